What follows belongs to an exercise in optimizing a design on an open flow for small area; a production flow would make more cautious choices.
RTL that was checked went through simulation tests only; none was proved equivalent to the original.
Runs are listed by start time; runs that overlapped did not see each other's results, and the first one shown may already differ from the original design.
The series may have gaps, and a smaller design here may also do less where the tests do not look.
No functional check of the RTL was part of runs 9 to 11.
No driver is modelled on the clock port, so clocking that relies on it looks cheaper here than on a real chip.

==> flow/design.v <==
`timescale 1ns/100ps
`default_nettype none
package cpu_isa_pkg;
	localparam int xlen     = 32;
	localparam int imm_w    = 16;  
	localparam int target_w = 26;  
	typedef logic [xlen-1:0] word_t;
	typedef logic [4:0]      reg_addr_t;
	typedef logic [5:0]      opcode_t;
	typedef logic [5:0]      funct_t;
	localparam opcode_t op_special = 6'h00;
	localparam opcode_t op_j       = 6'h02;
	localparam opcode_t op_jal     = 6'h03;
	localparam opcode_t op_beq     = 6'h04;
	localparam opcode_t op_bne     = 6'h05;
	localparam opcode_t op_addiu   = 6'h09;
	localparam opcode_t op_slti    = 6'h0a;
	localparam opcode_t op_sltiu   = 6'h0b;
	localparam opcode_t op_andi    = 6'h0c;
	localparam opcode_t op_ori     = 6'h0d;
	localparam opcode_t op_xori    = 6'h0e;
	localparam opcode_t op_lui     = 6'h0f;
	localparam opcode_t op_lw      = 6'h23;
	localparam opcode_t op_sw      = 6'h2b;
	localparam funct_t fn_jr   = 6'h08;
	localparam funct_t fn_jalr = 6'h09;
	localparam funct_t fn_addu = 6'h21;
	localparam funct_t fn_subu = 6'h23;
	localparam funct_t fn_and  = 6'h24;
	localparam funct_t fn_or   = 6'h25;
	localparam funct_t fn_xor  = 6'h26;
	localparam funct_t fn_nor  = 6'h27;
	localparam funct_t fn_slt  = 6'h2a;
	localparam funct_t fn_sltu = 6'h2b;
	typedef enum logic [2:0] {
		alu_add, alu_sub, alu_and, alu_or, alu_xor, alu_nor, alu_slt, alu_sltu
	} alu_op_t;
	localparam reg_addr_t link_reg = 5'd31;  
	localparam word_t     reset_pc = 32'h0000_0000;
	localparam word_t     pc_step  = 32'd4;
endpackage
`default_nettype wire
`timescale 1ns/100ps
`default_nettype none
package cpu_bus_pkg;
	typedef enum logic [8:0] {
		st_init  = 9'b0_0000_0001,
		st_if    = 9'b0_0000_0010,
		st_iw    = 9'b0_0000_0100,
		st_id    = 9'b0_0000_1000,
		st_ex    = 9'b0_0001_0000,
		st_store = 9'b0_0010_0000,
		st_load  = 9'b0_0100_0000,
		st_rdw   = 9'b0_1000_0000,
		st_wb    = 9'b1_0000_0000
	} cpu_state_t;
	typedef struct packed {
		logic [31:0] addr;
		logic [31:0] wdata;
		logic [3:0]         wstrb;
		logic               read;
		logic               write;
	} mem_req_t;
	typedef struct packed {
		logic                   wen;
		logic [4:0] waddr;
		logic [31:0]     wdata;
		logic [31:0]     pc;
	} retire_t;
	typedef struct packed {
		logic [2:0] alu_op;
		logic use_imm;    
		logic zero_ext;   
		logic is_lui;
		logic is_load;
		logic is_store;
		logic is_branch;
		logic branch_ne;  
		logic is_jump;
		logic jump_reg;   
		logic link;
		logic writes_rd;
		logic writes_rt;
	} ctrl_t;
endpackage
`default_nettype wire
`timescale 1ns/100ps
`default_nettype none
module cpu_decode (
	input  cpu_isa_pkg::word_t                  ir,
	output cpu_bus_pkg::ctrl_t                  ctrl,
	output cpu_isa_pkg::reg_addr_t              rs,
	output cpu_isa_pkg::reg_addr_t              rt,
	output cpu_isa_pkg::reg_addr_t              rd,
	output logic [cpu_isa_pkg::imm_w-1:0]       imm,
	output logic [cpu_isa_pkg::target_w-1:0]    target,
	output logic                                nop
);
	cpu_isa_pkg::opcode_t opcode;
	cpu_isa_pkg::funct_t  funct;
	assign opcode = ir[31:26];
	assign rs     = ir[25:21];
	assign rt     = ir[20:16];
	assign rd     = ir[15:11];
	assign funct  = ir[5:0];
	assign imm    = ir[cpu_isa_pkg::imm_w-1:0];
	assign target = ir[cpu_isa_pkg::target_w-1:0];
	assign nop    = (ir == '0);  
	always_comb begin
		ctrl        = '0;
		ctrl.alu_op = cpu_isa_pkg::alu_add;
		case (opcode)
			cpu_isa_pkg::op_special: begin
				ctrl.writes_rd = 1'b1;
				case (funct)
					cpu_isa_pkg::fn_jr: begin
						ctrl.writes_rd = 1'b0;
						ctrl.is_jump   = 1'b1;
						ctrl.jump_reg  = 1'b1;
					end
					cpu_isa_pkg::fn_jalr: begin
						ctrl.is_jump  = 1'b1;
						ctrl.jump_reg = 1'b1;
						ctrl.link     = 1'b1;
					end
					cpu_isa_pkg::fn_addu: ctrl.alu_op = cpu_isa_pkg::alu_add;
					cpu_isa_pkg::fn_subu: ctrl.alu_op = cpu_isa_pkg::alu_sub;
					cpu_isa_pkg::fn_and:  ctrl.alu_op = cpu_isa_pkg::alu_and;
					cpu_isa_pkg::fn_or:   ctrl.alu_op = cpu_isa_pkg::alu_or;
					cpu_isa_pkg::fn_xor:  ctrl.alu_op = cpu_isa_pkg::alu_xor;
					cpu_isa_pkg::fn_nor:  ctrl.alu_op = cpu_isa_pkg::alu_nor;
					cpu_isa_pkg::fn_slt:  ctrl.alu_op = cpu_isa_pkg::alu_slt;
					cpu_isa_pkg::fn_sltu: ctrl.alu_op = cpu_isa_pkg::alu_sltu;
					default: ctrl.writes_rd = 1'b0;  
				endcase
			end
			cpu_isa_pkg::op_j:   ctrl.is_jump = 1'b1;
			cpu_isa_pkg::op_jal: begin
				ctrl.is_jump = 1'b1;
				ctrl.link    = 1'b1;
			end
			cpu_isa_pkg::op_beq, cpu_isa_pkg::op_bne: begin
				ctrl.is_branch = 1'b1;
				ctrl.branch_ne = (opcode == cpu_isa_pkg::op_bne);
				ctrl.alu_op    = cpu_isa_pkg::alu_sub;  
			end
			cpu_isa_pkg::op_addiu, cpu_isa_pkg::op_slti, cpu_isa_pkg::op_sltiu, cpu_isa_pkg::op_andi, cpu_isa_pkg::op_ori, cpu_isa_pkg::op_xori: begin
				ctrl.use_imm   = 1'b1;
				ctrl.writes_rt = 1'b1;
				case (opcode)
					cpu_isa_pkg::op_slti:  ctrl.alu_op = cpu_isa_pkg::alu_slt;
					cpu_isa_pkg::op_sltiu: ctrl.alu_op = cpu_isa_pkg::alu_sltu;  
					cpu_isa_pkg::op_andi:  ctrl.alu_op = cpu_isa_pkg::alu_and;
					cpu_isa_pkg::op_ori:   ctrl.alu_op = cpu_isa_pkg::alu_or;
					cpu_isa_pkg::op_xori:  ctrl.alu_op = cpu_isa_pkg::alu_xor;
					default:  ctrl.alu_op = cpu_isa_pkg::alu_add;
				endcase
				ctrl.zero_ext = (opcode == cpu_isa_pkg::op_andi) || (opcode == cpu_isa_pkg::op_ori) || (opcode == cpu_isa_pkg::op_xori);
			end
			cpu_isa_pkg::op_lui: begin
				ctrl.is_lui    = 1'b1;
				ctrl.writes_rt = 1'b1;
			end
			cpu_isa_pkg::op_lw: begin
				ctrl.is_load   = 1'b1;
				ctrl.use_imm   = 1'b1;
				ctrl.writes_rt = 1'b1;
			end
			cpu_isa_pkg::op_sw: begin
				ctrl.is_store = 1'b1;
				ctrl.use_imm  = 1'b1;
			end
			default: ctrl = '0;
		endcase
	end
endmodule
`default_nettype wire
`timescale 1ns/100ps
`default_nettype none
module cpu_alu (
	input  cpu_isa_pkg::word_t   a,
	input  cpu_isa_pkg::word_t   b,
	input  logic [2:0]           op,
	output cpu_isa_pkg::word_t   result,
	output logic                 zero
);
	always_comb begin
		case (op)
			cpu_isa_pkg::alu_add:  result = a + b;
			cpu_isa_pkg::alu_sub:  result = a - b;
			cpu_isa_pkg::alu_and:  result = a & b;
			cpu_isa_pkg::alu_or:   result = a | b;
			cpu_isa_pkg::alu_xor:  result = a ^ b;
			cpu_isa_pkg::alu_nor:  result = ~(a | b);
			cpu_isa_pkg::alu_slt:  result = {{(cpu_isa_pkg::xlen-1){1'b0}}, $signed(a) < $signed(b)};
			cpu_isa_pkg::alu_sltu: result = {{(cpu_isa_pkg::xlen-1){1'b0}}, a < b};
			default:  result = '0;
		endcase
	end
	assign zero = (result == '0);  
endmodule
`default_nettype wire
`timescale 1ns/100ps
`default_nettype none
module cpu_reg_file (
	input  logic                   clk,
	input  cpu_isa_pkg::reg_addr_t raddr1,
	input  cpu_isa_pkg::reg_addr_t raddr2,
	output cpu_isa_pkg::word_t     rdata1,
	output cpu_isa_pkg::word_t     rdata2,
	input  logic                   wen,
	input  cpu_isa_pkg::reg_addr_t waddr,
	input  cpu_isa_pkg::word_t     wdata
);
	cpu_isa_pkg::word_t regs [32];
	always_ff @(posedge clk) begin
		if (wen && (waddr != '0))
			regs[waddr] <= wdata;  
	end
	assign rdata1 = (raddr1 == '0) ? '0 : regs[raddr1];
	assign rdata2 = (raddr2 == '0) ? '0 : regs[raddr2];
endmodule
`default_nettype wire
`timescale 1ns/100ps
`default_nettype none
module cpu_control_fsm (
	input  logic                    clk,
	input  logic                    rst,
	input  logic                    is_load,
	input  logic                    is_store,
	input  logic                    wb_needed,
	input  logic                    nop,
	input  logic                    inst_req_ready,
	input  logic                    inst_valid,
	input  logic                    mem_req_ready,
	input  logic                    read_data_valid,
	output cpu_bus_pkg::cpu_state_t state,
	output logic                    inst_req_valid,
	output logic                    inst_ready,
	output logic                    mem_read,
	output logic                    mem_write,
	output logic                    read_data_ready
);
	cpu_bus_pkg::cpu_state_t next_state;
	always_ff @(posedge clk) begin
		if (rst)
			state <= cpu_bus_pkg::st_init;
		else
			state <= next_state;
	end
	always_comb begin
		next_state = state;  
		case (state)
			cpu_bus_pkg::st_init: next_state = cpu_bus_pkg::st_if;
			cpu_bus_pkg::st_if: begin
				if (inst_req_ready)
					next_state = cpu_bus_pkg::st_iw;
			end
			cpu_bus_pkg::st_iw: begin
				if (inst_valid)
					next_state = cpu_bus_pkg::st_id;
			end
			cpu_bus_pkg::st_id:   next_state = nop ? cpu_bus_pkg::st_if : cpu_bus_pkg::st_ex;
			cpu_bus_pkg::st_ex: begin
				if (is_store)
					next_state = cpu_bus_pkg::st_store;
				else if (is_load)
					next_state = cpu_bus_pkg::st_load;
				else if (wb_needed)
					next_state = cpu_bus_pkg::st_wb;
				else
					next_state = cpu_bus_pkg::st_if;  
			end
			cpu_bus_pkg::st_store: begin
				if (mem_req_ready)
					next_state = cpu_bus_pkg::st_if;
			end
			cpu_bus_pkg::st_load: begin
				if (mem_req_ready)
					next_state = cpu_bus_pkg::st_rdw;
			end
			cpu_bus_pkg::st_rdw: begin
				if (read_data_valid)
					next_state = cpu_bus_pkg::st_wb;
			end
			cpu_bus_pkg::st_wb:   next_state = cpu_bus_pkg::st_if;
			default: next_state = cpu_bus_pkg::st_init;
		endcase
	end
	assign inst_req_valid  = (state == cpu_bus_pkg::st_if);
	assign inst_ready      = (state == cpu_bus_pkg::st_iw);
	assign mem_write       = (state == cpu_bus_pkg::st_store);
	assign mem_read        = (state == cpu_bus_pkg::st_load);
	assign read_data_ready = (state == cpu_bus_pkg::st_rdw);
endmodule
`default_nettype wire
`timescale 1ns/100ps
`default_nettype none
module cpu_datapath (
	input  logic                    clk,
	input  logic                    rst,
	input  cpu_bus_pkg::cpu_state_t state,
	input  logic                    inst_valid,
	input  cpu_isa_pkg::word_t      instruction,
	input  logic                    read_data_valid,
	input  cpu_isa_pkg::word_t      read_data,
	input  logic                    mem_write,
	input  logic                    mem_read,
	output cpu_isa_pkg::word_t      pc,
	output cpu_bus_pkg::mem_req_t   mem_req,
	output cpu_bus_pkg::retire_t    retire,
	output logic                    is_load,
	output logic                    is_store,
	output logic                    wb_needed,
	output logic                    nop
);
	cpu_isa_pkg::word_t               ir;
	cpu_isa_pkg::word_t               mdr;
	cpu_isa_pkg::word_t               alu_out;
	cpu_isa_pkg::word_t               retired_pc;  
	cpu_bus_pkg::ctrl_t               ctrl;
	cpu_isa_pkg::reg_addr_t           rs;
	cpu_isa_pkg::reg_addr_t           rt;
	cpu_isa_pkg::reg_addr_t           rd;
	cpu_isa_pkg::reg_addr_t           waddr;
	logic [cpu_isa_pkg::imm_w-1:0]    imm;
	logic [cpu_isa_pkg::target_w-1:0] target;
	cpu_isa_pkg::word_t               rdata1;
	cpu_isa_pkg::word_t               rdata2;
	cpu_isa_pkg::word_t               imm_ext;
	cpu_isa_pkg::word_t               branch_off;
	cpu_isa_pkg::word_t               alu_a;
	cpu_isa_pkg::word_t               alu_b;
	cpu_isa_pkg::word_t               alu_result;
	cpu_isa_pkg::word_t               wb_data;
	logic [2:0]                       alu_op;
	logic                alu_zero;
	logic                branch_taken;
	logic                ir_load;
	logic                rf_wen;
	cpu_decode u_decode (
		.ir(ir), .ctrl(ctrl), .rs(rs), .rt(rt), .rd(rd),
		.imm(imm), .target(target), .nop(nop)
	);
	assign imm_ext    = ctrl.zero_ext ? {{(cpu_isa_pkg::xlen-cpu_isa_pkg::imm_w){1'b0}}, imm}
	                                  : {{(cpu_isa_pkg::xlen-cpu_isa_pkg::imm_w){imm[cpu_isa_pkg::imm_w-1]}}, imm};
	assign branch_off = {{(cpu_isa_pkg::xlen-cpu_isa_pkg::imm_w-2){imm[cpu_isa_pkg::imm_w-1]}}, imm, 2'b00};
	always_comb begin
		alu_a  = rdata1;
		alu_b  = ctrl.use_imm ? imm_ext : rdata2;
		alu_op = ctrl.alu_op;
		if (state == cpu_bus_pkg::st_iw) begin
			alu_a  = pc;
			alu_b  = cpu_isa_pkg::pc_step;
			alu_op = cpu_isa_pkg::alu_add;
		end else if (state == cpu_bus_pkg::st_id) begin
			alu_a  = pc;  
			alu_b  = branch_off;
			alu_op = cpu_isa_pkg::alu_add;
		end else if (ctrl.link) begin
			alu_a  = pc;  
			alu_b  = cpu_isa_pkg::pc_step;
			alu_op = cpu_isa_pkg::alu_add;
		end
	end
	cpu_alu u_alu (.a(alu_a), .b(alu_b), .op(alu_op), .result(alu_result), .zero(alu_zero));
	assign branch_taken = ctrl.is_branch && (alu_zero ^ ctrl.branch_ne);
	assign ir_load      = (state == cpu_bus_pkg::st_iw) && inst_valid;
	always_ff @(posedge clk) begin
		if (rst) begin
			pc         <= cpu_isa_pkg::reset_pc;
			retired_pc <= cpu_isa_pkg::reset_pc;
		end else if (ir_load) begin
			pc         <= alu_result;
			retired_pc <= pc;
		end else if (state == cpu_bus_pkg::st_ex) begin
			if (ctrl.is_jump && ctrl.jump_reg)
				pc <= rdata1;
			else if (ctrl.is_jump)
				pc <= {pc[31:28], target, 2'b00};
			else if (branch_taken)
				pc <= alu_out;  
		end
	end
	always_ff @(posedge clk) begin
		if (ir_load)
			ir <= instruction;
		if ((state == cpu_bus_pkg::st_id) || (state == cpu_bus_pkg::st_ex))
			alu_out <= alu_result;
		if ((state == cpu_bus_pkg::st_rdw) && read_data_valid)
			mdr <= read_data;
	end
	assign waddr   = ctrl.writes_rt ? rt : (ctrl.writes_rd ? rd : cpu_isa_pkg::link_reg);
	assign wb_data = ctrl.is_load ? mdr :
	                 ctrl.is_lui  ? {imm, {(cpu_isa_pkg::xlen-cpu_isa_pkg::imm_w){1'b0}}} : alu_out;
	assign rf_wen  = (state == cpu_bus_pkg::st_wb);
	cpu_reg_file u_reg_file (
		.clk(clk), .raddr1(rs), .raddr2(rt), .rdata1(rdata1), .rdata2(rdata2),
		.wen(rf_wen), .waddr(waddr), .wdata(wb_data)
	);
	assign mem_req = {{alu_out[cpu_isa_pkg::xlen-1:2], 2'b00},  
	                  rdata2,                                  
	                  mem_write ? 4'b1111 : 4'b0000,           
	                  mem_read,                                
	                  mem_write};                              
	assign retire = {rf_wen, waddr, wb_data, retired_pc};  
	assign is_load   = ctrl.is_load;
	assign is_store  = ctrl.is_store;
	assign wb_needed = ctrl.writes_rd || ctrl.writes_rt || ctrl.link;
endmodule
`default_nettype wire
`timescale 1ns/100ps
`default_nettype none
module cpu_core (
	input  logic                  clk,
	input  logic                  rst,
	output cpu_isa_pkg::word_t    pc,
	output logic                  inst_req_valid,
	input  logic                  inst_req_ready,
	input  cpu_isa_pkg::word_t    instruction,
	input  logic                  inst_valid,
	output logic                  inst_ready,
	output cpu_bus_pkg::mem_req_t mem_req,
	input  logic                  mem_req_ready,
	input  cpu_isa_pkg::word_t    read_data,
	input  logic                  read_data_valid,
	output logic                  read_data_ready,
	output cpu_bus_pkg::retire_t  retire
);
	cpu_bus_pkg::cpu_state_t state;
	logic       mem_read;
	logic       mem_write;
	logic       is_load;
	logic       is_store;
	logic       wb_needed;
	logic       nop;
	cpu_control_fsm u_control_fsm (
		.clk(clk), .rst(rst),
		.is_load(is_load), .is_store(is_store), .wb_needed(wb_needed), .nop(nop),
		.inst_req_ready(inst_req_ready), .inst_valid(inst_valid),
		.mem_req_ready(mem_req_ready), .read_data_valid(read_data_valid),
		.state(state),
		.inst_req_valid(inst_req_valid), .inst_ready(inst_ready),
		.mem_read(mem_read), .mem_write(mem_write), .read_data_ready(read_data_ready)
	);
	cpu_datapath u_datapath (
		.clk(clk), .rst(rst), .state(state),
		.inst_valid(inst_valid), .instruction(instruction),
		.read_data_valid(read_data_valid), .read_data(read_data),
		.mem_write(mem_write), .mem_read(mem_read),
		.pc(pc), .mem_req(mem_req), .retire(retire),
		.is_load(is_load), .is_store(is_store), .wb_needed(wb_needed), .nop(nop)
	);
endmodule
`default_nettype wire
==> flow/run.sh <==
#!/bin/bash
# synth_recipe.tcl (not shown) runs the flow's synth.tcl, then flattens the netlist and writes it again
# the make line also repeats each setting of config.mk as NAME=value (left out here)
make -C /OpenROAD-flow-scripts/flow DESIGN_CONFIG=/design/flow/config.mk WORK_HOME=/design/flow/orfs CLKGATE_MAP_FILE= SYNTH_SCRIPT=/design/flow/synth_recipe.tcl finish
==> flow/config.mk <==
export PLATFORM = sky130hd
export DESIGN_NAME = cpu_core
export DESIGN_NICKNAME = cpu_core
export VERILOG_FILES = /design/flow/design.v
export SDC_FILE = /design/flow/constraint.sdc
export NUM_CORES = 4
export LEC_CHECK = 0
export CAP_MARGIN = 20
export CORE_MARGIN = 2
export CORE_UTILIZATION = 40
export SLEW_MARGIN = 20
==> flow/constraint.sdc <==
create_clock -name core_clock -period 10.0 [get_ports {clk}]
set_input_delay 2.0000 -clock core_clock [delete_from_list [all_inputs] [get_ports {clk}]]
set_output_delay 2.0000 -clock core_clock [all_outputs]
set_load 0.01 [all_outputs]
==> impl_metrics.py, run 1 <==
metrics = {
    "cts": {
        "cts.htree.levels": 4,
        "post_cts_resized": 0,
        "cts_made_buffers": 135,
        "cts_hold_buf": 0,
        "clock_latency_ns": 0.80,
        "cts.sinks": 1203,
        "post-cts-setup-buffers": 0,
        "cts_buffer_depth": 3,
        "tritoncts": "done",
        "clockRootBuffer": "clkbuf_16",
        "cts.clk_slew.worst_paths_ns": 0.06,
    },
    "global_routing": {
        "grtUsageTotal_pct": 27.65,
        "gr-total-overflow": 0,
        "antenna_found_initial": 3,
        "grt_max_degree": 71,
        "grt_pass1_wl_um": 307000,
        "grt_pass1_vias": 39700,
    },
    "timing": {
        "maxSlewHeadroom_pct": 21.02,
        "worst_pin_slew_ns": 1.182,
        "max_freq_mhz": 109.0,
        "post-route-period-util_pct": 91.73,
        "setup_viol": 0,
        "min_period_ns": 9.173,
        "fin_worst_skew_ns": 0.03650,
        "rsz0062_at_grt": "false",
        "hold_viol_final": 0,
        "finalSetupTns_ns": 0,
        "fin_hold_ws_ns": 0.4523,
        "drv_slew": 0,
    },
    "route": {
        "routed_wl_um": 220200,
        "drt_iter0_markers": 5577,
        "drt-vias-per-instance": 6.354,
        "drc": 0,
        "wire_per_inst_um": 34.67,
        "ant_nets": 0,
        "dr.pass1.iters": 6,
        "vias": 40360,
    },
    "logic_synthesis": {
        "synth.most_common_cell": "edfxtp_1",
        "ys_ff_latch": 1203,
        "synth_edf_count": 1120,
        "ys_top_cells_by_count": "1120 x edfxtp_1, 640 x mux4_2, 320 x nand2_1, 261 x nor2_1, 207 x clkbuf_1",
        "synth_area_leaders": "edfxtp_1 54%, mux4_2 23%, dfxtp_1 2.7%",
        "syn_area_sq_mm": 0.06205,
        "synthFlopType": "edfxtp_1",
        "yosysSeqAreaShare_pct": 56.88,
        "syn_inst": 3938,
        "synth_top_area_share_pct": 54.20,
        "ys_types": 96,
        "syn_area_per_cell_sq_um": 15.76,
        "synthArstFlopShare_pct": 0,
        "synth_top_area_cell": "edfxtp_1",
        "synth.yosys.warnings": 5,
    },
    "placed_design": {
        "place_hpwl_um": 143800,
        "port_buffers": 242,
        "gp_congestion": 1.022,
    },
    "critical_path": {
        "cp_max_fo": 30,
        "timing.critical_path.buf_inv": 4,
        "path_delay_family": "simple AND/OR/NAND/NOR gates",
        "crit_slowest_cell": "o31ai_1",
        "slowest_delay_ns": 1.05,
        "worstPathRequired_ns": 10.69,
        "critPathKind": "flip-flop to flip-flop",
        "cpMostUsedCell": "nand2_1",
        "end_kind": "flip-flop",
        "arrival_ns": 9.86,
        "crit_path_start_kind": "flip-flop",
    },
    "hold_path": {
        "hp-class": "flip-flop to flip-flop",
    },
    "layout": {
        "drive_gt1_share_pct": 26.45,
        "layout.nets": 4367,
        "syn_to_final_growth_pct": 15.72,
        "fill_cells": 13230,
    },
    "run_status": {
        "status": "finished clean",
    },
    "die": {
        "start_util_pct": 40.28,
        "die-area_sq_mm": 0.1583,
        "core_region_area_sq_mm": 0.1540,
        "rows": 144,
        "ios": 245,
        "fp.dieH_um": 397.9,
        "dieWidth_um": 397.9,
    },
    "flow_run": {
        "drv_cap": 0,
    },
}
through the flow:
| step | instance area, sq um | std cells | setup slack (ns) | util, % |
|---|---|---|---|---|
| floorplan | 62170 | 3971 | 1.831 | - |
| global placement | 67600 | 6105 | 1.100 | 43.88 |
| global route | 71800 | 6350 | 0.6805 | 46.61 |
| detailed placement | 67610 | 6105 | 1.145 | 43.89 |
| finish | 71800 | 6351 | 0.8266 | 46.61 |
| CTS | 71780 | 6349 | 1.092 | 46.59 |
routing by layer:
layer  global-route usage [%]  up-vias  wire length [um]
met3                    5.903      406             19940
li1                         -    16420                 -
met2                    43.63     2229            103800
met5                        0        -                 0
met1                    37.07    21300             85940
met4                    11.94        0             10480
placed cells by master (no fill, tap or decap), types with 34 or more instances in the layout:
| cell type | count |
|---|---|
| edfxtp_1 | 1120 |
| nor3_1 | 38 |
| o21ai_0 | 73 |
| nand2_1 | 314 |
| conb_1 | 34 |
| ha_1 | 96 |
| dfxtp_1 | 73 |
| nor2_1 | 227 |
| inv_1 | 118 |
| buf_4 | 166 |
| mux2i_1 | 132 |
| mux4_2 | 640 |
| clkdlybuf4s50_1 | 241 |
| a21oi_1 | 155 |
| nand3_1 | 64 |
| a211oi_1 | 35 |
| clkbuf_16 | 137 |
worst min-delay path, cell delays in order (launching register included):
cell	delay (ns)
dfxtp_1	0.30
nand2_1	0.05
a21oi_1	0.05
area by class of cell:
cell class	instances	area (sq um)	share of cell area, %
flip-flops and latches	1203	35330	49.20
multi-input cells	2317	25360	35.31
diodes	1	2.502	0.003485
well taps	2044	2557	3.562
clock buffers	172	3580	4.986
inverters	121	456.7	0.6361
repair buffers	421	3934	5.479
clock inverters	72	588.1	0.8190
registers in the layout, indices dropped and copies added, names as in the netlist, named ones only:
signal	flops
u_datapath.retired_pc	32
u_datapath.alu_out	32
u_datapath.mdr	32
u_datapath.u_reg_file.regs	1024
u_datapath.ir	32
u_datapath.pc	32
u_control_fsm.state	9
final timing paths:
check	start	to	slack (ns)	depth (start not counted)
worst max-delay path	flip-flop	u_datapath.pc[27]$_SDFFE_PP0P_	0.83	27
worst min-delay path	u_datapath.retired_pc[0]$_SDFFE_PP0P_	u_datapath.retired_pc[0]$_SDFFE_PP0P_	0.45	2
worst max register to register	flip-flop	u_datapath.pc[27]$_SDFFE_PP0P_	0.83	27
worst min register to register	u_datapath.retired_pc[0]$_SDFFE_PP0P_	u_datapath.retired_pc[0]$_SDFFE_PP0P_	0.45	2
cells by family (layout without fill, tap and decap cells):
group | count (synthesis) | count (layout) | share of synthesized area (%)
multiplexers | 788 | 788 | 25.65
AND/OR/NAND/NOR | 847 | 847 | 6.227
AO/OA/AOI/OAI | 522 | 522 | 5.802
flip-flops | 1203 | 1203 | 56.88
other | 1 | 35 | 0.006044
adder cells (fa/ha/maj) | 98 | 98 | 2.000
buffers and inverters | 451 | 786 | 3.037
XOR/XNOR | 28 | 28 | 0.3952
Power of run 1 is not shown: the default activity estimate is doubtful for this run.
==> run 2: changes to the inputs <==
==> flow/design.v (replaced) <==
`timescale 1ns/100ps
`default_nettype none
package cpu_isa_pkg;
	localparam int xlen     = 32;
	localparam int imm_w    = 16;  
	localparam int target_w = 26;  
	typedef logic [xlen-1:0] word_t;
	typedef logic [4:0]      reg_addr_t;
	typedef logic [5:0]      opcode_t;
	typedef logic [5:0]      funct_t;
	localparam opcode_t op_special = 6'h00;
	localparam opcode_t op_j       = 6'h02;
	localparam opcode_t op_jal     = 6'h03;
	localparam opcode_t op_beq     = 6'h04;
	localparam opcode_t op_bne     = 6'h05;
	localparam opcode_t op_addiu   = 6'h09;
	localparam opcode_t op_slti    = 6'h0a;
	localparam opcode_t op_sltiu   = 6'h0b;
	localparam opcode_t op_andi    = 6'h0c;
	localparam opcode_t op_ori     = 6'h0d;
	localparam opcode_t op_xori    = 6'h0e;
	localparam opcode_t op_lui     = 6'h0f;
	localparam opcode_t op_lw      = 6'h23;
	localparam opcode_t op_sw      = 6'h2b;
	localparam funct_t fn_jr   = 6'h08;
	localparam funct_t fn_jalr = 6'h09;
	localparam funct_t fn_addu = 6'h21;
	localparam funct_t fn_subu = 6'h23;
	localparam funct_t fn_and  = 6'h24;
	localparam funct_t fn_or   = 6'h25;
	localparam funct_t fn_xor  = 6'h26;
	localparam funct_t fn_nor  = 6'h27;
	localparam funct_t fn_slt  = 6'h2a;
	localparam funct_t fn_sltu = 6'h2b;
	typedef enum logic [2:0] {
		alu_add, alu_sub, alu_and, alu_or, alu_xor, alu_nor, alu_slt, alu_sltu
	} alu_op_t;
	localparam reg_addr_t link_reg = 5'd31;  
	localparam word_t     reset_pc = 32'h0000_0000;
	localparam word_t     pc_step  = 32'd4;
endpackage
`default_nettype wire
`timescale 1ns/100ps
`default_nettype none
package cpu_bus_pkg;
	typedef enum logic [8:0] {
		st_init  = 9'b0_0000_0001,
		st_if    = 9'b0_0000_0010,
		st_iw    = 9'b0_0000_0100,
		st_id    = 9'b0_0000_1000,
		st_ex    = 9'b0_0001_0000,
		st_store = 9'b0_0010_0000,
		st_load  = 9'b0_0100_0000,
		st_rdw   = 9'b0_1000_0000,
		st_wb    = 9'b1_0000_0000
	} cpu_state_t;
	typedef struct packed {
		logic [31:0] addr;
		logic [31:0] wdata;
		logic [3:0]         wstrb;
		logic               read;
		logic               write;
	} mem_req_t;
	typedef struct packed {
		logic                   wen;
		logic [4:0] waddr;
		logic [31:0]     wdata;
		logic [31:0]     pc;
	} retire_t;
	typedef struct packed {
		logic [2:0] alu_op;
		logic use_imm;    
		logic zero_ext;   
		logic is_lui;
		logic is_load;
		logic is_store;
		logic is_branch;
		logic branch_ne;  
		logic is_jump;
		logic jump_reg;   
		logic link;
		logic writes_rd;
		logic writes_rt;
	} ctrl_t;
endpackage
`default_nettype wire
`timescale 1ns/100ps
`default_nettype none
module cpu_core (
	input  logic                  clk,
	input  logic                  rst,
	output cpu_isa_pkg::word_t    pc,
	output logic                  inst_req_valid,
	input  logic                  inst_req_ready,
	input  cpu_isa_pkg::word_t    instruction,
	input  logic                  inst_valid,
	output logic                  inst_ready,
	output cpu_bus_pkg::mem_req_t mem_req,
	input  logic                  mem_req_ready,
	input  cpu_isa_pkg::word_t    read_data,
	input  logic                  read_data_valid,
	output logic                  read_data_ready,
	output cpu_bus_pkg::retire_t  retire
);
	localparam logic [3:0] S_INIT  = 4'd0;
	localparam logic [3:0] S_F0    = 4'd1;   
	localparam logic [3:0] S_F1    = 4'd2;   
	localparam logic [3:0] S_CWAIT = 4'd3;   
	localparam logic [3:0] S_COPY  = 4'd4;   
	localparam logic [3:0] S_IWAIT = 4'd5;   
	localparam logic [3:0] S_EXEC  = 4'd6;
	localparam logic [3:0] S_FIXN  = 4'd7;   
	localparam logic [3:0] S_MREQ  = 4'd8;   
	localparam logic [3:0] S_NWAIT = 4'd9;   
	localparam logic [3:0] S_NPC   = 4'd10;  
	localparam logic [3:0] S_LWAIT = 4'd11;  
	logic [3:0]  state, state_n;
	logic [4:0]  cnt;
	logic [31:0] P, N, D;
	logic [4:0]  W;
	logic        c1, c2, ne, d1, d2, ld_pend;
	wire first = (cnt == 5'd0);
	wire last  = (cnt == 5'd31);
	wire [5:0] op  = instruction[31:26];
	wire [5:0] fn  = instruction[5:0];
	wire [4:0] rs  = instruction[25:21];
	wire [4:0] rt  = instruction[20:16];
	wire [4:0] rd  = instruction[15:11];
	wire op_sp   = (op == 6'h00);
	wire f_jr    = op_sp && (fn == 6'h08);
	wire f_jalr  = op_sp && (fn == 6'h09);
	wire f_addu  = op_sp && (fn == 6'h21);
	wire f_subu  = op_sp && (fn == 6'h23);
	wire f_and   = op_sp && (fn == 6'h24);
	wire f_or    = op_sp && (fn == 6'h25);
	wire f_xor   = op_sp && (fn == 6'h26);
	wire f_nor   = op_sp && (fn == 6'h27);
	wire f_slt   = op_sp && (fn == 6'h2a);
	wire f_sltu  = op_sp && (fn == 6'h2b);
	wire i_j     = (op == 6'h02);
	wire i_jal   = (op == 6'h03);
	wire i_beq   = (op == 6'h04);
	wire i_bne   = (op == 6'h05);
	wire i_addiu = (op == 6'h09);
	wire i_slti  = (op == 6'h0a);
	wire i_sltiu = (op == 6'h0b);
	wire i_andi  = (op == 6'h0c);
	wire i_ori   = (op == 6'h0d);
	wire i_xori  = (op == 6'h0e);
	wire i_lui   = (op == 6'h0f);
	wire i_lw    = (op == 6'h23);
	wire i_sw    = (op == 6'h2b);
	wire rtype   = f_addu | f_subu | f_and | f_or | f_xor | f_nor | f_slt | f_sltu;
	wire itype   = i_addiu | i_slti | i_sltiu | i_andi | i_ori | i_xori;
	wire zext    = i_andi | i_ori | i_xori;
	wire is_br   = i_beq | i_bne;
	wire is_jimm = i_j | i_jal;
	wire is_jreg = f_jr | f_jalr;
	wire link    = i_jal | f_jalr;
	wire op_sub  = f_subu | f_slt | f_sltu | i_slti | i_sltiu;
	wire op_slt  = f_slt | i_slti;
	wire op_sltu = f_sltu | i_sltiu;
	wire op_and  = f_and | i_andi;
	wire op_or   = f_or  | i_ori;
	wire op_xor  = f_xor | i_xori;
	wire op_nor  = f_nor;
	wire writes  = rtype | f_jalr | itype | i_lui | i_lw | i_jal;
	wire [4:0] dest = (rtype | f_jalr) ? rd : (i_jal ? 5'd31 : rt);
	logic [31:0] heads;
	logic        copy_en;
	assign heads[0] = 1'b0;
	genvar gi;
	generate
		for (gi = 1; gi < 32; gi++) begin : g_reg
			logic [31:0] r;
			always_ff @(posedge clk)
				r <= {(copy_en && (W == gi)) ? D[0] : r[0], r[31:1]};
			assign heads[gi] = r[0];
		end
	endgenerate
	wire a_rs = heads[rs];
	wire b_rt = heads[rt];
	wire ibit  = instruction[{cnt[4] & is_jimm, cnt[3:0]}];
	wire imm_s = cnt[4] ? (~zext & instruction[15]) : ibit;  
	wire lui_s = cnt[4] & ibit;                              
	wire raw   = is_jimm ? ibit : imm_s;
	wire dly   = (cnt[4:1] != 4'd0) & d2;                    
	wire cin2 = (cnt == 5'd2) | ((cnt > 5'd2) & c2);
	wire p4   = P[0] ^ cin2;
	logic alu_a, alu_b;
	always_comb begin
		if (is_br | link)
			alu_a = p4;
		else if (i_lui)
			alu_a = 1'b0;
		else
			alu_a = a_rs;
		if (is_br)
			alu_b = dly;
		else if (link)
			alu_b = (cnt == 5'd2);
		else if (i_lui)
			alu_b = lui_s;
		else if (rtype)
			alu_b = b_rt;
		else
			alu_b = imm_s;
	end
	wire bx   = alu_b ^ op_sub;
	wire cin1 = first ? op_sub : c1;
	wire sum  = alu_a ^ bx ^ cin1;
	wire cout = (alu_a & bx) | (alu_a & cin1) | (bx & cin1);
	wire lt   = op_sltu ? ~cout : ((alu_a ^ alu_b) ? alu_a : sum);
	logic res;
	always_comb begin
		if (op_and)       res = alu_a & alu_b;
		else if (op_or)   res = alu_a | alu_b;
		else if (op_xor)  res = alu_a ^ alu_b;
		else if (op_nor)  res = ~(alu_a | alu_b);
		else if (op_slt | op_sltu) res = 1'b0;
		else              res = sum;
	end
	wire ne_all = (~first & ne) | (a_rs ^ b_rt);
	wire taken  = i_bne ? ne_all : ~ne_all;
	wire st_init  = (state == S_INIT);
	wire st_f0    = (state == S_F0);
	wire st_f1    = (state == S_F1);
	wire st_cwait = (state == S_CWAIT);
	wire st_copy  = (state == S_COPY);
	wire st_iwait = (state == S_IWAIT);
	wire st_exec  = (state == S_EXEC);
	wire st_fixn  = (state == S_FIXN);
	wire st_mreq  = (state == S_MREQ);
	wire st_nwait = (state == S_NWAIT);
	wire st_npc   = (state == S_NPC);
	wire st_lwait = (state == S_LWAIT);
	assign copy_en = (st_f0 & inst_req_ready) | (st_f1 & inst_req_ready & first) |
	                 (st_cwait & first) | st_copy;
	wire npc_en    = (st_mreq & mem_req_ready & first) | (st_nwait & first) | st_npc;
	wire ld_done   = ~ld_pend | read_data_valid;
	always_comb begin
		state_n = state;
		case (state)
			S_INIT:  if (last) state_n = S_F0;
			S_F0:    state_n = inst_req_ready ? S_COPY : S_F1;
			S_F1:    if (inst_req_ready) state_n = first ? S_COPY : S_CWAIT;
			S_CWAIT: if (first) state_n = S_COPY;
			S_COPY:  if (last) state_n = inst_valid ? S_EXEC : S_IWAIT;
			S_IWAIT: if (last & inst_valid) state_n = S_EXEC;
			S_EXEC:  if (last) state_n = (i_lw | i_sw) ? S_MREQ : ((is_br & ~taken) ? S_FIXN : S_F0);
			S_FIXN:  if (last) state_n = S_F0;
			S_MREQ:  if (mem_req_ready) state_n = first ? S_NPC : S_NWAIT;
			S_NWAIT: if (first) state_n = S_NPC;
			S_NPC:   if (last) state_n = ld_done ? S_F0 : S_LWAIT;
			S_LWAIT: if (last & ld_done) state_n = S_F0;
			default: state_n = S_INIT;
		endcase
	end
	always_ff @(posedge clk) begin
		if (rst) begin
			state   <= S_INIT;
			cnt     <= 5'd0;
			ld_pend <= 1'b0;
		end else begin
			state   <= state_n;
			cnt     <= cnt + 5'd1;
			if (st_mreq & mem_req_ready & i_lw)
				ld_pend <= 1'b1;
			else if (read_data_valid)
				ld_pend <= 1'b0;  
		end
	end
	logic n_in, d_in;
	always_comb begin
		if (st_init)
			n_in = 1'b0;
		else if (st_fixn)
			n_in = D[0];
		else if (st_exec & (i_lw | i_sw | is_br))
			n_in = sum;
		else if (st_exec & is_jimm)
			n_in = (cnt[4:2] == 3'b111) ? p4 : dly;
		else if (st_exec & is_jreg)
			n_in = a_rs;
		else
			n_in = p4;
		if (i_sw)
			d_in = b_rt;
		else if (is_br)
			d_in = p4;
		else
			d_in = res;
	end
	wire n_sh = st_init | st_exec | st_fixn | npc_en | copy_en;
	wire d_sh = st_exec | st_fixn | copy_en;
	always_ff @(posedge clk) begin
		c1 <= cout;
		c2 <= P[0] & cin2;
		ne <= ne_all;
		d1 <= raw;
		d2 <= d1;
		P  <= {copy_en ? N[0] : P[0], P[31:1]};
		if (n_sh)
			N <= {n_in, N[31:1]};
		if (ld_pend & read_data_valid)
			D <= read_data;
		else if (d_sh) begin
			D <= {d_in, D[31:1]};
			if (st_exec & last & (op_slt | op_sltu))
				D[0] <= lt;
		end
		if (st_exec)
			W <= writes ? dest : 5'd0;
		else if (st_init)
			W <= 5'd0;
	end
	wire mem_write = st_mreq & i_sw;
	wire mem_read  = st_mreq & i_lw;
	assign pc              = N;
	assign inst_req_valid  = st_f0 | st_f1;
	assign inst_ready      = st_f0;
	assign read_data_ready = ld_pend;
	assign mem_req = {{N[31:2], 2'b00}, D, mem_write ? 4'b1111 : 4'b0000, mem_read, mem_write};
	assign retire  = {st_f0 & inst_valid & writes, W, D, P};
endmodule
`default_nettype wire
==> run 2 against run 1 <==
Against the previous run:
- via count is 70% lower
- flip-flop and latch count is 95 lower
- wire length is 78% lower
- still clean
- critical path type is now primary input to output port
==> impl_metrics.py, run 2 <==
metrics = {
    "run_status": {
        "status": "finished clean",
    },
    "flow_run": {
        "drv_cap": 0,
    },
    "cts": {
        "cts_hold_buf": 0,
        "cts.sinks": 1108,
        "post-cts-setup-buffers": 0,
        "cts_made_buffers": 97,
        "post_cts_resized": 0,
        "clockRootBuffer": "clkbuf_16",
        "cts_buffer_depth": 3,
        "cts.clk_slew.worst_paths_ns": 0.06,
        "tritoncts": "done",
        "cts.htree.levels": 3,
        "clock_latency_ns": 0.64,
    },
    "die": {
        "core_region_area_sq_mm": 0.06598,
        "dieWidth_um": 262.7,
        "ios": 245,
        "die-area_sq_mm": 0.06901,
        "fp.dieH_um": 262.7,
        "start_util_pct": 40.58,
        "rows": 94,
    },
    "route": {
        "drc": 0,
        "ant_nets": 0,
        "routed_wl_um": 47620,
        "drt-vias-per-instance": 4.335,
        "vias": 12220,
        "dr.pass1.iters": 6,
        "drt_iter0_markers": 720,
        "wire_per_inst_um": 16.90,
    },
    "logic_synthesis": {
        "synth_top_area_cell": "dfxtp_1",
        "ys_ff_latch": 1108,
        "synth_edf_count": 69,
        "synth.yosys.warnings": 1,
        "yosysSeqAreaShare_pct": 85.43,
        "synth-compound-area-share_pct": 2.369,
        "ys_top_cells_by_count": "1039 x dfxtp_1, 73 x buf_4, 69 x edfxtp_1, 57 x nand2_1, 57 x nor2_1",
        "syn_area_per_cell_sq_um": 16.34,
        "synth.most_common_cell": "dfxtp_1",
        "synth_xor_area_share_pct": 0.09814,
        "synthMuxAreaShare_pct": 5.033,
        "syn_inst": 1638,
        "synthArstFlopShare_pct": 0,
        "synth_area_leaders": "dfxtp_1 78%, edfxtp_1 7.7%, buf_4 2.0%",
        "syn_area_sq_mm": 0.02677,
        "synth_comb_area_leader": "multiplexers",
        "synthAdderAreaFrac_pct": 0.4019,
        "synth-simple-area-share_pct": 3.996,
        "ys_types": 69,
        "synth_top_area_share_pct": 77.69,
        "synthFlopType": "dfxtp_1",
    },
    "layout": {
        "syn_to_final_growth_pct": 22.68,
        "largest_reg_flops": 992,
        "finish.utilization_pct": 49.78,
        "largest_register": "g.r",
        "drive_gt1_share_pct": 11.05,
        "layout_commonest_cell": "dfxtp_1",
        "layout_common_cells": "1039 x dfxtp_1, 242 x clkdlybuf4s50_1, 102 x clkbuf_16",
        "stdcell_count": 2818,
        "diodes": 0,
        "layout.nets": 1958,
    },
    "hold_path": {
        "hold_path.startpoint": "g_reg[13].r[2]$_DFF_P_",
        "hp-class": "flip-flop to flip-flop",
    },
    "global_routing": {
        "gr-total-overflow": 0,
        "grt_max_degree": 34,
        "grtUsageTotal_pct": 13.81,
        "antenna_found_initial": 6,
        "grt_pass1_wl_um": 72600,
        "grt_pass1_vias": 11980,
    },
    "critical_path": {
        "end_kind": "output port",
        "arrival_ns": 5.28,
        "worstPathRequired_ns": 8.00,
        "crit_start": "instruction[28]",
        "crit_path_start_kind": "primary input",
        "r2r_start": "cnt[0]$_SDFF_PP0_",
        "critPathKind": "primary input to output port",
        "cp_max_fo": 13,
    },
    "timing": {
        "hold_viol_final": 0,
        "finalSetupTns_ns": 0,
        "post-route-period-util_pct": 72.83,
        "drv_slew": 0,
        "fin_worst_skew_ns": 0.02385,
        "maxSlewHeadroom_pct": 40.43,
        "min_period_ns": 7.283,
        "max_freq_mhz": 137.3,
        "worst_pin_slew_ns": 0.8916,
        "setup_viol": 0,
        "layout_setup_ws_ns": 2.717,
        "rsz0062_at_grt": "false",
    },
    "placed_design": {
        "port_buffers": 242,
        "gp_congestion": 0.9214,
        "pre_cts_slack_ns": 2.686,
        "placed_cells_incl_taps": 2645,
        "place_hpwl_um": 31990,
    },
}
## run 2: cell types whose count changed in the layout (fill, tap and decap cells not counted), sizes merged, moves of 49 or more
cell    before   now
ha          96     7
a21oi      155    25
o21ai       93    25
a211oi      59     3
mux4       640    20
nand3       64    15
inv        129    16
dfxtp       83  1039
mux2i      132    18
buf        180     4
edfxtp    1120    69
nand2      321    57
nor2       261    57
## run 2: layer usage
layer | track usage (%) | part of all wire (%) | vias to the layer above
met5 | 0 | 0.12 | -
met4 | 4.722 | 2.5 | 10
met3 | 4.132 | 6.3 | 99
met2 | 22.01 | 46 | 382
met1 | 17.93 | 45 | 5869
li1 | - | - | 5856
## run 2: layout make-up
class	count	area, sq um
Clock buffer	148	2897
Clock inverter	25	307.8
Fill cell	5497	33140
Inverter	11	41.29
Multi-Input combinational cell	416	3193
Sequential cell	1108	22870
Tap cell	864	1081
Timing Repair Buffer	246	2452
## run 2: metrics by stage
stage / instance area (sq um) / hold WS [ns]
global placement: 29640 / 0.3096
CTS: 32840 / 0.3075
global route: 32840 / 0.3136
detailed placement: 29640 / 0.3121
floorplan: 26780 / 0.3096
finish: 32840 / 0.3059
## run 2: cell families (layout without fill, tap and decap cells)
| logic type | Yosys count | after routing |
|---|---|---|
| compound gates | 98 | 98 |
| xor+xnor | 3 | 3 |
| fa+ha+maj | 8 | 8 |
| buf+inv | 115 | 430 |
| flops | 1108 | 1108 |
| mux | 101 | 101 |
| other cells | 1 | 2 |
| simple gates | 204 | 204 |
## run 2: path summary, 6_finish.rpt
kind,endpoint,slack [ns],cells after the start
min reg2reg,g_reg[13].r[1]$_DFF_P_,0.31,0
min,g_reg[13].r[1]$_DFF_P_,0.31,0
max,retire[69],2.72,6
max reg2reg,D[31]$_DFFE_PP_,6.11,12
## run 2: critical path: stages
cell	delay [ns]
clkdlybuf4s50_1	0.61
or4_1	0.66
nor4_4	0.31
a21boi_1	0.78
o211a_1	0.35
clkdlybuf4s50_1	0.56
Power of run 2 is not shown: the default activity estimate is doubtful for this run.
==> run 3: changes to the inputs <==
==> flow/flow/run.sh (new file) <==
#!/bin/bash
# Standard ORFS layout (standard.sh), with two layout-only changes:
#  - port buffers are sky130_fd_sc_hd__buf_1 instead of the flow's default pick
#  - CTS without dummy loads and with larger sink clusters
set -euo pipefail
export BUFFER_PORTS_ARGS="-buffer_cell sky130_fd_sc_hd__buf_1"
export CTS_ARGS="-sink_clustering_enable -repair_clock_nets -dont_use_dummy_load -sink_clustering_size 30 -sink_clustering_max_diameter 100"
bash standard.sh > standard_flow.log 2>&1
==> flow/standard.sh (new file) <==
#!/bin/bash
# synth_recipe.tcl (not shown) runs the flow's synth.tcl, then flattens the netlist and writes it again
# the make line also repeats each setting of config.mk as NAME=value (left out here)
make -C /OpenROAD-flow-scripts/flow DESIGN_CONFIG=/design/flow/config.mk WORK_HOME=/design/flow/orfs CLKGATE_MAP_FILE= SYNTH_SCRIPT=/design/flow/synth_recipe.tcl "${@:-finish}"
removed: flow/run.sh
==> run 3 against run 2 <==
Against the previous run:
- still clean
- setup slack improved by 0.81 ns
- hold slack got worse by 0.028 ns
- sequential share of layout area increased by 8.6 points
- die area unchanged
- via count decreased by 5.0%
- clock-buffer cell count decreased by 104
- critical endpoint unchanged
- highest routed layer unchanged
==> impl_metrics.py, run 3 <==
metrics = {
    "run_status": {
        "status": "finished clean",
    },
    "logic_synthesis": {
        "syn_inst": 1638,
        "synthFlopType": "dfxtp_1",
        "syn_area_sq_mm": 0.02677,
        "synth_area_leaders": "dfxtp_1 78%, edfxtp_1 7.7%, buf_4 2.0%",
        "yosysSeqAreaShare_pct": 85.43,
        "synth_edf_count": 69,
        "syn_area_per_cell_sq_um": 16.34,
        "ys_types": 69,
        "ys_top_cells_by_count": "1039 x dfxtp_1, 73 x buf_4, 69 x edfxtp_1, 57 x nand2_1, 57 x nor2_1",
        "synthArstFlopShare_pct": 0,
        "synth.most_common_cell": "dfxtp_1",
        "ys_ff_latch": 1108,
        "synth_top_area_cell": "dfxtp_1",
        "synth.yosys.warnings": 1,
        "synth_top_area_share_pct": 77.69,
    },
    "cts": {
        "cts_hold_buf": 0,
        "clock_latency_ns": 0.61,
        "post-cts-setup-buffers": 0,
        "cts.htree.levels": 2,
        "post_cts_resized": 0,
        "cts.sinks": 1108,
        "tritoncts": "done",
        "cts_made_buffers": 44,
        "cts_buffer_depth": 3,
        "cts.clk_slew.worst_paths_ns": 0.10,
        "clockRootBuffer": "clkbuf_16",
    },
    "critical_path": {
        "cpMostUsedCell": "buf_1",
        "cp_max_fo": 13,
        "crit_slowest_cell": "a21boi_1",
        "cp_cell_sequence": "buf_1 -> or4_1 -> nor4_4 -> a21boi_1 -> o211a_1 -> buf_1",
        "worstPathRequired_ns": 8.00,
        "slowest_delay_ns": 0.76,
        "rrSetupSlack_ns": 6.10,
        "r2r_cells": 12,
        "end_kind": "output port",
        "r2r-end": "D[31]$_DFFE_PP_",
        "arrival_ns": 4.48,
        "r2r_start": "cnt[0]$_SDFF_PP0_",
        "crit_path_start_kind": "primary input",
        "critPathKind": "primary input to output port",
    },
    "placed_design": {
        "gp_congestion": 0.9427,
        "port_buffers": 242,
        "place_hpwl_um": 30740,
    },
    "flow_run": {
        "drv_cap": 0,
    },
    "route": {
        "vias": 11600,
        "ant_nets": 0,
        "routed_wl_um": 44880,
        "dr.pass1.iters": 6,
        "drt_iter0_markers": 604,
        "drc": 0,
        "wire_per_inst_um": 16.65,
        "drt-vias-per-instance": 4.305,
    },
    "global_routing": {
        "grtUsageTotal_pct": 12.81,
        "grt_pass1_wl_um": 67960,
        "antenna_found_initial": 6,
        "grt_max_degree": 38,
        "gr-total-overflow": 0,
        "grt_pass1_vias": 11370,
    },
    "layout": {
        "largest_register": "g.r",
        "drive_gt1_share_pct": 6.353,
        "layout_common_cells": "1039 x dfxtp_1, 242 x buf_1, 69 x edfxtp_1",
        "layout_commonest_cell": "dfxtp_1",
        "layout.nets": 1906,
        "largest_reg_flops": 992,
        "syn_to_final_growth_pct": 9.244,
    },
    "timing": {
        "setup_viol": 0,
        "fin_worst_skew_ns": 0.04371,
        "post-route-period-util_pct": 64.77,
        "min_period_ns": 6.477,
        "worst_pin_slew_ns": 0.8640,
        "rsz0062_at_grt": "false",
        "maxSlewHeadroom_pct": 42.28,
        "max_freq_mhz": 154.4,
        "finalSetupTns_ns": 0,
        "hold_viol_final": 0,
        "drv_slew": 0,
    },
    "die": {
        "fp.dieH_um": 262.7,
        "ios": 245,
        "rows": 94,
        "die-area_sq_mm": 0.06901,
        "dieWidth_um": 262.7,
        "start_util_pct": 40.58,
        "core_region_area_sq_mm": 0.06598,
    },
    "hold_path": {
        "hold_depth": 0,
        "hp-class": "flip-flop to flip-flop",
        "min_to": "g_reg[24].r[22]$_DFF_P_",
        "hold_path.startpoint": "g_reg[24].r[23]$_DFF_P_",
    },
}
-- run 3: cell counts after synthesis --
Identical to the previous run, type by type.
-- run 3: critical path, delay by kind of cell --
family | cells | cell delay (ns)
AO/OA/AOI/OAI | 2 | 1.13
buffers and inverters | 2 | 0.41
AND/OR/NAND/NOR | 2 | 0.93
-- run 3: kinds of logic after synthesis --
| logic type | share of synthesized area, % |
|---|---|
| AOI/OAI and AO/OA | 2.370 |
| DFF | 85.43 |
| muxes | 5.033 |
| other | 0.01401 |
| and+or+nand+nor | 3.996 |
| xor gates and xnor gates | 0.09816 |
| adders and majority gates | 0.4019 |
| buffers and inverters | 2.655 |
-- run 3: cell type report --
| cell class | instances | area [sq um] |
|---|---|---|
| inverter | 11 | 41.29 |
| sequential | 1108 | 22870 |
| timing repair buffer | 247 | 945.9 |
| clock buffer | 44 | 1101 |
| tap | 864 | 1081 |
| multi-input combinational | 416 | 3193 |
| fill | 5856 | 36730 |
| antenna | 5 | 12.51 |
-- run 3: metrics by stage --
stage / utilization, % / area, sq um / hold slack, ns / setup WS (ns) / cells
after global routing: 44.31 / 29240 / 0.2753 / 3.280 / 2691
after CTS: 44.31 / 29230 / 0.2778 / 3.483 / 2690
after global placement: 42.64 / 28130 / 0.3098 / 3.557 / 2646
after floorplan: - / 26780 / 0.3096 / 4.387 / 1639
final: 44.33 / 29250 / 0.2782 / 3.523 / 2695
after detailed placement: 42.64 / 28130 / 0.3121 / 3.498 / 2646
-- run 3: routing by layer --
metal | part of all wire, % | GRT usage [%] | wire length (um) | vias to the layer above
li1 | - | - | - | 5665
met1 | 46 | 16.55 | 20550 | 5530
met2 | 44 | 20.10 | 19650 | 317
met3 | 6.1 | 3.373 | 2745 | 87
met4 | 4.3 | 6.027 | 1917 | 4
met5 | 0.045 | 0 | 20 | -
-- run 3: how the worst max path moves through the flow --
stage,from,to,slack [ns],depth (start not counted)
2_1_floorplan,instruction[30],retire[69],4.39,5
5_1_grt,instruction[28],retire[69],3.28,6
6_report,instruction[28],retire[69],3.52,6
3_3_place_gp,instruction[28],retire[69],3.56,6
3_5_place_dp,instruction[28],retire[69],3.50,6
4_1_cts,instruction[28],retire[69],3.48,6
Power of run 3 is not shown: the default activity estimate is doubtful for this run.
==> run 4: changes to the inputs <==
--- a/flow/flow/run.sh
+++ b/flow/flow/run.sh
@@ -6,3 +6,3 @@
 export BUFFER_PORTS_ARGS="-buffer_cell sky130_fd_sc_hd__buf_1"
-export CTS_ARGS="-sink_clustering_enable -repair_clock_nets -dont_use_dummy_load -sink_clustering_size 30 -sink_clustering_max_diameter 100"
+export CTS_ARGS="-sink_clustering_enable -repair_clock_nets -dont_use_dummy_load -sink_clustering_size 35 -sink_clustering_max_diameter 100"
 bash standard.sh > standard_flow.log 2>&1
==> run 4 against run 3 <==
Against the previous run:
- clock-buffer cell count shrank 6
- critical endpoint unchanged
- clock skew grew 0.014 ns
- setup slack gained 0.041 ns
- cell count shrank 0.22%
- largest cell class unchanged
- non-clock buffer count is the same
- cell area shrank 0.51%
==> impl_metrics.py, run 4 <==
metrics = {
    "timing": {
        "worst_pin_slew_ns": 0.8367,
        "maxSlewHeadroom_pct": 44.10,
        "setup_viol": 0,
        "hold_viol_final": 0,
        "fin_worst_skew_ns": 0.05786,
        "min_period_ns": 6.436,
        "finalSetupTns_ns": 0,
        "max_freq_mhz": 155.4,
        "post-route-period-util_pct": 64.36,
        "rsz0062_at_grt": "false",
        "drv_slew": 0,
    },
    "layout": {
        "largest_register": "g.r",
        "layout_common_cells": "1039 x dfxtp_1, 242 x buf_1, 69 x edfxtp_1",
        "drive_gt1_share_pct": 6.044,
        "largest_reg_flops": 992,
        "layout_commonest_cell": "dfxtp_1",
        "syn_to_final_growth_pct": 8.684,
        "layout.nets": 1900,
        "final_area_sq_mm": 0.02910,
    },
    "route": {
        "routed_wl_um": 44540,
        "drc": 0,
        "ant_nets": 0,
        "vias": 11610,
        "dr.pass1.iters": 7,
        "drt-vias-per-instance": 4.318,
        "drt_iter0_markers": 661,
        "wire_per_inst_um": 16.56,
    },
    "logic_synthesis": {
        "ys_types": 69,
        "synth_edf_count": 69,
        "synthArstFlopShare_pct": 0,
        "ys_top_cells_by_count": "1039 x dfxtp_1, 73 x buf_4, 69 x edfxtp_1, 57 x nand2_1, 57 x nor2_1",
        "synth_top_area_share_pct": 77.69,
        "synth.yosys.warnings": 1,
        "synth.most_common_cell": "dfxtp_1",
        "synth_top_area_cell": "dfxtp_1",
        "syn_inst": 1638,
        "yosysSeqAreaShare_pct": 85.43,
        "synthFlopType": "dfxtp_1",
        "syn_area_per_cell_sq_um": 16.34,
        "ys_ff_latch": 1108,
        "synth_area_leaders": "dfxtp_1 78%, edfxtp_1 7.7%, buf_4 2.0%",
        "syn_area_sq_mm": 0.02677,
    },
    "cts": {
        "cts.htree.levels": 2,
        "cts_hold_buf": 0,
        "clockRootBuffer": "clkbuf_16",
        "cts.sinks": 1108,
        "cts.clk_slew.worst_paths_ns": 0.12,
        "cts_made_buffers": 38,
        "tritoncts": "done",
        "post_cts_resized": 0,
        "clock_latency_ns": 0.59,
        "post-cts-setup-buffers": 0,
        "cts_buffer_depth": 3,
    },
    "global_routing": {
        "grt_pass1_vias": 11260,
        "gr-total-overflow": 0,
        "antenna_found_initial": 5,
        "grt_max_degree": 38,
        "grtUsageTotal_pct": 12.67,
        "grt_pass1_wl_um": 67310,
    },
    "critical_path": {
        "worstPathRequired_ns": 8.00,
        "critPathKind": "primary input to output port",
        "cp_max_fo": 13,
        "arrival_ns": 4.44,
        "r2r_cells": 12,
        "crit_path_start_kind": "primary input",
        "end_kind": "output port",
    },
    "die": {
        "fp.dieH_um": 262.7,
        "dieWidth_um": 262.7,
        "core_region_area_sq_mm": 0.06598,
        "ios": 245,
        "die-area_sq_mm": 0.06901,
        "rows": 94,
        "start_util_pct": 40.58,
    },
    "hold_path": {
        "hp-class": "flip-flop to flip-flop",
        "hold_depth": 0,
    },
    "placed_design": {
        "place_area_sq_mm": 0.02813,
        "gp_congestion": 0.9427,
        "port_buffers": 242,
        "place_hpwl_um": 30740,
    },
    "run_status": {
        "status": "finished clean",
    },
    "flow_run": {
        "drv_cap": 0,
    },
}
run 4: cell types whose count changed in the layout (fill, tap and decap cells not counted):
cell | before | now
clkbuf_16 | 44 | 38
run 4: metrics by stage:
stage | setup slack [ns] | hold slack (ns) | util, % | std cells
final | 3.564 | 0.2963 | 44.10 | 2689
after CTS | 3.483 | 0.3044 | 44.08 | 2684
after global placement | 3.557 | 0.3098 | 42.64 | 2646
after global routing | 3.280 | 0.3082 | 44.08 | 2685
after floorplan | 4.387 | 0.3096 | - | 1639
after detailed placement | 3.498 | 0.3121 | 42.64 | 2646
run 4: critical path, stage by stage:
cell      delay [ns]
buf_1           0.23
or4_1           0.63
nor4_4          0.30
a21boi_1        0.74
o211a_1         0.35
buf_1           0.18
run 4: kinds of logic after synthesis:
| logic type | after synthesis | synth area share, % |
|---|---|---|
| compound gates | 98 | 2.370 |
| xor+xnor | 3 | 0.09816 |
| fa+ha+maj | 8 | 0.4019 |
| buf+inv | 115 | 2.655 |
| flops | 1108 | 85.43 |
| mux | 101 | 5.033 |
| other cells | 1 | 0.01401 |
| simple gates | 204 | 3.996 |
run 4: area by class of cell:
cell class / instances / area, sq um
clock buffer: 38 / 950.9
fill: 5868 / 36880
sequential: 1108 / 22870
inverter: 11 / 41.29
multi-input combinational: 416 / 3193
timing repair buffer: 247 / 945.9
tap: 864 / 1081
antenna: 5 / 12.51
run 4: metal layers:
layer	routed length [um]	part of all wire [%]	vias to the layer above	track usage, %
met4	1958	4.4	4	6.244
met1	20350	46	5532	16.58
met5	23	0.052	-	0
met2	19450	44	334	19.87
li1	-	-	5651	-
met3	2762	6.2	91	2.877
run 4: path summary, 6_finish.rpt:
path / endpoint / startpoint / slack, ns
min reg2reg: g_reg[8].r[26]$_DFF_P_ / g_reg[8].r[27]$_DFF_P_ / 0.30
min: g_reg[8].r[26]$_DFF_P_ / g_reg[8].r[27]$_DFF_P_ / 0.30
max reg2reg: D[31]$_DFFE_PP_ / cnt[0]$_SDFF_PP0_ / 6.13
max: retire[69] / instruction[28] / 3.56
Power of run 4 is not shown: the default activity estimate is doubtful for this run.
==> run 5: changes to the inputs <==
--- a/flow/config.mk
+++ b/flow/config.mk
@@ -7,2 +7,3 @@
 export LEC_CHECK = 0
+export ABC_AREA = 1
 export CAP_MARGIN = 20
==> run 5 against run 4 <==
Against the previous run:
- still clean on timing, DRC and antenna
- setup slack improved by 0.79 ns
- register-to-register slack barely moved
- clock skew rose by 0.019 ns
- cell count rose by 12%
- die area rose by 1.0%
- via count rose by 11%
- first-iteration DRC count rose by 27%
==> impl_metrics.py, run 5 <==
metrics = {
    "critical_path": {
        "crit_slowest_cell": "buf_1",
        "cp_cell_sequence": "buf_1 -> nand2_1 -> nor3_1 -> inv_1 -> o21ai_0 -> nor3_1 -> nand2_1 -> nand3_1 -> inv_1 -> buf_1",
        "path_delay_family": "simple AND/OR/NAND/NOR gates",
        "slowest_delay_ns": 0.32,
        "crit_path_start_kind": "primary input",
        "cp_max_fo": 6,
        "critPathKind": "primary input to output port",
        "end_kind": "output port",
        "arrival_ns": 3.65,
        "timing.critical_path.buf_inv": 4,
        "worstPathRequired_ns": 8.00,
    },
    "placed_design": {
        "place_area_sq_mm": 0.02838,
        "place_hpwl_um": 30990,
        "gp_congestion": 0.8432,
        "port_buffers": 242,
    },
    "timing": {
        "hold_viol_final": 0,
        "max_freq_mhz": 177.1,
        "fin_worst_skew_ns": 0.07697,
        "post-route-period-util_pct": 56.46,
        "rsz0062_at_grt": "false",
        "worst_pin_slew_ns": 0.9780,
        "setup_viol": 0,
        "finalSetupTns_ns": 0,
        "min_period_ns": 5.646,
        "maxSlewHeadroom_pct": 34.73,
        "drv_slew": 0,
    },
    "route": {
        "dr_wl_met3_um": 2662,
        "dr.pass1.iters": 7,
        "drt_iter0_markers": 840,
        "drc": 0,
        "wire_per_inst_um": 15.08,
        "routed_wl_um": 45340,
        "vias": 12890,
        "met1_length_um": 22730,
        "top_layer": "met5",
        "ant_nets": 0,
        "drt-vias-per-instance": 4.285,
        "met2_length_um": 18960,
    },
    "logic_synthesis": {
        "synthArstFlopShare_pct": 0,
        "syn_area_per_cell_sq_um": 13.91,
        "synth_edf_count": 69,
        "synth.yosys.warnings": 1,
        "ys_ff_latch": 1108,
        "synth_top_area_share_pct": 76.92,
        "syn_inst": 1944,
        "synth_top_area_cell": "dfxtp_1",
        "ys_top_cells_by_count": "1039 x dfxtp_1, 301 x nand2_1, 104 x nand3_1, 74 x buf_4, 71 x inv_1",
        "yosysSeqAreaShare_pct": 84.58,
        "synth.most_common_cell": "dfxtp_1",
        "ys_types": 45,
        "syn_area_sq_mm": 0.02704,
        "synth_area_leaders": "dfxtp_1 77%, edfxtp_1 7.7%, nand2_1 4.2%",
        "synthFlopType": "dfxtp_1",
    },
    "layout": {
        "multi_input_area_sq_mm": 0.003122,
        "layout_common_cells": "1039 x dfxtp_1, 301 x nand2_1, 242 x buf_1",
        "layout_commonest_cell": "dfxtp_1",
        "syn_to_final_growth_pct": 8.574,
        "largest_register": "g.r",
        "layout.nets": 2212,
        "largest_reg_flops": 992,
        "drive_gt1_share_pct": 5.019,
        "final_area_sq_mm": 0.02936,
        "final-seq-area_sq_mm": 0.02287,
        "fill_cells": 6205,
    },
    "cts": {
        "clockRootBuffer": "clkbuf_16",
        "cts.sinks": 1108,
        "cts_made_buffers": 39,
        "cts_buffer_depth": 3,
        "cts.htree.levels": 2,
        "clock_latency_ns": 0.59,
        "cts_hold_buf": 0,
        "post-cts-setup-buffers": 0,
        "tritoncts": "done",
        "cts.clk_slew.worst_paths_ns": 0.12,
        "post_cts_resized": 0,
    },
    "die": {
        "dieWidth_um": 264.0,
        "fp.dieH_um": 264.0,
        "start_util_pct": 40.34,
        "core_region_area_sq_mm": 0.06704,
        "ios": 245,
        "die-area_sq_mm": 0.06970,
        "rows": 95,
    },
    "global_routing": {
        "gr-total-overflow": 0,
        "grt_pass1_vias": 12500,
        "grt_pass1_wl_um": 70680,
        "antenna_found_initial": 12,
        "grt_max_degree": 36,
        "grtUsageTotal_pct": 12.88,
    },
    "hold_path": {
        "hp-class": "flip-flop to flip-flop",
    },
    "flow_run": {
        "drv_cap": 0,
    },
    "run_status": {
        "status": "finished clean",
    },
}
run 5: metal layers:
metal	track usage (%)	vias to the layer above
li1	-	6415
met1	18.85	6152
met2	18.93	219
met3	3.290	79
met4	3.394	20
met5	0	-
run 5: worst paths after layout:
| path | start | end | slack (ns) | depth (start not counted) |
|---|---|---|---|---|
| setup / recovery | instruction[27] | retire[69] | 4.35 | 10 |
| hold / removal | g_reg[18].r[19]$_DFF_P_ | g_reg[18].r[18]$_DFF_P_ | 0.28 | 0 |
| setup reg to reg | cnt[0]$_SDFF_PP0_ | D[31]$_DFFE_PP_ | 6.12 | 26 |
| hold reg to reg | g_reg[18].r[19]$_DFF_P_ | g_reg[18].r[18]$_DFF_P_ | 0.28 | 0 |
run 5: final cells by class:
cell class,count,area share (%)
Inverter,92,1.210
Timing Repair Buffer,246,3.196
Clock buffer,39,3.324
Tap cell,873,3.720
Sequential cell,1108,77.90
Multi-Input combinational cell,647,10.63
Antenna cell,2,0.01705
run 5: kinds of logic (layout without fill, tap and decap cells):
kind of cell | Yosys count | after routing | synth area share [%]
AO/OA/AOI/OAI | 116 | 116 | 2.397
adder cells (fa/ha/maj) | 8 | 8 | 0.3979
buffers and inverters | 190 | 377 | 3.891
flip-flops | 1108 | 1108 | 84.58
multiplexers | 4 | 4 | 0.1573
other | 1 | 4 | 0.01387
AND/OR/NAND/NOR | 517 | 517 | 8.564
run 5: per-stage QoR:
stage / hold WS (ns) / worst slack (ns) / utilization, % / cells
after CTS: 0.2859 / 4.328 / 43.79 / 3005
after global placement: 0.3101 / 4.401 / 42.33 / 2966
after global routing: 0.2897 / 4.208 / 43.79 / 3005
final: 0.2846 / 4.354 / 43.80 / 3007
after detailed placement: 0.3121 / 4.333 / 42.33 / 2966
after floorplan: 0.3096 / 4.994 / - / 1945
Power of run 5 is not shown: the default activity estimate is doubtful for this run.
==> run 6: changes to the inputs <==
--- a/flow/flow/run.sh
+++ b/flow/flow/run.sh
@@ -6,3 +6,3 @@
 export BUFFER_PORTS_ARGS="-buffer_cell sky130_fd_sc_hd__buf_1"
-export CTS_ARGS="-sink_clustering_enable -repair_clock_nets -dont_use_dummy_load -sink_clustering_size 35 -sink_clustering_max_diameter 100"
+export CTS_ARGS="-sink_clustering_enable -repair_clock_nets -dont_use_dummy_load -sink_clustering_size 18 -sink_clustering_max_diameter 60 -buf_list sky130_fd_sc_hd__clkbuf_8"
 bash standard.sh > standard_flow.log 2>&1
--- a/flow/config.mk
+++ b/flow/config.mk
@@ -7,3 +7,2 @@
 export LEC_CHECK = 0
-export ABC_AREA = 1
 export CAP_MARGIN = 20
==> run 6 against run 5 <==
Against the previous run:
- flip-flop and latch count unchanged
- setup slack worse by 0.82 ns
- cell count down 9.3%
- register-to-register slack worse by 0.03 ns
- global-route usage up 0.12 points
- highest routed layer unchanged
==> impl_metrics.py, run 6 <==
metrics = {
    "run_status": {
        "status": "finished clean",
    },
    "critical_path": {
        "cp_cell_sequence": "buf_1 -> or4_1 -> nor4_4 -> a21boi_1 -> o211a_1 -> buf_1",
        "crit_slowest_cell": "a21boi_1",
        "end_kind": "output port",
        "slowest_delay_ns": 0.77,
        "arrival_ns": 4.47,
        "crit_path_start_kind": "primary input",
        "cpMostUsedCell": "buf_1",
        "critPathKind": "primary input to output port",
        "cp_max_fo": 13,
        "worstPathRequired_ns": 8.00,
    },
    "cts": {
        "cts.sinks": 1108,
        "post-cts-setup-buffers": 0,
        "clockRootBuffer": "clkbuf_8",
        "clock_latency_ns": 0.66,
        "cts_buffer_depth": 3,
        "cts.htree.levels": 3,
        "cts_made_buffers": 76,
        "post_cts_resized": 0,
        "tritoncts": "done",
        "cts_hold_buf": 0,
        "cts.clk_slew.worst_paths_ns": 0.09,
    },
    "logic_synthesis": {
        "ys_types": 69,
        "synth.yosys.warnings": 1,
        "ys_ff_latch": 1108,
        "syn_area_sq_mm": 0.02677,
        "synthFlopType": "dfxtp_1",
        "syn_area_per_cell_sq_um": 16.34,
        "syn_inst": 1638,
        "synth_top_area_share_pct": 77.69,
        "synth_top_area_cell": "dfxtp_1",
        "synth_area_leaders": "dfxtp_1 78%, edfxtp_1 7.7%, buf_4 2.0%",
        "synth_edf_count": 69,
        "yosysSeqAreaShare_pct": 85.43,
        "synth.most_common_cell": "dfxtp_1",
        "synthArstFlopShare_pct": 0,
        "ys_top_cells_by_count": "1039 x dfxtp_1, 73 x buf_4, 69 x edfxtp_1, 57 x nand2_1, 57 x nor2_1",
    },
    "die": {
        "rows": 94,
        "start_util_pct": 40.58,
        "ios": 245,
        "fp.dieH_um": 262.7,
        "die-area_sq_mm": 0.06901,
        "dieWidth_um": 262.7,
        "core_region_area_sq_mm": 0.06598,
    },
    "global_routing": {
        "top_usage_layer": "met2",
        "met2_usage_pct": 20.12,
        "grt_pass1_wl_um": 68630,
        "grt_pass1_vias": 11650,
        "gr-total-overflow": 0,
        "met3_usage_pct": 3.757,
        "grtUsageTotal_pct": 13.00,
        "grt_max_degree": 38,
        "use_met1_pct": 16.45,
        "antenna_found_initial": 5,
    },
    "layout": {
        "layout.nets": 1938,
        "layout_commonest_cell": "dfxtp_1",
        "final_area_sq_mm": 0.02919,
        "layout_common_cells": "1039 x dfxtp_1, 242 x buf_1, 76 x clkbuf_8",
        "drive_gt1_share_pct": 7.966,
        "largest_reg_flops": 992,
        "largest_register": "g.r",
        "syn_to_final_growth_pct": 9.048,
    },
    "placed_design": {
        "gp_congestion": 0.9427,
        "place_area_sq_mm": 0.02813,
        "place_hpwl_um": 30740,
        "port_buffers": 242,
    },
    "timing": {
        "hold_viol_final": 0,
        "post-route-period-util_pct": 64.66,
        "min_period_ns": 6.466,
        "finalSetupTns_ns": 0,
        "setup_viol": 0,
        "fin_worst_skew_ns": 0.06815,
        "max_freq_mhz": 154.7,
        "rsz0062_at_grt": "false",
        "maxSlewHeadroom_pct": 41.90,
        "drv_slew": 0,
        "worst_pin_slew_ns": 0.8696,
    },
    "route": {
        "routed_wl_um": 45070,
        "drt-vias-per-instance": 4.317,
        "ant_nets": 0,
        "drc": 0,
        "dr.pass1.iters": 5,
        "vias": 11780,
        "drt_iter0_markers": 558,
        "wire_per_inst_um": 16.52,
    },
    "flow_run": {
        "drv_cap": 0,
    },
    "hold_path": {
        "hp-class": "flip-flop to flip-flop",
    },
}
-- run 6: changes by cell type after synthesis, moves of 16 or more --
cell | before | now
mux2i_1 | 2 | 18
inv_1 | 71 | 10
mux4_2 | 0 | 18
o21ai_0 | 54 | 23
mux2_1 | 2 | 32
nor2b_1 | 0 | 18
nand2_1 | 301 | 57
nand3_1 | 104 | 14
mux2_2 | 0 | 31
-- run 6: cell families after synthesis --
group,after synthesis,share of synthesized area [%]
buffers and inverters,115,2.655
other,1,0.01401
AO/OA/AOI/OAI,98,2.370
XOR/XNOR,3,0.09816
multiplexers,101,5.033
flip-flops,1108,85.43
adder cells (fa/ha/maj),8,0.4019
AND/OR/NAND/NOR,204,3.996
-- run 6: path summary, 6_finish.rpt --
| check | cells after the start | slack (ns) | startpoint | end |
|---|---|---|---|---|
| worst min-delay path | 0 | 0.26 | g_reg[29].r[16]$_DFF_P_ | g_reg[29].r[15]$_DFF_P_ |
| worst max-delay path | 6 | 3.53 | instruction[28] | retire[69] |
| worst max register to register | 12 | 6.09 | cnt[1]$_SDFF_PP0_ | D[31]$_DFFE_PP_ |
| worst min register to register | 0 | 0.26 | g_reg[29].r[16]$_DFF_P_ | g_reg[29].r[15]$_DFF_P_ |
-- run 6: through the flow --
step	cells	util [%]	setup slack [ns]	hold slack, ns
after detailed placement	2646	42.64	3.498	0.3121
final	2728	44.25	3.534	0.2635
after global routing	2723	44.23	3.280	0.2762
after floorplan	1639	-	4.387	0.3096
after global placement	2646	42.64	3.557	0.3098
after CTS	2722	44.22	3.483	0.2661
-- run 6: area by class of cell --
type / instances / area [sq um]
fillers: 5862 / 36790
flip-flops and latches: 1108 / 22870
multi-input cells: 416 / 3193
well taps: 864 / 1081
clock buffers: 76 / 1046
repair buffers: 247 / 945.9
inverters: 11 / 41.29
diodes: 6 / 15.01
-- run 6: routing by layer --
layer | routed length (um) | vias up
met3 | 2970 | 120
met4 | 2214 | 4
li1 | - | 5720
met1 | 20070 | 5582
met2 | 19800 | 351
met5 | 20 | -
-- run 6: critical path, delay by kind of cell --
| kind | cells | cell delay, ns |
|---|---|---|
| buf+inv | 2 | 0.41 |
| compound gates | 2 | 1.12 |
| simple gates | 2 | 0.93 |
Power of run 6 is not shown: the default activity estimate is doubtful for this run.
==> run 7: changes to the inputs <==
--- a/flow/design.v
+++ b/flow/design.v
@@ -106,12 +106,15 @@
 	localparam logic [3:0] S_F0    = 4'd1;   
-	localparam logic [3:0] S_F1    = 4'd2;   
-	localparam logic [3:0] S_CWAIT = 4'd3;   
-	localparam logic [3:0] S_COPY  = 4'd4;   
-	localparam logic [3:0] S_IWAIT = 4'd5;   
-	localparam logic [3:0] S_EXEC  = 4'd6;
-	localparam logic [3:0] S_FIXN  = 4'd7;   
-	localparam logic [3:0] S_MREQ  = 4'd8;   
-	localparam logic [3:0] S_NWAIT = 4'd9;   
-	localparam logic [3:0] S_NPC   = 4'd10;  
-	localparam logic [3:0] S_LWAIT = 4'd11;  
+	localparam logic [3:0] S_WRC   = 4'd2;   
+	localparam logic [3:0] S_WRN   = 4'd3;   
+	localparam logic [3:0] S_WRA   = 4'd4;   
+	localparam logic [3:0] S_F1    = 4'd5;   
+	localparam logic [3:0] S_CWAIT = 4'd6;   
+	localparam logic [3:0] S_COPY  = 4'd7;   
+	localparam logic [3:0] S_IWAIT = 4'd8;   
+	localparam logic [3:0] S_EXEC  = 4'd9;
+	localparam logic [3:0] S_FIXN  = 4'd10;  
+	localparam logic [3:0] S_MREQ  = 4'd11;  
+	localparam logic [3:0] S_NWAIT = 4'd12;  
+	localparam logic [3:0] S_NPC   = 4'd13;  
+	localparam logic [3:0] S_LWAIT = 4'd14;  
 	logic [3:0]  state, state_n;
@@ -119,4 +122,3 @@
 	logic [31:0] P, N, D;
-	logic [4:0]  W;
-	logic        c1, c2, ne, d1, d2, ld_pend;
+	logic        c1, c2, ne, d1, d2, ld_pend, vld1;
 	wire first = (cnt == 5'd0);
@@ -168,4 +170,24 @@
 	wire [4:0] dest = (rtype | f_jalr) ? rd : (i_jal ? 5'd31 : rt);
+	wire st_init  = (state == S_INIT);
+	wire st_f0    = (state == S_F0);
+	wire st_wrc   = (state == S_WRC);
+	wire st_wrn   = (state == S_WRN);
+	wire st_wra   = (state == S_WRA);
+	wire st_f1    = (state == S_F1);
+	wire st_cwait = (state == S_CWAIT);
+	wire st_copy  = (state == S_COPY);
+	wire st_iwait = (state == S_IWAIT);
+	wire st_fixn  = (state == S_FIXN);
+	wire st_mreq  = (state == S_MREQ);
+	wire st_nwait = (state == S_NWAIT);
+	wire st_npc   = (state == S_NPC);
+	wire st_lwait = (state == S_LWAIT);
+	wire exec     = (state == S_EXEC) | (st_iwait & first & inst_valid);
+	wire wr_pass  = st_f0 | st_wrc | st_wrn | st_wra;
+	wire copy_en  = (st_f0 & inst_req_ready) | st_wrc | (st_f1 & inst_req_ready & first) | st_copy;
+	wire npc_en   = (st_mreq & mem_req_ready & first) | (st_nwait & first) | st_npc;
+	wire ld_pass  = (st_npc | st_lwait) & ld_pend;    
+	wire ld_got   = ld_pass & last & vld1;            
 	logic [31:0] heads;
-	logic        copy_en;
+	wire         wen = wr_pass & inst_valid & writes;
 	assign heads[0] = 1'b0;
@@ -176,3 +198,3 @@
 			always_ff @(posedge clk)
-				r <= {(copy_en && (W == gi)) ? D[0] : r[0], r[31:1]};
+				r <= {(wen && (dest == gi)) ? D[0] : r[0], r[31:1]};
 			assign heads[gi] = r[0];
@@ -187,2 +209,3 @@
 	wire dly   = (cnt[4:1] != 4'd0) & d2;                    
+	wire lbit  = read_data[cnt];
 	wire cin2 = (cnt == 5'd2) | ((cnt > 5'd2) & c2);
@@ -224,18 +247,2 @@
 	wire taken  = i_bne ? ne_all : ~ne_all;
-	wire st_init  = (state == S_INIT);
-	wire st_f0    = (state == S_F0);
-	wire st_f1    = (state == S_F1);
-	wire st_cwait = (state == S_CWAIT);
-	wire st_copy  = (state == S_COPY);
-	wire st_iwait = (state == S_IWAIT);
-	wire st_exec  = (state == S_EXEC);
-	wire st_fixn  = (state == S_FIXN);
-	wire st_mreq  = (state == S_MREQ);
-	wire st_nwait = (state == S_NWAIT);
-	wire st_npc   = (state == S_NPC);
-	wire st_lwait = (state == S_LWAIT);
-	assign copy_en = (st_f0 & inst_req_ready) | (st_f1 & inst_req_ready & first) |
-	                 (st_cwait & first) | st_copy;
-	wire npc_en    = (st_mreq & mem_req_ready & first) | (st_nwait & first) | st_npc;
-	wire ld_done   = ~ld_pend | read_data_valid;
 	always_comb begin
@@ -243,8 +250,12 @@
 		case (state)
-			S_INIT:  if (last) state_n = S_F0;
-			S_F0:    state_n = inst_req_ready ? S_COPY : S_F1;
-			S_F1:    if (inst_req_ready) state_n = first ? S_COPY : S_CWAIT;
-			S_CWAIT: if (first) state_n = S_COPY;
-			S_COPY:  if (last) state_n = inst_valid ? S_EXEC : S_IWAIT;
-			S_IWAIT: if (last & inst_valid) state_n = S_EXEC;
+			S_INIT:  if (last) state_n = S_F1;
+			S_F0:    state_n = inst_req_ready ? S_WRC : S_WRN;
+			S_WRC:   if (last) state_n = S_IWAIT;
+			S_WRN:   if (inst_req_ready) state_n = last ? S_COPY : S_WRA;
+			         else if (last) state_n = S_F1;
+			S_WRA:   if (last) state_n = S_COPY;
+			S_F1:    if (inst_req_ready) state_n = (first | last) ? S_COPY : S_CWAIT;
+			S_CWAIT: if (last) state_n = S_COPY;
+			S_COPY:  if (last) state_n = S_IWAIT;
+			S_IWAIT: if (first & inst_valid) state_n = S_EXEC;
 			S_EXEC:  if (last) state_n = (i_lw | i_sw) ? S_MREQ : ((is_br & ~taken) ? S_FIXN : S_F0);
@@ -253,4 +264,3 @@
 			S_NWAIT: if (first) state_n = S_NPC;
-			S_NPC:   if (last) state_n = ld_done ? S_F0 : S_LWAIT;
-			S_LWAIT: if (last & ld_done) state_n = S_F0;
+			S_NPC, S_LWAIT: if (last) state_n = (ld_pend & ~vld1) ? S_LWAIT : S_F0;
 			default: state_n = S_INIT;
@@ -268,4 +278,4 @@
 				ld_pend <= 1'b1;
-			else if (read_data_valid)
-				ld_pend <= 1'b0;  
+			else if (ld_got)
+				ld_pend <= 1'b0;
 		end
@@ -278,7 +288,7 @@
 			n_in = D[0];
-		else if (st_exec & (i_lw | i_sw | is_br))
+		else if (exec & (i_lw | i_sw | is_br))
 			n_in = sum;
-		else if (st_exec & is_jimm)
+		else if (exec & is_jimm)
 			n_in = (cnt[4:2] == 3'b111) ? p4 : dly;
-		else if (st_exec & is_jreg)
+		else if (exec & is_jreg)
 			n_in = a_rs;
@@ -286,3 +296,5 @@
 			n_in = p4;
-		if (i_sw)
+		if (~exec)
+			d_in = lbit;
+		else if (i_sw)
 			d_in = b_rt;
@@ -293,10 +305,12 @@
 	end
-	wire n_sh = st_init | st_exec | st_fixn | npc_en | copy_en;
-	wire d_sh = st_exec | st_fixn | copy_en;
+	wire n_sh = st_init | exec | st_fixn | npc_en | copy_en;
+	wire d_sh = exec | st_fixn | wr_pass | (ld_pass & ~first);
 	always_ff @(posedge clk) begin
-		c1 <= cout;
-		c2 <= P[0] & cin2;
-		ne <= ne_all;
-		d1 <= raw;
-		d2 <= d1;
+		c1   <= cout;
+		c2   <= P[0] & cin2;
+		ne   <= ne_all;
+		d1   <= raw;
+		d2   <= d1;
+		if (cnt == 5'd1)
+			vld1 <= read_data_valid;
 		P  <= {copy_en ? N[0] : P[0], P[31:1]};
@@ -304,13 +318,9 @@
 			N <= {n_in, N[31:1]};
-		if (ld_pend & read_data_valid)
-			D <= read_data;
-		else if (d_sh) begin
+		if (d_sh) begin
 			D <= {d_in, D[31:1]};
-			if (st_exec & last & (op_slt | op_sltu))
+			if (exec & last & (op_slt | op_sltu))
 				D[0] <= lt;
+			else if (ld_pass & last)
+				D[0] <= read_data[0];
 		end
-		if (st_exec)
-			W <= writes ? dest : 5'd0;
-		else if (st_init)
-			W <= 5'd0;
 	end
@@ -319,7 +329,7 @@
 	assign pc              = N;
-	assign inst_req_valid  = st_f0 | st_f1;
-	assign inst_ready      = st_f0;
-	assign read_data_ready = ld_pend;
+	assign inst_req_valid  = st_f0 | st_wrn | st_f1;
+	assign inst_ready      = (st_wrc | st_wrn | st_wra) & last;
+	assign read_data_ready = ld_got;
 	assign mem_req = {{N[31:2], 2'b00}, D, mem_write ? 4'b1111 : 4'b0000, mem_read, mem_write};
-	assign retire  = {st_f0 & inst_valid & writes, W, D, P};
+	assign retire  = {st_f0 & inst_valid & writes, dest, D, P};
 endmodule
==> flow/flow/run.sh (replaced) <==
#!/bin/bash
# Standard ORFS layout (standard.sh), with two layout-only changes:
#  - port buffers are sky130_fd_sc_hd__buf_1 instead of the flow's default pick
#  - CTS without dummy loads and with larger sink clusters
set -euo pipefail
export BUFFER_PORTS_ARGS="-buffer_cell sky130_fd_sc_hd__buf_1"
export CTS_ARGS="-sink_clustering_enable -repair_clock_nets -dont_use_dummy_load -sink_clustering_size 35 -sink_clustering_max_diameter 100"
bash standard.sh > standard_flow.log 2>&1
==> run 7 against run 6 <==
Against the previous run:
- area after synthesis fell by 0.29%
- register-to-register slack got worse by 0.11 ns
- cell area fell by 0.40%
- setup slack improved by 0.050 ns
- flip-flop and latch count fell by 4
- fmax rose by 0.78%
- wire length fell by 2.4%
- die area fell by 0.28%
- largest cell class unchanged
==> impl_metrics.py, run 7 <==
metrics = {
    "critical_path": {
        "rrSetupSlack_ns": 5.98,
        "path_delay_family": "simple AND/OR/NAND/NOR gates",
        "crit_start": "instruction[26]",
        "r2r-end": "D[31]$_DFFE_PP_",
        "arrival_ns": 4.42,
        "slowest_delay_ns": 0.69,
        "r2r_cells": 15,
        "cp_cell_sequence": "buf_1 -> nand2_1 -> nor4b_1 -> nand2_1 -> nor3_1 -> buf_1",
        "cp_max_fo": 12,
        "crit_slowest_cell": "nor4b_1",
        "end_kind": "output port",
        "r2r_start": "cnt[0]$_SDFF_PP0_",
        "crit_path_start_kind": "primary input",
        "critPathKind": "primary input to output port",
        "worstPathRequired_ns": 8.00,
        "timing.critical_path.buf_inv": 2,
    },
    "logic_synthesis": {
        "synth_xor_area_share_pct": 0.2297,
        "yosysSeqAreaShare_pct": 85.23,
        "ys_top_cells_by_count": "1039 x dfxtp_1, 76 x nand2_1, 72 x buf_4, 65 x edfxtp_1, 39 x nor2_1",
        "synth-simple-area-share_pct": 3.979,
        "synth_top_area_cell": "dfxtp_1",
        "synthAdderAreaFrac_pct": 0.4499,
        "ys_ff_latch": 1104,
        "synth_comb_area_leader": "multiplexers",
        "ys_types": 84,
        "synthArstFlopShare_pct": 0,
        "syn_area_sq_mm": 0.02670,
        "synthFlopType": "dfxtp_1",
        "synth_edf_count": 65,
        "synth-compound-area-share_pct": 2.761,
        "synth.most_common_cell": "dfxtp_1",
        "synth.yosys.warnings": 1,
        "syn_area_per_cell_sq_um": 16.50,
        "synthMuxAreaShare_pct": 4.345,
        "syn_inst": 1618,
        "synth_top_area_share_pct": 77.92,
        "synth_area_leaders": "dfxtp_1 78%, edfxtp_1 7.3%, mux4_2 2.2%",
    },
    "timing": {
        "finalSetupTns_ns": 0,
        "fin_hold_ws_ns": 0.2478,
        "fin_worst_skew_ns": 0.07542,
        "min_period_ns": 6.416,
        "hold_viol_final": 0,
        "drv_slew": 0,
        "maxSlewHeadroom_pct": 33.47,
        "post-route-period-util_pct": 64.16,
        "setup_viol": 0,
        "rsz0062_at_grt": "false",
        "worst_pin_slew_ns": 0.9943,
        "max_freq_mhz": 155.9,
    },
    "cts": {
        "cts.sinks": 1104,
        "post-cts-setup-buffers": 0,
        "cts.clk_slew.worst_paths_ns": 0.11,
        "cts_hold_buf": 0,
        "tritoncts": "done",
        "post_cts_resized": 0,
        "clockRootBuffer": "clkbuf_16",
        "clock_latency_ns": 0.59,
        "cts_buffer_depth": 3,
        "cts_made_buffers": 40,
        "cts.htree.levels": 2,
    },
    "die": {
        "dieWidth_um": 262.3,
        "ios": 245,
        "die-area_sq_mm": 0.06882,
        "start_util_pct": 40.53,
        "fp.dieH_um": 262.3,
        "core_region_area_sq_mm": 0.06586,
        "rows": 94,
    },
    "route": {
        "drc": 0,
        "routed_wl_um": 43970,
        "drt-vias-per-instance": 4.332,
        "ant_nets": 0,
        "drt_iter0_markers": 664,
        "dr.pass1.iters": 4,
        "wire_per_inst_um": 16.45,
        "vias": 11580,
    },
    "layout": {
        "layout.nets": 1889,
        "final-seq-area_sq_mm": 0.02275,
        "layout_common_cells": "1039 x dfxtp_1, 242 x buf_1, 76 x nand2_1",
        "largest_reg_flops": 992,
        "layout_commonest_cell": "dfxtp_1",
        "fill_cells": 5817,
        "multi_input_area_sq_mm": 0.003166,
        "syn_to_final_growth_pct": 8.919,
        "finish.utilization_pct": 44.15,
        "largest_register": "g.r",
        "drive_gt1_share_pct": 7.246,
    },
    "placed_design": {
        "gp_congestion": 0.9000,
        "place_hpwl_um": 30810,
        "port_buffers": 242,
    },
    "hold_path": {
        "hold_path.startpoint": "g_reg[27].r[26]$_DFF_P_",
        "hp-class": "flip-flop to flip-flop",
        "hold_depth": 0,
        "min_to": "g_reg[27].r[25]$_DFF_P_",
    },
    "global_routing": {
        "gr-total-overflow": 0,
        "grtUsageTotal_pct": 12.41,
        "grt_pass1_vias": 11200,
        "grt_max_degree": 36,
        "antenna_found_initial": 5,
        "grt_pass1_wl_um": 66070,
    },
    "flow_run": {
        "drv_cap": 0,
    },
    "run_status": {
        "status": "finished clean",
    },
}
## run 7: layout make-up
class                      count  share of cell area, %
clock buffer                  40                  3.442
timing repair buffer         252                  3.477
multi-input combinational    395                  10.89
antenna                        1               0.008606
tap                          864                  3.718
sequential                  1104                  78.25
inverter                      17                 0.2195
## run 7: logic make-up (layout without fill, tap and decap cells)
logic type,after synthesis,count (layout)
fa+ha+maj,9,9
buf+inv,120,309
simple gates,205,205
flops,1104,1104
compound gates,103,103
other cells,1,3
mux,69,69
xor+xnor,7,7
## run 7: stage by stage
stage | setup slack [ns] | instances | instance area, sq um
4_1_cts | 3.546 | 2670 | 29030
3_3_place_gp | 3.644 | 2630 | 28030
5_1_grt | 3.417 | 2672 | 29070
6_report | 3.584 | 2673 | 29080
2_1_floorplan | 4.483 | 1619 | 26700
3_5_place_dp | 3.599 | 2630 | 28030
## run 7: worst max-delay path by stage
stage	endpoint	slack, ns	cells past startpoint
global placement	mem_req[5]	3.64	6
CTS	mem_req[4]	3.55	6
floorplan	retire[69]	4.48	8
finish	mem_req[4]	3.58	6
detailed placement	mem_req[4]	3.60	6
global route	mem_req[4]	3.42	6
## run 7: metal layers
layer | track usage [%] | vias to the layer above | wire length, um
met5 | 0 | - | 0
met4 | 5.528 | 0 | 1858
met3 | 2.286 | 79 | 2231
met2 | 19.50 | 356 | 19120
met1 | 16.79 | 5516 | 20760
li1 | - | 5628 | -
Power of run 7 is not shown: the default activity estimate is doubtful for this run.
==> run 8: changes to the inputs <==
--- a/flow/flow/run.sh
+++ b/flow/flow/run.sh
@@ -6,3 +6,3 @@
 export BUFFER_PORTS_ARGS="-buffer_cell sky130_fd_sc_hd__buf_1"
-export CTS_ARGS="-sink_clustering_enable -repair_clock_nets -dont_use_dummy_load -sink_clustering_size 35 -sink_clustering_max_diameter 100"
+export CTS_ARGS="-sink_clustering_enable -repair_clock_nets -dont_use_dummy_load -sink_clustering_size 45 -sink_clustering_max_diameter 45"
 bash standard.sh > standard_flow.log 2>&1
==> run 8 against run 7 <==
Against the previous run:
- still clean on timing, DRC and antenna
- clock-buffer cell count increased by 46
- clock skew is 0.0082 ns higher
- die area unchanged
- fmax is 0.51% lower
- flip-flop and latch count is the same
- wire length up 1.9%
- via count grew 2.7%
- first-iteration DRC count fell by 12%
- non-clock buffer count unchanged
- synthesized cell count unchanged
- critical path depth did not move
- highest routed layer unchanged
==> impl_metrics.py, run 8 <==
metrics = {
    "timing": {
        "worst_pin_slew_ns": 0.9846,
        "fin_hold_ws_ns": 0.2690,
        "post-route-period-util_pct": 64.49,
        "drv_slew": 0,
        "maxSlewHeadroom_pct": 34.12,
        "fin_worst_skew_ns": 0.08366,
        "finalSetupTns_ns": 0,
        "rsz0062_at_grt": "false",
        "hold_viol_final": 0,
        "setup_viol": 0,
        "min_period_ns": 6.449,
        "max_freq_mhz": 155.1,
    },
    "global_routing": {
        "grt_max_degree": 35,
        "gr-total-overflow": 0,
        "grt_pass1_wl_um": 67690,
        "grtUsageTotal_pct": 12.80,
        "antenna_found_initial": 6,
        "grt_pass1_vias": 11660,
    },
    "layout": {
        "layout.nets": 1935,
        "layout_common_cells": "1039 x dfxtp_1, 242 x buf_1, 86 x clkbuf_16",
        "syn_to_final_growth_pct": 13.23,
        "stdcell_count": 2719,
        "largest_register": "g.r",
        "drive_gt1_share_pct": 9.547,
        "layout_commonest_cell": "dfxtp_1",
        "largest_reg_flops": 992,
        "finish.utilization_pct": 45.89,
        "fill_cells": 5693,
    },
    "cts": {
        "cts_buffer_depth": 3,
        "cts.clk_slew.worst_paths_ns": 0.06,
        "clockRootBuffer": "clkbuf_16",
        "cts_hold_buf": 0,
        "clock_latency_ns": 0.63,
        "cts_made_buffers": 86,
        "post_cts_resized": 0,
        "tritoncts": "done",
        "cts.htree.levels": 3,
        "cts.sinks": 1104,
        "post-cts-setup-buffers": 0,
    },
    "critical_path": {
        "arrival_ns": 4.45,
        "rrSetupSlack_ns": 6.00,
        "r2r-end": "D[31]$_DFFE_PP_",
        "end_kind": "output port",
        "cp_max_fo": 12,
        "r2r_cells": 15,
        "critPathKind": "primary input to output port",
        "r2r_start": "cnt[0]$_SDFF_PP0_",
        "worstPathRequired_ns": 8.00,
        "crit_start": "instruction[26]",
        "crit_path_start_kind": "primary input",
    },
    "die": {
        "die-area_sq_mm": 0.06882,
        "rows": 94,
        "ios": 245,
        "start_util_pct": 40.53,
        "core_region_area_sq_mm": 0.06586,
        "dieWidth_um": 262.3,
        "fp.dieH_um": 262.3,
    },
    "route": {
        "routed_wl_um": 44780,
        "ant_nets": 0,
        "vias": 11890,
        "dr.pass1.iters": 5,
        "drt_iter0_markers": 586,
        "drt-vias-per-instance": 4.371,
        "wire_per_inst_um": 16.47,
        "drc": 0,
    },
    "logic_synthesis": {
        "synth_area_leaders": "dfxtp_1 78%, edfxtp_1 7.3%, mux4_2 2.2%",
        "ys_top_cells_by_count": "1039 x dfxtp_1, 76 x nand2_1, 72 x buf_4, 65 x edfxtp_1, 39 x nor2_1",
        "synth_edf_count": 65,
        "synthArstFlopShare_pct": 0,
        "synthFlopType": "dfxtp_1",
        "syn_inst": 1618,
        "yosysSeqAreaShare_pct": 85.23,
        "synth.most_common_cell": "dfxtp_1",
        "synth_top_area_cell": "dfxtp_1",
        "syn_area_sq_mm": 0.02670,
        "synth_top_area_share_pct": 77.92,
        "synth.yosys.warnings": 1,
        "ys_ff_latch": 1104,
        "ys_types": 84,
        "syn_area_per_cell_sq_um": 16.50,
    },
    "placed_design": {
        "place_hpwl_um": 30810,
        "port_buffers": 242,
        "placed_cells_incl_taps": 2630,
        "gp_congestion": 0.9000,
    },
    "hold_path": {
        "hold_path.startpoint": "g_reg[10].r[25]$_DFF_P_",
        "hold_depth": 0,
        "hp-class": "flip-flop to flip-flop",
        "min_to": "g_reg[10].r[24]$_DFF_P_",
    },
    "flow_run": {
        "drv_cap": 0,
    },
    "run_status": {
        "status": "finished clean",
    },
}
## run 8: cell counts after synthesis
No cell type changed its count.
## run 8: worst max path at each step
stage | to | slack (ns)
2_1_floorplan | retire[69] | 4.48
3_3_place_gp | mem_req[5] | 3.64
3_5_place_dp | mem_req[4] | 3.60
4_1_cts | mem_req[4] | 3.55
5_1_grt | mem_req[4] | 3.42
6_report | mem_req[4] | 3.55
## run 8: cell type report
| type | instances | area (sq um) | area share, % |
|---|---|---|---|
| antenna | 1 | 2.502 | 0.008278 |
| clock buffer | 86 | 2152 | 7.119 |
| inverter | 17 | 63.81 | 0.2111 |
| multi-input combinational | 395 | 3166 | 10.47 |
| sequential | 1104 | 22750 | 75.27 |
| tap | 864 | 1081 | 3.576 |
| timing repair buffer | 252 | 1011 | 3.345 |
## run 8: worst max-delay path: stages
cell and delay (ns):
buf_1 0.40, nand2_1 0.22, nor4b_1 0.73, nand2_1 0.25, nor3_1 0.63, buf_1 0.22
## run 8: logic make-up (layout without fill, tap and decap cells)
family                     after synthesis  count (layout)  synth area share, %
DFF                                   1104            1104                85.23
adders and majority gates                9               9               0.4500
other                                    1               3              0.01405
and+or+nand+nor                        205             205                3.979
AOI/OAI and AO/OA                      103             103                2.761
muxes                                   69              69                4.345
buffers and inverters                  120             355                2.995
xor gates and xnor gates                 7               7               0.2297
## run 8: stage by stage
| stage | worst slack (ns) | instance area (sq um) |
|---|---|---|
| after floorplan | 4.483 | 26700 |
| after global placement | 3.644 | 28030 |
| after detailed placement | 3.599 | 28030 |
| after CTS | 3.546 | 30180 |
| after global routing | 3.417 | 30230 |
| final | 3.551 | 30230 |
## run 8: per-layer routing
metal	up-vias	routed length [um]	track usage, %
met1	5647	20760	16.89
met4	0	2200	6.880
met2	400	19510	19.60
met3	112	2313	2.924
met5	-	0	0
li1	5727	-	-
Power of run 8 is not shown: the default activity estimate is doubtful for this run.
==> run 9: changes to the inputs <==
--- a/flow/design.v
+++ b/flow/design.v
@@ -133,11 +133,3 @@
 	wire f_jalr  = op_sp && (fn == 6'h09);
-	wire f_addu  = op_sp && (fn == 6'h21);
-	wire f_subu  = op_sp && (fn == 6'h23);
-	wire f_and   = op_sp && (fn == 6'h24);
-	wire f_or    = op_sp && (fn == 6'h25);
-	wire f_xor   = op_sp && (fn == 6'h26);
-	wire f_nor   = op_sp && (fn == 6'h27);
-	wire f_slt   = op_sp && (fn == 6'h2a);
-	wire f_sltu  = op_sp && (fn == 6'h2b);
-	wire i_j     = (op == 6'h02);
+	wire f_alu   = op_sp && (fn[5:4] == 2'b10) && ((~fn[3] & (fn[2] | fn[0])) | (fn[3] & ~fn[2] & fn[1]));
 	wire i_jal   = (op == 6'h03);
@@ -145,8 +137,3 @@
 	wire i_bne   = (op == 6'h05);
-	wire i_addiu = (op == 6'h09);
-	wire i_slti  = (op == 6'h0a);
-	wire i_sltiu = (op == 6'h0b);
-	wire i_andi  = (op == 6'h0c);
-	wire i_ori   = (op == 6'h0d);
-	wire i_xori  = (op == 6'h0e);
+	wire i_imm   = (op[5:3] == 3'b001) & (op[2:0] != 3'b000);  
 	wire i_lui   = (op == 6'h0f);
@@ -154,18 +141,15 @@
 	wire i_sw    = (op == 6'h2b);
-	wire rtype   = f_addu | f_subu | f_and | f_or | f_xor | f_nor | f_slt | f_sltu;
-	wire itype   = i_addiu | i_slti | i_sltiu | i_andi | i_ori | i_xori;
-	wire zext    = i_andi | i_ori | i_xori;
 	wire is_br   = i_beq | i_bne;
-	wire is_jimm = i_j | i_jal;
+	wire is_jimm = (op[5:1] == 5'b00001);                      
 	wire is_jreg = f_jr | f_jalr;
 	wire link    = i_jal | f_jalr;
-	wire op_sub  = f_subu | f_slt | f_sltu | i_slti | i_sltiu;
-	wire op_slt  = f_slt | i_slti;
-	wire op_sltu = f_sltu | i_sltiu;
-	wire op_and  = f_and | i_andi;
-	wire op_or   = f_or  | i_ori;
-	wire op_xor  = f_xor | i_xori;
-	wire op_nor  = f_nor;
-	wire writes  = rtype | f_jalr | itype | i_lui | i_lw | i_jal;
-	wire [4:0] dest = (rtype | f_jalr) ? rd : (i_jal ? 5'd31 : rt);
+	wire writes  = f_alu | f_jalr | i_imm | i_lw | i_jal;
+	wire [4:0] dest = op_sp ? rd : (i_jal ? 5'd31 : rt);
+	wire       nat     = op_sp | (op[5:3] == 3'b001);
+	wire [2:0] k       = op_sp ? fn[2:0] : op[2:0];
+	wire       op_sub  = nat & ~k[2] & k[1];                   
+	wire       op_lt   = op_sub & (~op_sp | fn[3]);            
+	wire       op_ltu  = k[0];
+	wire       op_log  = nat & k[2];                           
+	wire       zext    = ~op_sp;                               
 	wire st_init  = (state == S_INIT);
@@ -205,3 +189,3 @@
 	wire ibit  = instruction[{cnt[4] & is_jimm, cnt[3:0]}];
-	wire imm_s = cnt[4] ? (~zext & instruction[15]) : ibit;  
+	wire imm_s = cnt[4] ? (~(op_log & zext) & instruction[15]) : ibit;  
 	wire lui_s = cnt[4] & ibit;                              
@@ -226,3 +210,3 @@
 			alu_b = lui_s;
-		else if (rtype)
+		else if (op_sp)
 			alu_b = b_rt;
@@ -235,11 +219,14 @@
 	wire cout = (alu_a & bx) | (alu_a & cin1) | (bx & cin1);
-	wire lt   = op_sltu ? ~cout : ((alu_a ^ alu_b) ? alu_a : sum);
+	wire lt   = op_ltu ? ~cout : ((alu_a ^ alu_b) ? alu_a : sum);
 	logic res;
 	always_comb begin
-		if (op_and)       res = alu_a & alu_b;
-		else if (op_or)   res = alu_a | alu_b;
-		else if (op_xor)  res = alu_a ^ alu_b;
-		else if (op_nor)  res = ~(alu_a | alu_b);
-		else if (op_slt | op_sltu) res = 1'b0;
-		else              res = sum;
+		if (op_log)
+			case (k[1:0])
+				2'b00:   res = alu_a & alu_b;
+				2'b01:   res = alu_a | alu_b;
+				2'b10:   res = alu_a ^ alu_b;
+				default: res = (alu_a | alu_b) ^ op_sp;  
+			endcase
+		else
+			res = ~op_lt & sum;
 	end
@@ -320,3 +307,3 @@
 			D <= {d_in, D[31:1]};
-			if (exec & last & (op_slt | op_sltu))
+			if (exec & last & op_lt)
 				D[0] <= lt;
--- a/flow/flow/run.sh
+++ b/flow/flow/run.sh
@@ -6,3 +6,3 @@
 export BUFFER_PORTS_ARGS="-buffer_cell sky130_fd_sc_hd__buf_1"
-export CTS_ARGS="-sink_clustering_enable -repair_clock_nets -dont_use_dummy_load -sink_clustering_size 45 -sink_clustering_max_diameter 45"
+export CTS_ARGS="-sink_clustering_enable -repair_clock_nets -dont_use_dummy_load -sink_clustering_size 35 -sink_clustering_max_diameter 100"
 bash standard.sh > standard_flow.log 2>&1
--- a/flow/config.mk
+++ b/flow/config.mk
@@ -9,3 +9,4 @@
 export CORE_MARGIN = 2
-export CORE_UTILIZATION = 40
+export CORE_UTILIZATION = 65
+export PLACE_DENSITY = 0.75
 export SLEW_MARGIN = 20
==> run 9 against run 8 <==
Against the previous run:
- synthesized cell count is 1.5% lower
- wire length is 5.8% lower
- critical path type unchanged
- first-iteration DRC count is 7.0% higher
- die area is 38% lower
==> impl_metrics.py, run 9 <==
metrics = {
    "timing": {
        "max_freq_mhz": 169.4,
        "layout_setup_ws_ns": 4.095,
        "maxSlewHeadroom_pct": 36.56,
        "worst_pin_slew_ns": 0.9503,
        "hold_viol_final": 0,
        "post-route-period-util_pct": 59.05,
        "setup_viol": 0,
        "min_period_ns": 5.905,
        "fin_worst_skew_ns": 0.08881,
        "drv_slew": 0,
        "rsz0062_at_grt": "false",
        "finalSetupTns_ns": 0,
    },
    "critical_path": {
        "end_kind": "output port",
        "critPathKind": "primary input to output port",
        "cp_max_fo": 10,
        "worstPathRequired_ns": 8.00,
        "r2r_cells": 12,
        "cp_cell_sequence": "buf_1 -> nor4_4 -> nand2_1 -> o22ai_1 -> inv_1 -> buf_1",
        "cpMostUsedCell": "buf_1",
        "crit_slowest_cell": "o22ai_1",
        "cp.depth": 6,
        "arrival_ns": 3.90,
        "path_delay_family": "simple AND/OR/NAND/NOR gates",
        "crit_path_start_kind": "primary input",
        "slowest_delay_ns": 0.49,
        "timing.critical_path.buf_inv": 3,
    },
    "logic_synthesis": {
        "syn_inst": 1593,
        "syn_area_per_cell_sq_um": 16.71,
        "synth_edf_count": 65,
        "synth.most_common_cell": "dfxtp_1",
        "synthArstFlopShare_pct": 0,
        "synth_top_area_share_pct": 78.13,
        "ys_ff_latch": 1104,
        "ys_top_cells_by_count": "1039 x dfxtp_1, 71 x buf_4, 65 x edfxtp_1, 50 x nand2_1, 45 x nor2_1",
        "synth_top_area_cell": "dfxtp_1",
        "syn_area_sq_mm": 0.02662,
        "synth.yosys.warnings": 1,
        "synthFlopType": "dfxtp_1",
        "synth_area_leaders": "dfxtp_1 78%, edfxtp_1 7.3%, mux4_2 2.4%",
        "yosysSeqAreaShare_pct": 85.46,
        "ys_types": 73,
    },
    "cts": {
        "post-cts-setup-buffers": 0,
        "cts_made_buffers": 38,
        "post_cts_resized": 0,
        "cts_buffer_depth": 3,
        "cts.sinks": 1104,
        "clock_latency_ns": 0.60,
        "cts_hold_buf": 0,
        "tritoncts": "done",
        "cts.clk_slew.worst_paths_ns": 0.10,
        "clockRootBuffer": "clkbuf_16",
        "cts.htree.levels": 2,
    },
    "route": {
        "dr_wl_met3_um": 2590,
        "top_layer": "met5",
        "met1_length_um": 18970,
        "wire_per_inst_um": 18.23,
        "ant_nets": 0,
        "drt-vias-per-instance": 4.866,
        "drt_iter0_markers": 627,
        "vias": 11260,
        "routed_wl_um": 42170,
        "met2_length_um": 19580,
        "drc": 0,
        "dr.pass1.iters": 5,
    },
    "layout": {
        "layout_commonest_cell": "dfxtp_1",
        "stdcell_count": 2313,
        "layout_common_cells": "1039 x dfxtp_1, 242 x buf_1, 65 x edfxtp_1",
        "drive_gt1_share_pct": 7.034,
        "largest_reg_flops": 992,
        "syn_to_final_growth_pct": 6.857,
        "fill_cells": 2609,
        "layout.nets": 1858,
        "largest_register": "g.r",
        "finish.utilization_pct": 69.99,
    },
    "placed_design": {
        "gp_congestion": 0.8872,
        "port_buffers": 242,
        "pre_cts_slack_ns": 4.035,
        "placed_cells_incl_taps": 2270,
        "place_hpwl_um": 27610,
    },
    "flow_run": {
        "drv_cap": 0,
    },
    "die": {
        "fp.dieH_um": 206.4,
        "dieWidth_um": 206.4,
        "die-area_sq_mm": 0.04259,
        "rows": 74,
        "start_util_pct": 65.50,
        "ios": 245,
        "core_region_area_sq_mm": 0.04065,
    },
    "hold_path": {
        "hp-class": "flip-flop to flip-flop",
        "hold_depth": 0,
    },
    "global_routing": {
        "grt_pass1_wl_um": 61920,
        "grt_max_degree": 36,
        "gr-total-overflow": 0,
        "grtUsageTotal_pct": 19.60,
        "grt_pass1_vias": 10710,
        "antenna_found_initial": 6,
    },
    "run_status": {
        "status": "finished clean",
    },
}
## run 9: worst reg2reg max path: stages, from the launching register on
cell and delay (ns):
dfxtp_1 0.79, mux4_2 0.65, mux4_2 0.51, nand2_1 0.11
a21oi_1 0.07, a21oi_1 0.15, o21a_1 0.15, nor3_2 0.07
xor2_1 0.22, fa_1 0.50, mux2_2 0.29, a211oi_1 0.23
a21oi_1 0.06
## run 9: cells by family (layout without fill, tap and decap cells)
group	Yosys count	in the layout	synth area share (%)
muxes	77	77	4.752
and+or+nand+nor	180	180	3.459
DFF	1104	1104	85.46
adders and majority gates	10	10	0.4888
other	1	6	0.01409
xor gates and xnor gates	8	8	0.2632
AOI/OAI and AO/OA	91	91	2.374
buffers and inverters	122	305	3.187
## run 9: final cells by class
type | instances | area (sq um) | area share [%]
antenna | 4 | 10.01 | 0.03519
clock buffer | 38 | 950.9 | 3.343
inverter | 19 | 71.32 | 0.2507
multi-input combinational | 368 | 3037 | 10.67
sequential | 1104 | 22750 | 79.98
tap | 532 | 665.6 | 2.340
timing repair buffer | 248 | 960.9 | 3.378
## run 9: path summary, 6_finish.rpt
| check | slack [ns] | startpoint | endpoint |
|---|---|---|---|
| worst max-delay path | 4.10 | instruction[29] | retire[67] |
| worst min-delay path | 0.28 | d1$_DFF_P_ | d2$_DFF_P_ |
| worst max register to register | 5.90 | cnt[0]$_SDFF_PP0_ | D[0]$_DFFE_PP_ |
| worst min register to register | 0.28 | d1$_DFF_P_ | d2$_DFF_P_ |
## run 9: per-stage QoR
stage / hold WS [ns] / instance area [sq um]
2_1_floorplan: 0.3096 / 26630
3_3_place_gp: 0.3099 / 27460
3_5_place_dp: 0.3121 / 27470
4_1_cts: 0.2852 / 28420
5_1_grt: 0.2931 / 28440
6_report: 0.2836 / 28450
## run 9: metal layers
| layer | global-route usage [%] | vias to the layer above |
|---|---|---|
| li1 | - | 5507 |
| met1 | 26.46 | 5379 |
| met2 | 31.33 | 297 |
| met3 | 4.573 | 66 |
| met4 | 6.990 | 6 |
| met5 | 0 | - |
Power of run 9 is not shown: the default activity estimate is doubtful for this run.
==> run 10: changes to the inputs <==
--- a/flow/flow/run.sh
+++ b/flow/flow/run.sh
@@ -6,3 +6,3 @@
 export BUFFER_PORTS_ARGS="-buffer_cell sky130_fd_sc_hd__buf_1"
-export CTS_ARGS="-sink_clustering_enable -repair_clock_nets -dont_use_dummy_load -sink_clustering_size 35 -sink_clustering_max_diameter 100"
+export CTS_ARGS="-sink_clustering_enable -repair_clock_nets -dont_use_dummy_load -sink_clustering_size 38 -sink_clustering_max_diameter 100"
 bash standard.sh > standard_flow.log 2>&1
==> run 10 against run 9 <==
Against the previous run:
- register-to-register slack improved by 0.02 ns
- hold slack improved by 0.0090 ns
- area after synthesis unchanged
- first-iteration DRC count decreased by 3.3%
- clock skew decreased by 0.011 ns
- cell count decreased by 0.22%
- global-route usage increased by 0.31 points
- sequential share of layout area increased by 0.23 points
- non-clock buffer count unchanged
- clock-buffer cell count decreased by 3
- die area unchanged
- critical endpoint unchanged
- largest cell class unchanged
- highest routed layer unchanged
==> impl_metrics.py, run 10 <==
metrics = {
    "run_status": {
        "status": "finished clean",
    },
    "logic_synthesis": {
        "synthAdderAreaFrac_pct": 0.4888,
        "synth.yosys.warnings": 1,
        "syn_area_per_cell_sq_um": 16.71,
        "synth-simple-area-share_pct": 3.459,
        "synth_area_leaders": "dfxtp_1 78%, edfxtp_1 7.3%, mux4_2 2.4%",
        "ys_types": 73,
        "synth_xor_area_share_pct": 0.2632,
        "yosysSeqAreaShare_pct": 85.46,
        "synthArstFlopShare_pct": 0,
        "synthFlopType": "dfxtp_1",
        "synth_edf_count": 65,
        "syn_inst": 1593,
        "synthMuxAreaShare_pct": 4.752,
        "synth_comb_area_leader": "multiplexers",
        "synth-compound-area-share_pct": 2.373,
        "synth_top_area_share_pct": 78.13,
        "synth.most_common_cell": "dfxtp_1",
        "ys_ff_latch": 1104,
        "ys_top_cells_by_count": "1039 x dfxtp_1, 71 x buf_4, 65 x edfxtp_1, 50 x nand2_1, 45 x nor2_1",
        "syn_area_sq_mm": 0.02662,
        "synth_top_area_cell": "dfxtp_1",
    },
    "critical_path": {
        "cp_max_fo": 10,
        "critPathKind": "primary input to output port",
        "crit_path_start_kind": "primary input",
        "end_kind": "output port",
        "arrival_ns": 3.92,
        "worstPathRequired_ns": 8.00,
    },
    "layout": {
        "layout_common_cells": "1039 x dfxtp_1, 242 x buf_1, 65 x edfxtp_1",
        "layout.nets": 1855,
        "syn_to_final_growth_pct": 6.556,
        "final_area_sq_mm": 0.02837,
        "fill_cells": 2591,
        "largest_register": "g.r",
        "layout_commonest_cell": "dfxtp_1",
        "drive_gt1_share_pct": 6.877,
        "largest_reg_flops": 992,
    },
    "timing": {
        "post-route-period-util_pct": 59.25,
        "drv_slew": 0,
        "fin_worst_skew_ns": 0.07800,
        "min_period_ns": 5.925,
        "layout_setup_ws_ns": 4.075,
        "worst_pin_slew_ns": 0.9274,
        "max_freq_mhz": 168.8,
        "hold_viol_final": 0,
        "finalSetupTns_ns": 0,
        "rsz0062_at_grt": "false",
        "maxSlewHeadroom_pct": 38.09,
        "setup_viol": 0,
    },
    "route": {
        "drt-vias-per-instance": 4.886,
        "routed_wl_um": 42790,
        "drt_iter0_markers": 606,
        "vias": 11280,
        "ant_nets": 0,
        "drc": 0,
        "wire_per_inst_um": 18.54,
        "dr.pass1.iters": 4,
    },
    "cts": {
        "cts.sinks": 1104,
        "cts.clk_slew.worst_paths_ns": 0.12,
        "cts_buffer_depth": 3,
        "clock_latency_ns": 0.60,
        "cts.htree.levels": 2,
        "cts_hold_buf": 0,
        "tritoncts": "done",
        "cts_made_buffers": 35,
        "post_cts_resized": 0,
        "clockRootBuffer": "clkbuf_16",
        "post-cts-setup-buffers": 0,
    },
    "placed_design": {
        "gp_congestion": 0.8872,
        "pre_cts_slack_ns": 4.035,
        "port_buffers": 242,
        "place_hpwl_um": 27610,
        "place_area_sq_mm": 0.02747,
    },
    "hold_path": {
        "hp-class": "flip-flop to flip-flop",
    },
    "die": {
        "rows": 74,
        "die-area_sq_mm": 0.04259,
        "core_region_area_sq_mm": 0.04065,
        "dieWidth_um": 206.4,
        "fp.dieH_um": 206.4,
        "ios": 245,
        "start_util_pct": 65.50,
    },
    "flow_run": {
        "drv_cap": 0,
    },
    "global_routing": {
        "antenna_found_initial": 2,
        "grt_pass1_wl_um": 62950,
        "grt_pass1_vias": 10690,
        "grtUsageTotal_pct": 19.91,
        "grt_max_degree": 39,
        "gr-total-overflow": 0,
    },
}
run 10: cell counts after synthesis:
No cell type changed its count.
run 10: area by class of cell:
class	instances	area, sq um	share of cell area (%)
Multi-Input combinational cell	368	3037	10.70
Clock buffer	35	875.8	3.088
Tap cell	532	665.6	2.347
Antenna cell	2	5.005	0.01764
Timing Repair Buffer	248	960.9	3.387
Sequential cell	1104	22750	80.20
Inverter	19	71.32	0.2514
run 10: path summary, 6_finish.rpt:
check                                from                 endpoint  slack, ns  cells after the start
setup / recovery          instruction[29]               retire[67]       4.08                      6
hold / removal    g_reg[12].r[24]$_DFF_P_  g_reg[12].r[23]$_DFF_P_       0.29                      0
setup reg to reg        cnt[0]$_SDFF_PP0_      N[31]$_SDFFCE_PP0P_       5.92                     14
hold reg to reg   g_reg[12].r[24]$_DFF_P_  g_reg[12].r[23]$_DFF_P_       0.29                      0
run 10: kinds of logic after synthesis:
family / Yosys count
AOI/OAI and AO/OA: 91
xor gates and xnor gates: 8
adders and majority gates: 10
buffers and inverters: 122
DFF: 1104
muxes: 77
other: 1
and+or+nand+nor: 180
run 10: layer usage:
| metal | part of all wire (%) | global-route usage (%) | vias up |
|---|---|---|---|
| met2 | 47 | 32.19 | 304 |
| met4 | 1.9 | 5.944 | 2 |
| li1 | - | - | 5499 |
| met3 | 5.7 | 3.800 | 54 |
| met5 | 0.019 | 0 | - |
| met1 | 46 | 27.62 | 5417 |
run 10: worst max-delay path: stages:
cell and delay (ns):
buf_1 0.23, nor4_4 0.45, nand2_1 0.29, o22ai_1 0.49
inv_1 0.22, buf_1 0.24
run 10: through the flow:
stage          instances  hold slack [ns]  util, %
2_1_floorplan       1594           0.3096        -
3_3_place_gp        2270           0.3099    67.57
3_5_place_dp        2270           0.3121    67.59
4_1_cts             2305           0.2959    69.74
5_1_grt             2307           0.2981    69.78
6_report            2308           0.2926    69.79
Power of run 10 is not shown: the default activity estimate is doubtful for this run.
==> run 11: changes to the inputs <==
==> flow/flow/run.sh (replaced) <==
#!/bin/bash
# The standard layout (standard.sh) with layout-only changes:
#  - synthesis maps logic with an area-oriented ABC script (flow/synth.tcl);
#    registers, flattening and renaming are as in synth_recipe.tcl
#  - port buffers are sky130_fd_sc_hd__buf_1
#  - CTS without dummy loads and with larger sink clusters
# The make output goes to standard_flow.log; ORFS keeps each step's log in orfs/logs.
set -euo pipefail
here=$(pwd)
export MY_ABC_SCRIPT="$here/flow/abc_area.script"
export BUFFER_PORTS_ARGS="-buffer_cell sky130_fd_sc_hd__buf_1"
export CTS_ARGS="-sink_clustering_enable -repair_clock_nets -dont_use_dummy_load -sink_clustering_size 30 -sink_clustering_max_diameter 100"
sed "s#SYNTH_SCRIPT=[^ ]*#SYNTH_SCRIPT=$here/flow/synth.tcl #" standard.sh > own_standard.sh
grep -q "SYNTH_SCRIPT=$here/flow/synth.tcl" own_standard.sh
bash own_standard.sh > standard_flow.log 2>&1
==> flow/flow/abc_area.script (new file) <==
strash
dch
amap
strash
dch
amap
topo
==> flow/flow/synth.tcl (new file) <==
# The standard flow's synthesis script (synth_recipe.tcl) with one change: abc maps with
# flow/abc_area.script (area-oriented amap) instead of ORFS's speed script.
proc synth {args} { yosys synth -nofsm -noshare {*}$args }
proc abc {args} {
  set i [lsearch -exact $args -script]
  if {$i >= 0} { lset args [expr {$i + 1}] $::env(MY_ABC_SCRIPT) }
  yosys abc {*}$args
}
source $::env(SCRIPTS_DIR)/synth.tcl
# left out here: clear keep_hierarchy, flatten, clean up, hide names made inside functions, write 1_2_yosys.v
==> run 11 against run 10 <==
Against the previous run:
- sequential share of layout area rose by 0.77 points
- clock skew fell by 0.011 ns
- fmax fell by 20%
- non-clock buffer count rose by 1
- first-iteration DRC count rose by 86%
- via count rose by 11%
- area after synthesis fell by 2.6%
- critical endpoint is now retire[64]
==> impl_metrics.py, run 11 <==
metrics = {
    "logic_synthesis": {
        "synth_top_area_share_pct": 80.19,
        "ys_ff_latch": 1104,
        "syn_area_sq_mm": 0.02594,
        "yosysSeqAreaShare_pct": 87.72,
        "synth_edf_count": 65,
        "syn_area_per_cell_sq_um": 15.64,
        "synth_top_area_cell": "dfxtp_1",
        "ys_top_cells_by_count": "1039 x dfxtp_1, 111 x nor2_1, 70 x buf_4, 68 x clkinv_1, 65 x edfxtp_1",
        "syn_inst": 1658,
        "synth_area_leaders": "dfxtp_1 80%, edfxtp_1 7.5%, buf_4 2.0%",
        "synthFlopType": "dfxtp_1",
        "synthArstFlopShare_pct": 0,
        "ys_types": 43,
        "synth.yosys.warnings": 1,
        "synth.most_common_cell": "dfxtp_1",
    },
    "route": {
        "drt-vias-per-instance": 5.193,
        "drt_iter0_markers": 1128,
        "drc": 0,
        "routed_wl_um": 50680,
        "ant_nets": 0,
        "dr.pass1.iters": 10,
        "vias": 12510,
        "wire_per_inst_um": 21.05,
    },
    "critical_path": {
        "cp_max_fo": 14,
        "crit_path_start_kind": "primary input",
        "worstPathRequired_ns": 8.00,
        "end_kind": "output port",
        "cp_cell_sequence": "buf_1 -> clkinv_1 -> nand2_1 -> or3_1 -> nor3_1 -> clkinv_1 -> o22ai_1 -> clkinv_1 -> buf_1",
        "critPathKind": "primary input to output port",
        "crit_slowest_cell": "o22ai_1",
        "arrival_ns": 5.38,
        "timing.critical_path.buf_inv": 5,
        "cp.depth": 9,
        "r2r_cells": 21,
        "path_delay_family": "buffers and inverters",
        "cpMostUsedCell": "clkinv_1",
        "slowest_delay_ns": 0.71,
    },
    "timing": {
        "fin_hold_ws_ns": 0.2997,
        "finalSetupTns_ns": 0,
        "fin_worst_skew_ns": 0.06725,
        "setup_viol": 0,
        "post-route-period-util_pct": 73.81,
        "worst_pin_slew_ns": 0.8879,
        "maxSlewHeadroom_pct": 40.44,
        "hold_viol_final": 0,
        "min_period_ns": 7.381,
        "max_freq_mhz": 135.5,
        "drv_slew": 0,
        "rsz0062_at_grt": "false",
    },
    "placed_design": {
        "port_buffers": 242,
        "place_hpwl_um": 31700,
        "gp_congestion": 0.8734,
    },
    "layout": {
        "syn_to_final_growth_pct": 8.326,
        "largest_reg_flops": 992,
        "largest_register": "g.r",
        "layout_commonest_cell": "dfxtp_1",
        "layout.nets": 1961,
        "layout_common_cells": "1039 x dfxtp_1, 242 x buf_1, 111 x nor2_1",
        "drive_gt1_share_pct": 2.660,
        "fill_cells": 2363,
    },
    "global_routing": {
        "gr-total-overflow": 0,
        "antenna_found_initial": 6,
        "grt_pass1_vias": 12460,
        "grtUsageTotal_pct": 24.61,
        "grt_max_degree": 39,
        "grt_pass1_wl_um": 75910,
    },
    "die": {
        "die-area_sq_mm": 0.04152,
        "start_util_pct": 65.58,
        "ios": 245,
        "core_region_area_sq_mm": 0.03955,
        "fp.dieH_um": 203.8,
        "dieWidth_um": 203.8,
        "rows": 73,
    },
    "cts": {
        "cts.htree.levels": 2,
        "cts.clk_slew.worst_paths_ns": 0.11,
        "post-cts-setup-buffers": 0,
        "clock_latency_ns": 0.60,
        "cts_made_buffers": 42,
        "cts.sinks": 1104,
        "cts_hold_buf": 0,
        "tritoncts": "done",
        "clockRootBuffer": "clkbuf_16",
        "post_cts_resized": 0,
        "cts_buffer_depth": 3,
    },
    "run_status": {
        "status": "finished clean",
    },
    "hold_path": {
        "hold_depth": 0,
        "hp-class": "flip-flop to flip-flop",
    },
    "flow_run": {
        "drv_cap": 0,
    },
}
## run 11: cell type report
cell class	instances	area, sq um	area share [%]
antenna	3	7.507	0.02672
sequential	1104	22750	80.98
timing repair buffer	249	960.9	3.420
inverter	68	255.2	0.9084
multi-input combinational	417	2414	8.590
clock buffer	42	1051	3.741
tap	525	656.9	2.338
## run 11: through the flow
step           util, %  worst slack (ns)  area, sq um  cells
2_1_floorplan        -             3.941        25940   1659
3_3_place_gp     68.37             2.968        27040   2363
3_5_place_dp     68.37             2.855        27040   2363
4_1_cts          71.02             2.790        28090   2405
5_1_grt          71.04             2.457        28090   2407
6_report         71.04             2.619        28100   2408
## run 11: per-layer routing
metal	vias up	GRT usage, %	wire length (um)
li1	5867	-	-
met1	6087	32.92	21490
met2	424	41.21	24910
met3	125	3.340	2482
met4	2	9.437	1778
met5	-	0	13
## run 11: logic make-up after synthesis
group                    Yosys count  share of synthesized area, %
flip-flops                      1104                         87.72
AO/OA/AOI/OAI                    216                         5.639
AND/OR/NAND/NOR                  190                         3.155
buffers and inverters            138                         3.010
adder cells (fa/ha/maj)            9                        0.4631
other                              1                       0.01446
## run 11: final timing paths
path,end,from,slack [ns]
hold reg to reg,g_reg[2].r[18]$_DFF_P_,g_reg[2].r[19]$_DFF_P_,0.30
setup / recovery,retire[64],instruction[31],2.62
setup reg to reg,D[31]$_DFFE_PP_,cnt[0]$_SDFF_PP0_,4.55
hold / removal,g_reg[2].r[18]$_DFF_P_,g_reg[2].r[19]$_DFF_P_,0.30
## run 11: worst register-to-register path: cells and delay by family, from the launching register on
| kind | cells | cell delay, ns |
|---|---|---|
| flops | 1 | 0.32 |
| buf+inv | 4 | 1.64 |
| compound gates | 12 | 2.30 |
| simple gates | 4 | 0.39 |
| fa+ha+maj | 1 | 0.52 |
Power of run 11 is not shown: the default activity estimate is doubtful for this run.
==> run 12: changes to the inputs <==
--- a/flow/design.v
+++ b/flow/design.v
@@ -119,2 +119,3 @@
 	localparam logic [3:0] S_LWAIT = 4'd14;  
+	localparam logic [3:0] S_PRE   = 4'd15;  
 	logic [3:0]  state, state_n;
@@ -168,3 +169,6 @@
 	wire st_lwait = (state == S_LWAIT);
-	wire exec     = (state == S_EXEC) | (st_iwait & first & inst_valid);
+	wire start    = st_iwait & first & inst_valid;
+	wire needs_rt = f_alu | is_br | i_sw;
+	wire pre      = (state == S_PRE) | (start & needs_rt);
+	wire exec     = (state == S_EXEC) | (start & ~needs_rt);
 	wire wr_pass  = st_f0 | st_wrc | st_wrn | st_wra;
@@ -186,4 +190,5 @@
 	endgenerate
-	wire a_rs = heads[rs];
-	wire b_rt = heads[rt];
+	wire port = heads[pre ? rt : rs];
+	wire a_rs = port;
+	wire b_rt = D[0];
 	wire ibit  = instruction[{cnt[4] & is_jimm, cnt[3:0]}];
@@ -246,3 +251,4 @@
 			S_COPY:  if (last) state_n = S_IWAIT;
-			S_IWAIT: if (first & inst_valid) state_n = S_EXEC;
+			S_IWAIT: if (first & inst_valid) state_n = needs_rt ? S_PRE : S_EXEC;
+			S_PRE:   if (last) state_n = S_EXEC;
 			S_EXEC:  if (last) state_n = (i_lw | i_sw) ? S_MREQ : ((is_br & ~taken) ? S_FIXN : S_F0);
@@ -283,3 +289,5 @@
 			n_in = p4;
-		if (~exec)
+		if (pre)
+			d_in = port;
+		else if (~exec)
 			d_in = lbit;
@@ -293,3 +301,3 @@
 	wire n_sh = st_init | exec | st_fixn | npc_en | copy_en;
-	wire d_sh = exec | st_fixn | wr_pass | (ld_pass & ~first);
+	wire d_sh = pre | exec | st_fixn | wr_pass | (ld_pass & ~first);
 	always_ff @(posedge clk) begin
==> run 12 against run 11 <==
Against the previous run:
- register-to-register slack lost 1.5 ns
- area after synthesis shrank 0.47%
- clock skew fell by 0.013 ns
- critical path type is now primary input to flip-flop
==> impl_metrics.py, run 12 <==
metrics = {
    "run_status": {
        "status": "finished clean",
    },
    "global_routing": {
        "grt_pass1_vias": 12790,
        "grt_max_degree": 36,
        "grt_pass1_wl_um": 79050,
        "gr-total-overflow": 0,
        "grtUsageTotal_pct": 25.96,
        "antenna_found_initial": 5,
    },
    "die": {
        "die-area_sq_mm": 0.04132,
        "start_util_pct": 65.42,
        "dieWidth_um": 203.3,
        "rows": 73,
        "core_region_area_sq_mm": 0.03946,
        "ios": 245,
        "fp.dieH_um": 203.3,
    },
    "timing": {
        "min_period_ns": 8.476,
        "worst_pin_slew_ns": 1.040,
        "fin_worst_skew_ns": 0.05463,
        "layout_setup_ws_ns": 1.524,
        "drv_slew": 0,
        "setup_viol": 0,
        "post-route-period-util_pct": 84.76,
        "maxSlewHeadroom_pct": 30.69,
        "max_freq_mhz": 118.0,
        "finalSetupTns_ns": 0,
        "hold_viol_final": 0,
        "rsz0062_at_grt": "false",
    },
    "route": {
        "ant_nets": 0,
        "wire_per_inst_um": 22.22,
        "dr.pass1.iters": 5,
        "vias": 12500,
        "routed_wl_um": 53140,
        "drc": 0,
        "drt_iter0_markers": 831,
        "drt-vias-per-instance": 5.227,
    },
    "cts": {
        "tritoncts": "done",
        "post_cts_resized": 0,
        "post-cts-setup-buffers": 0,
        "cts_buffer_depth": 3,
        "cts.htree.levels": 2,
        "clockRootBuffer": "clkbuf_16",
        "clock_latency_ns": 0.61,
        "cts_hold_buf": 0,
        "cts.clk_slew.worst_paths_ns": 0.12,
        "cts_made_buffers": 43,
        "cts.sinks": 1104,
    },
    "critical_path": {
        "r2r_start": "cnt[1]$_SDFF_PP0_",
        "crit_slowest_cell": "o32ai_1",
        "cp.depth": 24,
        "crit_path_start_kind": "primary input",
        "critPathKind": "primary input to flip-flop",
        "timing.critical_path.buf_inv": 7,
        "cp_max_fo": 8,
        "cpMostUsedCell": "clkinv_1",
        "path_delay_family": "compound AO/OA/AOI/OAI gates",
        "arrival_ns": 8.81,
        "endpoint": "D[31]$_DFFE_PP_",
        "slowest_delay_ns": 0.63,
        "cp_cell_sequence": "buf_1 -> nor2_1 -> nand3_1 -> nor3_1 -> clkinv_1 -> or4b_1 -> nand2_1 -> clkinv_1 -> o22ai_1 -> buf_4 -> clkinv_1 -> o22ai_1 -> clkinv_1 -> o32ai_1 -> nor2_1 -> o31ai_1 -> clkinv_1 -> o32ai_1 -> ha_1 -> o221a_1 -> or4_1 -> a31oi_1 -> o21ai_0 -> o21a_1",
        "rrSetupSlack_ns": 3.02,
        "end_kind": "flip-flop",
        "crit_start": "instruction[30]",
        "worstPathRequired_ns": 10.33,
        "r2r_cells": 20,
        "r2r-end": "D[31]$_DFFE_PP_",
    },
    "layout": {
        "layout_commonest_cell": "dfxtp_1",
        "largest_reg_flops": 992,
        "fill_cells": 2348,
        "layout.nets": 1945,
        "syn_to_final_growth_pct": 8.676,
        "drive_gt1_share_pct": 3.003,
        "layout_common_cells": "1039 x dfxtp_1, 242 x buf_1, 115 x nor2_1",
        "largest_register": "g.r",
    },
    "logic_synthesis": {
        "synthArstFlopShare_pct": 0,
        "synth_area_leaders": "dfxtp_1 81%, edfxtp_1 7.6%, buf_4 2.1%",
        "synthFlopType": "dfxtp_1",
        "synth.most_common_cell": "dfxtp_1",
        "synth_edf_count": 65,
        "synth.yosys.warnings": 1,
        "syn_area_sq_mm": 0.02581,
        "yosysSeqAreaShare_pct": 88.13,
        "synth_top_area_cell": "dfxtp_1",
        "synth_top_area_share_pct": 80.57,
        "ys_types": 48,
        "syn_area_per_cell_sq_um": 15.72,
        "ys_top_cells_by_count": "1039 x dfxtp_1, 115 x nor2_1, 71 x buf_4, 65 x edfxtp_1, 61 x clkinv_1",
        "ys_ff_latch": 1104,
        "syn_inst": 1642,
    },
    "hold_path": {
        "hp-class": "flip-flop to flip-flop",
    },
    "placed_design": {
        "pre_cts_slack_ns": 1.070,
        "gp_congestion": 0.9041,
        "place_hpwl_um": 33040,
        "port_buffers": 242,
    },
    "flow_run": {
        "drv_cap": 0,
    },
}
==> run 12: worst min path at each step <==
stage / depth (start not counted) / slack [ns] / start / to
final: 0 / 0.28 / g_reg[22].r[23]$_DFF_P_ / g_reg[22].r[22]$_DFF_P_
after detailed placement: 0 / 0.31 / g_reg[11].r[7]$_DFF_P_ / g_reg[11].r[6]$_DFF_P_
after CTS: 0 / 0.29 / g_reg[22].r[23]$_DFF_P_ / g_reg[22].r[22]$_DFF_P_
after global placement: 0 / 0.31 / g_reg[11].r[11]$_DFF_P_ / g_reg[11].r[10]$_DFF_P_
after global routing: 0 / 0.28 / g_reg[22].r[23]$_DFF_P_ / g_reg[22].r[22]$_DFF_P_
after floorplan: 0 / 0.31 / d1$_DFF_P_ / d2$_DFF_P_
==> run 12: logic make-up (layout without fill, tap and decap cells) <==
| kind of cell | count (synthesis) | count (layout) | synth area share [%] |
|---|---|---|---|
| fa+ha+maj | 8 | 8 | 0.3878 |
| buf+inv | 133 | 355 | 2.966 |
| compound gates | 189 | 189 | 4.924 |
| other cells | 1 | 3 | 0.01453 |
| flops | 1104 | 1104 | 88.13 |
| simple gates | 207 | 207 | 3.572 |
==> run 12: routing by layer <==
layer  part of all wire (%)  wire [um]  GRT usage [%]
met5                  0.034         18              0
met4                    3.5       1863          9.254
met3                    5.7       3014          4.490
met2                     49      26010          44.58
met1                     42      22230          33.43
==> run 12: stage by stage <==
stage | instances | util (%) | area (sq um) | hold WS, ns
2_1_floorplan | 1643 | - | 25820 | 0.3096
3_3_place_gp | 2346 | 68.30 | 26950 | 0.3101
3_5_place_dp | 2346 | 68.30 | 26950 | 0.3121
4_1_cts | 2389 | 71.02 | 28020 | 0.2857
5_1_grt | 2391 | 71.10 | 28050 | 0.2756
6_report | 2391 | 71.10 | 28050 | 0.2765
==> run 12: worst register-to-register path, delay by kind of cell (launching register included) <==
family / cells / cell delay, ns
AO/OA/AOI/OAI: 9 / 2.86
adder cells (fa/ha/maj): 2 / 0.84
buffers and inverters: 5 / 1.62
flip-flops: 1 / 0.34
AND/OR/NAND/NOR: 4 / 1.09
==> run 12: cell type report <==
cell class	count	area (sq um)	area share, %
antenna	1	2.502	0.008920
clock buffer	43	1076	3.836
inverter	61	229.0	0.8162
multi-input combinational	406	2342	8.349
sequential	1104	22750	81.10
tap	525	656.9	2.341
timing repair buffer	251	996.0	3.550
Power of run 12 is not shown: the default activity estimate is doubtful for this run.
==> run 13: changes to the inputs <==
--- a/flow/config.mk
+++ b/flow/config.mk
@@ -9,4 +9,4 @@
 export CORE_MARGIN = 2
-export CORE_UTILIZATION = 65
-export PLACE_DENSITY = 0.75
+export CORE_UTILIZATION = 50
+export PLACE_DENSITY = 0.65
 export SLEW_MARGIN = 20
==> run 13 against run 12 <==
Against the previous run:
- via count fell by 5.2%
- critical path depth rose by 1
- wire length fell by 19%
- sequential share of layout area fell by 0.70 points
- synthesized cell count did not move
==> impl_metrics.py, run 13 <==
metrics = {
    "run_status": {
        "status": "finished clean",
    },
    "critical_path": {
        "crit_slowest_cell": "o32ai_1",
        "cpMostUsedCell": "clkinv_1",
        "worstPathRequired_ns": 10.31,
        "crit_path_start_kind": "primary input",
        "arrival_ns": 8.74,
        "rrSetupSlack_ns": 2.78,
        "cp_max_fo": 8,
        "critPathKind": "primary input to flip-flop",
        "end_kind": "flip-flop",
        "slowest_delay_ns": 0.64,
    },
    "timing": {
        "rsz0062_at_grt": "false",
        "finalSetupTns_ns": 0,
        "maxSlewHeadroom_pct": 29.93,
        "worst_pin_slew_ns": 1.045,
        "fin_hold_ws_ns": 0.3087,
        "hold_viol_final": 0,
        "max_freq_mhz": 118.6,
        "fin_worst_skew_ns": 0.04467,
        "setup_viol": 0,
        "drv_slew": 0,
        "min_period_ns": 8.431,
        "post-route-period-util_pct": 84.31,
    },
    "logic_synthesis": {
        "synth_area_leaders": "dfxtp_1 81%, edfxtp_1 7.6%, buf_4 2.1%",
        "ys_ff_latch": 1104,
        "syn_inst": 1642,
        "syn_area_per_cell_sq_um": 15.72,
        "synth_edf_count": 65,
        "synth.yosys.warnings": 1,
        "syn_area_sq_mm": 0.02581,
        "synthArstFlopShare_pct": 0,
        "synthFlopType": "dfxtp_1",
        "ys_top_cells_by_count": "1039 x dfxtp_1, 115 x nor2_1, 71 x buf_4, 65 x edfxtp_1, 61 x clkinv_1",
        "synth_top_area_cell": "dfxtp_1",
        "synth.most_common_cell": "dfxtp_1",
        "synth_top_area_share_pct": 80.57,
        "yosysSeqAreaShare_pct": 88.13,
        "ys_types": 48,
    },
    "cts": {
        "cts.sinks": 1104,
        "cts_hold_buf": 0,
        "post-cts-setup-buffers": 0,
        "clock_latency_ns": 0.60,
        "cts.htree.levels": 2,
        "cts_made_buffers": 43,
        "tritoncts": "done",
        "post_cts_resized": 0,
        "cts_buffer_depth": 3,
        "cts.clk_slew.worst_paths_ns": 0.10,
        "clockRootBuffer": "clkbuf_16",
    },
    "global_routing": {
        "antenna_found_initial": 6,
        "gr-total-overflow": 0,
        "grt_pass1_vias": 11260,
        "met3_usage_pct": 3.617,
        "use_met1_pct": 21.52,
        "grtUsageTotal_pct": 15.96,
        "grt_pass1_wl_um": 65000,
        "grt_max_degree": 36,
        "met2_usage_pct": 24.98,
        "top_usage_layer": "met2",
    },
    "route": {
        "drc": 0,
        "wire_per_inst_um": 16.90,
        "drt-vias-per-instance": 4.637,
        "ant_nets": 0,
        "dr.pass1.iters": 5,
        "routed_wl_um": 43170,
        "vias": 11840,
        "drt_iter0_markers": 576,
    },
    "hold_path": {
        "hp-class": "flip-flop to flip-flop",
    },
    "layout": {
        "largest_register": "g.r",
        "drive_gt1_share_pct": 3.053,
        "layout_commonest_cell": "dfxtp_1",
        "syn_to_final_growth_pct": 9.626,
        "layout.nets": 1947,
        "layout_common_cells": "1039 x dfxtp_1, 242 x buf_1, 115 x nor2_1",
        "final_area_sq_mm": 0.02830,
        "largest_reg_flops": 992,
    },
    "die": {
        "die-area_sq_mm": 0.05346,
        "rows": 83,
        "fp.dieH_um": 231.2,
        "start_util_pct": 50.42,
        "ios": 245,
        "core_region_area_sq_mm": 0.05120,
        "dieWidth_um": 231.2,
    },
    "flow_run": {
        "drv_cap": 0,
    },
    "placed_design": {
        "gp_congestion": 0.8648,
        "port_buffers": 242,
        "place_hpwl_um": 30190,
        "place_area_sq_mm": 0.02714,
    },
}
[run 13: cell counts after synthesis]
No cell type changed its count.
[run 13: cells by family after synthesis]
logic type               Yosys count  synth area share (%)
AO/OA/AOI/OAI                    189                 4.924
adder cells (fa/ha/maj)            8                0.3878
buffers and inverters            133                 2.966
flip-flops                      1104                 88.13
other                              1               0.01453
AND/OR/NAND/NOR                  207                 3.572
[run 13: metrics by stage]
| step | setup WS, ns | std cells | utilization [%] |
|---|---|---|---|
| 6_report | 1.569 | 2554 | 55.28 |
| 5_1_grt | 1.139 | 2552 | 55.27 |
| 4_1_cts | 1.500 | 2545 | 55.12 |
| 3_5_place_dp | 0.9419 | 2502 | 53.02 |
| 3_3_place_gp | 1.354 | 2502 | 53.02 |
| 2_1_floorplan | 1.847 | 1643 | - |
[run 13: cell type report]
cell class                 count  area [sq um]
sequential                  1104         22750
fill                        4134         22900
antenna                        7         17.52
timing repair buffer         253          1031
clock buffer                  43          1076
multi-input combinational    406          2344
inverter                      61         229.0
tap                          680         850.8
[run 13: final timing paths]
kind / start / to / cells past startpoint
min reg2reg: g_reg[24].r[7]$_DFF_P_ / g_reg[24].r[6]$_DFF_P_ / 0
min: g_reg[24].r[7]$_DFF_P_ / g_reg[24].r[6]$_DFF_P_ / 0
max: instruction[30] / D[31]$_DFFE_PP_ / 25
max reg2reg: cnt[0]$_SDFF_PP0_ / D[31]$_DFFE_PP_ / 21
[run 13: critical path, delay by kind of cell]
family / cells / cell delay [ns]
buf+inv: 7 / 1.28
compound gates: 11 / 2.98
fa+ha+maj: 1 / 0.39
simple gates: 6 / 2.05
[run 13: metal layers]
metal | wire (um) | part of all wire (%)
met5 | 13 | 0.030
met1 | 20260 | 47
met3 | 2385 | 5.5
met4 | 1219 | 2.8
met2 | 19300 | 45
Power of run 13 is not shown: the default activity estimate is doubtful for this run.
==> run 14: changes to the inputs <==
--- a/flow/design.v
+++ b/flow/design.v
@@ -301,3 +301,3 @@
 	wire n_sh = st_init | exec | st_fixn | npc_en | copy_en;
-	wire d_sh = pre | exec | st_fixn | wr_pass | (ld_pass & ~first);
+	wire d_sh = ~st_mreq;  
 	always_ff @(posedge clk) begin
--- a/flow/config.mk
+++ b/flow/config.mk
@@ -9,4 +9,4 @@
 export CORE_MARGIN = 2
-export CORE_UTILIZATION = 50
-export PLACE_DENSITY = 0.65
+export CORE_UTILIZATION = 65
+export PLACE_DENSITY = 0.75
 export SLEW_MARGIN = 20
==> run 14 against run 13 <==
Against the previous run:
- global-route usage rose by 11 points
- clock skew grew 0.026 ns
- core utilization grew 17 points
- cell count down 6.5%
- flip-flop and latch count did not move
- hold slack got worse by 0.026 ns
- synthesized cell count up 0.12%
- critical path depth is 2 lower
- first-iteration DRC count grew 110%
- wire length is 27% higher
- fmax rose by 1.9%
- critical path type unchanged
==> impl_metrics.py, run 14 <==
metrics = {
    "global_routing": {
        "grt_pass1_wl_um": 81230,
        "grtUsageTotal_pct": 26.67,
        "antenna_found_initial": 5,
        "grt_pass1_vias": 12870,
        "grt_max_degree": 36,
        "gr-total-overflow": 0,
    },
    "hold_path": {
        "hold_depth": 0,
        "hp-class": "flip-flop to flip-flop",
    },
    "cts": {
        "tritoncts": "done",
        "post-cts-setup-buffers": 0,
        "cts.htree.levels": 2,
        "cts_buffer_depth": 3,
        "cts.clk_slew.worst_paths_ns": 0.11,
        "cts_hold_buf": 0,
        "cts.sinks": 1104,
        "clockRootBuffer": "clkbuf_16",
        "post_cts_resized": 0,
        "clock_latency_ns": 0.61,
        "cts_made_buffers": 42,
    },
    "logic_synthesis": {
        "yosysSeqAreaShare_pct": 88.16,
        "synth.most_common_cell": "dfxtp_1",
        "synthFlopType": "dfxtp_1",
        "syn_area_sq_mm": 0.02581,
        "ys_ff_latch": 1104,
        "synthArstFlopShare_pct": 0,
        "synth_top_area_share_pct": 80.60,
        "synth_edf_count": 65,
        "synth_top_area_cell": "dfxtp_1",
        "syn_inst": 1644,
        "synth.yosys.warnings": 1,
        "ys_types": 46,
        "syn_area_per_cell_sq_um": 15.70,
        "ys_top_cells_by_count": "1039 x dfxtp_1, 116 x nor2_1, 71 x buf_4, 65 x edfxtp_1, 59 x clkinv_1",
        "synth_area_leaders": "dfxtp_1 81%, edfxtp_1 7.6%, buf_4 2.1%",
    },
    "run_status": {
        "status": "finished clean",
    },
    "route": {
        "drt-vias-per-instance": 5.272,
        "ant_nets": 0,
        "wire_per_inst_um": 22.91,
        "vias": 12590,
        "drt_iter0_markers": 1205,
        "dr.pass1.iters": 5,
        "routed_wl_um": 54700,
        "drc": 0,
    },
    "critical_path": {
        "critPathKind": "primary input to flip-flop",
        "timing.critical_path.buf_inv": 5,
        "cp.depth": 23,
        "r2r_start": "cnt[0]$_SDFF_PP0_",
        "end_kind": "flip-flop",
        "cp_cell_sequence": "buf_1 -> nor2_1 -> nand3_1 -> nor3_1 -> clkinv_1 -> nor4b_1 -> nor2_1 -> o22ai_1 -> buf_4 -> clkinv_1 -> o22ai_1 -> clkinv_1 -> o22a_1 -> a221o_1 -> a31oi_1 -> nand3_1 -> o21ai_0 -> ha_1 -> o221a_1 -> o41ai_1 -> a31oi_1 -> a311oi_1 -> a21oi_1",
        "crit_path_start_kind": "primary input",
        "arrival_ns": 8.58,
        "cp_max_fo": 15,
        "worstPathRequired_ns": 10.31,
        "crit_slowest_cell": "o22ai_1",
        "rrSetupSlack_ns": 3.79,
        "endpoint": "D[31]$_DFFE_PN_",
        "path_delay_family": "compound AO/OA/AOI/OAI gates",
        "r2r_cells": 22,
        "r2r-end": "D[31]$_DFFE_PN_",
        "cpMostUsedCell": "clkinv_1",
        "slowest_delay_ns": 0.64,
        "crit_start": "instruction[30]",
    },
    "timing": {
        "drv_slew": 0,
        "setup_viol": 0,
        "post-route-period-util_pct": 82.74,
        "finalSetupTns_ns": 0,
        "hold_viol_final": 0,
        "min_period_ns": 8.274,
        "maxSlewHeadroom_pct": 26.46,
        "layout_setup_ws_ns": 1.726,
        "rsz0062_at_grt": "false",
        "max_freq_mhz": 120.9,
        "worst_pin_slew_ns": 1.103,
        "fin_worst_skew_ns": 0.07115,
    },
    "layout": {
        "layout_common_cells": "1039 x dfxtp_1, 242 x buf_1, 116 x nor2_1",
        "layout_commonest_cell": "dfxtp_1",
        "largest_register": "g.r",
        "drive_gt1_share_pct": 2.837,
        "layout.nets": 1948,
        "largest_reg_flops": 992,
        "syn_to_final_growth_pct": 8.455,
    },
    "placed_design": {
        "place_hpwl_um": 32800,
        "gp_congestion": 0.9066,
        "pre_cts_slack_ns": 1.374,
        "port_buffers": 242,
    },
    "die": {
        "core_region_area_sq_mm": 0.03892,
        "dieWidth_um": 203.3,
        "die-area_sq_mm": 0.04131,
        "rows": 72,
        "ios": 245,
        "fp.dieH_um": 203.3,
        "start_util_pct": 66.31,
    },
    "flow_run": {
        "drv_cap": 0,
    },
}
-- run 14: cell types whose count changed after synthesis, sizes merged, moves of 2 or more --
cell,delta
o22a,-2
clkinv,-2
a31oi,-3
a211oi,+2
o41ai,+2
or4,-2
o2111ai,-2
nand2,+12
o32ai,-2
or3,-2
o21ai,-2
or2,+2
-- run 14: worst min-delay path by stage --
stage,start,to
5_1_grt,g_reg[6].r[4]$_DFF_P_,g_reg[6].r[3]$_DFF_P_
3_3_place_gp,g_reg[6].r[6]$_DFF_P_,g_reg[6].r[5]$_DFF_P_
2_1_floorplan,d1$_DFF_P_,d2$_DFF_P_
4_1_cts,g_reg[6].r[4]$_DFF_P_,g_reg[6].r[3]$_DFF_P_
6_report,g_reg[9].r[14]$_DFF_P_,g_reg[9].r[13]$_DFF_P_
3_5_place_dp,g_reg[13].r[26]$_DFF_P_,g_reg[13].r[25]$_DFF_P_
-- run 14: cell families after synthesis --
family	synth area share, %
AOI/OAI and AO/OA	4.907
buffers and inverters	2.938
and+or+nand+nor	3.593
adders and majority gates	0.3879
DFF	88.16
other	0.01453
-- run 14: final cells by class --
cell class                 instances  area [sq um]
antenna                            2         5.005
clock buffer                      42          1051
fill                            2248         10930
inverter                          59         221.5
multi-input combinational        410          2301
sequential                      1104         22750
tap                              518         648.1
timing repair buffer             253          1011
-- run 14: stage by stage --
step | cells | hold slack, ns | util [%] | area, sq um
after floorplan | 1645 | 0.3096 | - | 25810
after global placement | 2343 | 0.3107 | 69.14 | 26910
after detailed placement | 2343 | 0.3121 | 69.14 | 26910
after CTS | 2385 | 0.2848 | 71.84 | 27960
after global routing | 2387 | 0.2881 | 71.91 | 27990
final | 2388 | 0.2830 | 71.92 | 27990
-- run 14: worst reg2reg max path, cell delays in order (launching register included) --
cell and delay, ns:
dfxtp_1 0.33, clkinv_1 0.04, buf_4 0.38, ha_1 0.24
nand3_1 0.32, clkinv_1 0.21, nand3_1 0.11, o22ai_1 0.14
buf_4 0.19, clkinv_1 0.13, o22ai_1 0.64, clkinv_1 0.50
o22a_1 0.33, a221o_1 0.34, a31oi_1 0.34, nand3_1 0.10
o21ai_0 0.24, ha_1 0.37, o221a_1 0.24, o41ai_1 0.34
a31oi_1 0.14, a311oi_1 0.22, a21oi_1 0.06
-- run 14: metal layers --
layer / up-vias / share of wire, % / track usage (%)
li1: 5790 / - / -
met1: 6065 / 41 / 34.13
met2: 598 / 49 / 46.11
met3: 134 / 6.3 / 4.283
met4: 2 / 3.4 / 9.854
met5: - / 0.024 / 0
Power of run 14 is not shown: the default activity estimate is doubtful for this run.
==> run 15: changes to the inputs <==
--- a/flow/flow/run.sh
+++ b/flow/flow/run.sh
@@ -11,3 +11,3 @@
 export BUFFER_PORTS_ARGS="-buffer_cell sky130_fd_sc_hd__buf_1"
-export CTS_ARGS="-sink_clustering_enable -repair_clock_nets -dont_use_dummy_load -sink_clustering_size 30 -sink_clustering_max_diameter 100"
+export CTS_ARGS="-sink_clustering_enable -repair_clock_nets -dont_use_dummy_load -sink_clustering_size 22 -sink_clustering_max_diameter 100 -buf_list {sky130_fd_sc_hd__clkbuf_8 sky130_fd_sc_hd__clkbuf_16}"
 sed "s#SYNTH_SCRIPT=[^ ]*#SYNTH_SCRIPT=$here/flow/synth.tcl #" standard.sh > own_standard.sh
==> run 15 against run 14 <==
Against the previous run:
- hold slack worse by 0.011 ns
- area after synthesis unchanged
- fmax up 0.58%
- wire length up 3.3%
- non-clock buffer count down 1
- global-route usage up 0.88 points
- setup slack better by 0.048 ns
- clock-buffer cell count up 14
- critical path type unchanged
- largest cell class unchanged
==> impl_metrics.py, run 15 <==
metrics = {
    "layout": {
        "fill_cells": 2202,
        "layout.nets": 1961,
        "largest_reg_flops": 992,
        "layout_commonest_cell": "dfxtp_1",
        "syn_to_final_growth_pct": 9.687,
        "stdcell_count": 2399,
        "largest_register": "g.r",
        "drive_gt1_share_pct": 3.562,
        "final_area_sq_mm": 0.02831,
        "layout_common_cells": "1039 x dfxtp_1, 242 x buf_1, 116 x nor2_1",
        "diodes": 0,
    },
    "logic_synthesis": {
        "synth-simple-area-share_pct": 3.593,
        "synth-compound-area-share_pct": 4.906,
        "synth_xor_area_share_pct": 0,
        "ys_ff_latch": 1104,
        "synth_edf_count": 65,
        "ys_types": 46,
        "syn_area_per_cell_sq_um": 15.70,
        "synth.yosys.warnings": 1,
        "yosysSeqAreaShare_pct": 88.16,
        "synthArstFlopShare_pct": 0,
        "synth_comb_area_leader": "compound AO/OA/AOI/OAI gates",
        "synthMuxAreaShare_pct": 0,
        "synth.most_common_cell": "dfxtp_1",
        "synth_top_area_share_pct": 80.60,
        "synthFlopType": "dfxtp_1",
        "synth_top_area_cell": "dfxtp_1",
        "ys_top_cells_by_count": "1039 x dfxtp_1, 116 x nor2_1, 71 x buf_4, 65 x edfxtp_1, 59 x clkinv_1",
        "synth_area_leaders": "dfxtp_1 81%, edfxtp_1 7.6%, buf_4 2.1%",
        "syn_area_sq_mm": 0.02581,
        "synthAdderAreaFrac_pct": 0.3879,
        "syn_inst": 1644,
    },
    "global_routing": {
        "grt_pass1_wl_um": 83840,
        "met2_usage_pct": 47.46,
        "use_met1_pct": 34.25,
        "grt_max_degree": 36,
        "met3_usage_pct": 5.113,
        "gr-total-overflow": 0,
        "grt_pass1_vias": 13330,
        "grtUsageTotal_pct": 27.55,
        "top_usage_layer": "met2",
        "antenna_found_initial": 0,
    },
    "cts": {
        "tritoncts": "done",
        "post_cts_resized": 0,
        "cts_hold_buf": 0,
        "cts.sinks": 1104,
        "cts_made_buffers": 56,
        "cts_buffer_depth": 3,
        "clockRootBuffer": "clkbuf_16",
        "post-cts-setup-buffers": 0,
        "cts.clk_slew.worst_paths_ns": 0.09,
        "cts.htree.levels": 2,
        "clock_latency_ns": 0.65,
    },
    "timing": {
        "fin_worst_skew_ns": 0.08669,
        "rsz0062_at_grt": "false",
        "drv_slew": 0,
        "post-route-period-util_pct": 82.26,
        "hold_viol_final": 0,
        "min_period_ns": 8.226,
        "worst_pin_slew_ns": 1.080,
        "max_freq_mhz": 121.6,
        "setup_viol": 0,
        "maxSlewHeadroom_pct": 28.01,
        "finalSetupTns_ns": 0,
    },
    "critical_path": {
        "rrSetupSlack_ns": 3.84,
        "crit_path_start_kind": "primary input",
        "worstPathRequired_ns": 10.32,
        "r2r_cells": 20,
        "r2r_start": "cnt[4]$_SDFF_PP0_",
        "critPathKind": "primary input to flip-flop",
        "r2r-end": "D[31]$_DFFE_PN_",
        "cp_max_fo": 17,
        "arrival_ns": 8.55,
        "end_kind": "flip-flop",
    },
    "placed_design": {
        "gp_congestion": 0.9066,
        "place_hpwl_um": 32800,
        "place_area_sq_mm": 0.02691,
        "port_buffers": 242,
        "placed_cells_incl_taps": 2343,
    },
    "hold_path": {
        "hold_depth": 0,
        "hold_path.startpoint": "g_reg[20].r[3]$_DFF_P_",
        "hp-class": "flip-flop to flip-flop",
        "min_to": "g_reg[20].r[2]$_DFF_P_",
    },
    "route": {
        "wire_per_inst_um": 23.55,
        "drc": 0,
        "dr.pass1.iters": 8,
        "routed_wl_um": 56500,
        "drt-vias-per-instance": 5.362,
        "vias": 12860,
        "ant_nets": 0,
        "drt_iter0_markers": 1238,
    },
    "flow_run": {
        "drv_cap": 0,
    },
    "die": {
        "fp.dieH_um": 203.3,
        "die-area_sq_mm": 0.04131,
        "core_region_area_sq_mm": 0.03892,
        "dieWidth_um": 203.3,
        "rows": 72,
        "start_util_pct": 66.31,
        "ios": 245,
    },
    "run_status": {
        "status": "finished clean",
    },
}
==> run 15: worst max-delay path, stage by stage <==
cell      delay, ns
buf_1          0.11
nor2_1         0.30
nand3_1        0.14
nor3_1         0.39
clkinv_1       0.52
nor4b_1        0.61
nor2_1         0.13
o22ai_1        0.16
buf_4          0.19
clkinv_1       0.13
o22ai_1        0.19
buf_4          0.26
clkinv_1       0.41
a22oi_1        0.42
o21ai_0        0.16
a22oi_1        0.20
o21ai_0        0.13
a31oi_1        0.21
a31oi_1        0.12
nand3_1        0.10
o21ai_0        0.22
ha_1           0.40
o221a_1        0.24
o41ai_1        0.34
a31oi_1        0.14
a311oi_1       0.22
a21oi_1        0.06
==> run 15: cells by family after synthesis <==
logic type | after synthesis
buf+inv | 131
fa+ha+maj | 8
compound gates | 186
simple gates | 214
other cells | 1
flops | 1104
==> run 15: final cells by class <==
class	instances	area [sq um]	share of cell area, %
multi-input combinational	410	2301	8.129
clock buffer	56	1401	4.950
inverter	59	221.5	0.7824
timing repair buffer	252	983.4	3.474
sequential	1104	22750	80.37
tap	518	648.1	2.290
==> run 15: worst max path at each step <==
stage	start	end	slack, ns
2_1_floorplan	instruction[30]	D[31]$_DFFE_PN_	1.96
3_3_place_gp	instruction[30]	D[31]$_DFFE_PN_	1.55
3_5_place_dp	instruction[30]	D[31]$_DFFE_PN_	1.37
4_1_cts	instruction[30]	D[31]$_DFFE_PN_	1.88
5_1_grt	instruction[30]	D[31]$_DFFE_PN_	1.03
6_report	instruction[30]	D[31]$_DFFE_PN_	1.77
==> run 15: routing by layer <==
| metal | wire, um | up-vias |
|---|---|---|
| met4 | 2570 | 0 |
| met5 | 0 | - |
| li1 | - | 5825 |
| met1 | 22680 | 6220 |
| met2 | 27850 | 648 |
| met3 | 3401 | 171 |
==> run 15: metrics by stage <==
stage / hold WS, ns / setup WS, ns / utilization (%)
4_1_cts: 0.2597 / 1.885 / 72.74
3_5_place_dp: 0.3121 / 1.374 / 69.14
5_1_grt: 0.2543 / 1.029 / 72.74
6_report: 0.2717 / 1.774 / 72.74
2_1_floorplan: 0.3096 / 1.960 / -
3_3_place_gp: 0.3107 / 1.551 / 69.14
Power of run 15 is not shown: the default activity estimate is doubtful for this run.
==> run 16: changes to the inputs <==
--- a/flow/flow/run.sh
+++ b/flow/flow/run.sh
@@ -5,3 +5,4 @@
 #  - port buffers are sky130_fd_sc_hd__buf_1
-#  - CTS without dummy loads and with larger sink clusters
+#  - CTS without dummy loads, clkbuf_8 leaf buffers in larger sink clusters;
+#    flow/post_cts.tcl then makes the buffers above the leaves clkbuf_16
 # The make output goes to standard_flow.log; ORFS keeps each step's log in orfs/logs.
@@ -11,3 +12,4 @@
 export BUFFER_PORTS_ARGS="-buffer_cell sky130_fd_sc_hd__buf_1"
-export CTS_ARGS="-sink_clustering_enable -repair_clock_nets -dont_use_dummy_load -sink_clustering_size 22 -sink_clustering_max_diameter 100 -buf_list {sky130_fd_sc_hd__clkbuf_8 sky130_fd_sc_hd__clkbuf_16}"
+export POST_CTS_TCL="$here/flow/post_cts.tcl"
+export CTS_ARGS="-sink_clustering_enable -repair_clock_nets -dont_use_dummy_load -sink_clustering_size 22 -sink_clustering_max_diameter 100 -buf_list sky130_fd_sc_hd__clkbuf_8"
 sed "s#SYNTH_SCRIPT=[^ ]*#SYNTH_SCRIPT=$here/flow/synth.tcl #" standard.sh > own_standard.sh
==> flow/flow/post_cts.tcl (new file) <==
# After CTS: clock buffers that drive other clock buffers (the tree above the
# leaf buffers) become sky130_fd_sc_hd__clkbuf_16, so that the leaf buffers
# see sharp input edges; then the placement is legalized again.
set upsized 0
foreach inst [get_cells -filter "ref_name == sky130_fd_sc_hd__clkbuf_8"] {
  set name [get_full_name $inst]
  set net [get_nets -of_objects [get_pins $name/X]]
  set drives_buffer 0
  foreach pin [get_pins -of_objects $net -filter "direction == input"] {
    set cell [get_cells -of_objects $pin]
    if {[string match "sky130_fd_sc_hd__clkbuf_*" [get_property $cell ref_name]]} {
      set drives_buffer 1
    }
  }
  if {$drives_buffer} {
    replace_cell $name sky130_fd_sc_hd__clkbuf_16
    incr upsized
  }
}
puts "post_cts: upsized $upsized clock tree buffers to clkbuf_16"
detailed_placement
check_placement -verbose
==> run 16 against run 15 <==
Against the previous run:
- fmax is 1.4% higher
- die area unchanged
- still clean
- hold slack gained 0.035 ns
- synthesized cell count did not move
- critical path depth is 4 lower
==> impl_metrics.py, run 16 <==
metrics = {
    "run_status": {
        "status": "finished clean",
    },
    "logic_synthesis": {
        "synth_top_area_cell": "dfxtp_1",
        "synth_area_leaders": "dfxtp_1 81%, edfxtp_1 7.6%, buf_4 2.1%",
        "synthFlopType": "dfxtp_1",
        "yosysSeqAreaShare_pct": 88.16,
        "syn_area_sq_mm": 0.02581,
        "synthArstFlopShare_pct": 0,
        "synth.most_common_cell": "dfxtp_1",
        "synth.yosys.warnings": 1,
        "ys_types": 46,
        "syn_inst": 1644,
        "synth_top_area_share_pct": 80.60,
        "synth_edf_count": 65,
        "ys_ff_latch": 1104,
        "ys_top_cells_by_count": "1039 x dfxtp_1, 116 x nor2_1, 71 x buf_4, 65 x edfxtp_1, 59 x clkinv_1",
        "syn_area_per_cell_sq_um": 15.70,
    },
    "die": {
        "fp.dieH_um": 203.3,
        "core_region_area_sq_mm": 0.03892,
        "rows": 72,
        "ios": 245,
        "dieWidth_um": 203.3,
        "start_util_pct": 66.31,
        "die-area_sq_mm": 0.04131,
    },
    "timing": {
        "rsz0062_at_grt": "false",
        "post-route-period-util_pct": 81.15,
        "finalSetupTns_ns": 0,
        "setup_viol": 0,
        "max_freq_mhz": 123.2,
        "hold_viol_final": 0,
        "worst_pin_slew_ns": 1.035,
        "fin_worst_skew_ns": 0.04481,
        "drv_slew": 0,
        "maxSlewHeadroom_pct": 30.54,
        "min_period_ns": 8.115,
    },
    "layout": {
        "syn_to_final_growth_pct": 7.481,
        "stdcell_count": 2401,
        "layout_commonest_cell": "dfxtp_1",
        "drive_gt1_share_pct": 3.509,
        "layout_common_cells": "1039 x dfxtp_1, 242 x buf_1, 116 x nor2_1",
        "layout.nets": 1961,
        "final-seq-area_sq_mm": 0.02275,
        "multi_input_area_sq_mm": 0.002301,
        "fill_cells": 2328,
        "finish.utilization_pct": 71.27,
        "largest_register": "g.r",
        "largest_reg_flops": 992,
        "final_area_sq_mm": 0.02774,
    },
    "route": {
        "drc": 0,
        "drt_iter0_markers": 825,
        "vias": 12030,
        "wire_per_inst_um": 19.64,
        "ant_nets": 0,
        "routed_wl_um": 47160,
        "drt-vias-per-instance": 5.012,
        "dr.pass1.iters": 7,
    },
    "placed_design": {
        "placed_cells_incl_taps": 2343,
        "place_area_sq_mm": 0.02691,
        "place_hpwl_um": 32800,
        "port_buffers": 242,
        "gp_congestion": 0.9066,
    },
    "global_routing": {
        "grt_max_degree": 36,
        "grt_pass1_vias": 12030,
        "grt_pass1_wl_um": 70600,
        "gr-total-overflow": 0,
        "grtUsageTotal_pct": 22.93,
        "antenna_found_initial": 1,
    },
    "critical_path": {
        "arrival_ns": 8.43,
        "crit_path_start_kind": "primary input",
        "cp_max_fo": 15,
        "worstPathRequired_ns": 10.32,
        "end_kind": "flip-flop",
        "critPathKind": "primary input to flip-flop",
    },
    "cts": {
        "tritoncts": "done",
        "cts.sinks": 1104,
        "cts.clk_slew.worst_paths_ns": 0.12,
        "clock_latency_ns": 0.59,
    },
    "hold_path": {
        "hp-class": "flip-flop to flip-flop",
    },
    "flow_run": {
        "drv_cap": 0,
    },
}
-- run 16: critical path: stages --
cell	delay, ns
buf_1	0.11
nor2_1	0.30
nand3_1	0.14
nor3_1	0.42
clkinv_1	0.53
nor4b_1	0.62
nor2_1	0.14
o22ai_1	0.16
buf_4	0.19
clkinv_1	0.13
o22ai_1	0.55
clkinv_1	0.44
o22a_1	0.31
a221o_1	0.34
a31oi_1	0.35
nand3_1	0.11
o21ai_0	0.24
ha_1	0.37
o221a_1	0.24
o41ai_1	0.34
a31oi_1	0.13
a311oi_1	0.22
a21oi_1	0.06
-- run 16: final cells by class --
class                           count  share of cell area (%)
Inverter                           59                  0.7984
Sequential cell                  1104                   82.02
Clock buffer                       56                   2.982
Multi-Input combinational cell    410                   8.295
Antenna cell                        2                 0.01804
Timing Repair Buffer              252                   3.545
Tap cell                          518                   2.337
-- run 16: worst paths after layout --
check,depth (start not counted),slack (ns),endpoint,from
setup / recovery,23,1.88,D[31]$_DFFE_PN_,instruction[30]
hold / removal,0,0.31,g_reg[20].r[2]$_DFF_P_,g_reg[20].r[3]$_DFF_P_
setup reg to reg,22,3.98,D[31]$_DFFE_PN_,cnt[0]$_SDFF_PP0_
hold reg to reg,0,0.31,g_reg[20].r[2]$_DFF_P_,g_reg[20].r[3]$_DFF_P_
-- run 16: metal layers --
metal / track usage [%] / vias to the layer above / routed length [um]
li1: - / 5816 / -
met3: 3.979 / 98 / 2657
met1: 29.42 / 5696 / 20060
met5: 0 / - / 13
met2: 39.01 / 421 / 22760
met4: 9.176 / 2 / 1662
-- run 16: through the flow --
stage               hold WS, ns  worst slack (ns)
detailed placement       0.3121             1.374
floorplan                0.3096             1.960
global route             0.3168             1.200
finish                   0.3069             1.885
global placement         0.3107             1.551
-- run 16: kinds of logic after synthesis --
kind of cell / Yosys count / share of synthesized area (%)
other: 1 / 0.01453
AND/OR/NAND/NOR: 214 / 3.593
adder cells (fa/ha/maj): 8 / 0.3879
flip-flops: 1104 / 88.16
buffers and inverters: 131 / 2.938
AO/OA/AOI/OAI: 186 / 4.907
Power of run 16 is not shown: the default activity estimate is doubtful for this run.
==> run 17: changes to the inputs <==
--- a/flow/design.v
+++ b/flow/design.v
@@ -119,3 +119,2 @@
 	localparam logic [3:0] S_LWAIT = 4'd14;  
-	localparam logic [3:0] S_PRE   = 4'd15;  
 	logic [3:0]  state, state_n;
@@ -169,6 +168,3 @@
 	wire st_lwait = (state == S_LWAIT);
-	wire start    = st_iwait & first & inst_valid;
-	wire needs_rt = f_alu | is_br | i_sw;
-	wire pre      = (state == S_PRE) | (start & needs_rt);
-	wire exec     = (state == S_EXEC) | (start & ~needs_rt);
+	wire exec     = (state == S_EXEC) | (st_iwait & first & inst_valid);
 	wire wr_pass  = st_f0 | st_wrc | st_wrn | st_wra;
@@ -190,5 +186,4 @@
 	endgenerate
-	wire port = heads[pre ? rt : rs];
-	wire a_rs = port;
-	wire b_rt = D[0];
+	wire a_rs = heads[rs];
+	wire b_rt = heads[rt];
 	wire ibit  = instruction[{cnt[4] & is_jimm, cnt[3:0]}];
@@ -199,3 +194,3 @@
 	wire lbit  = read_data[cnt];
-	wire cin2 = (cnt == 5'd2) | ((cnt > 5'd2) & c2);
+	wire cin2 = ~first & c2;  
 	wire p4   = P[0] ^ cin2;
@@ -251,4 +246,3 @@
 			S_COPY:  if (last) state_n = S_IWAIT;
-			S_IWAIT: if (first & inst_valid) state_n = needs_rt ? S_PRE : S_EXEC;
-			S_PRE:   if (last) state_n = S_EXEC;
+			S_IWAIT: if (first & inst_valid) state_n = S_EXEC;
 			S_EXEC:  if (last) state_n = (i_lw | i_sw) ? S_MREQ : ((is_br & ~taken) ? S_FIXN : S_F0);
@@ -289,5 +283,3 @@
 			n_in = p4;
-		if (pre)
-			d_in = port;
-		else if (~exec)
+		if (~exec)
 			d_in = lbit;
@@ -304,3 +296,3 @@
 		c1   <= cout;
-		c2   <= P[0] & cin2;
+		c2   <= (cnt == 5'd1) | (P[0] & cin2);
 		ne   <= ne_all;
==> flow/flow/run.sh (replaced) <==
#!/bin/bash
# The standard layout (standard.sh) with layout-only changes:
#  - synthesis maps logic with an area-oriented ABC script (flow/synth.tcl);
#    registers, flattening and renaming are as in synth_recipe.tcl
#  - port buffers are sky130_fd_sc_hd__buf_1
#  - CTS without dummy loads and with larger sink clusters
# The make output goes to standard_flow.log; ORFS keeps each step's log in orfs/logs.
set -euo pipefail
here=$(pwd)
export MY_ABC_SCRIPT="$here/flow/abc_area.script"
export BUFFER_PORTS_ARGS="-buffer_cell sky130_fd_sc_hd__buf_1"
export CTS_ARGS="-sink_clustering_enable -repair_clock_nets -dont_use_dummy_load -sink_clustering_size 30 -sink_clustering_max_diameter 100"
sed "s#SYNTH_SCRIPT=[^ ]*#SYNTH_SCRIPT=$here/flow/synth.tcl #" standard.sh > own_standard.sh
grep -q "SYNTH_SCRIPT=$here/flow/synth.tcl" own_standard.sh
bash own_standard.sh > standard_flow.log 2>&1
removed: flow/flow/post_cts.tcl
==> run 17 against run 16 <==
Against the previous run:
- still clean on timing, DRC and antenna
- sequential share of layout area fell by 1.2 points
- cell count rose by 0.42%
- via count rose by 6.1%
- clock-buffer cell count fell by 14
- core utilization fell by 0.14 points
- fmax rose by 12%
- non-clock buffer count fell by 2
- hold slack got worse by 0.025 ns
- setup slack improved by 0.84 ns
- critical endpoint is now retire[65]
- highest routed layer is now met4
==> impl_metrics.py, run 17 <==
metrics = {
    "die": {
        "dieWidth_um": 203.9,
        "rows": 73,
        "start_util_pct": 65.65,
        "core_region_area_sq_mm": 0.03955,
        "fp.dieH_um": 203.9,
        "die-area_sq_mm": 0.04156,
        "ios": 245,
    },
    "route": {
        "dr.pass1.iters": 7,
        "ant_nets": 0,
        "vias": 12770,
        "drt_iter0_markers": 1236,
        "drc": 0,
        "wire_per_inst_um": 22.73,
        "routed_wl_um": 54810,
        "drt-vias-per-instance": 5.296,
    },
    "cts": {
        "cts.htree.levels": 2,
        "cts_hold_buf": 0,
        "post_cts_resized": 0,
        "clock_latency_ns": 0.62,
        "tritoncts": "done",
        "cts.clk_slew.worst_paths_ns": 0.11,
        "cts.sinks": 1104,
        "post-cts-setup-buffers": 0,
        "clockRootBuffer": "clkbuf_16",
        "cts_made_buffers": 42,
        "cts_buffer_depth": 3,
    },
    "global_routing": {
        "top_usage_layer": "met2",
        "antenna_found_initial": 5,
        "met3_usage_pct": 4.464,
        "met2_usage_pct": 46.04,
        "use_met1_pct": 33.02,
        "grt_pass1_wl_um": 81350,
        "grtUsageTotal_pct": 26.71,
        "gr-total-overflow": 0,
        "grt_pass1_vias": 12810,
        "grt_max_degree": 38,
    },
    "layout": {
        "largest_reg_flops": 992,
        "syn_to_final_growth_pct": 8.356,
        "layout_common_cells": "1039 x dfxtp_1, 242 x buf_1, 107 x nor2_1",
        "final-seq-area_sq_mm": 0.02275,
        "largest_register": "g.r",
        "finish.utilization_pct": 71.13,
        "drive_gt1_share_pct": 2.660,
        "layout.nets": 1961,
        "final_area_sq_mm": 0.02813,
        "layout_commonest_cell": "dfxtp_1",
        "multi_input_area_sq_mm": 0.002420,
        "fill_cells": 2287,
    },
    "critical_path": {
        "critPathKind": "primary input to output port",
        "cp_cell_sequence": "buf_1 -> or4_1 -> nor3_1 -> clkinv_1 -> o22ai_1 -> clkinv_1 -> buf_1",
        "cp_max_fo": 13,
        "cp.depth": 7,
        "worstPathRequired_ns": 8.00,
        "r2r_cells": 22,
        "timing.critical_path.buf_inv": 4,
        "slowest_delay_ns": 0.68,
        "path_delay_family": "buffers and inverters",
        "crit_slowest_cell": "o22ai_1",
        "crit_path_start_kind": "primary input",
        "end_kind": "output port",
        "arrival_ns": 5.28,
    },
    "run_status": {
        "status": "finished clean",
    },
    "logic_synthesis": {
        "syn_inst": 1657,
        "ys_top_cells_by_count": "1039 x dfxtp_1, 107 x nor2_1, 72 x clkinv_1, 70 x buf_4, 65 x edfxtp_1",
        "synthFlopType": "dfxtp_1",
        "synth.most_common_cell": "dfxtp_1",
        "yosysSeqAreaShare_pct": 87.63,
        "synth_edf_count": 65,
        "ys_types": 45,
        "synth.yosys.warnings": 1,
        "synthArstFlopShare_pct": 0,
        "synth_area_leaders": "dfxtp_1 80%, edfxtp_1 7.5%, buf_4 2.0%",
        "syn_area_per_cell_sq_um": 15.67,
        "synth_top_area_cell": "dfxtp_1",
        "syn_area_sq_mm": 0.02596,
        "ys_ff_latch": 1104,
        "synth_top_area_share_pct": 80.11,
    },
    "timing": {
        "setup_viol": 0,
        "maxSlewHeadroom_pct": 26.97,
        "finalSetupTns_ns": 0,
        "fin_hold_ws_ns": 0.2821,
        "min_period_ns": 7.278,
        "rsz0062_at_grt": "false",
        "post-route-period-util_pct": 72.78,
        "fin_worst_skew_ns": 0.07145,
        "worst_pin_slew_ns": 1.089,
        "max_freq_mhz": 137.4,
        "drv_slew": 0,
        "hold_viol_final": 0,
    },
    "placed_design": {
        "port_buffers": 242,
        "place_area_sq_mm": 0.02707,
        "gp_congestion": 0.9081,
        "place_hpwl_um": 34570,
    },
    "hold_path": {
        "hp-class": "flip-flop to flip-flop",
        "hold_depth": 0,
    },
    "flow_run": {
        "drv_cap": 0,
    },
}
## run 17: cell count changes after synthesis, sizes merged, moves of 4 or more
cell / delta
o22a: +5
a31oi: +4
o32a: -4
o22ai: -9
nor2: -9
a221oi: +5
nand2: -5
clkinv: +13
o221ai: +17
## run 17: kinds of logic after synthesis
group | count (synthesis) | synth area share, %
XOR/XNOR | 1 | 0.03374
other | 1 | 0.01444
flip-flops | 1104 | 87.63
AO/OA/AOI/OAI | 204 | 5.489
AND/OR/NAND/NOR | 196 | 3.306
buffers and inverters | 142 | 3.065
adder cells (fa/ha/maj) | 9 | 0.4626
## run 17: final timing paths
check,end,slack [ns],startpoint
setup / recovery,retire[65],2.72,instruction[31]
setup reg to reg,D[31]$_DFFE_PN_,5.17,cnt[0]$_SDFF_PP0_
hold reg to reg,g_reg[20].r[1]$_DFF_P_,0.28,g_reg[20].r[2]$_DFF_P_
hold / removal,g_reg[20].r[1]$_DFF_P_,0.28,g_reg[20].r[2]$_DFF_P_
## run 17: area by class of cell
class | instances | area share, %
flip-flops and latches | 1104 | 80.87
inverters | 72 | 0.9606
well taps | 525 | 2.335
clock buffers | 42 | 3.736
multi-input cells | 412 | 8.601
repair buffers | 250 | 3.442
diodes | 6 | 0.05337
## run 17: routing by layer
layer,vias to the layer above,wire length (um)
met5,-,0
met4,0,2752
met3,159,3348
met2,591,27070
met1,6151,21640
li1,5868,-
## run 17: metrics by stage
stage / cells / worst slack, ns
after floorplan: 1658 / 3.954
final: 2411 / 2.722
after global routing: 2407 / 2.601
after global placement: 2363 / 2.923
after CTS: 2405 / 2.921
after detailed placement: 2363 / 2.876
Power of run 17 is not shown: the default activity estimate is doubtful for this run.
==> run 18: changes to the inputs <==
==> flow/flow/abc_area.script (replaced) <==
strash
dc2
dch -f
amap
strash
dc2
dch -f
amap
topo
==> run 18 against run 17 <==
Against the previous run:
- highest routed layer is now met5
- synthesized cell count shrank 0.54%
- first-iteration DRC count shrank 22%
- wire length grew 3.2%
==> impl_metrics.py, run 18 <==
metrics = {
    "run_status": {
        "status": "finished clean",
    },
    "logic_synthesis": {
        "synthArstFlopShare_pct": 0,
        "synth.most_common_cell": "dfxtp_1",
        "synth_top_area_share_pct": 80.33,
        "synth_edf_count": 65,
        "ys_top_cells_by_count": "1039 x dfxtp_1, 114 x nor2_1, 70 x buf_4, 65 x edfxtp_1, 60 x clkinv_1",
        "synth.yosys.warnings": 1,
        "syn_inst": 1648,
        "synth_xor_area_share_pct": 0,
        "synth_top_area_cell": "dfxtp_1",
        "synth_area_leaders": "dfxtp_1 80%, edfxtp_1 7.5%, buf_4 2.0%",
        "syn_area_per_cell_sq_um": 15.71,
        "synth-compound-area-share_pct": 5.485,
        "yosysSeqAreaShare_pct": 87.87,
        "synthAdderAreaFrac_pct": 0.4639,
        "synthFlopType": "dfxtp_1",
        "synth-simple-area-share_pct": 3.267,
        "ys_ff_latch": 1104,
        "ys_types": 42,
        "synth_comb_area_leader": "compound AO/OA/AOI/OAI gates",
        "synthMuxAreaShare_pct": 0,
        "syn_area_sq_mm": 0.02589,
    },
    "timing": {
        "maxSlewHeadroom_pct": 29.02,
        "rsz0062_at_grt": "false",
        "fin_worst_skew_ns": 0.03318,
        "setup_viol": 0,
        "min_period_ns": 7.013,
        "finalSetupTns_ns": 0,
        "max_freq_mhz": 142.6,
        "hold_viol_final": 0,
        "post-route-period-util_pct": 70.13,
        "worst_pin_slew_ns": 1.065,
        "drv_slew": 0,
    },
    "critical_path": {
        "r2r_start": "cnt[1]$_SDFF_PP0_",
        "crit_path_start_kind": "primary input",
        "end_kind": "output port",
        "crit_start": "instruction[31]",
        "critPathKind": "primary input to output port",
        "arrival_ns": 5.01,
        "rrSetupSlack_ns": 5.10,
        "worstPathRequired_ns": 8.00,
        "cp_max_fo": 15,
    },
    "cts": {
        "clock_latency_ns": 0.60,
        "cts.sinks": 1104,
        "clockRootBuffer": "clkbuf_16",
        "post-cts-setup-buffers": 0,
        "cts.htree.levels": 2,
        "tritoncts": "done",
        "cts_made_buffers": 42,
        "cts.clk_slew.worst_paths_ns": 0.11,
        "cts_buffer_depth": 3,
        "cts_hold_buf": 0,
        "post_cts_resized": 0,
    },
    "placed_design": {
        "placed_cells_incl_taps": 2352,
        "gp_congestion": 0.9032,
        "port_buffers": 242,
        "place_hpwl_um": 34790,
    },
    "global_routing": {
        "grt_pass1_vias": 12840,
        "met2_usage_pct": 48.37,
        "met3_usage_pct": 5.241,
        "top_usage_layer": "met2",
        "grt_pass1_wl_um": 82870,
        "antenna_found_initial": 4,
        "grt_max_degree": 34,
        "use_met1_pct": 33.28,
        "gr-total-overflow": 0,
        "grtUsageTotal_pct": 27.39,
    },
    "die": {
        "rows": 73,
        "fp.dieH_um": 203.6,
        "ios": 245,
        "dieWidth_um": 203.6,
        "core_region_area_sq_mm": 0.03955,
        "die-area_sq_mm": 0.04145,
        "start_util_pct": 65.47,
    },
    "route": {
        "vias": 12720,
        "drc": 0,
        "drt-vias-per-instance": 5.309,
        "wire_per_inst_um": 23.61,
        "routed_wl_um": 56540,
        "dr.pass1.iters": 5,
        "drt_iter0_markers": 962,
        "ant_nets": 0,
    },
    "layout": {
        "syn_to_final_growth_pct": 8.432,
        "diodes": 0,
        "largest_register": "g.r",
        "layout_common_cells": "1039 x dfxtp_1, 242 x buf_1, 114 x nor2_1",
        "drive_gt1_share_pct": 2.674,
        "stdcell_count": 2395,
        "finish.utilization_pct": 70.99,
        "largest_reg_flops": 992,
        "layout_commonest_cell": "dfxtp_1",
        "layout.nets": 1951,
    },
    "flow_run": {
        "drv_cap": 0,
    },
    "hold_path": {
        "hold_path.startpoint": "g_reg[3].r[5]$_DFF_P_",
        "hp-class": "flip-flop to flip-flop",
    },
}
-- run 18: kinds of logic after synthesis --
logic type / after synthesis
simple gates: 196
buf+inv: 130
compound gates: 208
flops: 1104
other cells: 1
fa+ha+maj: 9
-- run 18: cell type report --
cell class	instances	area [sq um]
clock buffer	42	1051
fill	2330	11470
inverter	60	225.2
multi-input combinational	415	2412
sequential	1104	22750
tap	525	656.9
timing repair buffer	249	978.4
-- run 18: routing by layer --
layer  vias up  share of wire (%)  routed length [um]
met5         -              0.060                  34
met4         6                4.6                2582
met3       175                5.9                3310
met2       546                 50               28200
met1      6155                 40               22410
li1       5833                  -                   -
-- run 18: path summary, 6_finish.rpt --
path,cells past startpoint,to
worst max-delay path,7,retire[65]
worst min-delay path,0,g_reg[3].r[4]$_DFF_P_
worst max register to register,14,D[31]$_DFFE_PN_
worst min register to register,0,g_reg[3].r[4]$_DFF_P_
-- run 18: worst max-delay path: stages --
cell      delay, ns
buf_1          0.10
or3_1          0.42
nor4_1         0.46
clkinv_1       0.57
o22ai_1        0.71
clkinv_1       0.51
buf_1          0.24
-- run 18: through the flow --
| stage | hold WS [ns] | area [sq um] | setup slack (ns) |
|---|---|---|---|
| global route | 0.3131 | 28080 | 2.822 |
| detailed placement | 0.3121 | 27000 | 3.095 |
| floorplan | 0.3096 | 25900 | 4.152 |
| finish | 0.3139 | 28080 | 2.987 |
| global placement | 0.3104 | 27000 | 3.067 |
| CTS | 0.3048 | 28050 | 3.029 |
Power of run 18 is not shown: the default activity estimate is doubtful for this run.

[afterwards: timing with drivers on the ports]
Ports are ideal in the flow. The routed layouts listed here were re-timed in OpenROAD.
Step 1 sets driving cells, clkbuf_16 on the clock port and buf_2 on the other inputs (assumed; they add their load-dependent delay and slew).
Step 2 moves the port delays by t, midway between the first and last clock arrival at a register: inputs arrive t later, outputs are due t later. That takes back most of the time a late clock gives input paths.
a / b / c = ideal ports / drivers / drivers and shift; a / b = the first two.
run | t, ns | setup slack, ns | hold WS [ns] | clock arrival spread, ns | pins driven straight from the clock port
run 1 | 0.867 | 0.827 / 0.827 / 0.827 | 0.452 / 0.452 / 0.452 | 0.036 / 0.036 | 1
run 2 | 0.682 | 2.717 / 2.677 / 2.677 | 0.306 / 0.306 / 0.306 | 0.025 / 0.025 | 1
run 3 | 0.638 | 3.523 / 3.493 / 3.493 | 0.278 / 0.278 / 0.278 | 0.054 / 0.054 | 1
run 4 | 0.625 | 3.564 / 3.534 / 3.534 | 0.296 / 0.296 / 0.296 | 0.076 / 0.077 | 1
run 5 | 0.617 | 4.354 / 4.315 / 4.315 | 0.285 / 0.285 / 0.285 | 0.078 / 0.077 | 1
run 6 | 0.681 | 3.534 / 3.504 / 3.504 | 0.263 / 0.263 / 0.263 | 0.069 / 0.069 | 1
run 7 | 0.605 | 3.584 / 3.545 / 3.545 | 0.248 / 0.248 / 0.248 | 0.117 / 0.117 | 1
run 8 | 0.648 | 3.551 / 3.511 / 3.511 | 0.269 / 0.269 / 0.269 | 0.113 / 0.112 | 1
run 9 | 0.611 | 4.095 / 4.053 / 3.959 | 0.284 / 0.284 / 0.284 | 0.092 / 0.092 | 1
run 10 | 0.617 | 4.075 / 4.043 / 3.988 | 0.293 / 0.293 / 0.293 | 0.080 / 0.079 | 1
run 11 | 0.629 | 2.619 / 2.593 / 2.593 | 0.300 / 0.300 / 0.300 | 0.071 / 0.071 | 1
run 12 | 0.639 | 1.524 / 1.545 / 0.905 | 0.277 / 0.277 / 0.277 | 0.059 / 0.059 | 1
run 13 | 0.629 | 1.569 / 1.561 / 0.932 | 0.309 / 0.309 / 0.309 | 0.046 / 0.046 | 1
run 14 | 0.635 | 1.726 / 1.755 / 1.120 | 0.283 / 0.283 / 0.283 | 0.078 / 0.077 | 1
run 15 | 0.657 | 1.774 / 1.795 / 1.138 | 0.272 / 0.272 / 0.272 | 0.088 / 0.088 | 1
run 16 | 0.623 | 1.885 / 1.909 / 1.286 | 0.307 / 0.307 / 0.307 | 0.047 / 0.047 | 1
run 17 | 0.643 | 2.722 / 2.693 / 2.683 | 0.282 / 0.282 / 0.282 | 0.073 / 0.073 | 1
run 18 | 0.643 | 2.987 / 2.960 / 2.960 | 0.314 / 0.314 / 0.314 | 0.052 / 0.052 | 1
After both steps setup and hold are still met in every run listed. For run 13, which loses most, drivers alone change the setup slack by -0.008 ns; drivers and shift together by -0.637 ns.
